This is an optimization exercise on Yosys and OpenROAD, whose aim is small area, not a production implementation.
RTL that was checked went through simulation tests only; none was proved equivalent to the original.
Runs are listed by start time; runs that overlapped did not see each other's results, and the first one shown may already differ from the original design.
The series may have gaps, and a smaller design here may also do less where the tests do not look.
Function not checked in runs 11 and 17: the RTL went through the layout flow alone.
No driver is modelled on the clock port, so clocking that relies on it looks cheaper here than on a real chip.

### config.mk
export PLATFORM = sky130hd
export DESIGN_NAME = car_video_top
export DESIGN_NICKNAME = car_video_top
export VERILOG_FILES = /design/flow/design.v
export SDC_FILE = /design/flow/constraint.sdc
export NUM_CORES = 4
export LEC_CHECK = 0
export CAP_MARGIN = 20
export CORE_MARGIN = 2
export CORE_UTILIZATION = 45
export PLACE_DENSITY = 0.6
export SLEW_MARGIN = 20
### constraint.sdc
create_clock -name core_clock -period 13.4 [get_ports {clk_100mhz}]
set_input_delay 2.6800 -clock core_clock [delete_from_list [all_inputs] [get_ports {clk_100mhz}]]
set_output_delay 2.6800 -clock core_clock [all_outputs]
set_load 0.01 [all_outputs]
### design.v
`timescale 1ns/1ps
`default_nettype none
package car_video_pkg;
  typedef logic signed [18-1:0] world_coord_t;
  typedef logic [12-1:0] screen_count_t;
  typedef logic [3:0] color_idx_t;
  typedef struct packed {
    logic [7:0] red;
    logic [7:0] green;
    logic [7:0] blue;
  } rgb_t;
  typedef logic [9:0] tmds_word_t;
  typedef logic [7:0] apb_addr_t;
  typedef logic [31:0] apb_data_t;
  localparam color_idx_t COLOR_BLACK  = 4'h0;
  localparam color_idx_t COLOR_GRAY   = 4'h1;
  localparam color_idx_t COLOR_WHITE  = 4'h2;
  localparam color_idx_t COLOR_RED    = 4'h3;
  localparam color_idx_t COLOR_PINK   = 4'h4;
  localparam color_idx_t COLOR_DBROWN = 4'h5;
  localparam color_idx_t COLOR_BROWN  = 4'h6;
  localparam color_idx_t COLOR_ORANGE = 4'h7;
  localparam color_idx_t COLOR_YELLOW = 4'h8;
  localparam color_idx_t COLOR_DGREEN = 4'h9;
  localparam color_idx_t COLOR_GREEN  = 4'hA;
  localparam color_idx_t COLOR_LGREEN = 4'hB;
  localparam color_idx_t COLOR_PURPLE = 4'hC;
  localparam color_idx_t COLOR_DBLUE  = 4'hD;
  localparam color_idx_t COLOR_BLUE   = 4'hE;
  localparam color_idx_t COLOR_LBLUE  = 4'hF;
endpackage
`default_nettype wire
`timescale 1ns/1ps
`default_nettype none
module video_timing #(
  parameter int H_ACTIVE = 1280,
  parameter int H_FRONT  = 110,
  parameter int H_SYNC   = 40,
  parameter int H_BACK   = 220,
  parameter int V_ACTIVE = 720,
  parameter int V_FRONT  = 5,
  parameter int V_SYNC   = 5,
  parameter int V_BACK   = 20
) (
  input wire clk_100mhz,
  input wire sys_rst,
  output car_video_pkg::screen_count_t hcount,
  output car_video_pkg::screen_count_t vcount,
  output logic hsync,
  output logic vsync,
  output logic active,
  output logic new_frame
);
  localparam car_video_pkg::screen_count_t H_LAST   = 12'(H_ACTIVE + H_FRONT + H_SYNC + H_BACK - 1);
  localparam car_video_pkg::screen_count_t V_LAST   = 12'(V_ACTIVE + V_FRONT + V_SYNC + V_BACK - 1);
  localparam car_video_pkg::screen_count_t HS_START = 12'(H_ACTIVE + H_FRONT);
  localparam car_video_pkg::screen_count_t HS_END   = 12'(H_ACTIVE + H_FRONT + H_SYNC);
  localparam car_video_pkg::screen_count_t VS_START = 12'(V_ACTIVE + V_FRONT);
  localparam car_video_pkg::screen_count_t VS_END   = 12'(V_ACTIVE + V_FRONT + V_SYNC);
  localparam car_video_pkg::screen_count_t H_VIS    = 12'(H_ACTIVE);
  localparam car_video_pkg::screen_count_t V_VIS    = 12'(V_ACTIVE);
  always_ff @(posedge clk_100mhz) begin
    if (sys_rst) begin
      hcount <= '0;
      vcount <= '0;
    end else if (hcount == H_LAST) begin
      hcount <= '0;
      vcount <= (vcount == V_LAST) ? '0 : vcount + 1'b1;  
    end else begin
      hcount <= hcount + 1'b1;
    end
  end
  assign hsync     = (hcount >= HS_START) && (hcount < HS_END);
  assign vsync     = (vcount >= VS_START) && (vcount < VS_END);
  assign active    = (hcount < H_VIS) && (vcount < V_VIS);
  assign new_frame = (hcount == H_VIS) && (vcount == V_VIS);  
endmodule
`default_nettype wire
`timescale 1ns/1ps
`default_nettype none
module scene_regs (
  input wire clk_100mhz,
  input wire sys_rst,
  input wire psel,
  input wire penable,
  input wire pwrite,
  input wire car_video_pkg::apb_addr_t paddr,
  input wire car_video_pkg::apb_data_t pwdata,
  input wire [3:0] btn,
  input wire new_frame,
  output car_video_pkg::apb_data_t prdata,
  output logic pready,
  output logic pslverr,
  output car_video_pkg::world_coord_t camera_x,
  output car_video_pkg::world_coord_t camera_y,
  output car_video_pkg::world_coord_t car_x,
  output car_video_pkg::world_coord_t car_y,
  output car_video_pkg::world_coord_t body_w,
  output car_video_pkg::world_coord_t body_h,
  output car_video_pkg::world_coord_t wheel_r,
  output car_video_pkg::color_idx_t bg_color
);
  localparam car_video_pkg::world_coord_t STEP = $signed(18'(5));
  function automatic [31:0] sext(input logic [18-1:0] v);
    sext = {{(32-18){v[18-1]}}, v};
  endfunction
  logic access;
  logic addr_ok;
  logic wr_en;
  car_video_pkg::world_coord_t wdata_w;
  car_video_pkg::apb_data_t rd_word;
  assign access  = psel && penable;         
  assign wr_en   = access && pwrite && addr_ok;
  assign wdata_w = $signed(18'(pwdata[18-1:0]));
  assign pready  = 1'b1;                    
  assign pslverr = access && !addr_ok;
  always_comb begin
    addr_ok = 1'b1;
    rd_word = '0;
    case (paddr)
      8'h00: rd_word = sext(camera_x);
      8'h04: rd_word = sext(camera_y);
      8'h08:    rd_word = sext(car_x);
      8'h0C:    rd_word = sext(car_y);
      8'h10:   rd_word = sext(body_w);
      8'h14:   rd_word = sext(body_h);
      8'h18:  rd_word = sext(wheel_r);
      8'h1C: rd_word = {28'd0, bg_color};
      default:        addr_ok = 1'b0;
    endcase
  end
  assign prdata = (access && !pwrite) ? rd_word : '0;
  always_ff @(posedge clk_100mhz) begin
    if (sys_rst) begin
      camera_x <= $signed(18'(0));
      camera_y <= $signed(18'(0));
      car_x    <= $signed(18'(500));
      car_y    <= $signed(18'(300));
      body_w   <= $signed(18'(200));
      body_h   <= $signed(18'(100));
      wheel_r  <= $signed(18'(25));
      bg_color <= 4'hF;
    end else begin
      if (new_frame) begin
        if (btn[3]) camera_x <= camera_x - STEP;
        else if (btn[2]) camera_x <= camera_x + STEP;
        else if (btn[1]) camera_y <= camera_y - STEP;
        else if (btn[0]) camera_y <= camera_y + STEP;
      end
      if (wr_en) begin
        case (paddr)
          8'h00: camera_x <= wdata_w;
          8'h04: camera_y <= wdata_w;
          8'h08:    car_x    <= wdata_w;
          8'h0C:    car_y    <= wdata_w;
          8'h10:   body_w   <= wdata_w;
          8'h14:   body_h   <= wdata_w;
          8'h18:  wheel_r  <= wdata_w;
          default:        bg_color <= pwdata[3:0];  
        endcase
      end
    end
  end
endmodule
`default_nettype wire
`timescale 1ns/1ps
`default_nettype none
module car_renderer #(
  parameter int V_ACTIVE = 720
) (
  input wire clk_100mhz,
  input wire sys_rst,
  input wire car_video_pkg::screen_count_t hcount,
  input wire car_video_pkg::screen_count_t vcount,
  input wire hsync,
  input wire vsync,
  input wire active,
  input wire car_video_pkg::world_coord_t camera_x,
  input wire car_video_pkg::world_coord_t camera_y,
  input wire car_video_pkg::world_coord_t car_x,
  input wire car_video_pkg::world_coord_t car_y,
  input wire car_video_pkg::world_coord_t body_w,
  input wire car_video_pkg::world_coord_t body_h,
  input wire car_video_pkg::world_coord_t wheel_r,
  input wire car_video_pkg::color_idx_t bg_color,
  output car_video_pkg::rgb_t pixel_rgb,
  output logic hsync_out,
  output logic vsync_out,
  output logic active_out
);
  localparam car_video_pkg::world_coord_t EDGE  = $signed(18'(3));
  localparam car_video_pkg::world_coord_t Y_TOP = $signed(18'(V_ACTIVE - 1));  
  function automatic signed [18-1:0] abs_w(input logic signed [18-1:0] v);
    abs_w = (v < 0) ? -v : v;
  endfunction
  function automatic [23:0] palette(input logic [3:0] idx);
    case (idx)
      car_video_pkg::COLOR_BLACK:  palette = 24'h000000;
      car_video_pkg::COLOR_GRAY:   palette = 24'h808080;
      car_video_pkg::COLOR_WHITE:  palette = 24'hFFFFFF;
      car_video_pkg::COLOR_RED:    palette = 24'hFF0000;
      car_video_pkg::COLOR_PINK:   palette = 24'hFFC0CB;
      car_video_pkg::COLOR_DBROWN: palette = 24'h654321;
      car_video_pkg::COLOR_BROWN:  palette = 24'h8B4513;
      car_video_pkg::COLOR_ORANGE: palette = 24'hFFA500;
      car_video_pkg::COLOR_YELLOW: palette = 24'hFFFF00;
      car_video_pkg::COLOR_DGREEN: palette = 24'h006400;
      car_video_pkg::COLOR_GREEN:  palette = 24'h00FF00;
      car_video_pkg::COLOR_LGREEN: palette = 24'h90EE90;
      car_video_pkg::COLOR_PURPLE: palette = 24'h800080;
      car_video_pkg::COLOR_DBLUE:  palette = 24'h00008B;
      car_video_pkg::COLOR_BLUE:   palette = 24'h0000FF;
      default:      palette = 24'h87CEEB;  
    endcase
  endfunction
  car_video_pkg::world_coord_t world_x, world_y;
  car_video_pkg::world_coord_t dx, dx2, dy;      
  car_video_pkg::world_coord_t abs_dx, abs_dx2, abs_dy;
  logic in_wheel1, in_wheel2, in_body;
  logic wheel_edge, body_edge;
  car_video_pkg::color_idx_t pixel_idx;
  car_video_pkg::color_idx_t idx_q;
  logic [2:0] ctrl_q1, ctrl_q2;   
  assign world_x = $signed(18'({1'b0, hcount})) + camera_x;
  assign world_y = Y_TOP - $signed(18'({1'b0, vcount})) + camera_y;  
  assign dx      = world_x - car_x;
  assign dx2     = world_x - (car_x + body_w);
  assign dy      = world_y - car_y;
  assign abs_dx  = abs_w(dx);
  assign abs_dx2 = abs_w(dx2);
  assign abs_dy  = abs_w(dy);
  assign in_wheel1 = (abs_dx < wheel_r) && (abs_dy < wheel_r);
  assign in_wheel2 = (abs_dx2 < wheel_r) && (abs_dy < wheel_r);
  assign in_body   = (dx >= 0) && (dx < body_w) && (dy >= 0) && (dy < body_h);
  assign wheel_edge = (abs_dy >= wheel_r - EDGE) ||
                      (in_wheel1 ? (abs_dx >= wheel_r - EDGE) : (abs_dx2 >= wheel_r - EDGE));
  assign body_edge  = (dx < EDGE) || (dx >= body_w - EDGE) ||
                      (dy < EDGE) || (dy >= body_h - EDGE);
  always_comb begin
    if (in_wheel1 || in_wheel2) begin
      pixel_idx = wheel_edge ? car_video_pkg::COLOR_BLACK : car_video_pkg::COLOR_BROWN;  
    end else if (in_body) begin
      pixel_idx = body_edge ? car_video_pkg::COLOR_BLACK : car_video_pkg::COLOR_RED;
    end else begin
      pixel_idx = bg_color;
    end
  end
  always_ff @(posedge clk_100mhz) begin
    idx_q     <= pixel_idx;
    pixel_rgb <= palette(idx_q);
  end
  always_ff @(posedge clk_100mhz) begin
    if (sys_rst) begin
      ctrl_q1 <= '0;
      ctrl_q2 <= '0;
    end else begin
      ctrl_q1 <= {active, vsync, hsync};
      ctrl_q2 <= ctrl_q1;
    end
  end
  assign hsync_out  = ctrl_q2[0];
  assign vsync_out  = ctrl_q2[1];
  assign active_out = ctrl_q2[2];
endmodule
`default_nettype wire
`timescale 1ns/1ps
`default_nettype none
module tmds_encoder (
  input wire clk_100mhz,
  input wire sys_rst,
  input wire [7:0] data,
  input wire [1:0] control,
  input wire video_enable,
  output car_video_pkg::tmds_word_t tmds
);
  function automatic [3:0] count_ones(input logic [7:0] v);
    logic [3:0] n;
    n = '0;
    for (int i = 0; i < 8; i++) begin
      n = n + {3'd0, v[i]};
    end
    count_ones = n;
  endfunction
  logic [3:0] data_ones, qm_ones;
  logic use_xnor;
  logic [8:0] q_m;
  logic signed [4:0] balance;      
  logic signed [4:0] disparity;    
  logic signed [4:0] next_disparity;
  car_video_pkg::tmds_word_t next_word;
  car_video_pkg::tmds_word_t ctrl_word;
  assign data_ones = count_ones(data);
  assign use_xnor  = (data_ones > 4'd4) || ((data_ones == 4'd4) && !data[0]);
  always_comb begin
    q_m[0] = data[0];
    for (int i = 1; i < 8; i++) begin
      q_m[i] = use_xnor ? ~(q_m[i-1] ^ data[i]) : (q_m[i-1] ^ data[i]);
    end
    q_m[8] = ~use_xnor;  
  end
  assign qm_ones = count_ones(q_m[7:0]);
  assign balance = $signed(5'(qm_ones) - 5'(4'd8 - qm_ones));
  always_comb begin
    if ((disparity == 0) || (balance == 0)) begin
      next_word      = {~q_m[8], q_m[8], q_m[8] ? q_m[7:0] : ~q_m[7:0]};
      next_disparity = q_m[8] ? disparity + balance : disparity - balance;
    end else if (((disparity > 0) && (balance > 0)) || ((disparity < 0) && (balance < 0))) begin
      next_word      = {1'b1, q_m[8], ~q_m[7:0]};  
      next_disparity = disparity + (q_m[8] ? 5'sd2 : 5'sd0) - balance;
    end else begin
      next_word      = {1'b0, q_m[8], q_m[7:0]};
      next_disparity = disparity - (q_m[8] ? 5'sd0 : 5'sd2) + balance;
    end
  end
  always_comb begin
    case (control)
      2'b00:   ctrl_word = 10'b1101010100;
      2'b01:   ctrl_word = 10'b0010101011;
      2'b10:   ctrl_word = 10'b0101010100;
      default: ctrl_word = 10'b1010101011;
    endcase
  end
  always_ff @(posedge clk_100mhz) begin
    if (sys_rst) begin
      tmds      <= '0;
      disparity <= '0;
    end else if (!video_enable) begin
      tmds      <= ctrl_word;   
      disparity <= '0;
    end else begin
      tmds      <= next_word;
      disparity <= next_disparity;
    end
  end
endmodule
`default_nettype wire
`timescale 1ns/1ps
`default_nettype none
module car_video_top #(
  parameter int H_ACTIVE = 1280,
  parameter int H_FRONT  = 110,
  parameter int H_SYNC   = 40,
  parameter int H_BACK   = 220,
  parameter int V_ACTIVE = 720,
  parameter int V_FRONT  = 5,
  parameter int V_SYNC   = 5,
  parameter int V_BACK   = 20
) (
  input wire clk_100mhz,
  input wire sys_rst,
  input wire psel,
  input wire penable,
  input wire pwrite,
  input wire car_video_pkg::apb_addr_t paddr,
  input wire car_video_pkg::apb_data_t pwdata,
  output car_video_pkg::apb_data_t prdata,
  output logic pready,
  output logic pslverr,
  input wire [3:0] btn,
  output car_video_pkg::tmds_word_t tmds_red,
  output car_video_pkg::tmds_word_t tmds_green,
  output car_video_pkg::tmds_word_t tmds_blue
);
  car_video_pkg::screen_count_t hcount, vcount;
  logic hsync, vsync, active, new_frame;
  car_video_pkg::world_coord_t camera_x, camera_y, car_x, car_y;
  car_video_pkg::world_coord_t body_w, body_h, wheel_r;
  car_video_pkg::color_idx_t bg_color;
  car_video_pkg::rgb_t pixel_rgb;
  logic hsync_d, vsync_d, active_d;   
  video_timing #(
    .H_ACTIVE(H_ACTIVE), .H_FRONT(H_FRONT), .H_SYNC(H_SYNC), .H_BACK(H_BACK),
    .V_ACTIVE(V_ACTIVE), .V_FRONT(V_FRONT), .V_SYNC(V_SYNC), .V_BACK(V_BACK)
  ) i_video_timing (
    .clk_100mhz(clk_100mhz), .sys_rst(sys_rst),
    .hcount(hcount), .vcount(vcount),
    .hsync(hsync), .vsync(vsync), .active(active), .new_frame(new_frame)
  );
  scene_regs i_scene_regs (
    .clk_100mhz(clk_100mhz), .sys_rst(sys_rst),
    .psel(psel), .penable(penable), .pwrite(pwrite), .paddr(paddr), .pwdata(pwdata),
    .btn(btn), .new_frame(new_frame),
    .prdata(prdata), .pready(pready), .pslverr(pslverr),
    .camera_x(camera_x), .camera_y(camera_y), .car_x(car_x), .car_y(car_y),
    .body_w(body_w), .body_h(body_h), .wheel_r(wheel_r), .bg_color(bg_color)
  );
  car_renderer #(
    .V_ACTIVE(V_ACTIVE)
  ) i_car_renderer (
    .clk_100mhz(clk_100mhz), .sys_rst(sys_rst),
    .hcount(hcount), .vcount(vcount), .hsync(hsync), .vsync(vsync), .active(active),
    .camera_x(camera_x), .camera_y(camera_y), .car_x(car_x), .car_y(car_y),
    .body_w(body_w), .body_h(body_h), .wheel_r(wheel_r), .bg_color(bg_color),
    .pixel_rgb(pixel_rgb),
    .hsync_out(hsync_d), .vsync_out(vsync_d), .active_out(active_d)
  );
  tmds_encoder i_tmds_red (
    .clk_100mhz(clk_100mhz), .sys_rst(sys_rst),
    .data(pixel_rgb.red), .control(2'b00), .video_enable(active_d),
    .tmds(tmds_red)
  );
  tmds_encoder i_tmds_green (
    .clk_100mhz(clk_100mhz), .sys_rst(sys_rst),
    .data(pixel_rgb.green), .control(2'b00), .video_enable(active_d),
    .tmds(tmds_green)
  );
  tmds_encoder i_tmds_blue (
    .clk_100mhz(clk_100mhz), .sys_rst(sys_rst),
    .data(pixel_rgb.blue), .control({vsync_d, hsync_d}), .video_enable(active_d),
    .tmds(tmds_blue)
  );
endmodule
`default_nettype wire
### run.sh
#!/bin/bash
# synth_recipe.tcl (not shown) runs the flow's synth.tcl, then flattens the netlist and writes it again
# the make line also repeats each setting of config.mk as NAME=value (left out here)
make -C /OpenROAD-flow-scripts/flow DESIGN_CONFIG=/design/flow/config.mk WORK_HOME=/design/flow/orfs CLKGATE_MAP_FILE= SYNTH_SCRIPT=/design/flow/synth_recipe.tcl finish
==> run notes, run 1 <==
Initial DRT Pass Iterations=8; All-Layer GR Usage=0.283; Crit path buffers/inverters=1; fill cell total of the finished layout=5,239; maximum number of pins on one net before global-route repair=70; pre-CTS WS=4570 ps; total detailed-routing wirelength=about 81,000 µm; Crit-path slowest cell=sky130_fd_sc_hd__a21oi_2; Register-to-Register Path Depth=30; flip-flop and latch area=4580 µm²; number of buffers on the longest clock path=3; share of post-route cells with drive strength above 1=0.0395; flop-to-flop setup slack=4480 ps; wire length per cell=21.1 µm; Min Hold Slack=435 ps; mean cell area of the mapped netlist=7.86 µm²; total core area=53,600 µm²; share of Yosys cell area claimed by the top area cell type=0.189; initial drt markers=2,134; DR vias=22,500; ys async rst share=0; Yosys warnings=4; die height=236 µm; main combinational cell family by area after synthesis=adder cells; antenna violations before repair=0; FP Rows=85; clock tree from TritonCTS=built; number of DRC violations after detailed routing=0; worst slew margin relative to its limit=0.325; die area=55,800 µm²; number of nets in the finished design=3,578; most common cell in the netlist=sky130_fd_sc_hd__ha_1; most instantiated cells after synthesis=sky130_fd_sc_hd__ha_1 (341), sky130_fd_sc_hd__nand2_1 (306), sky130_fd_sc_hd__inv_1 (305); Hold-fix buffers, CTS=0; Crit path arrival time=9430 ps; Max H-tree Level=1; worst hold path depth=1; run status=finished clean; area used by multi-input combinational logic=18,100 µm²; ant diodes=0; actual slew at the worst max-slew pin=987 ps; global placement routability congestion=1.01; Skew-Pair Late Insertion Delay=620 ps; Final period util=0.665; Startpoint Class=flip-flop; post-CTS setup buffer count=0; Most common cell on crit path=sky130_fd_sc_hd__o21ai_0; highest attainable clock frequency=0.112 GHz; wire length of the first global-routing pass=124,000 µm; synthesized-area fraction occupied by and/or/nand/nor cells=0.186; Finish-stage setup viols=0; multiplexer fraction of the synthesized cell area=0.00835; synthesis-to-layout area growth=10.9%; Setup crit end kind=flip-flop; # resized after CTS=0; cts bufs inserted=30; number of vias per cell after detailed routing=5.87; Yosys reg bits=229; kind of critical path=flip-flop to flip-flop; final worst clock skew=46.2 ps; leading area contributor after synthesis=sky130_fd_sc_hd__dfxtp_1; Post-synth EDFFs=0; remaining global-route overflow=0; Initial Utilization=0.453; vias in the first global route=approximately 21,000; top cells by area in the synthesized netlist=sky130_fd_sc_hd__dfxtp_1 (19%), sky130_fd_sc_hd__ha_1 (18%), sky130_fd_sc_hd__xnor2_1 (8.1%); slowest cell delay on critical path=620 ps; compound-gate portion of the synthesized area=0.205; final number of max-transition violations=0; type of the tightest min-delay check=flip-flop to flip-flop; Final WS setup=4480 ps; crit path time final=8920 ps; Root Buffer Master=sky130_fd_sc_hd__clkbuf_16; total of max-cap violations=0; setup repair after global routing missed its margin=false; family with the most delay on the worst path=compound AO/OA/AOI/OAI gates; Port Buf Inserts=97; most common flop cell mapped by yosys=sky130_fd_sc_hd__dfxtp_1; post-synthesis instance total=3,090; distinct cell type count of the synthesized netlist=90; count of clock tree sinks=~230; Post-Route Setup TNS=0 ps; die boundary width=236 µm; xor and xnor area share after synthesis=0.106; final cell utilization of the core=0.502; Levels on crit path=30; critical path data required time=13,920 ps; final count of hold timing violations=0; adder and majority cell fraction of the synthesized area=0.237; fraction of the yosys area taken by sequential cells=0.189; sum of net half-perimeters after detailed placement=64,400 µm; num ports=113; clock slew at the register clock pins of the worst setup and hold paths=approximately 60 ps; crit path max fanout=18; ANT nets after route=0; Post-Synthesis Cell Area=24,300 µm²
-- worst reg2reg max path: cells and delay by family (launching register included) --
family / cells / cell delay [ps]
compound gates: 19 / 4600
simple gates: 4 / 940
buf+inv: 1 / 240
xor+xnor: 2 / 760
fa+ha+maj: 4 / 1740
flops: 1 / 550
-- logic make-up (layout without fill, tap and decap cells) --
kind of cell	after synthesis	in the layout
AOI/OAI and AO/OA	762	762
xor gates and xnor gates	292	292
adders and majority gates	418	418
buffers and inverters	428	479
DFF	229	229
muxes	20	20
other	1	1
and+or+nand+nor	940	940
-- registers in the layout, indices dropped and copies added (netlist names) --
name / cells
i_scene_regs.car_y: 18
i_video_timing.vcount: 12
i_scene_regs.wheel_r: 18
i_tmds_green.tmds: 10
i_car_renderer.idx_q: 4
i_car_renderer.ctrl_q2: 3
i_scene_regs.camera_x: 18
i_tmds_red.tmds: 10
i_video_timing.hcount: 12
i_scene_regs.car_x: 18
i_car_renderer.ctrl_q1: 3
i_scene_regs.bg_color: 4
i_tmds_blue.disparity: 4
i_scene_regs.body_w: 18
i_scene_regs.camera_y: 18
i_scene_regs.body_h: 18
i_car_renderer.pixel_rgb: 23
i_tmds_green.disparity: 4
i_tmds_blue.tmds: 10
i_tmds_red.disparity: 4
-- metrics by stage --
step / std cells / cell area, µm²
after detailed placement: 3781 / 25800
after global placement: 3781 / 25800
final: 3837 / 26900
after CTS: 3837 / 26900
after floorplan: 3090 / 24300
after global routing: 3837 / 26900
-- layer usage --
metal / vias up / routed length (µm) / GRT usage
met5: - / 0 / 0
met4: 0 / 4080 / 0.124
met3: 178 / 4990 / 0.0332
met2: 770 / 36100 / 0.458
met1: 10700 / 35800 / 0.378
li1: 10900 / - / -
-- cell type report --
cell class / count / share of cell area
Inverter: 306 / 0.0427
Timing Repair Buffer: 117 / 0.0415
Tap cell: 696 / 0.0323
Multi-Input combinational cell: 2433 / 0.671
Clock buffer: 36 / 0.0306
Clock inverter: 20 / 0.0115
Sequential cell: 229 / 0.170
-- cell usage in the layout, fill, tap and decap left out, types with 30 or more instances in the layout --
master / Yosys / routed
sky130_fd_sc_hd__a31oi_1: 41 / 40
sky130_fd_sc_hd__a21o_1: 52 / 52
sky130_fd_sc_hd__nand3_1: 55 / 55
sky130_fd_sc_hd__o211ai_1: 40 / 40
sky130_fd_sc_hd__o21ai_0: 125 / 125
sky130_fd_sc_hd__nand2_1: 306 / 303
sky130_fd_sc_hd__o21a_1: 37 / 37
sky130_fd_sc_hd__nor2b_1: 46 / 46
sky130_fd_sc_hd__xor2_1: 67 / 67
sky130_fd_sc_hd__a211oi_1: 52 / 52
sky130_fd_sc_hd__clkbuf_16: 0 / 30
sky130_fd_sc_hd__inv_1: 305 / 305
sky130_fd_sc_hd__nand4_1: 49 / 49
sky130_fd_sc_hd__fa_1: 71 / 71
sky130_fd_sc_hd__a21oi_1: 228 / 228
sky130_fd_sc_hd__dfxtp_1: 229 / 229
sky130_fd_sc_hd__a22oi_1: 39 / 39
sky130_fd_sc_hd__nor2_1: 237 / 237
sky130_fd_sc_hd__nand2b_1: 33 / 33
sky130_fd_sc_hd__nor3_1: 62 / 57
sky130_fd_sc_hd__ha_1: 341 / 341
sky130_fd_sc_hd__clkdlybuf4s50_1: 0 / 96
sky130_fd_sc_hd__xnor2_1: 224 / 224
sky130_fd_sc_hd__nor4_1: 33 / 31
-- path summary, 6_finish.rpt --
path	startpoint	to
max	i_video_timing.hcount[1]$_SDFF_PP0_	i_car_renderer.idx_q[2]$_DFF_P_
min	i_car_renderer.ctrl_q1[0]$_SDFF_PP0_	i_car_renderer.ctrl_q2[0]$_SDFF_PP0_
max reg2reg	i_video_timing.hcount[1]$_SDFF_PP0_	i_car_renderer.idx_q[2]$_DFF_P_
min reg2reg	i_car_renderer.ctrl_q1[0]$_SDFF_PP0_	i_car_renderer.ctrl_q2[0]$_SDFF_PP0_
Power of run 1 is not shown: the default activity estimate is doubtful for this run.
==> inputs of run 2 (changes only) <==
==> design.v (replaced) <==
`timescale 1ns/1ps
`default_nettype none
package car_video_pkg;
  typedef logic signed [18-1:0] world_coord_t;
  typedef logic [12-1:0] screen_count_t;
  typedef logic [3:0] color_idx_t;
  typedef struct packed {
    logic [7:0] red;
    logic [7:0] green;
    logic [7:0] blue;
  } rgb_t;
  typedef logic [9:0] tmds_word_t;
  typedef logic [7:0] apb_addr_t;
  typedef logic [31:0] apb_data_t;
  localparam color_idx_t COLOR_BLACK  = 4'h0;
  localparam color_idx_t COLOR_GRAY   = 4'h1;
  localparam color_idx_t COLOR_WHITE  = 4'h2;
  localparam color_idx_t COLOR_RED    = 4'h3;
  localparam color_idx_t COLOR_PINK   = 4'h4;
  localparam color_idx_t COLOR_DBROWN = 4'h5;
  localparam color_idx_t COLOR_BROWN  = 4'h6;
  localparam color_idx_t COLOR_ORANGE = 4'h7;
  localparam color_idx_t COLOR_YELLOW = 4'h8;
  localparam color_idx_t COLOR_DGREEN = 4'h9;
  localparam color_idx_t COLOR_GREEN  = 4'hA;
  localparam color_idx_t COLOR_LGREEN = 4'hB;
  localparam color_idx_t COLOR_PURPLE = 4'hC;
  localparam color_idx_t COLOR_DBLUE  = 4'hD;
  localparam color_idx_t COLOR_BLUE   = 4'hE;
  localparam color_idx_t COLOR_LBLUE  = 4'hF;
endpackage
`default_nettype wire
`timescale 1ns/1ps
`default_nettype none
module video_timing (
  input wire clk_100mhz,
  input wire sys_rst,
  output logic [10:0] hcount,
  output logic signed [10:0] ycount,
  output logic hsync_d,
  output logic vsync_d,
  output logic active_d,
  output logic new_frame
);
  localparam int H_TOTAL  = 1280 + 110 + 40 + 220;
  localparam int V_TOTAL  = 720 + 5 + 5 + 20;
  localparam int Y_TOP    = 720 - 1;
  localparam int Y_LAST   = Y_TOP - (V_TOTAL - 1);
  localparam int HS_START = 1280 + 110;
  localparam int HS_END   = HS_START + 40;
  localparam int VS_START = Y_TOP - (720 + 5);    
  localparam int VS_END   = VS_START - 5;
  localparam int LAT      = 3;
  function automatic [10:0] inc11(input logic [10:0] v);
    logic c;
    c = 1'b1;
    for (int i = 0; i < 11; i++) begin
      inc11[i] = v[i] ^ c;
      c = c & v[i];
    end
  endfunction
  function automatic [10:0] dec11(input logic [10:0] v);
    logic b;
    b = 1'b1;
    for (int i = 0; i < 11; i++) begin
      dec11[i] = v[i] ^ b;
      b = b & ~v[i];
    end
  endfunction
  logic h_last, y_last;
  assign h_last = (hcount == 11'(H_TOTAL - 1));
  assign y_last = (ycount == 11'(Y_LAST));
  always_ff @(posedge clk_100mhz) begin
    if (sys_rst) begin
      hcount <= '0;
      ycount <= 11'(Y_TOP);
    end else if (h_last) begin
      hcount <= '0;
      ycount <= y_last ? 11'(Y_TOP) : $signed(dec11(ycount));
    end else begin
      hcount <= inc11(hcount);
    end
  end
  logic h_ge_lat;
  assign h_ge_lat  = (hcount >= 11'(LAT));
  assign hsync_d   = (hcount >= 11'(HS_START + LAT)) && (hcount < 11'(HS_END + LAT));
  assign active_d  = h_ge_lat && (hcount < 11'(1280 + LAT)) && !ycount[10];
  assign vsync_d   = h_ge_lat
                   ? ((ycount <= VS_START) && (ycount > VS_END))
                   : ((ycount <= VS_START - 1) && (ycount > VS_END - 1));
  assign new_frame = (hcount == 11'(1280)) && (ycount == -11'sd1);
endmodule
`default_nettype wire
`timescale 1ns/1ps
`default_nettype none
module scene_regs (
  input wire clk_100mhz,
  input wire sys_rst,
  input wire psel,
  input wire penable,
  input wire pwrite,
  input wire [7:0] paddr,
  input wire [31:0] pwdata,
  input wire [3:0] btn,
  input wire new_frame,
  output logic [31:0] prdata,
  output logic pready,
  output logic pslverr,
  output logic signed [17:0] camera_x,
  output logic signed [17:0] camera_y,
  output logic [17:0] car_x_n,    
  output logic [17:0] car_y_n,    
  output logic [17:0] body_w_n,    
  output logic [17:0] body_h_n,    
  output logic [17:0] wheel_r_n,    
  output logic [3:0] bg_color
);
  function automatic [17:0] pan(input logic [17:0] v, input logic down);
    logic [17:0] k;
    logic c;
    k = {{15{down}}, ~down, down, 1'b1};   
    c = 1'b0;
    for (int i = 0; i < 18; i++) begin
      pan[i] = v[i] ^ k[i] ^ c;
      c = (v[i] & k[i]) | (c & (v[i] ^ k[i]));
    end
  endfunction
  logic access, addr_ok, wr;
  logic [7:0] sel;
  logic [17:0] wdata;
  logic [17:0] rd;
  assign access  = psel && penable;
  assign addr_ok = (paddr[7:5] == 3'd0) && (paddr[1:0] == 2'd0);
  assign wr      = access && pwrite && addr_ok;
  assign pready  = 1'b1;
  assign pslverr = access && !addr_ok;
  assign wdata   = pwdata[17:0];
  always_comb begin
    sel = '0;
    sel[paddr[4:2]] = 1'b1;
  end
  always_comb begin
    case (paddr[4:2])
      3'd0: rd = camera_x;
      3'd1: rd = camera_y;
      3'd2: rd = ~car_x_n;
      3'd3: rd = ~car_y_n;
      3'd4: rd = ~body_w_n;
      3'd5: rd = ~body_h_n;
      3'd6: rd = ~wheel_r_n;
      default: rd = {14'd0, bg_color};
    endcase
  end
  assign prdata = (access && !pwrite && addr_ok) ? {{14{rd[17]}}, rd} : 32'd0;
  logic pan_x, pan_y;
  assign pan_x = new_frame && (btn[3] || btn[2]);
  assign pan_y = new_frame && !btn[3] && !btn[2] && (btn[1] || btn[0]);
  function automatic [17:0] with_rst(input logic [17:0] v, input logic [17:0] r);
    with_rst = sys_rst ? r : v;
  endfunction
  logic [7:0] ld;
  assign ld = {8{sys_rst}} | ({8{wr}} & sel);
  always_ff @(posedge clk_100mhz) begin
    if (ld[0] || pan_x) camera_x <= ld[0] ? with_rst(wdata, 18'(0)) : pan(camera_x, btn[3]);
    if (ld[1] || pan_y) camera_y <= ld[1] ? with_rst(wdata, 18'(0)) : pan(camera_y, btn[1]);
    if (ld[2]) car_x_n <= ~with_rst(wdata, 18'(500));
    if (ld[3]) car_y_n <= ~with_rst(wdata, 18'(300));
    if (ld[4]) body_w_n <= ~with_rst(wdata, 18'(200));
    if (ld[5]) body_h_n <= ~with_rst(wdata, 18'(100));
    if (ld[6]) wheel_r_n <= ~with_rst(wdata, 18'(25));
    if (ld[7]) bg_color <= sys_rst ? 4'hF : pwdata[3:0];
  end
endmodule
`default_nettype wire
`timescale 1ns/1ps
`default_nettype none
module car_renderer (
  input wire [10:0] hcount,
  input wire signed [10:0] ycount,    
  input wire signed [17:0] camera_x,
  input wire signed [17:0] camera_y,
  input wire [17:0] car_x_n,
  input wire [17:0] car_y_n,
  input wire [17:0] body_w_n,
  input wire [17:0] body_h_n,
  input wire [17:0] wheel_r_n,
  input wire [3:0] bg_color,
  output logic [3:0] idx
);
  localparam logic [3:0] BLACK = 4'h0;
  localparam logic [3:0] RED   = 4'h3;
  localparam logic [3:0] BROWN = 4'h6;
  function automatic [18:0] add19(input logic [18:0] a, input logic [18:0] b, input logic cin);
    logic c;
    c = cin;
    for (int i = 0; i < 19; i++) begin
      add19[i] = a[i] ^ b[i] ^ c;
      c = (a[i] & b[i]) | (c & (a[i] ^ b[i]));
    end
  endfunction
  function automatic [18:0] sx(input logic [17:0] v);
    sx = {v[17], v};
  endfunction
  function automatic near_neg(input logic [18:0] z);
    near_neg = (&z[18:2]) && (z[1:0] != 2'b00);
  endfunction
  function automatic [1:0] wheel_axis(input logic [17:0] d, input logic [17:0] r_n);
    logic s, dmin, ins, edg;
    logic [18:0] x;
    s    = d[17];
    dmin = s && (d[16:0] == 17'd0);
    x = add19({2'b00, d[16:0] ^ {17{s}}}, sx(r_n), 1'b1);
    if (dmin) begin
      ins = (r_n != ~18'h20000);
      edg   = (r_n == ~18'h20003);
    end else if (!s) begin
      ins = x[18];
      edg   = near_neg(x);
    end else begin
      ins = x[18] && !(&x);
      edg   = (&x[18:2]) && (x[1:0] != 2'b11);
    end
    wheel_axis = {ins, edg};
  endfunction
  logic [17:0] dx, dy;
  logic [18:0] dxw, dyh;        
  logic [1:0] wx1, wx2, wy;
  logic in_w1, in_w2, in_body, w_edge, b_edge;
  assign dx  = 18'(add19(add19(sx(camera_x), sx(car_x_n), 1'b1), {8'd0, hcount}, 1'b0));
  assign dy  = 18'(add19(add19(sx(camera_y), sx(car_y_n), 1'b1), {9'd0, ycount[9:0]}, 1'b0));
  assign dxw = add19(sx(dx), sx(body_w_n), 1'b1);
  assign dyh = add19(sx(dy), sx(body_h_n), 1'b1);
  assign wx1 = wheel_axis(dx, wheel_r_n);
  assign wx2 = wheel_axis(dxw[17:0], wheel_r_n);
  assign wy  = wheel_axis(dy, wheel_r_n);
  assign in_w1   = wx1[1] && wy[1];
  assign in_w2   = wx2[1] && wy[1];
  assign w_edge  = wy[0] || (in_w1 ? wx1[0] : wx2[0]);
  assign in_body = !dx[17] && dxw[18] && !dy[17] && dyh[18];
  assign b_edge  = ((dx[17:2] == 16'd0) && (dx[1:0] != 2'b11)) || near_neg(dxw) ||
                   ((dy[17:2] == 16'd0) && (dy[1:0] != 2'b11)) || near_neg(dyh);
  always_comb begin
    if (in_w1 || in_w2)   idx = w_edge ? BLACK : BROWN;
    else if (in_body)     idx = b_edge ? BLACK : RED;
    else                  idx = bg_color;
  end
endmodule
`default_nettype wire
`timescale 1ns/1ps
`default_nettype none
module tmds_encoder #(
  parameter int CH = 0   
) (
  input wire [3:0] idx,
  input wire signed [3:0] disp,
  output logic [9:0] word,
  output logic signed [3:0] next_disp
);
  logic [8:0] q_m;
  logic b_zero, b_neg;           
  logic [3:0] p_step, n_step;    
  logic [3:0] step;
  logic inv;
  if (CH == 0) begin : g_ch0
    always_comb begin
      case (idx)
        4'd0: begin q_m = 9'b100000000; b_zero = 1'b0; b_neg = 1'b1; p_step = 4'b0101; n_step = 4'b1100; end
        4'd1: begin q_m = 9'b110000000; b_zero = 1'b0; b_neg = 1'b1; p_step = 4'b0100; n_step = 4'b1101; end
        4'd2: begin q_m = 9'b011111111; b_zero = 1'b0; b_neg = 1'b0; p_step = 4'b1100; n_step = 4'b0011; end
        4'd3: begin q_m = 9'b011111111; b_zero = 1'b0; b_neg = 1'b0; p_step = 4'b1100; n_step = 4'b0011; end
        4'd4: begin q_m = 9'b011111111; b_zero = 1'b0; b_neg = 1'b0; p_step = 4'b1100; n_step = 4'b0011; end
        4'd5: begin q_m = 9'b100100011; b_zero = 1'b0; b_neg = 1'b1; p_step = 4'b0010; n_step = 4'b1111; end
        4'd6: begin q_m = 9'b101111001; b_zero = 1'b0; b_neg = 1'b0; p_step = 4'b0000; n_step = 4'b0001; end
        4'd7: begin q_m = 9'b011111111; b_zero = 1'b0; b_neg = 1'b0; p_step = 4'b1100; n_step = 4'b0011; end
        4'd8: begin q_m = 9'b011111111; b_zero = 1'b0; b_neg = 1'b0; p_step = 4'b1100; n_step = 4'b0011; end
        4'd9: begin q_m = 9'b100000000; b_zero = 1'b0; b_neg = 1'b1; p_step = 4'b0101; n_step = 4'b1100; end
        4'd10: begin q_m = 9'b100000000; b_zero = 1'b0; b_neg = 1'b1; p_step = 4'b0101; n_step = 4'b1100; end
        4'd11: begin q_m = 9'b101110000; b_zero = 1'b0; b_neg = 1'b1; p_step = 4'b0010; n_step = 4'b1111; end
        4'd12: begin q_m = 9'b110000000; b_zero = 1'b0; b_neg = 1'b1; p_step = 4'b0100; n_step = 4'b1101; end
        4'd13: begin q_m = 9'b100000000; b_zero = 1'b0; b_neg = 1'b1; p_step = 4'b0101; n_step = 4'b1100; end
        4'd14: begin q_m = 9'b100000000; b_zero = 1'b0; b_neg = 1'b1; p_step = 4'b0101; n_step = 4'b1100; end
        4'd15: begin q_m = 9'b101111101; b_zero = 1'b0; b_neg = 1'b0; p_step = 4'b1111; n_step = 4'b0010; end
        default: begin q_m = 9'b0; b_zero = 1'b0; b_neg = 1'b0; p_step = 4'b0; n_step = 4'b0; end
      endcase
    end
  end
  if (CH == 1) begin : g_ch1
    always_comb begin
      case (idx)
        4'd0: begin q_m = 9'b100000000; b_zero = 1'b0; b_neg = 1'b1; p_step = 4'b0101; n_step = 4'b1100; end
        4'd1: begin q_m = 9'b110000000; b_zero = 1'b0; b_neg = 1'b1; p_step = 4'b0100; n_step = 4'b1101; end
        4'd2: begin q_m = 9'b011111111; b_zero = 1'b0; b_neg = 1'b0; p_step = 4'b1100; n_step = 4'b0011; end
        4'd3: begin q_m = 9'b100000000; b_zero = 1'b0; b_neg = 1'b1; p_step = 4'b0101; n_step = 4'b1100; end
        4'd4: begin q_m = 9'b101000000; b_zero = 1'b0; b_neg = 1'b1; p_step = 4'b0100; n_step = 4'b1101; end
        4'd5: begin q_m = 9'b111000001; b_zero = 1'b0; b_neg = 1'b1; p_step = 4'b0010; n_step = 4'b1111; end
        4'd6: begin q_m = 9'b111000011; b_zero = 1'b1; b_neg = 1'b0; p_step = 4'b0001; n_step = 4'b0000; end
        4'd7: begin q_m = 9'b101100011; b_zero = 1'b1; b_neg = 1'b0; p_step = 4'b0001; n_step = 4'b0000; end
        4'd8: begin q_m = 9'b011111111; b_zero = 1'b0; b_neg = 1'b0; p_step = 4'b1100; n_step = 4'b0011; end
        4'd9: begin q_m = 9'b111011100; b_zero = 1'b0; b_neg = 1'b0; p_step = 4'b0000; n_step = 4'b0001; end
        4'd10: begin q_m = 9'b011111111; b_zero = 1'b0; b_neg = 1'b0; p_step = 4'b1100; n_step = 4'b0011; end
        4'd11: begin q_m = 9'b011110000; b_zero = 1'b1; b_neg = 1'b0; p_step = 4'b0000; n_step = 4'b1111; end
        4'd12: begin q_m = 9'b100000000; b_zero = 1'b0; b_neg = 1'b1; p_step = 4'b0101; n_step = 4'b1100; end
        4'd13: begin q_m = 9'b100000000; b_zero = 1'b0; b_neg = 1'b1; p_step = 4'b0101; n_step = 4'b1100; end
        4'd14: begin q_m = 9'b100000000; b_zero = 1'b0; b_neg = 1'b1; p_step = 4'b0101; n_step = 4'b1100; end
        4'd15: begin q_m = 9'b000010000; b_zero = 1'b0; b_neg = 1'b1; p_step = 4'b0011; n_step = 4'b1100; end
        default: begin q_m = 9'b0; b_zero = 1'b0; b_neg = 1'b0; p_step = 4'b0; n_step = 4'b0; end
      endcase
    end
  end
  if (CH == 2) begin : g_ch2
    always_comb begin
      case (idx)
        4'd0: begin q_m = 9'b100000000; b_zero = 1'b0; b_neg = 1'b1; p_step = 4'b0101; n_step = 4'b1100; end
        4'd1: begin q_m = 9'b110000000; b_zero = 1'b0; b_neg = 1'b1; p_step = 4'b0100; n_step = 4'b1101; end
        4'd2: begin q_m = 9'b011111111; b_zero = 1'b0; b_neg = 1'b0; p_step = 4'b1100; n_step = 4'b0011; end
        4'd3: begin q_m = 9'b100000000; b_zero = 1'b0; b_neg = 1'b1; p_step = 4'b0101; n_step = 4'b1100; end
        4'd4: begin q_m = 9'b000010011; b_zero = 1'b0; b_neg = 1'b1; p_step = 4'b0001; n_step = 4'b1110; end
        4'd5: begin q_m = 9'b100011111; b_zero = 1'b0; b_neg = 1'b0; p_step = 4'b0000; n_step = 4'b0001; end
        4'd6: begin q_m = 9'b111110001; b_zero = 1'b0; b_neg = 1'b0; p_step = 4'b0000; n_step = 4'b0001; end
        4'd7: begin q_m = 9'b100000000; b_zero = 1'b0; b_neg = 1'b1; p_step = 4'b0101; n_step = 4'b1100; end
        4'd8: begin q_m = 9'b100000000; b_zero = 1'b0; b_neg = 1'b1; p_step = 4'b0101; n_step = 4'b1100; end
        4'd9: begin q_m = 9'b100000000; b_zero = 1'b0; b_neg = 1'b1; p_step = 4'b0101; n_step = 4'b1100; end
        4'd10: begin q_m = 9'b100000000; b_zero = 1'b0; b_neg = 1'b1; p_step = 4'b0101; n_step = 4'b1100; end
        4'd11: begin q_m = 9'b101110000; b_zero = 1'b0; b_neg = 1'b1; p_step = 4'b0010; n_step = 4'b1111; end
        4'd12: begin q_m = 9'b110000000; b_zero = 1'b0; b_neg = 1'b1; p_step = 4'b0100; n_step = 4'b1101; end
        4'd13: begin q_m = 9'b101111001; b_zero = 1'b0; b_neg = 1'b0; p_step = 4'b0000; n_step = 4'b0001; end
        4'd14: begin q_m = 9'b011111111; b_zero = 1'b0; b_neg = 1'b0; p_step = 4'b1100; n_step = 4'b0011; end
        4'd15: begin q_m = 9'b011110011; b_zero = 1'b0; b_neg = 1'b0; p_step = 4'b1110; n_step = 4'b0001; end
        default: begin q_m = 9'b0; b_zero = 1'b0; b_neg = 1'b0; p_step = 4'b0; n_step = 4'b0; end
      endcase
    end
  end
  function automatic [3:0] add4(input logic [3:0] a, input logic [3:0] b);
    logic c;
    c = 1'b0;
    for (int i = 0; i < 4; i++) begin
      add4[i] = a[i] ^ b[i] ^ c;
      c = (a[i] & b[i]) | (c & (a[i] ^ b[i]));
    end
  endfunction
  assign inv       = ((disp == 4'sd0) || b_zero) ? !q_m[8] : (disp[3] == b_neg);
  assign step      = inv ? p_step : n_step;
  assign next_disp = $signed(add4(disp, step));
  assign word = {inv, q_m[8], q_m[7:0] ^ {8{inv}}};
endmodule
`default_nettype wire
`timescale 1ns/1ps
`default_nettype none
module car_video_top #(
  parameter int H_ACTIVE = 1280,
  parameter int H_FRONT  = 110,
  parameter int H_SYNC   = 40,
  parameter int H_BACK   = 220,
  parameter int V_ACTIVE = 720,
  parameter int V_FRONT  = 5,
  parameter int V_SYNC   = 5,
  parameter int V_BACK   = 20
) (
  input wire clk_100mhz,
  input wire sys_rst,
  input wire psel,
  input wire penable,
  input wire pwrite,
  input wire car_video_pkg::apb_addr_t paddr,
  input wire car_video_pkg::apb_data_t pwdata,
  output car_video_pkg::apb_data_t prdata,
  output logic pready,
  output logic pslverr,
  input wire [3:0] btn,
  output car_video_pkg::tmds_word_t tmds_red,
  output car_video_pkg::tmds_word_t tmds_green,
  output car_video_pkg::tmds_word_t tmds_blue
);
  logic [10:0] hcount;
  logic signed [10:0] ycount;
  logic hsync_d, vsync_d, active_d, new_frame;
  logic signed [17:0] camera_x, camera_y;
  logic [17:0] car_x_n, car_y_n, body_w_n, body_h_n, wheel_r_n;
  logic [3:0] bg_color;
  logic [3:0] idx, idx_q1, idx_q2, idx_q3;
  logic rst_q3;
  logic signed [3:0] disp_r, disp_g, disp_b;
  logic signed [3:0] next_r, next_g, next_b;
  logic [9:0] word_r, word_g, word_b;
  video_timing i_video_timing (
    .clk_100mhz(clk_100mhz), .sys_rst(sys_rst),
    .hcount(hcount), .ycount(ycount),
    .hsync_d(hsync_d), .vsync_d(vsync_d), .active_d(active_d), .new_frame(new_frame)
  );
  scene_regs i_scene_regs (
    .clk_100mhz(clk_100mhz), .sys_rst(sys_rst),
    .psel(psel), .penable(penable), .pwrite(pwrite), .paddr(paddr), .pwdata(pwdata),
    .btn(btn), .new_frame(new_frame),
    .prdata(prdata), .pready(pready), .pslverr(pslverr),
    .camera_x(camera_x), .camera_y(camera_y), .car_x_n(car_x_n), .car_y_n(car_y_n),
    .body_w_n(body_w_n), .body_h_n(body_h_n), .wheel_r_n(wheel_r_n), .bg_color(bg_color)
  );
  car_renderer i_car_renderer (
    .hcount(hcount), .ycount(ycount),
    .camera_x(camera_x), .camera_y(camera_y), .car_x_n(car_x_n), .car_y_n(car_y_n),
    .body_w_n(body_w_n), .body_h_n(body_h_n), .wheel_r_n(wheel_r_n), .bg_color(bg_color),
    .idx(idx)
  );
  always_ff @(posedge clk_100mhz) begin
    idx_q1 <= idx;
    idx_q2 <= idx_q1;
    idx_q3 <= idx_q2;
    rst_q3 <= sys_rst;
    disp_r <= active_d ? next_r : 4'sd0;
    disp_g <= active_d ? next_g : 4'sd0;
    disp_b <= active_d ? next_b : 4'sd0;
  end
  tmds_encoder #(.CH(0)) i_tmds_red   (.idx(idx_q3), .disp(disp_r), .word(word_r), .next_disp(next_r));
  tmds_encoder #(.CH(1)) i_tmds_green (.idx(idx_q3), .disp(disp_g), .word(word_g), .next_disp(next_g));
  tmds_encoder #(.CH(2)) i_tmds_blue  (.idx(idx_q3), .disp(disp_b), .word(word_b), .next_disp(next_b));
  localparam logic [9:0] CTRL_00 = 10'b1101010100;
  localparam logic [9:0] CTRL_01 = 10'b0010101011;
  localparam logic [9:0] CTRL_10 = 10'b0101010100;
  localparam logic [9:0] CTRL_11 = 10'b1010101011;
  logic [9:0] ctrl_b;
  always_comb begin
    case ({vsync_d, hsync_d})
      2'b00:   ctrl_b = CTRL_00;
      2'b01:   ctrl_b = CTRL_01;
      2'b10:   ctrl_b = CTRL_10;
      default: ctrl_b = CTRL_11;
    endcase
  end
  assign tmds_red   = rst_q3 ? 10'd0 : active_d ? word_r : CTRL_00;
  assign tmds_green = rst_q3 ? 10'd0 : active_d ? word_g : CTRL_00;
  assign tmds_blue  = rst_q3 ? 10'd0 : active_d ? word_b : ctrl_b;
endmodule
`default_nettype wire
==> run 2 against run 1 <==
Against the previous run: the layout now fails its checks (negative setup slack); wire length down 47%; critical path depth increased by 22; count of clock-buffer cells in the layout increased by 1; non-clock buffer count rose by 82; clock skew down 21 ps; final cell count fell by 46%; critical path type unchanged; critical endpoint is now idx_q1[1]$_DFF_P_; highest routed layer unchanged.
==> run notes, run 2 <==
setup repair after global routing missed its margin=true; slowest cell delay on critical path=~520 ps; kind of critical path=flip-flop to flip-flop; global placement routability congestion=0.904; number of nets in the finished design=between 1,500 and 2,000; FP Rows=67; final count of hold timing violations=0; share of Yosys cell area claimed by the top area cell type=0.254; num ports=113; All-Layer GR Usage=0.248; Skew-Pair Late Insertion Delay=between 500 and 600 ps; Yosys reg bits=219; post-route cell area=18,500 µm²; Post-Synthesis Cell Area=~15,000 µm²; DR vias=roughly 11,000; Root Buffer Master=sky130_fd_sc_hd__clkbuf_16; actual slew at the worst max-slew pin=1120 ps; first element of the critical path=i_scene_regs.camera_x[0]$_DFFE_PP_; Initial Utilization=0.458; critical path data required time=~14,000 ps; wire length of the first global-routing pass=about 67,000 µm; commonest non-fill, non-tap cell in the layout=sky130_fd_sc_hd__inv_1; Final WS setup=-2120 ps; Placement Cell Area=17,500 µm²; final worst clock skew=approximately 25 ps; Hold Path Origin=idx_q1[3]$_SDFF_PP0_; fraction of the yosys area taken by sequential cells=0.369; number of buffers on the longest clock path=3; Final period util=1.16; clock slew at the register clock pins of the worst setup and hold paths=60 ps; Hold EP=idx_q2[3]$_DFF_P_; remaining global-route overflow=0; sum of net half-perimeters after detailed placement=33,500 µm; mean cell area of the mapped netlist=10.7 µm²; count of clock tree sinks=around 220; share of post-route cells with drive strength above 1=0.175; worst slew margin relative to its limit=0.251; most common flop cell mapped by yosys=sky130_fd_sc_hd__edfxtp_1; launch point of the worst reg-to-reg path=i_scene_regs.camera_x[0]$_DFFE_PP_; failed layout checks=negative setup slack; Finish-stage setup viols=4; worst hold path depth=0; run status=finished with violations; Initial DRT Pass Iterations=5; cts bufs inserted=26; synthesis-to-layout area growth=20.4%; ANT nets after route=0; Yosys warnings=7; Post-synth EDFFs=130; Max H-tree Level=1; number of DRC violations after detailed routing=0; maximum number of pins on one net before global-route repair=47; highest attainable clock frequency=0.0645 GHz; die area=35,700 µm²; most instantiated cells after synthesis=sky130_fd_sc_hd__fa_1 (171), sky130_fd_sc_hd__inv_1 (163), sky130_fd_sc_hd__nand2_1 (136); flop-to-flop setup slack=-2120 ps; most common cell in the netlist=sky130_fd_sc_hd__fa_1; die boundary width=189 µm; leading area contributor after synthesis=sky130_fd_sc_hd__edfxtp_1; top cells by area in the synthesized netlist=sky130_fd_sc_hd__edfxtp_1 (25%), sky130_fd_sc_hd__fa_1 (22%), sky130_fd_sc_hd__dfxtp_1 (12%); ant diodes=0; post-synthesis instance total=1,443; crit path time final=15,520 ps; number of vias per cell after detailed routing=5.35; Most common cell on crit path=sky130_fd_sc_hd__fa_2; clock tree from TritonCTS=built; most frequent cells in the layout=sky130_fd_sc_hd__inv_1 (156), sky130_fd_sc_hd__nand2_1 (136), sky130_fd_sc_hd__nor2_1 (135); total detailed-routing wirelength=42,800 µm; total core area=33,600 µm²; Crit path arrival time=between 15,000 and 20,000 ps; crit path max fanout=2; initial drt markers=around 1,100; capturing point of the worst reg2reg path=idx_q1[1]$_DFF_P_; Port Buf Inserts=97; Crit-path slowest cell=sky130_fd_sc_hd__fa_2; type of the tightest min-delay check=flip-flop to flip-flop; distinct cell type count of the synthesized netlist=72; final number of max-transition violations=0; vias in the first global route=11,600; die height=189 µm; ys async rst share=0; Setup crit end kind=flip-flop; antenna violations before repair=1; Register-to-Register Path Depth=52; wire length per cell=20.7 µm; Startpoint Class=flip-flop; total of max-cap violations=0
==> run 2: worst max-delay path by stage <==
stage / cells after the start / slack (ps) / endpoint
global placement: 52 / -2340 / idx_q1[1]$_DFF_P_
floorplan: 54 / -1880 / idx_q1[1]$_DFF_P_
CTS: 52 / -2120 / idx_q1[1]$_DFF_P_
finish: 52 / -2120 / idx_q1[1]$_DFF_P_
global route: 52 / -2640 / idx_q1[2]$_DFF_P_
detailed placement: 52 / -2530 / idx_q1[1]$_DFF_P_
==> run 2: kinds of logic (layout without fill, tap and decap cells) <==
kind of cell / after synthesis / count (layout) / share of synthesized area
and+or+nand+nor: 416 / 416 / 0.128
adders and majority gates: 238 / 238 / 0.277
buffers and inverters: 237 / 413 / 0.0650
DFF: 219 / 219 / 0.369
AOI/OAI and AO/OA: 196 / 196 / 0.0772
xor gates and xnor gates: 89 / 89 / 0.0516
muxes: 47 / 47 / 0.0314
other: 1 / 1 / 0.000244
==> run 2: timing repair <==
action / in CTS / in global routing
gates resized for setup: 32 / 8
setup buffers: 5 / 5
hold buffers: 0 / 0
pin swaps: 16 / 6
setup endpoints to repair: 4 / 4
==> run 2: layout make-up <==
type,count,area [µm²]
Sequential cell,219,5690
Tap cell,448,561
Clock buffer,37,777
Fill cell,2952,15100
Timing Repair Buffer,199,1740
Multi-Input combinational cell,987,9040
Inverter,167,629
Clock inverter,10,96.3
==> run 2: stage by stage <==
step            util  hold slack, ps  instances  setup slack, ps  TNS (ps)
2_1_floorplan      -             310       1443            -1880     -6960
3_3_place_gp   0.519             310       2009            -2340     -9100
3_5_place_dp   0.519             312       2009            -2530     -9860
4_1_cts        0.549             326       2061            -2120     -7750
5_1_grt        0.551             330       2067            -2640     -9650
6_report       0.551             326       2067            -2120     -7690
==> run 2: critical path: cells and delay by family, from the launching register on <==
| kind | cells | cell delay, ps |
|---|---|---|
| flops | 1 | 370 |
| simple gates | 2 | 360 |
| fa+ha+maj | 37 | 13130 |
| compound gates | 5 | 810 |
| xor+xnor | 1 | 170 |
| buf+inv | 7 | 540 |
==> run 2: layer usage <==
metal | global-route usage | wire, µm | vias to the layer above
li1 | - | - | 5147
met1 | 0.337 | 18200 | 5419
met2 | 0.404 | 20100 | 422
met3 | 0.0467 | 3420 | 69
met4 | 0.0718 | 1040 | 0
met5 | 0 | 0 | -
Power of run 2 is not shown: the default activity estimate is doubtful for this run.
==> inputs of run 3 (changes only) <==
--- a/config.mk
+++ b/config.mk
@@ -7,6 +7,8 @@
 export LEC_CHECK = 0
-export CAP_MARGIN = 20
+export CAP_MARGIN = 0
 export CORE_MARGIN = 2
-export CORE_UTILIZATION = 45
-export PLACE_DENSITY = 0.6
-export SLEW_MARGIN = 20
+export CORE_UTILIZATION = 65
+export CTS_BUF_LIST = sky130_fd_sc_hd__clkbuf_8
+export GPL_TIMING_DRIVEN = 0
+export PLACE_DENSITY = 0.8
+export SLEW_MARGIN = 0
==> run 3 against run 2 <==
Against the previous run: still fails the layout checks on negative setup slack; wire length increased by 4.6%; critical path depth rose by 2; sequential share of layout area rose by 0.55 points; final cell count is 5.0% lower; via count increased by 7.3%; fmax fell by 2.4%; critical endpoint is now idx_q1[2]$_DFF_P_; non-clock buffer count increased by 1; count of clock-buffer cells in the layout grew 4.
==> run notes, run 3 <==
Post-synth EDFFs=130; mean cell area of the mapped netlist=around 11 µm²; most common flop cell mapped by yosys=sky130_fd_sc_hd__edfxtp_1; Crit-path slowest cell=sky130_fd_sc_hd__fa_2; global placement routability congestion=0.977; Register-to-Register Path Depth=between 50 and 60; capturing point of the worst reg2reg path=idx_q1[2]$_DFF_P_; final worst clock skew=24.0 ps; Post-Route Setup TNS=-9210 ps; actual slew at the worst max-slew pin=1290 ps; DR vias=11,900; die boundary width=158 µm; Finish-stage setup viols=4; num ports=around 110; post-synthesis instance total=1,443; cts bufs inserted=39; setup repair after global routing missed its margin=true; Hold-fix buffers, CTS=0; most frequent cells in the layout=sky130_fd_sc_hd__inv_1 (168), sky130_fd_sc_hd__nand2_1 (136), sky130_fd_sc_hd__nor2_1 (135); final cell utilization of the core=0.780; worst slew margin relative to its limit=0.138; slowest cell delay on critical path=550 ps; share of post-route cells with drive strength above 1=0.159; type of the tightest min-delay check=flip-flop to flip-flop; Hold EP=idx_q2[0]$_DFF_P_; kind of critical path=flip-flop to flip-flop; All-Layer GR Usage=0.368; most instantiated cells after synthesis=sky130_fd_sc_hd__fa_1 (171), sky130_fd_sc_hd__inv_1 (163), sky130_fd_sc_hd__nand2_1 (136); Post-Synthesis Cell Area=15,400 µm²; die area=24,900 µm²; number of DRC violations after detailed routing=0; wire length per cell=22.8 µm; clock slew at the register clock pins of the worst setup and hold paths=60 ps; Port Buf Inserts=97; total detailed-routing wirelength=44,700 µm; run status=finished with violations; family with the most delay on the worst path=adder cells; highest attainable clock frequency=0.0629 GHz; most common cell in the netlist=sky130_fd_sc_hd__fa_1; Final period util=1.19; Initial DRT Pass Iterations=6; Crit path buffers/inverters=8; Initial Utilization=0.660; Most common cell on crit path=sky130_fd_sc_hd__fa_2; leading area contributor after synthesis=sky130_fd_sc_hd__edfxtp_1; Final WS setup=-2490 ps; number of nets in the finished design=~1,900; distinct cell type count of the synthesized netlist=72; top cells by area in the synthesized netlist=sky130_fd_sc_hd__edfxtp_1 (25%), sky130_fd_sc_hd__fa_1 (22%), sky130_fd_sc_hd__dfxtp_1 (12%); Skew-Pair Late Insertion Delay=between 500 and 600 ps; ys async rst share=0; Yosys reg bits=219; synthesis-to-layout area growth=18.3%; launch point of the worst reg-to-reg path=i_scene_regs.camera_x[0]$_DFFE_PP_; remaining global-route overflow=0; share of Yosys cell area claimed by the top area cell type=0.254; number of vias per cell after detailed routing=6.04; sum of net half-perimeters after detailed placement=34,400 µm; total of max-cap violations=0; Startpoint Class=flip-flop; fraction of the yosys area taken by sequential cells=0.369; Yosys warnings=7; first element of the critical path=i_scene_regs.camera_x[0]$_DFFE_PP_; Root Buffer Master=sky130_fd_sc_hd__clkbuf_8; worst hold path depth=0; crit path max fanout=2; final number of max-transition violations=0; flop-to-flop setup slack=-2490 ps; Crit path arrival time=16,320 ps; ANT nets after route=0; ant diodes=0; vias in the first global route=approximately 12,000; crit path time final=15,890 ps; clock tree from TritonCTS=built; FP Rows=between 50 and 60; wire length of the first global-routing pass=between 60,000 and 70,000 µm; initial drt markers=1,261; die height=158 µm; total core area=23,300 µm²; failed layout checks=negative setup slack; maximum number of pins on one net before global-route repair=19; critical path data required time=13,830 ps; Max H-tree Level=2; antenna violations before repair=0; final count of hold timing violations=0; number of buffers on the longest clock path=3; Hold Path Origin=idx_q1[0]$_SDFF_PP0_; count of clock tree sinks=219; commonest non-fill, non-tap cell in the layout=sky130_fd_sc_hd__inv_1; Setup crit end kind=flip-flop
-- run 3: cell counts after synthesis --
No cell type changed its count.
-- run 3: worst max path at each step --
stage                             end  depth (start not counted)
detailed placement  idx_q1[2]$_DFF_P_                         57
finish              idx_q1[2]$_DFF_P_                         54
floorplan           idx_q1[1]$_DFF_P_                         54
global placement    idx_q1[2]$_DFF_P_                         57
global route        idx_q1[2]$_DFF_P_                         54
CTS                 idx_q1[2]$_DFF_P_                         54
-- run 3: per-stage QoR --
step	setup slack, ps	cell area (µm²)	hold slack [ps]	instances
2_1_floorplan	-1880	15600	310	1443
3_3_place_gp	-2800	17000	311	1859
3_5_place_dp	-3080	17000	315	1860
4_1_cts	-2470	18100	329	1956
5_1_grt	-2810	18200	335	1964
6_report	-2490	18200	328	1964
-- run 3: what timing repair did --
action | CTS | global route
pin swaps | 23 | 14
setup buffers | 24 | 8
setup endpoints to repair | 4 | 4
hold endpoints to repair | 0 | 0
resized for setup | 35 | 21
gates cloned | 0 | 0
-- run 3: layout make-up --
class                           instances  area (µm²)
Buffer                                 70         409
Tap cell                              319         399
Fill cell                            1543        5120
Clock buffer                           41         564
Multi-Input combinational cell        987        9110
Sequential cell                       219        5690
Timing Repair Buffer                  130        1240
Clock inverter                         31         161
Inverter                              167         634
-- run 3: kinds of logic after synthesis --
kind of cell,Yosys count,synth area share
AOI/OAI and AO/OA,196,0.0772
other,1,0.000244
xor gates and xnor gates,89,0.0516
buffers and inverters,237,0.0650
muxes,47,0.0314
adders and majority gates,238,0.277
and+or+nand+nor,416,0.128
DFF,219,0.369
-- run 3: metal layers --
| layer | vias to the layer above | part of all wire | routed length, µm | GRT usage |
|---|---|---|---|---|
| li1 | 5179 | - | - | - |
| met1 | 5749 | 0.39 | 17300 | 0.491 |
| met2 | 781 | 0.46 | 20400 | 0.576 |
| met3 | 155 | 0.12 | 5220 | 0.108 |
| met4 | 0 | 0.041 | 1820 | 0.133 |
| met5 | - | 0 | 0 | 0 |
-- run 3: worst register-to-register path, delay by kind of cell, from the launching register on --
kind | cells | cell delay (ps)
xor gates and xnor gates | 1 | 150
buffers and inverters | 8 | 530
and+or+nand+nor | 2 | 430
adders and majority gates | 38 | 13320
DFF | 1 | 380
AOI/OAI and AO/OA | 5 | 1000
Power of run 3 is not shown: the default activity estimate is doubtful for this run.
==> inputs of run 4 (changes only) <==
--- a/design.v
+++ b/design.v
@@ -37,4 +37,4 @@
   input wire sys_rst,
-  output logic [10:0] hcount,
-  output logic signed [10:0] ycount,
+  output logic [10:0] hpos,
+  output logic [9:0] ypos,
   output logic hsync_d,
@@ -46,9 +46,8 @@
   localparam int V_TOTAL  = 720 + 5 + 5 + 20;
-  localparam int Y_TOP    = 720 - 1;
-  localparam int Y_LAST   = Y_TOP - (V_TOTAL - 1);
   localparam int HS_START = 1280 + 110;
   localparam int HS_END   = HS_START + 40;
-  localparam int VS_START = Y_TOP - (720 + 5);    
-  localparam int VS_END   = VS_START - 5;
   localparam int LAT      = 3;
+  function automatic [9:0] yv(input int v);
+    yv = 10'(720 - v);
+  endfunction
   function automatic [10:0] inc11(input logic [10:0] v);
@@ -61,7 +60,7 @@
   endfunction
-  function automatic [10:0] dec11(input logic [10:0] v);
+  function automatic [9:0] dec10(input logic [9:0] v);
     logic b;
     b = 1'b1;
-    for (int i = 0; i < 11; i++) begin
-      dec11[i] = v[i] ^ b;
+    for (int i = 0; i < 10; i++) begin
+      dec10[i] = v[i] ^ b;
       b = b & ~v[i];
@@ -69,24 +68,25 @@
   endfunction
-  logic h_last, y_last;
-  assign h_last = (hcount == 11'(H_TOTAL - 1));
-  assign y_last = (ycount == 11'(Y_LAST));
+  logic h_last, y_last, y_blank;
+  assign h_last = (hpos == 11'(H_TOTAL));
+  assign y_last = (ypos == yv(V_TOTAL - 1));
   always_ff @(posedge clk_100mhz) begin
     if (sys_rst) begin
-      hcount <= '0;
-      ycount <= 11'(Y_TOP);
+      hpos <= 11'd1;
+      ypos <= yv(0);
     end else if (h_last) begin
-      hcount <= '0;
-      ycount <= y_last ? 11'(Y_TOP) : $signed(dec11(ycount));
+      hpos <= 11'd1;
+      ypos <= y_last ? yv(0) : dec10(ypos);
     end else begin
-      hcount <= inc11(hcount);
+      hpos <= inc11(hpos);
     end
   end
+  assign y_blank = (ypos == 10'd0) || (&ypos[9:5]);
   logic h_ge_lat;
-  assign h_ge_lat  = (hcount >= 11'(LAT));
-  assign hsync_d   = (hcount >= 11'(HS_START + LAT)) && (hcount < 11'(HS_END + LAT));
-  assign active_d  = h_ge_lat && (hcount < 11'(1280 + LAT)) && !ycount[10];
+  assign h_ge_lat  = (hpos >= 11'(LAT + 1));
+  assign hsync_d   = (hpos >= 11'(HS_START + LAT + 1)) && (hpos < 11'(HS_END + LAT + 1));
+  assign active_d  = h_ge_lat && (hpos < 11'(1280 + LAT + 1)) && !y_blank;
   assign vsync_d   = h_ge_lat
-                   ? ((ycount <= VS_START) && (ycount > VS_END))
-                   : ((ycount <= VS_START - 1) && (ycount > VS_END - 1));
-  assign new_frame = (hcount == 11'(1280)) && (ycount == -11'sd1);
+                   ? ((ypos >= yv(720 + 5 + 5 - 1)) && (ypos <= yv(720 + 5)))
+                   : ((ypos >= yv(720 + 5 + 5)) && (ypos <= yv(720 + 5 + 1)));
+  assign new_frame = (hpos == 11'(1280 + 1)) && (ypos == yv(720));
 endmodule
@@ -160,2 +160,4 @@
   endfunction
+  logic [17:0] panned;
+  assign panned = pan((btn[3] || btn[2]) ? camera_x : camera_y, btn[3] || (!btn[2] && btn[1]));
   logic [7:0] ld;
@@ -163,4 +165,4 @@
   always_ff @(posedge clk_100mhz) begin
-    if (ld[0] || pan_x) camera_x <= ld[0] ? with_rst(wdata, 18'(0)) : pan(camera_x, btn[3]);
-    if (ld[1] || pan_y) camera_y <= ld[1] ? with_rst(wdata, 18'(0)) : pan(camera_y, btn[1]);
+    if (ld[0] || pan_x) camera_x <= ld[0] ? with_rst(wdata, 18'(0)) : panned;
+    if (ld[1] || pan_y) camera_y <= ld[1] ? with_rst(wdata, 18'(0)) : panned;
     if (ld[2]) car_x_n <= ~with_rst(wdata, 18'(500));
@@ -177,4 +179,4 @@
 module car_renderer (
-  input wire [10:0] hcount,
-  input wire signed [10:0] ycount,    
+  input wire [10:0] hpos,     
+  input wire [9:0] ypos,      
   input wire signed [17:0] camera_x,
@@ -208,15 +210,16 @@
     logic s, dmin, ins, edg;
-    logic [18:0] x;
+    logic [18:0] a, b;
     s    = d[17];
     dmin = s && (d[16:0] == 17'd0);
-    x = add19({2'b00, d[16:0] ^ {17{s}}}, sx(r_n), 1'b1);
-    if (dmin) begin
+    a = add19(sx(d), sx(r_n), 1'b1);      
+    b = add19(sx(d), ~sx(r_n), 1'b0);     
+    if (dmin) begin                       
       ins = (r_n != ~18'h20000);
-      edg   = (r_n == ~18'h20003);
-    end else if (!s) begin
-      ins = x[18];
-      edg   = near_neg(x);
-    end else begin
-      ins = x[18] && !(&x);
-      edg   = (&x[18:2]) && (x[1:0] != 2'b11);
+      edg = (r_n == ~18'h20003);
+    end else if (!s) begin                
+      ins = a[18];
+      edg = near_neg(a);
+    end else begin                        
+      ins = !b[18] && (b != 19'd0);
+      edg = (b[18:2] == 17'd0) && (b[1:0] != 2'b00);
     end
@@ -228,4 +231,4 @@
   logic in_w1, in_w2, in_body, w_edge, b_edge;
-  assign dx  = 18'(add19(add19(sx(camera_x), sx(car_x_n), 1'b1), {8'd0, hcount}, 1'b0));
-  assign dy  = 18'(add19(add19(sx(camera_y), sx(car_y_n), 1'b1), {9'd0, ycount[9:0]}, 1'b0));
+  assign dx  = 18'(add19(add19(sx(camera_x), sx(car_x_n), 1'b0), {8'd0, hpos}, 1'b0));
+  assign dy  = 18'(add19(add19(sx(camera_y), sx(car_y_n), 1'b0), {9'd0, ypos}, 1'b0));
   assign dxw = add19(sx(dx), sx(body_w_n), 1'b1);
@@ -260,77 +263,58 @@
   logic b_zero, b_neg;           
-  logic [3:0] p_step, n_step;    
-  logic [3:0] step;
+  logic [3:0] m_step;            
   logic inv;
   if (CH == 0) begin : g_ch0
-    always_comb begin
-      case (idx)
-        4'd0: begin q_m = 9'b100000000; b_zero = 1'b0; b_neg = 1'b1; p_step = 4'b0101; n_step = 4'b1100; end
-        4'd1: begin q_m = 9'b110000000; b_zero = 1'b0; b_neg = 1'b1; p_step = 4'b0100; n_step = 4'b1101; end
-        4'd2: begin q_m = 9'b011111111; b_zero = 1'b0; b_neg = 1'b0; p_step = 4'b1100; n_step = 4'b0011; end
-        4'd3: begin q_m = 9'b011111111; b_zero = 1'b0; b_neg = 1'b0; p_step = 4'b1100; n_step = 4'b0011; end
-        4'd4: begin q_m = 9'b011111111; b_zero = 1'b0; b_neg = 1'b0; p_step = 4'b1100; n_step = 4'b0011; end
-        4'd5: begin q_m = 9'b100100011; b_zero = 1'b0; b_neg = 1'b1; p_step = 4'b0010; n_step = 4'b1111; end
-        4'd6: begin q_m = 9'b101111001; b_zero = 1'b0; b_neg = 1'b0; p_step = 4'b0000; n_step = 4'b0001; end
-        4'd7: begin q_m = 9'b011111111; b_zero = 1'b0; b_neg = 1'b0; p_step = 4'b1100; n_step = 4'b0011; end
-        4'd8: begin q_m = 9'b011111111; b_zero = 1'b0; b_neg = 1'b0; p_step = 4'b1100; n_step = 4'b0011; end
-        4'd9: begin q_m = 9'b100000000; b_zero = 1'b0; b_neg = 1'b1; p_step = 4'b0101; n_step = 4'b1100; end
-        4'd10: begin q_m = 9'b100000000; b_zero = 1'b0; b_neg = 1'b1; p_step = 4'b0101; n_step = 4'b1100; end
-        4'd11: begin q_m = 9'b101110000; b_zero = 1'b0; b_neg = 1'b1; p_step = 4'b0010; n_step = 4'b1111; end
-        4'd12: begin q_m = 9'b110000000; b_zero = 1'b0; b_neg = 1'b1; p_step = 4'b0100; n_step = 4'b1101; end
-        4'd13: begin q_m = 9'b100000000; b_zero = 1'b0; b_neg = 1'b1; p_step = 4'b0101; n_step = 4'b1100; end
-        4'd14: begin q_m = 9'b100000000; b_zero = 1'b0; b_neg = 1'b1; p_step = 4'b0101; n_step = 4'b1100; end
-        4'd15: begin q_m = 9'b101111101; b_zero = 1'b0; b_neg = 1'b0; p_step = 4'b1111; n_step = 4'b0010; end
-        default: begin q_m = 9'b0; b_zero = 1'b0; b_neg = 1'b0; p_step = 4'b0; n_step = 4'b0; end
-      endcase
-    end
+    assign q_m[0] = 16'h81fc >> idx;
+    assign q_m[1] = 16'h01bc >> idx;
+    assign q_m[2] = 16'h819c >> idx;
+    assign q_m[3] = 16'h81dc >> idx;
+    assign q_m[4] = 16'h89dc >> idx;
+    assign q_m[5] = 16'h89fc >> idx;
+    assign q_m[6] = 16'h89dc >> idx;
+    assign q_m[7] = 16'h119e >> idx;
+    assign q_m[8] = 16'hfe63 >> idx;
+    assign b_zero = 16'h0000 >> idx;
+    assign b_neg = 16'h7e23 >> idx;
+    assign m_step[0] = 16'he79d >> idx;
+    assign m_step[1] = 16'h6fbd >> idx;
+    assign m_step[2] = 16'h1822 >> idx;
+    assign m_step[3] = 16'h7e23 >> idx;
   end
   if (CH == 1) begin : g_ch1
-    always_comb begin
-      case (idx)
-        4'd0: begin q_m = 9'b100000000; b_zero = 1'b0; b_neg = 1'b1; p_step = 4'b0101; n_step = 4'b1100; end
-        4'd1: begin q_m = 9'b110000000; b_zero = 1'b0; b_neg = 1'b1; p_step = 4'b0100; n_step = 4'b1101; end
-        4'd2: begin q_m = 9'b011111111; b_zero = 1'b0; b_neg = 1'b0; p_step = 4'b1100; n_step = 4'b0011; end
-        4'd3: begin q_m = 9'b100000000; b_zero = 1'b0; b_neg = 1'b1; p_step = 4'b0101; n_step = 4'b1100; end
-        4'd4: begin q_m = 9'b101000000; b_zero = 1'b0; b_neg = 1'b1; p_step = 4'b0100; n_step = 4'b1101; end
-        4'd5: begin q_m = 9'b111000001; b_zero = 1'b0; b_neg = 1'b1; p_step = 4'b0010; n_step = 4'b1111; end
-        4'd6: begin q_m = 9'b111000011; b_zero = 1'b1; b_neg = 1'b0; p_step = 4'b0001; n_step = 4'b0000; end
-        4'd7: begin q_m = 9'b101100011; b_zero = 1'b1; b_neg = 1'b0; p_step = 4'b0001; n_step = 4'b0000; end
-        4'd8: begin q_m = 9'b011111111; b_zero = 1'b0; b_neg = 1'b0; p_step = 4'b1100; n_step = 4'b0011; end
-        4'd9: begin q_m = 9'b111011100; b_zero = 1'b0; b_neg = 1'b0; p_step = 4'b0000; n_step = 4'b0001; end
-        4'd10: begin q_m = 9'b011111111; b_zero = 1'b0; b_neg = 1'b0; p_step = 4'b1100; n_step = 4'b0011; end
-        4'd11: begin q_m = 9'b011110000; b_zero = 1'b1; b_neg = 1'b0; p_step = 4'b0000; n_step = 4'b1111; end
-        4'd12: begin q_m = 9'b100000000; b_zero = 1'b0; b_neg = 1'b1; p_step = 4'b0101; n_step = 4'b1100; end
-        4'd13: begin q_m = 9'b100000000; b_zero = 1'b0; b_neg = 1'b1; p_step = 4'b0101; n_step = 4'b1100; end
-        4'd14: begin q_m = 9'b100000000; b_zero = 1'b0; b_neg = 1'b1; p_step = 4'b0101; n_step = 4'b1100; end
-        4'd15: begin q_m = 9'b000010000; b_zero = 1'b0; b_neg = 1'b1; p_step = 4'b0011; n_step = 4'b1100; end
-        default: begin q_m = 9'b0; b_zero = 1'b0; b_neg = 1'b0; p_step = 4'b0; n_step = 4'b0; end
-      endcase
-    end
+    assign q_m[0] = 16'h05e4 >> idx;
+    assign q_m[1] = 16'h05c4 >> idx;
+    assign q_m[2] = 16'h0704 >> idx;
+    assign q_m[3] = 16'h0704 >> idx;
+    assign q_m[4] = 16'h8f04 >> idx;
+    assign q_m[5] = 16'h0d84 >> idx;
+    assign q_m[6] = 16'h0ff4 >> idx;
+    assign q_m[7] = 16'h0f66 >> idx;
+    assign q_m[8] = 16'h72fb >> idx;
+    assign b_zero = 16'h08c0 >> idx;
+    assign b_neg = 16'hf03b >> idx;
+    assign m_step[0] = 16'h7dcd >> idx;
+    assign m_step[1] = 16'h7ded >> idx;
+    assign m_step[2] = 16'h88f2 >> idx;
+    assign m_step[3] = 16'hf8fb >> idx;
   end
   if (CH == 2) begin : g_ch2
-    always_comb begin
-      case (idx)
-        4'd0: begin q_m = 9'b100000000; b_zero = 1'b0; b_neg = 1'b1; p_step = 4'b0101; n_step = 4'b1100; end
-        4'd1: begin q_m = 9'b110000000; b_zero = 1'b0; b_neg = 1'b1; p_step = 4'b0100; n_step = 4'b1101; end
-        4'd2: begin q_m = 9'b011111111; b_zero = 1'b0; b_neg = 1'b0; p_step = 4'b1100; n_step = 4'b0011; end
-        4'd3: begin q_m = 9'b100000000; b_zero = 1'b0; b_neg = 1'b1; p_step = 4'b0101; n_step = 4'b1100; end
-        4'd4: begin q_m = 9'b000010011; b_zero = 1'b0; b_neg = 1'b1; p_step = 4'b0001; n_step = 4'b1110; end
-        4'd5: begin q_m = 9'b100011111; b_zero = 1'b0; b_neg = 1'b0; p_step = 4'b0000; n_step = 4'b0001; end
-        4'd6: begin q_m = 9'b111110001; b_zero = 1'b0; b_neg = 1'b0; p_step = 4'b0000; n_step = 4'b0001; end
-        4'd7: begin q_m = 9'b100000000; b_zero = 1'b0; b_neg = 1'b1; p_step = 4'b0101; n_step = 4'b1100; end
-        4'd8: begin q_m = 9'b100000000; b_zero = 1'b0; b_neg = 1'b1; p_step = 4'b0101; n_step = 4'b1100; end
-        4'd9: begin q_m = 9'b100000000; b_zero = 1'b0; b_neg = 1'b1; p_step = 4'b0101; n_step = 4'b1100; end
-        4'd10: begin q_m = 9'b100000000; b_zero = 1'b0; b_neg = 1'b1; p_step = 4'b0101; n_step = 4'b1100; end
-        4'd11: begin q_m = 9'b101110000; b_zero = 1'b0; b_neg = 1'b1; p_step = 4'b0010; n_step = 4'b1111; end
-        4'd12: begin q_m = 9'b110000000; b_zero = 1'b0; b_neg = 1'b1; p_step = 4'b0100; n_step = 4'b1101; end
-        4'd13: begin q_m = 9'b101111001; b_zero = 1'b0; b_neg = 1'b0; p_step = 4'b0000; n_step = 4'b0001; end
-        4'd14: begin q_m = 9'b011111111; b_zero = 1'b0; b_neg = 1'b0; p_step = 4'b1100; n_step = 4'b0011; end
-        4'd15: begin q_m = 9'b011110011; b_zero = 1'b0; b_neg = 1'b0; p_step = 4'b1110; n_step = 4'b0001; end
-        default: begin q_m = 9'b0; b_zero = 1'b0; b_neg = 1'b0; p_step = 4'b0; n_step = 4'b0; end
-      endcase
-    end
+    assign q_m[0] = 16'he074 >> idx;
+    assign q_m[1] = 16'hc034 >> idx;
+    assign q_m[2] = 16'h4024 >> idx;
+    assign q_m[3] = 16'h6024 >> idx;
+    assign q_m[4] = 16'he874 >> idx;
+    assign q_m[5] = 16'he844 >> idx;
+    assign q_m[6] = 16'he844 >> idx;
+    assign q_m[7] = 16'hd046 >> idx;
+    assign q_m[8] = 16'h3feb >> idx;
+    assign b_zero = 16'h0000 >> idx;
+    assign b_neg = 16'h1f9b >> idx;
+    assign m_step[0] = 16'hc78d >> idx;
+    assign m_step[1] = 16'h4f9d >> idx;
+    assign m_step[2] = 16'h1812 >> idx;
+    assign m_step[3] = 16'h1f9b >> idx;
   end
-  function automatic [3:0] add4(input logic [3:0] a, input logic [3:0] b);
+  function automatic [3:0] add4(input logic [3:0] a, input logic [3:0] b, input logic cin);
     logic c;
-    c = 1'b0;
+    c = cin;
     for (int i = 0; i < 4; i++) begin
@@ -341,4 +325,3 @@
   assign inv       = ((disp == 4'sd0) || b_zero) ? !q_m[8] : (disp[3] == b_neg);
-  assign step      = inv ? p_step : n_step;
-  assign next_disp = $signed(add4(disp, step));
+  assign next_disp = $signed(add4(disp, m_step ^ {4{inv}}, q_m[8]));
   assign word = {inv, q_m[8], q_m[7:0] ^ {8{inv}}};
@@ -373,4 +356,4 @@
 );
-  logic [10:0] hcount;
-  logic signed [10:0] ycount;
+  logic [10:0] hpos;
+  logic [9:0] ypos;
   logic hsync_d, vsync_d, active_d, new_frame;
@@ -386,3 +369,3 @@
     .clk_100mhz(clk_100mhz), .sys_rst(sys_rst),
-    .hcount(hcount), .ycount(ycount),
+    .hpos(hpos), .ypos(ypos),
     .hsync_d(hsync_d), .vsync_d(vsync_d), .active_d(active_d), .new_frame(new_frame)
@@ -398,3 +381,3 @@
   car_renderer i_car_renderer (
-    .hcount(hcount), .ycount(ycount),
+    .hpos(hpos), .ypos(ypos),
     .camera_x(camera_x), .camera_y(camera_y), .car_x_n(car_x_n), .car_y_n(car_y_n),
==> run 4 against run 3 <==
Against the previous run: the run now finishes clean; count of clock-buffer cells in the layout is 24 lower; synthesized cell count decreased by 2.3%; clock skew shrank 3.1 ps; critical path depth shrank 22; wire length decreased by 3.9%; final cell count decreased by 7.1%; die area fell by 2.9%; design area is 8.6% lower; worst setup slack improved by 4300 ps; first-iteration DRC count up 4.4%; via count is 3.6% lower; sequential cell count shrank 43.
==> run notes, run 4 <==
run status=finished clean; most instantiated cells after synthesis=sky130_fd_sc_hd__fa_1 (212), sky130_fd_sc_hd__inv_1 (186), sky130_fd_sc_hd__nand2_1 (145); Finish-stage setup viols=0; mean cell area of the mapped netlist=10.6 µm²; first element of the critical path=i_scene_regs.camera_x[0]$_DFFE_PP_; actual slew at the worst max-slew pin=1120 ps; Yosys warnings=7; Setup crit end kind=flip-flop; Crit path arrival time=11,940 ps; launch point of the worst reg-to-reg path=i_scene_regs.camera_x[0]$_DFFE_PP_; number of DRC violations after detailed routing=0; fraction of the yosys area taken by sequential cells=0.323; share of Yosys cell area claimed by the top area cell type=0.284; critical path data required time=13,790 ps; final worst clock skew=about 21 ps; Hold Path Origin=idx_q1[2]$_DFF_P_; Post-Route Setup TNS=0 ps; commonest non-fill, non-tap cell in the layout=sky130_fd_sc_hd__fa_1; distinct cell type count of the synthesized netlist=62; fill cell total of the finished layout=between 1,500 and 2,000; Hold-fix buffers, CTS=0; Register-to-Register Path Depth=32; ant diodes=0; leading area contributor after synthesis=sky130_fd_sc_hd__fa_1; slowest cell delay on critical path=830 ps; top cells by area in the synthesized netlist=sky130_fd_sc_hd__fa_1 (28%), sky130_fd_sc_hd__edfxtp_1 (26%), sky130_fd_sc_hd__dfxtp_1 (6.2%); worst slew margin relative to its limit=0.251; synthesis-to-layout area growth=11.5%; Most common cell on crit path=sky130_fd_sc_hd__fa_1; post-synthesis instance total=1,410; crit path time final=11,550 ps; Yosys reg bits=about 180; vias in the first global route=11,700; die boundary width=156 µm; crit path max fanout=4; most common flop cell mapped by yosys=sky130_fd_sc_hd__edfxtp_1; Crit-path slowest cell=sky130_fd_sc_hd__fa_1; sum of net half-perimeters after detailed placement=35,200 µm; DR vias=11,400; ANT nets after route=0; wire length of the first global-routing pass=66,600 µm; clock slew at the register clock pins of the worst setup and hold paths=roughly 100 ps; initial drt markers=1,317; Startpoint Class=flip-flop; number of vias per cell after detailed routing=6.27; Initial DRT Pass Iterations=6; global placement routability congestion=0.997; FP Rows=55; clock tree from TritonCTS=built; most common cell in the netlist=sky130_fd_sc_hd__fa_1; remaining global-route overflow=0; antenna violations before repair=0; most frequent cells in the layout=sky130_fd_sc_hd__fa_1 (212), sky130_fd_sc_hd__inv_1 (188), sky130_fd_sc_hd__nand2_1 (145); total core area=between 20,000 and 25,000 µm²; type of the tightest min-delay check=flip-flop to flip-flop; ys async rst share=0; count of clock tree sinks=~180; Max H-tree Level=4; All-Layer GR Usage=0.372; worst hold path depth=0; Port Buf Inserts=97; die height=156 µm; Initial Utilization=0.661; Post-Synthesis Cell Area=14,900 µm²; total detailed-routing wirelength=about 43,000 µm; cts bufs inserted=17; Root Buffer Master=sky130_fd_sc_hd__clkbuf_8; share of post-route cells with drive strength above 1=0.0507; Final period util=0.862; Post-synth EDFFs=130; post-CTS setup buffer count=0; num ports=113; Skew-Pair Late Insertion Delay=approximately 470 ps; highest attainable clock frequency=0.0866 GHz; number of buffers on the longest clock path=2; number of nets in the finished design=1,845; final count of hold timing violations=0; wire length per cell=between 20 and 25 µm; die area=about 24,000 µm²; total of max-cap violations=0; # resized after CTS=0; final number of max-transition violations=0; setup repair after global routing missed its margin=false; maximum number of pins on one net before global-route repair=19; kind of critical path=flip-flop to flip-flop
-- run 4: cell count changes after synthesis, moves of 9 or more --
cell | previous run | this run
sky130_fd_sc_hd__a221oi_1 | 5 | 14
sky130_fd_sc_hd__ha_1 | 67 | 58
sky130_fd_sc_hd__xnor2_1 | 62 | 22
sky130_fd_sc_hd__inv_1 | 163 | 186
sky130_fd_sc_hd__nor2_1 | 135 | 92
sky130_fd_sc_hd__nor4_1 | 14 | 26
sky130_fd_sc_hd__nand2b_1 | 12 | 26
sky130_fd_sc_hd__a21oi_1 | 74 | 98
sky130_fd_sc_hd__fa_1 | 171 | 212
sky130_fd_sc_hd__nand2_1 | 136 | 145
sky130_fd_sc_hd__dfxtp_1 | 89 | 46
sky130_fd_sc_hd__mux2i_1 | 37 | 23
-- run 4: metal layers --
metal / wire length (µm) / GRT usage
met1: 16600 / 0.522
met2: 19800 / 0.581
met3: 5230 / 0.0917
met4: 1330 / 0.117
met5: 0 / 0
-- run 4: area by class of cell --
class | count | area, µm² | share of cell area
plain buffers | 70 | 349 | 0.0210
inverters | 187 | 702 | 0.0422
well taps | 285 | 357 | 0.0214
clock inverters | 15 | 159 | 0.00954
multi-input cells | 977 | 9050 | 0.544
flip-flops and latches | 176 | 4820 | 0.290
clock buffers | 17 | 234 | 0.0141
repair buffers | 97 | 971 | 0.0583
-- run 4: worst paths after layout --
check | slack (ps) | endpoint
max | 1850 | idx_q1[2]$_DFF_P_
max reg2reg | 1850 | idx_q1[2]$_DFF_P_
min reg2reg | 330 | idx_q2[2]$_DFF_P_
min | 330 | idx_q2[2]$_DFF_P_
-- run 4: cells by family (layout without fill, tap and decap cells) --
| logic type | count (synthesis) | count (layout) | synth area share |
|---|---|---|---|
| XOR/XNOR | 47 | 47 | 0.0276 |
| AND/OR/NAND/NOR | 400 | 400 | 0.131 |
| buffers and inverters | 257 | 386 | 0.0704 |
| flip-flops | 176 | 176 | 0.323 |
| multiplexers | 29 | 29 | 0.0215 |
| other | 1 | 1 | 0.000251 |
| adder cells (fa/ha/maj) | 270 | 270 | 0.333 |
| AO/OA/AOI/OAI | 230 | 230 | 0.0935 |
-- run 4: worst max-delay path: cells and delay by family (launching register included) --
kind	cells	cell delay [ps]
AOI/OAI and AO/OA	4	620
and+or+nand+nor	3	770
buffers and inverters	4	260
adders and majority gates	21	9340
DFF	1	470
-- run 4: metrics by stage --
| step | cell area (µm²) | utilization | hold WS (ps) | setup slack [ps] | cells |
|---|---|---|---|---|---|
| 6_report | 16600 | 0.738 | 332 | 1850 | 1824 |
| 5_1_grt | 16600 | 0.738 | 347 | 1510 | 1824 |
| 4_1_cts | 16600 | 0.738 | 332 | 1940 | 1824 |
| 3_5_place_dp | 16300 | 0.720 | 312 | 1870 | 1792 |
| 3_3_place_gp | 16300 | 0.720 | 310 | 2000 | 1792 |
| 2_1_floorplan | 14900 | - | 310 | 3180 | 1410 |
Power of run 4 is not shown: the default activity estimate is doubtful for this run.
==> inputs of run 5 (changes only) <==
==> flow/run.sh (new file) <==
#!/bin/bash
# The standard layout (standard.sh, synthesis unchanged) with two changes:
#  - port buffers are sky130_fd_sc_hd__buf_1 instead of the resizer's default pick
#  - clock tree synthesis inserts no dummy loads
set -euo pipefail
export BUFFER_PORTS_ARGS="-buffer_cell sky130_fd_sc_hd__buf_1"
export CTS_ARGS="-sink_clustering_enable -repair_clock_nets -dont_use_dummy_load -buf_list sky130_fd_sc_hd__clkbuf_8"
bash standard.sh > standard.log 2>&1
==> standard.sh (new file) <==
#!/bin/bash
# synth_recipe.tcl (not shown) runs the flow's synth.tcl, then flattens the netlist and writes it again
# the make line also repeats each setting of config.mk as NAME=value (left out here)
make -C /OpenROAD-flow-scripts/flow DESIGN_CONFIG=/design/flow/config.mk WORK_HOME=/design/flow/orfs CLKGATE_MAP_FILE= SYNTH_SCRIPT=/design/flow/synth_recipe.tcl "${@:-finish}"
removed: run.sh
==> run 5 against run 4 <==
Against the previous run: critical path depth did not move; sequential cell count is the same; die area unchanged; worst hold slack worse by 16 ps; wire length fell by 2.9%; worst setup slack improved by 120 ps; clock skew increased by 28 ps; synthesized cell count stayed put; count of clock-buffer cells in the layout unchanged; largest cell class unchanged; highest routed layer unchanged.
==> run notes, run 5 <==
run status=finished clean; cts bufs inserted=17; die boundary width=156 µm; wire length per cell=roughly 23 µm; slowest cell delay on critical path=800 ps; most common flop cell mapped by yosys=sky130_fd_sc_hd__edfxtp_1; most instantiated cells after synthesis=sky130_fd_sc_hd__fa_1 (212), sky130_fd_sc_hd__inv_1 (186), sky130_fd_sc_hd__nand2_1 (145); highest layer used for signal routing=met4; ant diodes=0; Startpoint Class=flip-flop; global placement routability congestion=0.989; Skew-Pair Late Insertion Delay=between 400 and 500 ps; antenna violations before repair=1; Yosys warnings=7; Max H-tree Level=4; crit path max fanout=4; maximum number of pins on one net before global-route repair=21; # resized after CTS=0; Post-synth EDFFs=130; Post-Route Setup TNS=0 ps; clock slew at the register clock pins of the worst setup and hold paths=approximately 80 ps; Crit-path slowest cell=sky130_fd_sc_hd__fa_1; sum of net half-perimeters after detailed placement=34,500 µm; num ports=113; actual slew at the worst max-slew pin=1190 ps; share of Yosys cell area claimed by the top area cell type=0.284; count of clock tree sinks=around 180; critical path data required time=13,800 ps; DR vias=11,500; wire length of the first global-routing pass=64,000 µm; All-Layer GR Usage=0.356; most common cell in the netlist=sky130_fd_sc_hd__fa_1; remaining global-route overflow=0; commonest non-fill, non-tap cell in the layout=sky130_fd_sc_hd__fa_1; ys async rst share=0; number of DRC violations after detailed routing=0; Finish-stage setup viols=0; initial drt markers=between 1,000 and 1,500; mean cell area of the mapped netlist=between 10 and 15 µm²; kind of critical path=flip-flop to flip-flop; post-synthesis instance total=about 1,400; final number of max-transition violations=0; final worst clock skew=slightly below 50 ps; Final period util=0.853; vias in the first global route=11,500; post-CTS setup buffer count=0; Most common cell on crit path=sky130_fd_sc_hd__fa_1; clock tree from TritonCTS=built; Hold-fix buffers, CTS=0; worst slew margin relative to its limit=0.208; Yosys reg bits=176; Root Buffer Master=sky130_fd_sc_hd__clkbuf_8; Crit path arrival time=11,830 ps; number of nets in the finished design=1,845; Met2 Routed Length=slightly below 20,000 µm; distinct cell type count of the synthesized netlist=62; setup repair after global routing missed its margin=false; synthesis-to-layout area growth=6.39%; post-route non-filler standard cell count=~1,800; amount of wire on met3 after detailed routing=between 4000 and 5000 µm; Port Buf Inserts=97; Initial Utilization=0.661; FP Rows=55; fraction of the yosys area taken by sequential cells=0.323; highest attainable clock frequency=0.0875 GHz; ANT nets after route=0; Post-Synthesis Cell Area=~15,000 µm²; leading area contributor after synthesis=sky130_fd_sc_hd__fa_1; share of post-route cells with drive strength above 1=0.0427; top cells by area in the synthesized netlist=sky130_fd_sc_hd__fa_1 (28%), sky130_fd_sc_hd__edfxtp_1 (26%), sky130_fd_sc_hd__dfxtp_1 (6.2%); number of buffers on the longest clock path=2; Initial DRT Pass Iterations=5; die height=156 µm; type of the tightest min-delay check=flip-flop to flip-flop; most frequent cells in the layout=sky130_fd_sc_hd__fa_1 (212), sky130_fd_sc_hd__inv_1 (186), sky130_fd_sc_hd__nand2_1 (145); total detailed-routing wirelength=41,700 µm; total of max-cap violations=0; die area=24,200 µm²; crit path time final=11,430 ps; number of vias per cell after detailed routing=approximately 6.3; Setup crit end kind=flip-flop; total core area=between 20,000 and 25,000 µm²; total instance count after detailed placement=about 1,800; final count of hold timing violations=0; length of routed wiring on met1=15,900 µm
==> run 5: cell counts after synthesis <==
No cell type changed its count.
==> run 5: final timing paths <==
| check | slack [ps] | endpoint | depth (start not counted) | start |
|---|---|---|---|---|
| min | 320 | idx_q2[3]$_DFF_P_ | 0 | idx_q1[3]$_SDFF_PP0_ |
| max reg2reg | 1970 | idx_q1[2]$_DFF_P_ | 32 | i_scene_regs.camera_x[0]$_DFFE_PP_ |
| max | 1970 | idx_q1[2]$_DFF_P_ | 32 | i_scene_regs.camera_x[0]$_DFFE_PP_ |
| min reg2reg | 320 | idx_q2[3]$_DFF_P_ | 0 | idx_q1[3]$_SDFF_PP0_ |
==> run 5: cells by family (layout without fill, tap and decap cells) <==
family          count (synthesis)  count (layout)  share of synthesized area
fa+ha+maj                     270             270                      0.333
simple gates                  400             400                      0.131
mux                            29              29                     0.0215
compound gates                230             230                     0.0935
buf+inv                       257             371                     0.0704
flops                         176             176                      0.323
other cells                     1               1                   0.000251
xor+xnor                       47              47                     0.0276
==> run 5: per-stage QoR <==
stage	hold slack, ps	worst slack [ps]	util	cell area [µm²]
6_report	315	1970	0.704	15900
5_1_grt	326	1540	0.704	15900
4_1_cts	314	2010	0.704	15900
3_5_place_dp	313	2020	0.693	15600
3_3_place_gp	311	2100	0.693	15600
2_1_floorplan	310	3180	-	14900
==> run 5: final cells by class <==
cell class / instances / area (µm²)
Timing Repair Buffer: 97 / 364
Buffer: 70 / 349
Multi-Input combinational cell: 977 / 9050
Sequential cell: 176 / 4820
Tap cell: 285 / 357
Inverter: 187 / 702
Fill cell: 1691 / 6690
Clock buffer: 17 / 234
==> run 5: metal layers <==
layer / up-vias / track usage
met2: 789 / 0.575
met4: 0 / 0.118
met1: 5600 / 0.490
li1: 4962 / -
met5: - / 0
met3: 116 / 0.0731
==> run 5: worst max-delay path: cells and delay by family (launching register included) <==
family	cells	cell delay, ps
adder cells (fa/ha/maj)	21	9240
AO/OA/AOI/OAI	4	660
AND/OR/NAND/NOR	3	810
buffers and inverters	4	230
flip-flops	1	440
Power of run 5 is not shown: the default activity estimate is doubtful for this run.
==> inputs of run 6 (changes only) <==
--- a/flow/run.sh
+++ b/flow/run.sh
@@ -4,4 +4,6 @@
 #  - clock tree synthesis inserts no dummy loads
+#  - the buffers ABC put in are removed at floorplan (repair_design re-buffers as needed)
 set -euo pipefail
 export BUFFER_PORTS_ARGS="-buffer_cell sky130_fd_sc_hd__buf_1"
+export REMOVE_ABC_BUFFERS=1
 export CTS_ARGS="-sink_clustering_enable -repair_clock_nets -dont_use_dummy_load -buf_list sky130_fd_sc_hd__clkbuf_8"
==> run 6 against run 5 <==
Against the previous run: global-route usage down 1.2 points; worst hold slack better by 5.4 ps; worst setup slack better by 160 ps; die area unchanged; fmax up 1.4%; clock skew down 13 ps; sequential cell count unchanged; critical path depth unchanged; core utilization down 1.2 points; count of clock-buffer cells in the layout unchanged; critical path type unchanged; highest routed layer unchanged.
==> run notes, run 6 <==
final worst clock skew=36.3 ps; Crit path buffers/inverters=4; die boundary width=156 µm; crit path time final=roughly 11,000 ps; family with the most delay on the worst path=adder cells; Most common cell on crit path=sky130_fd_sc_hd__fa_1; most instantiated cells after synthesis=sky130_fd_sc_hd__fa_1 (212), sky130_fd_sc_hd__inv_1 (186), sky130_fd_sc_hd__nand2_1 (145); ant diodes=0; die area=about 24,000 µm²; most common cell in the netlist=sky130_fd_sc_hd__fa_1; Setup crit end kind=flip-flop; final number of max-transition violations=0; launch point of the worst reg-to-reg path=i_scene_regs.camera_x[0]$_DFFE_PP_; antenna violations before repair=0; distinct cell type count of the synthesized netlist=62; Yosys reg bits=176; Max H-tree Level=4; synthesis-to-layout area growth=4.64%; Startpoint Class=flip-flop; DR vias=11,100; number of vias per cell after detailed routing=about 6.3; type of the tightest min-delay check=flip-flop to flip-flop; share of Yosys cell area claimed by the top area cell type=0.284; wire length of the first global-routing pass=61,900 µm; vias in the first global route=11,200; clock tree from TritonCTS=built; count of clock tree sinks=176; commonest non-fill, non-tap cell in the layout=sky130_fd_sc_hd__fa_1; wire length per cell=between 20 and 25 µm; Crit path arrival time=~12,000 ps; top cells by area in the synthesized netlist=sky130_fd_sc_hd__fa_1 (28%), sky130_fd_sc_hd__edfxtp_1 (26%), sky130_fd_sc_hd__dfxtp_1 (6.2%); highest attainable clock frequency=0.0887 GHz; Post-Route Setup TNS=0 ps; actual slew at the worst max-slew pin=1240 ps; Initial Utilization=0.661; fraction of the yosys area taken by sequential cells=0.323; initial drt markers=approximately 1,200; All-Layer GR Usage=0.344; # resized after CTS=0; final count of hold timing violations=0; Port Buf Inserts=97; kind of critical path=flip-flop to flip-flop; Root Buffer Master=sky130_fd_sc_hd__clkbuf_8; Final period util=0.841; clock slew at the register clock pins of the worst setup and hold paths=80 ps; maximum number of pins on one net before global-route repair=58; Post-synth EDFFs=130; mean cell area of the mapped netlist=~11 µm²; total instance count after detailed placement=1,726; final cell utilization of the core=0.692; Initial DRT Pass Iterations=6; ys async rst share=0; Register-to-Register Path Depth=32; total of max-cap violations=0; die height=156 µm; run status=finished clean; share of post-route cells with drive strength above 1=0.0316; critical path data required time=13,770 ps; cts bufs inserted=17; post-synthesis instance total=between 1,000 and 1,500; crit path max fanout=4; number of nets in the finished design=1,779; leading area contributor after synthesis=sky130_fd_sc_hd__fa_1; Hold-fix buffers, CTS=0; Post-Synthesis Cell Area=14,900 µm²; global placement routability congestion=a little under 1; Yosys warnings=7; total core area=22,600 µm²; Skew-Pair Late Insertion Delay=480 ps; ANT nets after route=0; FP Rows=55; post-route non-filler standard cell count=1,743; most frequent cells in the layout=sky130_fd_sc_hd__fa_1 (212), sky130_fd_sc_hd__inv_1 (186), sky130_fd_sc_hd__nand2_1 (145); setup repair after global routing missed its margin=false; sum of net half-perimeters after detailed placement=31,400 µm; total detailed-routing wirelength=around 40,000 µm; slowest cell delay on critical path=810 ps; Hold Path Origin=idx_q2[2]$_DFF_P_; Finish-stage setup viols=0; remaining global-route overflow=0; Crit-path slowest cell=sky130_fd_sc_hd__fa_1; fill cell total of the finished layout=1,719; most common flop cell mapped by yosys=sky130_fd_sc_hd__edfxtp_1; number of buffers on the longest clock path=2; post-CTS setup buffer count=0; capturing point of the worst reg2reg path=idx_q1[1]$_DFF_P_; num ports=113; worst hold path depth=0; number of DRC violations after detailed routing=0; worst slew margin relative to its limit=0.168; flop-to-flop setup slack=2130 ps; Hold EP=idx_q3[2]$_DFF_P_
## run 6: cell types whose count changed in the layout (fill, tap and decap cells not counted), sizes merged
cell,previous run,this run
clkbuf,56,17
buf,128,101
## run 6: worst max-delay path by stage
stage	from	endpoint	slack (ps)	depth (start not counted)
floorplan	btn[2]	i_scene_regs.camera_x[17]$_DFFE_PP_	2570	26
global placement	btn[2]	i_scene_regs.camera_x[17]$_DFFE_PP_	1080	27
detailed placement	i_scene_regs.camera_x[0]$_DFFE_PP_	idx_q1[1]$_DFF_P_	2150	32
CTS	i_scene_regs.camera_x[0]$_DFFE_PP_	idx_q1[1]$_DFF_P_	2110	32
global route	i_scene_regs.camera_x[0]$_DFFE_PP_	idx_q1[1]$_DFF_P_	1700	32
finish	i_scene_regs.camera_x[0]$_DFFE_PP_	idx_q1[1]$_DFF_P_	2130	32
## run 6: cells by family after synthesis
group                    synth area share
multiplexers                       0.0215
XOR/XNOR                           0.0276
flip-flops                          0.323
adder cells (fa/ha/maj)             0.333
buffers and inverters              0.0704
other                            0.000251
AO/OA/AOI/OAI                      0.0935
AND/OR/NAND/NOR                     0.131
## run 6: per-layer routing
layer	share of wire	up-vias	global-route usage
met5	0	-	0
met4	0.029	0	0.104
met2	0.46	716	0.543
met3	0.12	87	0.0853
li1	-	4837	-
met1	0.39	5416	0.481
## run 6: metrics by stage
step	hold slack (ps)	instance area (µm²)	setup slack, ps
2_1_floorplan	310	14600	2570
3_3_place_gp	310	15300	1080
3_5_place_dp	312	15400	2150
4_1_cts	315	15600	2110
5_1_grt	326	15600	1700
6_report	321	15600	2130
## run 6: final cells by class
type	count	area [µm²]	area share
inverters	187	702	0.0449
repair buffers	101	442	0.0283
clock buffers	17	234	0.0150
flip-flops and latches	176	4820	0.309
multi-input cells	977	9060	0.580
well taps	285	357	0.0228
Power of run 6 is not shown: the default activity estimate is doubtful for this run.
==> inputs of run 7 (changes only) <==
--- a/design.v
+++ b/design.v
@@ -105,2 +105,4 @@
   input wire new_frame,
+  input wire [17:0] pan_x,      
+  input wire [17:0] pan_y,      
   output logic [31:0] prdata,
@@ -117,12 +119,2 @@
 );
-  function automatic [17:0] pan(input logic [17:0] v, input logic down);
-    logic [17:0] k;
-    logic c;
-    k = {{15{down}}, ~down, down, 1'b1};   
-    c = 1'b0;
-    for (int i = 0; i < 18; i++) begin
-      pan[i] = v[i] ^ k[i] ^ c;
-      c = (v[i] & k[i]) | (c & (v[i] ^ k[i]));
-    end
-  endfunction
   logic access, addr_ok, wr;
@@ -154,5 +146,5 @@
   assign prdata = (access && !pwrite && addr_ok) ? {{14{rd[17]}}, rd} : 32'd0;
-  logic pan_x, pan_y;
-  assign pan_x = new_frame && (btn[3] || btn[2]);
-  assign pan_y = new_frame && !btn[3] && !btn[2] && (btn[1] || btn[0]);
+  logic pan_x_en, pan_y_en;
+  assign pan_x_en = new_frame && (btn[3] || btn[2]);
+  assign pan_y_en = new_frame && !btn[3] && !btn[2] && (btn[1] || btn[0]);
   function automatic [17:0] with_rst(input logic [17:0] v, input logic [17:0] r);
@@ -160,4 +152,2 @@
   endfunction
-  logic [17:0] panned;
-  assign panned = pan((btn[3] || btn[2]) ? camera_x : camera_y, btn[3] || (!btn[2] && btn[1]));
   logic [7:0] ld;
@@ -165,4 +155,4 @@
   always_ff @(posedge clk_100mhz) begin
-    if (ld[0] || pan_x) camera_x <= ld[0] ? with_rst(wdata, 18'(0)) : panned;
-    if (ld[1] || pan_y) camera_y <= ld[1] ? with_rst(wdata, 18'(0)) : panned;
+    if (ld[0] || pan_x_en) camera_x <= ld[0] ? with_rst(wdata, 18'(0)) : pan_x;
+    if (ld[1] || pan_y_en) camera_y <= ld[1] ? with_rst(wdata, 18'(0)) : pan_y;
     if (ld[2]) car_x_n <= ~with_rst(wdata, 18'(500));
@@ -189,3 +179,7 @@
   input wire [3:0] bg_color,
-  output logic [3:0] idx
+  input wire new_frame,
+  input wire [3:0] btn,
+  output logic [3:0] idx,
+  output logic [17:0] pan_x,     
+  output logic [17:0] pan_y      
 );
@@ -231,4 +225,13 @@
   logic in_w1, in_w2, in_body, w_edge, b_edge;
-  assign dx  = 18'(add19(add19(sx(camera_x), sx(car_x_n), 1'b0), {8'd0, hpos}, 1'b0));
-  assign dy  = 18'(add19(add19(sx(camera_y), sx(car_y_n), 1'b0), {9'd0, ypos}, 1'b0));
+  localparam logic [17:0] PAN_X_UP = 18'(5 - (1280 + 1));
+  localparam logic [17:0] PAN_X_DN = 18'(-5 - (1280 + 1));
+  localparam logic [17:0] PAN_Y_UP = 18'(5);
+  localparam logic [17:0] PAN_Y_DN = 18'(-5);
+  logic [17:0] car_x_op, car_y_op;
+  assign car_x_op = !new_frame ? car_x_n : btn[3] ? PAN_X_DN : PAN_X_UP;
+  assign car_y_op = !new_frame ? car_y_n : btn[1] ? PAN_Y_DN : PAN_Y_UP;
+  assign dx  = 18'(add19(add19(sx(camera_x), sx(car_x_op), 1'b0), {8'd0, hpos}, 1'b0));
+  assign dy  = 18'(add19(add19(sx(camera_y), sx(car_y_op), 1'b0), {9'd0, ypos}, 1'b0));
+  assign pan_x = dx;
+  assign pan_y = dy;
   assign dxw = add19(sx(dx), sx(body_w_n), 1'b1);
@@ -362,2 +365,3 @@
   logic [3:0] bg_color;
+  logic [17:0] pan_x, pan_y;
   logic [3:0] idx, idx_q1, idx_q2, idx_q3;
@@ -375,3 +379,3 @@
     .psel(psel), .penable(penable), .pwrite(pwrite), .paddr(paddr), .pwdata(pwdata),
-    .btn(btn), .new_frame(new_frame),
+    .btn(btn), .new_frame(new_frame), .pan_x(pan_x), .pan_y(pan_y),
     .prdata(prdata), .pready(pready), .pslverr(pslverr),
@@ -384,3 +388,3 @@
     .body_w_n(body_w_n), .body_h_n(body_h_n), .wheel_r_n(wheel_r_n), .bg_color(bg_color),
-    .idx(idx)
+    .new_frame(new_frame), .btn(btn), .idx(idx), .pan_x(pan_x), .pan_y(pan_y)
   );
@@ -411,5 +415,5 @@
   end
-  assign tmds_red   = rst_q3 ? 10'd0 : active_d ? word_r : CTRL_00;
-  assign tmds_green = rst_q3 ? 10'd0 : active_d ? word_g : CTRL_00;
-  assign tmds_blue  = rst_q3 ? 10'd0 : active_d ? word_b : ctrl_b;
+  assign tmds_red   = active_d ? word_r : rst_q3 ? 10'd0 : CTRL_00;
+  assign tmds_green = active_d ? word_g : rst_q3 ? 10'd0 : CTRL_00;
+  assign tmds_blue  = active_d ? word_b : rst_q3 ? 10'd0 : ctrl_b;
 endmodule
==> flow/run.sh (replaced) <==
#!/bin/bash
# The standard layout (standard.sh) with these changes:
#  - synthesis maps the logic with an area-oriented ABC script (flow/abc_area.script) in
#    place of ORFS's speed script; the rest of the synthesis script is ORFS's, unchanged,
#    so the registers are those of the standard synthesis
#  - port buffers are sky130_fd_sc_hd__buf_1 instead of the resizer's default pick
#  - the buffers ABC put in are removed at floorplan (repair_design re-buffers as needed)
#  - clock tree synthesis inserts no dummy loads
set -euo pipefail
here=$PWD
rm -rf "$here/scripts_synth"
cp -r "$FLOW_HOME/scripts" "$here/scripts_synth"
cp "$here/flow/abc_area.script" "$here/scripts_synth/abc_speed.script"
SCRIPTS_DIR="$here/scripts_synth" bash standard.sh synth > synth.log 2>&1
export BUFFER_PORTS_ARGS="-buffer_cell sky130_fd_sc_hd__buf_1"
export REMOVE_ABC_BUFFERS=1
export CTS_ARGS="-sink_clustering_enable -repair_clock_nets -dont_use_dummy_load -buf_list sky130_fd_sc_hd__clkbuf_8"
bash standard.sh > standard.log 2>&1
==> flow/abc_area.script (new file) <==
strash
&get -n
&st
&syn2
&dch
&nf -R 1000
&st
&syn2
&dch
&nf -R 1000
&put
topo
==> run 7 against run 6 <==
Against the previous run: still clean on timing, DRC and antenna; die area fell by 7.6%; global-route usage grew 3.6 points; first-iteration DRC count decreased by 0.16%; final cell count down 7.3%; wire length rose by 1.8%; worst hold slack got worse by 9.5 ps.
==> run notes, run 7 <==
mean cell area of the mapped netlist=11.2 µm²; M2 GR Usage=0.556; number of buffers on the longest clock path=2; num ports=113; global placement routability congestion=1.04; Crit path arrival time=13,530 ps; Startpoint Class=input pin; Initial DRT Pass Iterations=8; Most common cell on crit path=sky130_fd_sc_hd__fa_1; first element of the critical path=btn[3]; remaining global-route overflow=0; number of nets in the finished design=1,647; Yosys reg bits=176; Initial Utilization=0.659; clock tree from TritonCTS=built; Hold Path Origin=idx_q1[2]$_DFF_P_; fraction of the yosys area taken by sequential cells=0.351; Hold-fix buffers, CTS=0; number of vias per cell after detailed routing=6.64; family with the most delay on the worst path=adder cells; total detailed-routing wirelength=40,500 µm; kind of critical path=input pin to flip-flop; fill cell total of the finished layout=about 1,500; Global Route met3 Usage=0.113; maximum number of pins on one net before global-route repair=between 40 and 50; antenna violations before repair=0; Register-to-Register Path Depth=36; Setup crit end kind=flip-flop; total core area=20,900 µm²; most utilized layer in the global route result=met2; wire length of the first global-routing pass=61,900 µm; Levels on crit path=34; Max H-tree Level=4; wire length per cell=25.1 µm; Post-synth EDFFs=130; type of the tightest min-delay check=flip-flop to flip-flop; Port Buf Inserts=97; final number of max-transition violations=0; die height=149 µm; All-Layer GR Usage=0.380; run status=finished clean; crit path max fanout=8; ant diodes=0; distinct cell type count of the synthesized netlist=53; Final WS setup=283 ps; Final period util=0.979; sum of net half-perimeters after detailed placement=30,600 µm; clock slew at the register clock pins of the worst setup and hold paths=roughly 90 ps; Min Hold Slack=311 ps; most instantiated cells after synthesis=sky130_fd_sc_hd__fa_1 (196), sky130_fd_sc_hd__edfxtp_1 (130), sky130_fd_sc_hd__nand2_1 (123); highest attainable clock frequency=0.0762 GHz; Post-Synthesis Cell Area=13,800 µm²; slowest cell delay on critical path=740 ps; cts bufs inserted=17; critical path data required time=between 10,000 and 15,000 ps; commonest non-fill, non-tap cell in the layout=sky130_fd_sc_hd__fa_1; Yosys warnings=7; post-synthesis instance total=1,228; number of DRC violations after detailed routing=0; synthesis-to-layout area growth=8.53%; Crit path buffers/inverters=3; Crit-path slowest cell=sky130_fd_sc_hd__fa_1; actual slew at the worst max-slew pin=1270 ps; final count of hold timing violations=0; final worst clock skew=39.5 ps; initial drt markers=approximately 1,200; pre-CTS WS=-910 ps; count of clock tree sinks=176; total of max-cap violations=0; DR vias=10,700; launch point of the worst reg-to-reg path=i_video_timing.hpos[2]$_SDFF_PP0_; most frequent cells in the layout=sky130_fd_sc_hd__fa_1 (179), sky130_fd_sc_hd__edfxtp_1 (130), sky130_fd_sc_hd__nand2_1 (120); die area=22,300 µm²; leading area contributor after synthesis=sky130_fd_sc_hd__fa_1; share of post-route cells with drive strength above 1=0.0552; share of Yosys cell area claimed by the top area cell type=0.285; met1 track utilization from global routing=0.537; vias in the first global route=about 11,000; most common cell in the netlist=sky130_fd_sc_hd__fa_1; Finish-stage setup viols=0; Skew-Pair Late Insertion Delay=490 ps; crit path time final=13,120 ps; FP Rows=53; Root Buffer Master=sky130_fd_sc_hd__clkbuf_8; top cells by area in the synthesized netlist=sky130_fd_sc_hd__fa_1 (29%), sky130_fd_sc_hd__edfxtp_1 (28%), sky130_fd_sc_hd__dfxtp_1 (6.7%); most common flop cell mapped by yosys=sky130_fd_sc_hd__edfxtp_1; die boundary width=about 150 µm; worst hold path depth=0; ANT nets after route=0; worst slew margin relative to its limit=0.156; ys async rst share=0
[run 7: cell count changes after synthesis, moves of 21 or more]
cell / change
sky130_fd_sc_hd__a21oi_1: -29
sky130_fd_sc_hd__clkbuf_1: -39
sky130_fd_sc_hd__clkinv_1: +95
sky130_fd_sc_hd__inv_1: -186
sky130_fd_sc_hd__nand2_1: -22
sky130_fd_sc_hd__nor2_1: +21
sky130_fd_sc_hd__o22ai_1: +26
[run 7: per-layer routing]
metal	up-vias	wire, µm
li1	4547	-
met1	5243	15700
met2	814	17800
met3	125	5230
met4	0	1750
met5	-	0
[run 7: layout make-up]
class,instances,area [µm²],share of cell area
multi-input cells,941,8640,0.578
flip-flops and latches,176,4820,0.323
repair buffers,112,537,0.0359
inverters,95,357,0.0239
well taps,275,344,0.0230
clock buffers,17,234,0.0157
[run 7: worst paths after layout]
check	to	slack [ps]
worst max-delay path	idx_q1[1]$_DFF_P_	280
worst min-delay path	idx_q2[2]$_DFF_P_	310
worst max register to register	idx_q1[1]$_DFF_P_	460
worst min register to register	idx_q2[2]$_DFF_P_	310
[run 7: repair_timing]
item                       4_1_cts  5_1_grt
setup buffers                    0        7
gates resized for setup          9       31
pin swaps                        1       10
hold endpoints to repair         0        0
setup endpoints to repair        4        4
[run 7: logic make-up (layout without fill, tap and decap cells)]
| family | count (synthesis) | count (layout) | share of synthesized area |
|---|---|---|---|
| adders and majority gates | 255 | 255 | 0.339 |
| DFF | 176 | 176 | 0.351 |
| and+or+nand+nor | 397 | 397 | 0.137 |
| muxes | 3 | 3 | 0.00218 |
| AOI/OAI and AO/OA | 239 | 239 | 0.107 |
| other | 1 | 1 | 0.000273 |
| buffers and inverters | 111 | 224 | 0.0346 |
| xor gates and xnor gates | 46 | 46 | 0.0293 |
[run 7: stage by stage]
stage,setup TNS (ps),utilization,cells,area (µm²)
CTS,0,0.706,1609,14800
floorplan,0,-,1212,13600
finish,0,0.715,1616,14900
global route,-103,0.715,1616,14900
detailed placement,-3180,0.694,1592,14500
global placement,-4610,0.687,1584,14300
Power of run 7 is not shown: the default activity estimate is doubtful for this run.
==> inputs of run 8 (changes only) <==
--- a/config.mk
+++ b/config.mk
@@ -13,2 +13,3 @@
 export PLACE_DENSITY = 0.8
+export SETUP_SLACK_MARGIN = 0.6
 export SLEW_MARGIN = 0
==> run 8 against run 7 <==
Against the previous run: fmax rose by 4.2%; highest routed layer unchanged; die area unchanged; sequential cell count unchanged; wire length is 2.6% higher; final cell count up 1.7%; still clean on timing, DRC and antenna.
==> run notes, run 8 <==
run status=finished clean; number of buffers on the longest clock path=2; vias in the first global route=10,800; Initial Utilization=0.659; fraction of the yosys area taken by sequential cells=0.351; Most common cell on crit path=sky130_fd_sc_hd__fa_1; Port Buf Inserts=between 90 and 100; synthesis-to-layout area growth=11.0%; share of post-route cells with drive strength above 1=0.110; Hold-fix buffers, CTS=0; Yosys warnings=7; clock slew at the register clock pins of the worst setup and hold paths=90 ps; most frequent cells in the layout=sky130_fd_sc_hd__fa_1 (136), sky130_fd_sc_hd__edfxtp_1 (130), sky130_fd_sc_hd__nand2_1 (121); Post-synth EDFFs=130; final worst clock skew=about 40 ps; Crit-path slowest cell=sky130_fd_sc_hd__or4_1; Finish-stage setup viols=0; cts bufs inserted=17; sum of net half-perimeters after detailed placement=30,600 µm; ys async rst share=0; flop-to-flop setup slack=roughly 970 ps; most instantiated cells after synthesis=sky130_fd_sc_hd__fa_1 (196), sky130_fd_sc_hd__edfxtp_1 (130), sky130_fd_sc_hd__nand2_1 (123); Post-Route Setup TNS=0 ps; die height=149 µm; commonest non-fill, non-tap cell in the layout=sky130_fd_sc_hd__fa_1; antenna violations before repair=0; share of Yosys cell area claimed by the top area cell type=0.285; slowest cell delay on critical path=about 540 ps; actual slew at the worst max-slew pin=1280 ps; Hold EP=idx_q2[2]$_DFF_P_; highest attainable clock frequency=0.0794 GHz; Register-to-Register Path Depth=between 40 and 50; setup repair after global routing missed its margin=false; Post-Synthesis Cell Area=13,800 µm²; post-route non-filler standard cell count=about 1,600; distinct cell type count of the synthesized netlist=53; post-synthesis instance total=1,228; type of the tightest min-delay check=flip-flop to flip-flop; remaining global-route overflow=0; pre-CTS WS=-910 ps; wire length of the first global-routing pass=62,800 µm; count of clock tree sinks=176; final number of max-transition violations=0; Final period util=0.940; total core area=20,900 µm²; most common flop cell mapped by yosys=sky130_fd_sc_hd__edfxtp_1; clock tree from TritonCTS=built; Hold Path Origin=idx_q1[2]$_DFF_P_; initial drt markers=1,225; mean cell area of the mapped netlist=11.2 µm²; leading area contributor after synthesis=sky130_fd_sc_hd__fa_1; critical path data required time=13,750 ps; number of DRC violations after detailed routing=0; Yosys reg bits=176; crit path time final=12,590 ps; fill cell total of the finished layout=about 1,500; worst slew margin relative to its limit=0.147; ANT nets after route=0; Final WS setup=809 ps; kind of critical path=input pin to flip-flop; Initial DRT Pass Iterations=5; FP Rows=53; num ports=113; top cells by area in the synthesized netlist=sky130_fd_sc_hd__fa_1 (29%), sky130_fd_sc_hd__edfxtp_1 (28%), sky130_fd_sc_hd__dfxtp_1 (6.7%); total detailed-routing wirelength=between 40,000 and 50,000 µm; maximum number of pins on one net before global-route repair=42; launch point of the worst reg-to-reg path=i_video_timing.ypos[1]$_SDFFE_PP0P_; final cell utilization of the core=0.731; global placement routability congestion=1.04; die boundary width=149 µm; Max H-tree Level=4; number of nets in the finished design=1,674; capturing point of the worst reg2reg path=idx_q1[1]$_DFF_P_; total of max-cap violations=0; Root Buffer Master=sky130_fd_sc_hd__clkbuf_8; Crit path arrival time=approximately 13,000 ps; Skew-Pair Late Insertion Delay=490 ps; worst hold path depth=0; final count of hold timing violations=0; DR vias=10,900; All-Layer GR Usage=0.387; wire length per cell=25.3 µm; total instance count after detailed placement=1,592; ant diodes=0; number of vias per cell after detailed routing=6.62; crit path max fanout=3; Startpoint Class=input pin; most common cell in the netlist=sky130_fd_sc_hd__fa_1; die area=22,300 µm²; Setup crit end kind=flip-flop
## run 8: changes by cell type in the layout (fill, tap and decap cells not counted), sizes merged
cell	delta
buf	+28
clkinv	-2
inv	+2
clkbuf	-1
## run 8: repair_timing
action	4_1_cts	5_1_grt
setup endpoints to repair	4	4
gates resized for setup	57	32
pin swaps	17	22
setup buffers	17	17
## run 8: kinds of logic (layout without fill, tap and decap cells)
logic type      after synthesis  count (layout)  share of synthesized area
simple gates                397             397                      0.137
fa+ha+maj                   255             255                      0.339
compound gates              239             239                      0.107
flops                       176             176                      0.351
buf+inv                     111             251                     0.0346
xor+xnor                     46              46                     0.0293
mux                           3               3                    0.00218
other cells                   1               1                   0.000273
## run 8: how the worst max path moves through the flow
| stage | startpoint | end | slack, ps | depth (start not counted) |
|---|---|---|---|---|
| 3_3_place_gp | i_video_timing.hpos[2]$_SDFF_PP0_ | idx_q1[1]$_DFF_P_ | -1260 | 37 |
| 6_report | btn[1] | idx_q1[1]$_DFF_P_ | 810 | 33 |
| 3_5_place_dp | btn[3] | idx_q1[1]$_DFF_P_ | -910 | 35 |
| 5_1_grt | btn[1] | idx_q1[1]$_DFF_P_ | 590 | 33 |
| 4_1_cts | btn[1] | idx_q1[1]$_DFF_P_ | 620 | 33 |
| 2_1_floorplan | btn[3] | idx_q1[1]$_DFF_P_ | 550 | 33 |
## run 8: area by class of cell
type / count / area [µm²] / area share
Clock buffer: 17 / 234 / 0.0153
Inverter: 95 / 357 / 0.0234
Multi-Input combinational cell: 941 / 8770 / 0.574
Sequential cell: 176 / 4820 / 0.316
Tap cell: 275 / 344 / 0.0225
Timing Repair Buffer: 139 / 739 / 0.0484
## run 8: per-stage QoR
stage / instance area [µm²] / hold slack (ps)
floorplan: 13600 / 310
global placement: 14300 / 311
detailed placement: 14500 / 314
CTS: 15000 / 299
global route: 15300 / 299
finish: 15300 / 307
## run 8: layer usage
metal  GRT usage  vias to the layer above  wire [µm]
met1       0.541                     5284      15700
met3       0.120                      145       5630
met4       0.177                        0       1960
li1            -                     4607          -
met5           0                        -          0
met2       0.560                      836      18200
## run 8: critical path: cells and delay by family
kind / cells / cell delay [ps]
adder cells (fa/ha/maj): 18 / 7320
buffers and inverters: 5 / 600
AO/OA/AOI/OAI: 2 / 670
AND/OR/NAND/NOR: 5 / 1020
XOR/XNOR: 3 / 670
Power of run 8 is not shown: the default activity estimate is doubtful for this run.
==> inputs of run 9 (changes only) <==
--- a/flow/run.sh
+++ b/flow/run.sh
@@ -7,3 +7,3 @@
 #  - the buffers ABC put in are removed at floorplan (repair_design re-buffers as needed)
-#  - clock tree synthesis inserts no dummy loads
+#  - clock tree synthesis inserts no dummy loads and clusters at most 10 sinks per leaf buffer
 set -euo pipefail
@@ -16,3 +16,3 @@
 export REMOVE_ABC_BUFFERS=1
-export CTS_ARGS="-sink_clustering_enable -repair_clock_nets -dont_use_dummy_load -buf_list sky130_fd_sc_hd__clkbuf_8"
+export CTS_ARGS="-sink_clustering_enable -sink_clustering_size 10 -sink_clustering_max_diameter 50 -repair_clock_nets -dont_use_dummy_load -buf_list sky130_fd_sc_hd__clkbuf_8"
 bash standard.sh > standard.log 2>&1
==> run 9 against run 8 <==
Against the previous run: final cell count stayed put; via count stayed put; wire length stayed put; first-iteration DRC count stayed put; global-route usage stayed put; clock skew stayed put; die area stayed put; worst hold slack stayed put; synthesized cell count stayed put; register-to-register slack hardly changed; area after synthesis stayed put.
==> run notes, run 9 <==
maximum number of pins on one net before global-route repair=42; sum of net half-perimeters after detailed placement=slightly above 30,000 µm; Setup crit end kind=flip-flop; final number of max-transition violations=0; total of max-cap violations=0; die boundary width=149 µm; FP Rows=53; vias in the first global route=10,800; final count of hold timing violations=0; most common cell in the netlist=sky130_fd_sc_hd__fa_1; Max H-tree Level=4; ant diodes=0; Root Buffer Master=sky130_fd_sc_hd__clkbuf_8; Post-synth EDFFs=130; kind of critical path=input pin to flip-flop; post-synthesis instance total=1,228; number of buffers on the longest clock path=2; crit path time final=12,590 ps; initial drt markers=between 1,000 and 1,500; Initial Utilization=0.659; actual slew at the worst max-slew pin=1280 ps; top cells by area in the synthesized netlist=sky130_fd_sc_hd__fa_1 (29%), sky130_fd_sc_hd__edfxtp_1 (28%), sky130_fd_sc_hd__dfxtp_1 (6.7%); worst hold path depth=0; most frequent cells in the layout=sky130_fd_sc_hd__fa_1 (136), sky130_fd_sc_hd__edfxtp_1 (130), sky130_fd_sc_hd__nand2_1 (121); remaining global-route overflow=0; Crit path buffers/inverters=5; Crit-path slowest cell=sky130_fd_sc_hd__or4_1; Crit path arrival time=12,940 ps; run status=finished clean; DR vias=10,900; Yosys warnings=7; total detailed-routing wirelength=41,600 µm; die area=22,300 µm²; commonest non-fill, non-tap cell in the layout=sky130_fd_sc_hd__fa_1; Startpoint Class=input pin; highest attainable clock frequency=between 0.07 and 0.08 GHz; Hold Path Origin=idx_q1[2]$_DFF_P_; synthesis-to-layout area growth=11.0%; Finish-stage setup viols=0; Post-Synthesis Cell Area=13,800 µm²; global placement routability congestion=1.04; Final period util=0.940; antenna violations before repair=0; fill cell total of the finished layout=1,470; flop-to-flop setup slack=approximately 970 ps; Port Buf Inserts=97; leading area contributor after synthesis=sky130_fd_sc_hd__fa_1; family with the most delay on the worst path=adder cells; critical path data required time=13,750 ps; total core area=20,900 µm²; capturing point of the worst reg2reg path=idx_q1[1]$_DFF_P_; cts bufs inserted=17; final worst clock skew=40.0 ps; slowest cell delay on critical path=540 ps; setup repair after global routing missed its margin=false; worst slew margin relative to its limit=0.147; most instantiated cells after synthesis=sky130_fd_sc_hd__fa_1 (196), sky130_fd_sc_hd__edfxtp_1 (130), sky130_fd_sc_hd__nand2_1 (123); wire length per cell=about 25 µm; die height=149 µm; fraction of the yosys area taken by sequential cells=0.351; clock slew at the register clock pins of the worst setup and hold paths=around 90 ps; Yosys reg bits=176; share of Yosys cell area claimed by the top area cell type=0.285; Initial DRT Pass Iterations=5; mean cell area of the mapped netlist=11.2 µm²; type of the tightest min-delay check=flip-flop to flip-flop; num ports=113; ANT nets after route=0; crit path max fanout=3; distinct cell type count of the synthesized netlist=53; Hold-fix buffers, CTS=0; ys async rst share=0; share of post-route cells with drive strength above 1=0.110; most common flop cell mapped by yosys=sky130_fd_sc_hd__edfxtp_1; count of clock tree sinks=176; Most common cell on crit path=sky130_fd_sc_hd__fa_1; Register-to-Register Path Depth=43; All-Layer GR Usage=0.387; number of vias per cell after detailed routing=6.62; number of nets in the finished design=1,674; wire length of the first global-routing pass=62,800 µm; launch point of the worst reg-to-reg path=i_video_timing.ypos[1]$_SDFFE_PP0P_; Skew-Pair Late Insertion Delay=between 400 and 500 ps; final cell utilization of the core=0.731; clock tree from TritonCTS=built; number of DRC violations after detailed routing=0; Hold EP=idx_q2[2]$_DFF_P_
run 9: cell counts after synthesis:
Identical to the previous run, type by type.
run 9: cell type report:
type                       count  area [µm²]  share of cell area
clock buffer                  17         234              0.0153
tap                          275         344              0.0225
sequential                   176        4820               0.316
timing repair buffer         139         739              0.0484
multi-input combinational    941        8770               0.574
inverter                      95         357              0.0234
run 9: logic make-up (layout without fill, tap and decap cells):
group,Yosys count,count (layout),share of synthesized area
flip-flops,176,176,0.351
buffers and inverters,111,251,0.0346
adder cells (fa/ha/maj),255,255,0.339
other,1,1,0.000273
XOR/XNOR,46,46,0.0293
multiplexers,3,3,0.00218
AO/OA/AOI/OAI,239,239,0.107
AND/OR/NAND/NOR,397,397,0.137
run 9: worst max path at each step:
stage / start / to / depth (start not counted)
floorplan: btn[3] / idx_q1[1]$_DFF_P_ / 33
global placement: i_video_timing.hpos[2]$_SDFF_PP0_ / idx_q1[1]$_DFF_P_ / 37
detailed placement: btn[3] / idx_q1[1]$_DFF_P_ / 35
CTS: btn[1] / idx_q1[1]$_DFF_P_ / 33
global route: btn[1] / idx_q1[1]$_DFF_P_ / 33
finish: btn[1] / idx_q1[1]$_DFF_P_ / 33
run 9: worst reg2reg max path, delay by kind of cell (launching register included):
kind / cells / cell delay (ps)
DFF: 1 / 430
adders and majority gates: 21 / 8030
buffers and inverters: 7 / 680
AOI/OAI and AO/OA: 4 / 550
and+or+nand+nor: 11 / 2670
run 9: per-layer routing:
metal	track usage	vias to the layer above	wire, µm	part of all wire
met3	0.120	145	5630	0.14
met2	0.560	836	18200	0.44
li1	-	4607	-	-
met4	0.177	0	1960	0.047
met5	0	-	0	0
met1	0.541	5284	15700	0.38
run 9: stage by stage:
stage / TNS, ps / cells / worst slack, ps / cell area [µm²] / hold slack [ps]
floorplan: 0 / 1212 / 550 / 13600 / 310
global placement: -4610 / 1584 / -1260 / 14300 / 311
detailed placement: -3180 / 1592 / -910 / 14500 / 314
CTS: 0 / 1626 / 615 / 15000 / 299
global route: 0 / 1643 / 594 / 15300 / 299
finish: 0 / 1643 / 809 / 15300 / 307
run 9: timing repair:
| item | 4_1_cts | 5_1_grt |
|---|---|---|
| setup endpoints to repair | 4 | 4 |
| pin swaps | 17 | 22 |
| setup buffers | 17 | 17 |
| gates resized for setup | 57 | 32 |
Power of run 9 is not shown: the default activity estimate is doubtful for this run.
==> inputs of run 10 (changes only) <==
--- a/flow/run.sh
+++ b/flow/run.sh
@@ -7,3 +7,4 @@
 #  - the buffers ABC put in are removed at floorplan (repair_design re-buffers as needed)
-#  - clock tree synthesis inserts no dummy loads and clusters at most 10 sinks per leaf buffer
+#  - clock tree synthesis inserts no dummy loads, and clock buffers driving 12 or more
+#    flip-flops are then swapped for clkbuf_16 (flow/post_cts.tcl) to keep clock slew low
 set -euo pipefail
@@ -16,3 +17,4 @@
 export REMOVE_ABC_BUFFERS=1
-export CTS_ARGS="-sink_clustering_enable -sink_clustering_size 10 -sink_clustering_max_diameter 50 -repair_clock_nets -dont_use_dummy_load -buf_list sky130_fd_sc_hd__clkbuf_8"
+export CTS_ARGS="-sink_clustering_enable -repair_clock_nets -dont_use_dummy_load -buf_list sky130_fd_sc_hd__clkbuf_8"
+export POST_CTS_TCL="$here/flow/post_cts.tcl"
 bash standard.sh > standard.log 2>&1
==> flow/post_cts.tcl (new file) <==
set n_up 0
foreach inst [[ord::get_db_block] getInsts] {
  if {[[$inst getMaster] getName] ne "sky130_fd_sc_hd__clkbuf_8"} { continue }
  set net [[$inst findITerm X] getNet]
  if {$net eq "NULL"} { continue }
  set loads [expr {[llength [$net getITerms]] - 1}]
  if {$loads >= 12} {
    replace_cell [get_cells [$inst getName]] sky130_fd_sc_hd__clkbuf_16
    incr n_up
  }
}
puts "post_cts: upsized $n_up clock buffers"
if {$n_up > 0} {
  estimate_parasitics -placement
  detailed_placement
  check_placement -verbose
}
--- a/config.mk
+++ b/config.mk
@@ -13,3 +13,3 @@
 export PLACE_DENSITY = 0.8
-export SETUP_SLACK_MARGIN = 0.6
+export SETUP_SLACK_MARGIN = 0.3
 export SLEW_MARGIN = 0
==> run 10 against run 9 <==
Against the previous run: still clean on timing, DRC and antenna; first-iteration DRC count increased by 15%; wire length down 0.73%; count of clock-buffer cells in the layout stayed put; register-to-register slack worse by 260 ps; critical endpoint unchanged.
==> run notes, run 10 <==
ys async rst share=0; number of vias per cell after detailed routing=6.67; All-Layer GR Usage=0.383; run status=finished clean; xor and xnor area share after synthesis=0.0293; final worst clock skew=between 20 and 30 ps; crit path time final=12,980 ps; Finish-stage setup viols=0; Yosys reg bits=176; crit path max fanout=7; mean cell area of the mapped netlist=11.2 µm²; ant diodes=0; die area=~22,000 µm²; Skew-Pair Late Insertion Delay=410 ps; synthesized-area fraction occupied by and/or/nand/nor cells=0.137; most common cell in the netlist=sky130_fd_sc_hd__fa_1; count of clock tree sinks=176; Post-Synthesis Cell Area=13,800 µm²; clock slew at the register clock pins of the worst setup and hold paths=70 ps; total core area=around 21,000 µm²; top cells by area in the synthesized netlist=sky130_fd_sc_hd__fa_1 (29%), sky130_fd_sc_hd__edfxtp_1 (28%), sky130_fd_sc_hd__dfxtp_1 (6.7%); main combinational cell family by area after synthesis=adder cells; launch point of the worst reg-to-reg path=i_video_timing.ypos[1]$_SDFFE_PP0P_; Post-Route Setup TNS=0 ps; Crit-path slowest cell=sky130_fd_sc_hd__or4_1; Hold Path Origin=idx_q2[1]$_DFF_P_; post-synthesis instance total=1,228; synthesis-to-layout area growth=10.8%; Final period util=0.968; kind of critical path=input pin to flip-flop; Setup crit end kind=flip-flop; slowest cell delay on critical path=540 ps; actual slew at the worst max-slew pin=1300 ps; Yosys warnings=7; total of max-cap violations=0; maximum number of pins on one net before global-route repair=42; final number of max-transition violations=0; compound-gate portion of the synthesized area=0.107; leading area contributor after synthesis=sky130_fd_sc_hd__fa_1; Initial DRT Pass Iterations=5; Final WS setup=roughly 420 ps; critical path data required time=13,700 ps; total detailed-routing wirelength=41,300 µm; type of the tightest min-delay check=flip-flop to flip-flop; DR vias=about 11,000; most frequent cells in the layout=sky130_fd_sc_hd__fa_1 (157), sky130_fd_sc_hd__edfxtp_1 (130), sky130_fd_sc_hd__nand2_1 (120); fraction of the yosys area taken by sequential cells=0.351; Min Hold Slack=329 ps; pre-CTS WS=-910 ps; wire length of the first global-routing pass=62,200 µm; most instantiated cells after synthesis=sky130_fd_sc_hd__fa_1 (196), sky130_fd_sc_hd__edfxtp_1 (130), sky130_fd_sc_hd__nand2_1 (123); Crit path arrival time=13,280 ps; vias in the first global route=10,700; Most common cell on crit path=sky130_fd_sc_hd__fa_1; first element of the critical path=btn[1]; number of nets in the finished design=1,667; die boundary width=149 µm; global placement routability congestion=1.04; wire length per cell=25.2 µm; sum of net half-perimeters after detailed placement=30,600 µm; fill cell total of the finished layout=1,497; highest attainable clock frequency=0.0771 GHz; worst slew margin relative to its limit=0.131; most common flop cell mapped by yosys=sky130_fd_sc_hd__edfxtp_1; initial drt markers=1,404; adder and majority cell fraction of the synthesized area=0.339; num ports=113; Initial Utilization=0.659; Placement Cell Area=between 10,000 and 15,000 µm²; Port Buf Inserts=97; final count of hold timing violations=0; ANT nets after route=0; post-route cell area=15,200 µm²; setup repair after global routing missed its margin=false; Startpoint Class=input pin; multiplexer fraction of the synthesized cell area=0.00218; number of DRC violations after detailed routing=0; antenna violations before repair=0; FP Rows=53; remaining global-route overflow=0; share of post-route cells with drive strength above 1=0.0889; distinct cell type count of the synthesized netlist=53; clock tree from TritonCTS=built; commonest non-fill, non-tap cell in the layout=sky130_fd_sc_hd__fa_1; Post-synth EDFFs=130; share of Yosys cell area claimed by the top area cell type=0.285; die height=about 150 µm
## run 10: changes by cell type in the layout (fill, tap and decap cells not counted), moves of 7 or more
cell	delta
sky130_fd_sc_hd__buf_4	-7
sky130_fd_sc_hd__clkbuf_16	+7
sky130_fd_sc_hd__clkbuf_8	-7
sky130_fd_sc_hd__fa_1	+21
sky130_fd_sc_hd__fa_2	-21
## run 10: through the flow
step / instances / utilization
finish: 1636 / 0.730
global route: 1636 / 0.730
detailed placement: 1592 / 0.694
global placement: 1584 / 0.687
floorplan: 1212 / -
## run 10: cell type report
type	instances	area [µm²]	area share
Clock buffer	17	313	0.0205
Inverter	95	357	0.0234
Multi-Input combinational cell	941	8720	0.572
Sequential cell	176	4820	0.316
Tap cell	275	344	0.0226
Timing Repair Buffer	132	687	0.0451
## run 10: worst paths after layout
path,to,slack (ps),depth (start not counted)
hold reg to reg,idx_q3[1]$_DFF_P_,330,0
setup / recovery,idx_q1[1]$_DFF_P_,420,33
setup reg to reg,idx_q1[1]$_DFF_P_,710,43
hold / removal,idx_q3[1]$_DFF_P_,330,0
## run 10: cells by family after synthesis
family	Yosys count
fa+ha+maj	255
flops	176
buf+inv	111
xor+xnor	46
compound gates	239
simple gates	397
mux	3
other cells	1
## run 10: layer usage
| layer | routed length (µm) | track usage | up-vias | part of all wire |
|---|---|---|---|---|
| li1 | - | - | 4586 | - |
| met1 | 15800 | 0.540 | 5351 | 0.38 |
| met2 | 18400 | 0.561 | 853 | 0.45 |
| met3 | 5380 | 0.115 | 126 | 0.13 |
| met4 | 1690 | 0.163 | 0 | 0.041 |
| met5 | 0 | 0 | - | 0 |
## run 10: worst max-delay path, delay by kind of cell
family	cells	cell delay, ps
adder cells (fa/ha/maj)	18	7450
AND/OR/NAND/NOR	5	1080
XOR/XNOR	3	720
AO/OA/AOI/OAI	2	700
buffers and inverters	5	640
Power of run 10 is not shown: the default activity estimate is doubtful for this run.
==> inputs of run 11 (changes only) <==
--- a/design.v
+++ b/design.v
@@ -202,9 +202,7 @@
   endfunction
-  function automatic [1:0] wheel_axis(input logic [17:0] d, input logic [17:0] r_n);
+  function automatic [1:0] wheel_axis(input logic [17:0] d, input logic [17:0] r_n,
+                                      input logic [18:0] a, input logic [18:0] b);
     logic s, dmin, ins, edg;
-    logic [18:0] a, b;
     s    = d[17];
     dmin = s && (d[16:0] == 17'd0);
-    a = add19(sx(d), sx(r_n), 1'b1);      
-    b = add19(sx(d), ~sx(r_n), 1'b0);     
     if (dmin) begin                       
@@ -223,20 +221,28 @@
   logic [18:0] dxw, dyh;        
+  logic [18:0] ax1, bx1, ax2, bx2, ay, by;
   logic [1:0] wx1, wx2, wy;
   logic in_w1, in_w2, in_body, w_edge, b_edge;
-  localparam logic [17:0] PAN_X_UP = 18'(5 - (1280 + 1));
-  localparam logic [17:0] PAN_X_DN = 18'(-5 - (1280 + 1));
-  localparam logic [17:0] PAN_Y_UP = 18'(5);
-  localparam logic [17:0] PAN_Y_DN = 18'(-5);
-  logic [17:0] car_x_op, car_y_op;
-  assign car_x_op = !new_frame ? car_x_n : btn[3] ? PAN_X_DN : PAN_X_UP;
-  assign car_y_op = !new_frame ? car_y_n : btn[1] ? PAN_Y_DN : PAN_Y_UP;
+  localparam logic [17:0] PAN_X_OP = 18'(-(1280 + 1));
+  localparam logic [17:0] PAN_UP   = 18'(5 - 1);    
+  localparam logic [17:0] PAN_DN   = 18'(-5 - 1);
+  logic [17:0] car_x_op, car_y_op, r_op, bh_op;
+  assign car_x_op = new_frame ? PAN_X_OP : car_x_n;
+  assign car_y_op = new_frame ? 18'd0 : car_y_n;
+  assign r_op     = !new_frame ? wheel_r_n : btn[3] ? PAN_DN : PAN_UP;
+  assign bh_op    = !new_frame ? body_h_n : btn[1] ? PAN_DN : PAN_UP;
   assign dx  = 18'(add19(add19(sx(camera_x), sx(car_x_op), 1'b0), {8'd0, hpos}, 1'b0));
   assign dy  = 18'(add19(add19(sx(camera_y), sx(car_y_op), 1'b0), {9'd0, ypos}, 1'b0));
-  assign pan_x = dx;
-  assign pan_y = dy;
   assign dxw = add19(sx(dx), sx(body_w_n), 1'b1);
-  assign dyh = add19(sx(dy), sx(body_h_n), 1'b1);
-  assign wx1 = wheel_axis(dx, wheel_r_n);
-  assign wx2 = wheel_axis(dxw[17:0], wheel_r_n);
-  assign wy  = wheel_axis(dy, wheel_r_n);
+  assign dyh = add19(sx(dy), sx(bh_op), 1'b1);
+  assign ax1 = add19(sx(dx), sx(r_op), 1'b1);          
+  assign bx1 = add19(sx(dx), ~sx(r_op), 1'b0);         
+  assign ax2 = add19(sx(dxw[17:0]), sx(r_op), 1'b1);   
+  assign bx2 = add19(sx(dxw[17:0]), ~sx(r_op), 1'b0);
+  assign ay  = add19(sx(dy), sx(r_op), 1'b1);
+  assign by  = add19(sx(dy), ~sx(r_op), 1'b0);
+  assign pan_x = ax1[17:0];
+  assign pan_y = dyh[17:0];
+  assign wx1 = wheel_axis(dx, wheel_r_n, ax1, bx1);
+  assign wx2 = wheel_axis(dxw[17:0], wheel_r_n, ax2, bx2);
+  assign wy  = wheel_axis(dy, wheel_r_n, ay, by);
   assign in_w1   = wx1[1] && wy[1];
--- a/config.mk
+++ b/config.mk
@@ -13,3 +13,2 @@
 export PLACE_DENSITY = 0.8
-export SETUP_SLACK_MARGIN = 0.3
 export SLEW_MARGIN = 0
==> run 11 against run 10 <==
Against the previous run: fmax is 0.43% higher; critical path type unchanged; highest routed layer unchanged; sequential cell count unchanged; still clean; worst setup slack better by 55 ps; critical endpoint unchanged; global-route usage is 0.16 points lower; largest cell class unchanged.
==> run notes, run 11 <==
kind of critical path=input pin to flip-flop; FP Rows=53; Crit path arrival time=roughly 13,000 ps; most frequent cells in the layout=sky130_fd_sc_hd__fa_1 (197), sky130_fd_sc_hd__clkinv_1 (135), sky130_fd_sc_hd__edfxtp_1 (130); Post-Synthesis Cell Area=14,000 µm²; remaining global-route overflow=0; fraction of the yosys area taken by sequential cells=0.344; ANT nets after route=0; Yosys reg bits=176; worst hold path depth=0; Most common cell on crit path=sky130_fd_sc_hd__fa_1; fill cell total of the finished layout=1,517; flop-to-flop setup slack=540 ps; share of Yosys cell area claimed by the top area cell type=0.281; length of routed wiring on met1=15,800 µm; top cells by area in the synthesized netlist=sky130_fd_sc_hd__fa_1 (28%), sky130_fd_sc_hd__edfxtp_1 (28%), sky130_fd_sc_hd__dfxtp_1 (6.6%); Hold EP=idx_q2[3]$_DFF_P_; clock tree from TritonCTS=built; Startpoint Class=input pin; Finish-stage setup viols=0; Final period util=0.964; number of vias per cell after detailed routing=6.73; Register-to-Register Path Depth=39; die height=between 150 and 200 µm; post-synthesis instance total=1,274; ant diodes=0; crit path time final=12,920 ps; num ports=113; wire length per cell=24.9 µm; actual slew at the worst max-slew pin=between 1000 and 1500 ps; leading area contributor after synthesis=sky130_fd_sc_hd__fa_1; Yosys warnings=7; Post-synth EDFFs=between 100 and 150; Initial DRT Pass Iterations=6; critical path data required time=13,750 ps; ys async rst share=0; launch point of the worst reg-to-reg path=i_video_timing.ypos[2]$_SDFFE_PP0P_; worst slew margin relative to its limit=0.137; sum of net half-perimeters after detailed placement=~32,000 µm; number of DRC violations after detailed routing=0; area used by multi-input combinational logic=8590 µm²; Met2 Routed Length=18,200 µm; distinct cell type count of the synthesized netlist=54; Setup crit end kind=flip-flop; total of max-cap violations=0; number of nets in the finished design=1,690; crit path max fanout=15; maximum number of pins on one net before global-route repair=43; setup repair after global routing missed its margin=false; highest layer used for signal routing=met4; Min Hold Slack=327 ps; run status=finished clean; DR vias=11,200; amount of wire on met3 after detailed routing=5700 µm; Crit-path slowest cell=sky130_fd_sc_hd__and2_0; Initial Utilization=0.665; die boundary width=151 µm; final cell utilization of the core=0.717; Skew-Pair Late Insertion Delay=420 ps; wire length of the first global-routing pass=between 60,000 and 70,000 µm; initial drt markers=roughly 1,300; total detailed-routing wirelength=41,300 µm; highest attainable clock frequency=about 0.077 GHz; All-Layer GR Usage=0.382; final worst clock skew=28.7 ps; antenna violations before repair=0; share of post-route cells with drive strength above 1=0.0239; synthesis-to-layout area growth=7.83%; type of the tightest min-delay check=flip-flop to flip-flop; final number of max-transition violations=0; flip-flop and latch area=4820 µm²; vias in the first global route=11,100; slowest cell delay on critical path=800 ps; mean cell area of the mapped netlist=between 10 and 15 µm²; Port Buf Inserts=97; count of clock tree sinks=176; global placement routability congestion=0.999; Hold Path Origin=idx_q1[3]$_SDFF_PP0_; commonest non-fill, non-tap cell in the layout=sky130_fd_sc_hd__fa_1; most common cell in the netlist=sky130_fd_sc_hd__fa_1; total core area=21,100 µm²; final count of hold timing violations=0; most common flop cell mapped by yosys=sky130_fd_sc_hd__edfxtp_1; capturing point of the worst reg2reg path=idx_q1[1]$_DFF_P_; most instantiated cells after synthesis=sky130_fd_sc_hd__fa_1 (197), sky130_fd_sc_hd__clkinv_1 (135), sky130_fd_sc_hd__edfxtp_1 (130); die area=22,800 µm²; clock slew at the register clock pins of the worst setup and hold paths=70 ps
run 11: changes by cell type after synthesis, sizes merged, moves of 8 or more:
cell	previous run	this run
a21oi	69	92
clkinv	95	135
nand2	123	93
nand2b	31	39
o21ai	55	42
o221a	2	10
o22ai	37	51
run 11: layout make-up:
type | instances | area share
repair buffers | 107 | 0.0352
flip-flops and latches | 176 | 0.319
inverters | 135 | 0.0335
well taps | 275 | 0.0227
multi-input cells | 947 | 0.568
clock buffers | 17 | 0.0214
run 11: worst max-delay path: cells and delay by family:
| kind | cells | cell delay, ps |
|---|---|---|
| buffers and inverters | 1 | 270 |
| and+or+nand+nor | 7 | 2240 |
| AOI/OAI and AO/OA | 4 | 1070 |
| adders and majority gates | 17 | 6970 |
run 11: logic make-up (layout without fill, tap and decap cells):
family,Yosys count,count (layout),synth area share
and+or+nand+nor,382,382,0.133
AOI/OAI and AO/OA,266,266,0.118
adders and majority gates,257,257,0.335
DFF,176,176,0.344
buffers and inverters,151,259,0.0447
xor gates and xnor gates,38,38,0.0237
muxes,3,3,0.00232
other,1,1,0.000267
run 11: worst max-delay path by stage:
stage                                             start           endpoint  slack [ps]  cells past startpoint
finish                                           btn[3]  idx_q1[1]$_DFF_P_         480                     29
detailed placement                               btn[3]  idx_q1[1]$_DFF_P_         220                     29
floorplan           i_video_timing.ypos[2]$_SDFFE_PP0P_  idx_q1[1]$_DFF_P_         940                     38
global route                                     btn[3]  idx_q1[1]$_DFF_P_          70                     29
global placement    i_video_timing.ypos[2]$_SDFFE_PP0P_  idx_q1[1]$_DFF_P_       -1590                     36
run 11: through the flow:
step / setup WS, ps / instance area (µm²) / cells / TNS (ps)
2_1_floorplan: 936 / 13900 / 1258 / 0
3_3_place_gp: -1590 / 14600 / 1630 / -6330
3_5_place_dp: 217 / 14800 / 1640 / 0
5_1_grt: 70.7 / 15100 / 1657 / 0
6_report: 479 / 15100 / 1657 / 0
run 11: metal layers:
| layer | GRT usage | vias to the layer above |
|---|---|---|
| met5 | 0 | - |
| met3 | 0.116 | 134 |
| li1 | - | 4703 |
| met2 | 0.566 | 844 |
| met1 | 0.534 | 5471 |
| met4 | 0.154 | 0 |
Power of run 11 is not shown: default switching activity piles up to over one toggle a cycle in this logic, so the estimate is an artifact.
==> inputs of run 12 (changes only) <==
--- a/design.v
+++ b/design.v
@@ -90,3 +90,5 @@
                    : ((ypos >= yv(720 + 5 + 5)) && (ypos <= yv(720 + 5 + 1)));
-  assign new_frame = (hpos == 11'(1280 + 1)) && (ypos == yv(720));
+  always_ff @(posedge clk_100mhz) begin
+    new_frame <= !sys_rst && (hpos == 11'(1280)) && (ypos == yv(720));
+  end
 endmodule
@@ -236,8 +238,8 @@
   assign dyh = add19(sx(dy), sx(bh_op), 1'b1);
-  assign ax1 = add19(sx(dx), sx(r_op), 1'b1);          
-  assign bx1 = add19(sx(dx), ~sx(r_op), 1'b0);         
-  assign ax2 = add19(sx(dxw[17:0]), sx(r_op), 1'b1);   
-  assign bx2 = add19(sx(dxw[17:0]), ~sx(r_op), 1'b0);
-  assign ay  = add19(sx(dy), sx(r_op), 1'b1);
-  assign by  = add19(sx(dy), ~sx(r_op), 1'b0);
+  assign ax1 = add19(sx(dx), sx(r_op), 1'b1);              
+  assign bx1 = add19(sx(dx), ~sx(wheel_r_n), 1'b0);        
+  assign ax2 = add19(sx(dxw[17:0]), sx(wheel_r_n), 1'b1);  
+  assign bx2 = add19(sx(dxw[17:0]), ~sx(wheel_r_n), 1'b0);
+  assign ay  = add19(sx(dy), sx(wheel_r_n), 1'b1);
+  assign by  = add19(sx(dy), ~sx(wheel_r_n), 1'b0);
   assign pan_x = ax1[17:0];
--- a/config.mk
+++ b/config.mk
@@ -7,3 +7,3 @@
 export LEC_CHECK = 0
-export CAP_MARGIN = 0
+export CAP_MARGIN = 10
 export CORE_MARGIN = 2
@@ -13,2 +13,2 @@
 export PLACE_DENSITY = 0.8
-export SLEW_MARGIN = 0
+export SLEW_MARGIN = 10
==> run 12 against run 11 <==
Against the previous run: still clean; fmax increased by 0.98%; sequential cell count rose by 1; critical path depth up 3; die area is 0.18% higher; clock skew decreased by 12 ps; sequential share of layout area grew 0.25 points; register-to-register slack improved by 60 ps; non-clock buffer count down 4; final cell count down 0.24%; global-route usage fell by 1.4 points; critical path type is now flip-flop to flip-flop.
==> run notes, run 12 <==
run status=finished clean; Yosys reg bits=177; most common cell in the netlist=sky130_fd_sc_hd__fa_1; family with the most delay on the worst path=adder cells; ANT nets after route=0; Final WS setup=605 ps; Crit path arrival time=roughly 13,000 ps; commonest non-fill, non-tap cell in the layout=sky130_fd_sc_hd__fa_1; ant diodes=0; wire length of the first global-routing pass=around 61,000 µm; Most common cell on crit path=sky130_fd_sc_hd__fa_1; fraction of the yosys area taken by sequential cells=0.345; synthesis-to-layout area growth=7.24%; setup repair after global routing missed its margin=false; actual slew at the worst max-slew pin=around 1400 ps; number of nets in the finished design=around 1,700; Port Buf Inserts=97; clock tree from TritonCTS=built; die area=~23,000 µm²; num ports=113; crit path max fanout=29; maximum number of pins on one net before global-route repair=50; top cells by area in the synthesized netlist=sky130_fd_sc_hd__fa_1 (28%), sky130_fd_sc_hd__edfxtp_1 (28%), sky130_fd_sc_hd__dfxtp_1 (6.7%); fill cell total of the finished layout=roughly 1,600; highest attainable clock frequency=0.0782 GHz; All-Layer GR Usage=0.368; global placement routability congestion=0.980; wire length per cell=23.9 µm; number of DRC violations after detailed routing=0; total detailed-routing wirelength=39,600 µm; flip-flop and latch area=between 4000 and 5000 µm²; share of post-route cells with drive strength above 1=0.0218; most common flop cell mapped by yosys=sky130_fd_sc_hd__edfxtp_1; worst slew margin relative to its limit=0.0816; Finish-stage setup viols=0; mean cell area of the mapped netlist=around 11 µm²; clock slew at the register clock pins of the worst setup and hold paths=60 ps; final number of max-transition violations=0; Skew-Pair Late Insertion Delay=between 400 and 500 ps; Post-synth EDFFs=130; slowest cell delay on critical path=1230 ps; most instantiated cells after synthesis=sky130_fd_sc_hd__fa_1 (197), sky130_fd_sc_hd__clkinv_1 (157), sky130_fd_sc_hd__edfxtp_1 (130); kind of critical path=flip-flop to flip-flop; Post-Synthesis Cell Area=14,100 µm²; Final period util=0.955; remaining global-route overflow=0; critical path data required time=13,760 ps; ys async rst share=0; initial drt markers=1,071; total of max-cap violations=0; die boundary width=151 µm; vias in the first global route=10,900; post-synthesis instance total=around 1,300; Placement Cell Area=14,700 µm²; Initial DRT Pass Iterations=5; leading area contributor after synthesis=sky130_fd_sc_hd__fa_1; sum of net half-perimeters after detailed placement=29,600 µm; Initial Utilization=0.664; share of Yosys cell area claimed by the top area cell type=0.281; FP Rows=between 50 and 60; Crit-path slowest cell=sky130_fd_sc_hd__dfxtp_1; post-route cell area=between 15,000 and 20,000 µm²; pre-CTS WS=approximately 490 ps; number of vias per cell after detailed routing=between 6 and 7; type of the tightest min-delay check=flip-flop to flip-flop; most frequent cells in the layout=sky130_fd_sc_hd__fa_1 (197), sky130_fd_sc_hd__clkinv_1 (156), sky130_fd_sc_hd__edfxtp_1 (130); Setup crit end kind=flip-flop; count of clock tree sinks=about 180; Crit path buffers/inverters=2; final worst clock skew=16.7 ps; area used by multi-input combinational logic=8520 µm²; DR vias=10,800; total core area=21,200 µm²; Yosys warnings=7; distinct cell type count of the synthesized netlist=51; crit path time final=around 13,000 ps; antenna violations before repair=0; Startpoint Class=flip-flop; die height=151 µm; final count of hold timing violations=0
run 12: cell count changes in the layout (fill, tap and decap cells not counted), sizes merged, moves of 9 or more:
cell,before,now
nor2,114,91
clkinv,135,156
a22oi,8,22
nand2b,39,26
or2,7,20
a211oi,22,13
run 12: stage by stage:
stage | util | TNS [ps] | cells | hold WS, ps
finish | 0.712 | 0 | 1653 | 326
floorplan | - | 0 | 1258 | 310
global route | 0.712 | 0 | 1653 | 329
global placement | 0.692 | -346 | 1630 | 312
detailed placement | 0.696 | 0 | 1636 | 312
run 12: area by class of cell:
class	instances	share of cell area
clock buffers	17	0.0230
repair buffers	103	0.0280
flip-flops and latches	177	0.321
multi-input cells	924	0.565
well taps	275	0.0228
inverters	157	0.0393
run 12: path summary, 6_finish.rpt:
kind	end	depth (start not counted)	slack, ps	start
setup reg to reg	idx_q1[1]$_DFF_P_	32	600	i_video_timing.new_frame$_DFF_P_
hold / removal	idx_q3[2]$_DFF_P_	0	330	idx_q2[2]$_DFF_P_
setup / recovery	idx_q1[1]$_DFF_P_	32	600	i_video_timing.new_frame$_DFF_P_
hold reg to reg	idx_q3[2]$_DFF_P_	0	330	idx_q2[2]$_DFF_P_
run 12: worst reg2reg max path, delay by kind of cell (launching register included):
family | cells | cell delay (ps)
adder cells (fa/ha/maj) | 21 | 9150
flip-flops | 1 | 1230
AND/OR/NAND/NOR | 6 | 1660
buffers and inverters | 2 | 170
AO/OA/AOI/OAI | 3 | 550
run 12: logic make-up (layout without fill, tap and decap cells):
| kind of cell | count (synthesis) | after routing | share of synthesized area |
|---|---|---|---|
| compound gates | 273 | 273 | 0.120 |
| mux | 1 | 1 | 0.000712 |
| buf+inv | 173 | 277 | 0.0505 |
| xor+xnor | 42 | 42 | 0.0262 |
| simple gates | 351 | 351 | 0.124 |
| flops | 177 | 177 | 0.345 |
| other cells | 1 | 1 | 0.000267 |
| fa+ha+maj | 256 | 256 | 0.333 |
run 12: routing by layer:
metal / vias up / track usage / wire length, µm / share of wire
met5: - / 0 / 0 / 0
met4: 0 / 0.154 / 1490 / 0.038
met3: 125 / 0.0919 / 4180 / 0.11
met2: 691 / 0.606 / 19300 / 0.49
met1: 5350 / 0.471 / 14600 / 0.37
li1: 4677 / - / - / -
Power of run 12 is left out for the same reason.
==> inputs of run 13 (changes only) <==
--- a/config.mk
+++ b/config.mk
@@ -13,2 +13,3 @@
 export PLACE_DENSITY = 0.8
+export SETUP_SLACK_MARGIN = 0.8
 export SLEW_MARGIN = 10
==> run 13 against run 12 <==
Against the previous run: critical endpoint unchanged; still clean; synthesized cell count is the same; highest routed layer unchanged; wire length is essentially flat; clock skew grew 1.3 ps; die area is the same; worst setup slack gained 770 ps.
==> run notes, run 13 <==
die height=151 µm; Startpoint Class=flip-flop; most instantiated cells after synthesis=sky130_fd_sc_hd__fa_1 (197), sky130_fd_sc_hd__clkinv_1 (157), sky130_fd_sc_hd__edfxtp_1 (130); clock slew at the register clock pins of the worst setup and hold paths=around 70 ps; fill cell total of the finished layout=1,572; critical path data required time=approximately 14,000 ps; total of max-cap violations=0; commonest non-fill, non-tap cell in the layout=sky130_fd_sc_hd__fa_1; leading area contributor after synthesis=sky130_fd_sc_hd__fa_1; distinct cell type count of the synthesized netlist=51; share of Yosys cell area claimed by the top area cell type=0.281; setup repair after global routing missed its margin=false; Setup crit end kind=flip-flop; final worst clock skew=around 18 ps; final count of hold timing violations=0; Final period util=0.897; Final WS setup=1380 ps; DR vias=10,900; crit path time final=12,020 ps; Post-synth EDFFs=130; Register-to-Register Path Depth=32; number of nets in the finished design=between 1,500 and 2,000; ant diodes=0; die area=22,800 µm²; crit path max fanout=29; number of vias per cell after detailed routing=6.58; post-route cell area=15,100 µm²; Port Buf Inserts=slightly below 100; Initial Utilization=0.664; worst slew margin relative to its limit=0.178; All-Layer GR Usage=0.368; remaining global-route overflow=0; total detailed-routing wirelength=39,500 µm; Crit-path slowest cell=sky130_fd_sc_hd__fa_1; most common cell in the netlist=sky130_fd_sc_hd__fa_1; pre-CTS WS=between 400 and 500 ps; worst hold path depth=0; maximum number of pins on one net before global-route repair=50; run status=finished clean; ys async rst share=0; most common flop cell mapped by yosys=sky130_fd_sc_hd__edfxtp_1; Post-Synthesis Cell Area=14,100 µm²; Yosys warnings=7; share of post-route cells with drive strength above 1=0.0232; global placement routability congestion=about 0.98; total core area=roughly 21,000 µm²; ANT nets after route=0; Crit path arrival time=about 12,000 ps; fraction of the yosys area taken by sequential cells=0.345; count of clock tree sinks=between 150 and 200; top cells by area in the synthesized netlist=sky130_fd_sc_hd__fa_1 (28%), sky130_fd_sc_hd__edfxtp_1 (28%), sky130_fd_sc_hd__dfxtp_1 (6.7%); synthesis-to-layout area growth=7.33%; sum of net half-perimeters after detailed placement=29,600 µm; Yosys reg bits=177; antenna violations before repair=0; Skew-Pair Late Insertion Delay=420 ps; mean cell area of the mapped netlist=11.0 µm²; most frequent cells in the layout=sky130_fd_sc_hd__fa_1 (197), sky130_fd_sc_hd__clkinv_1 (156), sky130_fd_sc_hd__edfxtp_1 (130); Placement Cell Area=14,700 µm²; post-synthesis instance total=1,274; initial drt markers=1,170; highest attainable clock frequency=between 0.08 and 0.09 GHz; slowest cell delay on critical path=730 ps; type of the tightest min-delay check=flip-flop to flip-flop; die boundary width=151 µm; final number of max-transition violations=0; vias in the first global route=around 11,000; num ports=113; clock tree from TritonCTS=built; Most common cell on crit path=sky130_fd_sc_hd__fa_1; Initial DRT Pass Iterations=5; FP Rows=53; Post-Route Setup TNS=0 ps; kind of critical path=flip-flop to flip-flop; number of DRC violations after detailed routing=0; actual slew at the worst max-slew pin=between 1000 and 1500 ps; wire length of the first global-routing pass=between 60,000 and 70,000 µm; wire length per cell=23.9 µm; Finish-stage setup viols=0
[run 13: cells by family (layout without fill, tap and decap cells)]
kind of cell | after synthesis | count (layout) | share of synthesized area
AO/OA/AOI/OAI | 273 | 273 | 0.120
XOR/XNOR | 42 | 42 | 0.0262
adder cells (fa/ha/maj) | 256 | 256 | 0.333
buffers and inverters | 173 | 277 | 0.0505
flip-flops | 177 | 177 | 0.345
multiplexers | 1 | 1 | 0.000712
other | 1 | 1 | 0.000267
AND/OR/NAND/NOR | 351 | 351 | 0.124
[run 13: worst paths after layout]
kind                                     from                end  slack (ps)
max          i_video_timing.new_frame$_DFF_P_  idx_q1[1]$_DFF_P_        1380
min                         idx_q2[3]$_DFF_P_  idx_q3[3]$_DFF_P_         320
max reg2reg  i_video_timing.new_frame$_DFF_P_  idx_q1[1]$_DFF_P_        1380
min reg2reg                 idx_q2[3]$_DFF_P_  idx_q3[3]$_DFF_P_         320
[run 13: area by class of cell]
cell class / count / area, µm² / area share
multi-input combinational: 924 / 8530 / 0.565
sequential: 177 / 4850 / 0.321
inverter: 157 / 594 / 0.0394
timing repair buffer: 103 / 422 / 0.0280
clock buffer: 17 / 347 / 0.0230
tap: 275 / 344 / 0.0228
[run 13: layer usage]
layer	wire [µm]	up-vias	share of wire	track usage
li1	-	4679	-	-
met1	14300	5373	0.36	0.471
met2	19200	704	0.49	0.606
met3	4470	129	0.11	0.0919
met4	1550	0	0.039	0.154
met5	0	-	0	0
[run 13: worst max-delay path: cells and delay by family, from the launching register on]
family / cells / cell delay (ps)
buf+inv: 2 / 170
simple gates: 6 / 1570
flops: 1 / 470
compound gates: 3 / 550
fa+ha+maj: 21 / 9200
[run 13: stage by stage]
| stage | utilization | hold slack [ps] | std cells |
|---|---|---|---|
| floorplan | - | 310 | 1258 |
| global placement | 0.692 | 312 | 1630 |
| detailed placement | 0.696 | 312 | 1636 |
| global route | 0.713 | 329 | 1653 |
| finish | 0.713 | 324 | 1653 |
Power of run 13 is left out for the same reason.
==> inputs of run 14 (changes only) <==
--- a/config.mk
+++ b/config.mk
@@ -9,6 +9,6 @@
 export CORE_MARGIN = 2
-export CORE_UTILIZATION = 65
+export CORE_UTILIZATION = 78
 export CTS_BUF_LIST = sky130_fd_sc_hd__clkbuf_8
 export GPL_TIMING_DRIVEN = 0
-export PLACE_DENSITY = 0.8
+export PLACE_DENSITY = 0.88
 export SETUP_SLACK_MARGIN = 0.8
==> run 14 against run 13 <==
Against the previous run: largest cell class unchanged; via count is 3.0% higher; area after synthesis unchanged; still clean; critical endpoint unchanged; worst hold slack lost 6.4 ps.
==> run notes, run 14 <==
Initial Utilization=0.788; critical path data required time=13,750 ps; Skew-Pair Late Insertion Delay=slightly above 400 ps; total detailed-routing wirelength=41,300 µm; synthesis-to-layout area growth=6.79%; fraction of the yosys area taken by sequential cells=0.345; ant diodes=0; num ports=~110; most instantiated cells after synthesis=sky130_fd_sc_hd__fa_1 (197), sky130_fd_sc_hd__clkinv_1 (157), sky130_fd_sc_hd__edfxtp_1 (130); clock slew at the register clock pins of the worst setup and hold paths=80 ps; number of DRC violations after detailed routing=0; remaining global-route overflow=0; wire length of the first global-routing pass=around 64,000 µm; Crit path arrival time=12,520 ps; Finish-stage setup viols=0; number of vias per cell after detailed routing=6.97; ANT nets after route=0; final count of hold timing violations=0; distinct cell type count of the synthesized netlist=51; type of the tightest min-delay check=flip-flop to flip-flop; Initial DRT Pass Iterations=5; die area=19,100 µm²; maximum number of pins on one net before global-route repair=50; crit path max fanout=29; actual slew at the worst max-slew pin=1280 ps; Final period util=0.908; DR vias=11,200; crit path time final=12,170 ps; global placement routability congestion=0.978; pre-CTS WS=634 ps; top cells by area in the synthesized netlist=sky130_fd_sc_hd__fa_1 (28%), sky130_fd_sc_hd__edfxtp_1 (28%), sky130_fd_sc_hd__dfxtp_1 (6.7%); Yosys warnings=7; slowest cell delay on critical path=800 ps; Port Buf Inserts=97; kind of critical path=flip-flop to flip-flop; final cell utilization of the core=0.841; Final WS setup=1230 ps; Crit path buffers/inverters=7; Crit-path slowest cell=sky130_fd_sc_hd__fa_1; die height=138 µm; Min Hold Slack=318 ps; Most common cell on crit path=sky130_fd_sc_hd__fa_1; sum of net half-perimeters after detailed placement=between 30,000 and 40,000 µm; All-Layer GR Usage=0.449; commonest non-fill, non-tap cell in the layout=sky130_fd_sc_hd__fa_1; setup repair after global routing missed its margin=false; wire length per cell=25.7 µm; total core area=17,800 µm²; FP Rows=49; worst slew margin relative to its limit=0.147; run status=finished clean; Post-Synthesis Cell Area=14,100 µm²; leading area contributor after synthesis=sky130_fd_sc_hd__fa_1; final number of max-transition violations=0; antenna violations before repair=0; final worst clock skew=15.4 ps; Startpoint Class=flip-flop; most common flop cell mapped by yosys=sky130_fd_sc_hd__edfxtp_1; most frequent cells in the layout=sky130_fd_sc_hd__fa_1 (197), sky130_fd_sc_hd__clkinv_1 (156), sky130_fd_sc_hd__edfxtp_1 (130); Yosys reg bits=177; total of max-cap violations=0; Post-synth EDFFs=130; Setup crit end kind=flip-flop; highest attainable clock frequency=0.0822 GHz; vias in the first global route=around 12,000; die boundary width=138 µm; ys async rst share=0; family with the most delay on the worst path=adder cells; share of Yosys cell area claimed by the top area cell type=0.281; post-synthesis instance total=1,274; mean cell area of the mapped netlist=11.0 µm²; Post-Route Setup TNS=0 ps; initial drt markers=1,272; clock tree from TritonCTS=built; number of nets in the finished design=1,686; share of post-route cells with drive strength above 1=0.0232; most common cell in the netlist=sky130_fd_sc_hd__fa_1; count of clock tree sinks=177
-- run 14: cell counts after synthesis --
No cell type changed its count.
-- run 14: final cells by class --
type	instances	area (µm²)
Inverter	157	594
Fill cell	999	2830
Clock buffer	17	324
Tap cell	229	287
Timing Repair Buffer	104	430
Multi-Input combinational cell	924	8530
Sequential cell	177	4850
-- run 14: per-layer routing --
metal	vias to the layer above	wire length, µm	part of all wire	track usage
met5	-	0	0	0
met4	0	2470	0.060	0.231
met3	213	5400	0.13	0.128
met2	956	20000	0.48	0.736
met1	5372	13400	0.32	0.553
li1	4672	-	-	-
-- run 14: final timing paths --
kind                                                        from           endpoint  slack, ps  cells past startpoint
worst max register to register  i_video_timing.new_frame$_DFF_P_  idx_q1[1]$_DFF_P_       1230                     38
worst min register to register                 idx_q2[1]$_DFF_P_  idx_q3[1]$_DFF_P_        320                      0
worst max-delay path            i_video_timing.new_frame$_DFF_P_  idx_q1[1]$_DFF_P_       1230                     38
worst min-delay path                           idx_q2[1]$_DFF_P_  idx_q3[1]$_DFF_P_        320                      0
-- run 14: stage by stage --
stage / std cells / instance area, µm²
6_report: 1608 / 15000
5_1_grt: 1608 / 15000
3_5_place_dp: 1591 / 14700
3_3_place_gp: 1584 / 14600
2_1_floorplan: 1258 / 13900
-- run 14: kinds of logic after synthesis --
group                      Yosys count  synth area share
DFF                                177             0.345
AOI/OAI and AO/OA                  273             0.120
muxes                                1          0.000712
adders and majority gates          256             0.333
buffers and inverters              173            0.0505
xor gates and xnor gates            42            0.0262
and+or+nand+nor                    351             0.124
other                                1          0.000267
Power of run 14 is left out for the same reason.
==> inputs of run 15 (changes only) <==
--- a/flow/run.sh
+++ b/flow/run.sh
@@ -5,2 +5,6 @@
 #    so the registers are those of the standard synthesis
+#  - after synthesis, full adders are flipped where that saves inverters (a full adder
+#    with all inputs and outputs inverted is the same adder: flow/polfix.py); the result
+#    is kept only if a SAT miter proves it equal to the synthesized netlist
+#    (flow/check_equiv.sh); flip-flops are not touched
 #  - port buffers are sky130_fd_sc_hd__buf_1 instead of the resizer's default pick
@@ -11,2 +15,3 @@
 here=$PWD
+res="$here/orfs/results/sky130hd/car_video_top/base"
 rm -rf "$here/scripts_synth"
@@ -14,3 +19,11 @@
 cp "$here/flow/abc_area.script" "$here/scripts_synth/abc_speed.script"
-SCRIPTS_DIR="$here/scripts_synth" bash standard.sh synth > synth.log 2>&1
+SCRIPTS_DIR="$here/scripts_synth" bash standard.sh "$res/1_2_yosys.v" > synth.log 2>&1
+cp "$res/1_2_yosys.v" "$here/yosys_abc.v"
+if python3 "$here/flow/polfix.py" "$here/yosys_abc.v" "$here/yosys_polfix.v" > polfix.log 2>&1 &&
+   bash "$here/flow/check_equiv.sh" "$here/yosys_abc.v" "$here/yosys_polfix.v" > check_equiv.log 2>&1; then
+  echo "polarity fix proven equal; using it" >> polfix.log
+  cp "$here/yosys_polfix.v" "$res/1_2_yosys.v"
+else
+  echo "polarity fix not used" >> polfix.log
+fi
 export BUFFER_PORTS_ARGS="-buffer_cell sky130_fd_sc_hd__buf_1"
==> flow/check_equiv.sh (new file) <==
#!/bin/bash
# usage: check_equiv.sh before.v after.v
# Proves two mapped netlists with the same flip-flops equivalent: the flip-flops are cut
# into ports (cutff.py) and a SAT miter proves every output and flip-flop input equal.
set -euo pipefail
d=$(cd "$(dirname "$0")" && pwd)
LIB=$FLOW_HOME/platforms/sky130hd/lib/sky130_fd_sc_hd__tt_025C_1v80.lib
python3 "$d/cutff.py" "$1" eq_gold.v
python3 "$d/cutff.py" "$2" eq_gate.v
for x in gold gate; do
  yosys -p "read_liberty -ignore_miss_func $LIB; read_verilog -overwrite $d/fa_models.v; read_verilog eq_$x.v; hierarchy -top car_video_top; flatten; proc; opt_clean; rename car_video_top $x; write_rtlil eq_$x.il" > "eq_$x.log" 2>&1
done
yosys -p "read_rtlil eq_gold.il; read_rtlil eq_gate.il; miter -equiv -flatten -make_outputs gold gate miter; hierarchy -top miter; sat -verify -prove trigger 0 -timeout 1200 miter" > eq_sat.log 2>&1
==> flow/cutff.py (new file) <==
#!/usr/bin/env python3
# Replace flip-flop instances by ports (Q -> input, D/DE -> outputs) so that two netlists
# with the same flip-flops can be compared combinationally.  usage: cutff.py in.v out.v
import re, sys
src = open(sys.argv[1]).read()
m = re.search(r'^module\s+(\S+)\s*\((.*?)\);', src, re.M | re.S)
cell_re = re.compile(r'\n(\s*)(sky130_fd_sc_hd__(?:e?df\w+))\s+(\\\S+\s|\S+)\s*\((.*?)\);', re.S)
newports = []; decls = []; assigns = []
def repl(mm):
    typ, name, body = mm.group(2), mm.group(3).strip(), mm.group(4)
    pins = dict((p, n.strip()) for p, n in re.findall(r'\.(\w+)\s*\(\s*(.*?)\s*\)\s*(?:,|$)', body, re.S))
    key = re.sub(r'[^A-Za-z0-9_]', '_', name)
    def esc(n): return n + ' ' if n.startswith('\\') else n
    for p, n in pins.items():
        if p == 'CLK':
            continue
        if p in ('Q', 'Q_N'):
            pn = f'ffq_{key}_{p}'
            newports.append(pn); decls.append(f'  input {pn};')
            assigns.append(f'  assign {esc(n)} = {pn};')
        else:
            pn = f'ffd_{key}_{p}'
            newports.append(pn); decls.append(f'  output {pn};')
            assigns.append(f'  assign {pn} = {esc(n)};')
    return '\n'
body = cell_re.sub(repl, src[m.end():])
hdr = src[:m.start(2)] + m.group(2) + ', ' + ', '.join(newports) + src[m.end(2):m.end()]
body = '\n' + '\n'.join(decls) + '\n' + '\n'.join(assigns) + '\n' + body
open(sys.argv[2], 'w').write(hdr + body)
==> flow/fa_models.v (new file) <==
module sky130_fd_sc_hd__fa_1(input A, input B, input CIN, output COUT, output SUM);
  assign SUM = A ^ B ^ CIN;
  assign COUT = (A & B) | (A & CIN) | (B & CIN);
endmodule
module sky130_fd_sc_hd__fa_2(input A, input B, input CIN, output COUT, output SUM);
  assign SUM = A ^ B ^ CIN;
  assign COUT = (A & B) | (A & CIN) | (B & CIN);
endmodule
module sky130_fd_sc_hd__ha_1(input A, input B, output COUT, output SUM);
  assign SUM = A ^ B;
  assign COUT = A & B;
endmodule
module sky130_fd_sc_hd__ha_2(input A, input B, output COUT, output SUM);
  assign SUM = A ^ B;
  assign COUT = A & B;
endmodule
==> flow/polfix.py (new file) <==
#!/usr/bin/env python3
"""Full-adder polarity optimisation on a mapped sky130 netlist.

A full adder is self-dual: FA(~a,~b,~c) = (~cout, ~sum).  So a full adder whose inputs
are inverted can take the uninverted signals instead and give inverted outputs.  This pass
chooses for each full adder whether to flip it so that the fewest inverters are needed,
then rewrites the netlist: every inverter that only served polarity is removed and one
inverter is put back for each signal that is still needed in the other polarity.
Flip-flops and all other cells are left as they are.

usage: polfix.py in.v out.v
"""
import re, sys, random

INV_RE = re.compile(r'sky130_fd_sc_hd__(clk)?inv_\d+$')
FA_RE = re.compile(r'sky130_fd_sc_hd__fa_\d+$')
INV_CELL = 'sky130_fd_sc_hd__clkinv_1'

src = open(sys.argv[1]).read()
m = re.search(r'^module\s+(\S+)\s*\(', src, re.M)
body_start = src.index(';', m.end()) + 1
body_end = src.rindex('endmodule')
head, body, tail = src[:body_start], src[body_start:body_end], src[body_end:]

# split body into statements
stmts = []
for st in re.finditer(r'\s*(.*?;)', body, re.S):
    stmts.append(st.group(1))

cell_re = re.compile(r'^(\S+)\s+(\\\S+\s|\S+)\s*\((.*)\)\s*;$', re.S)
pin_re = re.compile(r'\.(\w+)\s*\(\s*(.*?)\s*\)\s*(?:,|$)', re.S)

cells = []      # dict(type, name, pins(list of [pin, net]), idx)
others = []     # non-cell statements (decls, assigns), kept verbatim
order = []
for s in stmts:
    if s.startswith(('input', 'output', 'wire', 'reg', 'assign', 'inout')):
        order.append(('stmt', s))
        continue
    cm = cell_re.match(s)
    if not cm:
        order.append(('stmt', s))
        continue
    typ, name, pinstr = cm.group(1), cm.group(2).strip(), cm.group(3)
    pins = [[p, n.strip()] for p, n in pin_re.findall(pinstr)]
    c = dict(type=typ, name=name, pins=pins)
    cells.append(c)
    order.append(('cell', c))

OUT_PINS = {'Y', 'X', 'Q', 'Q_N', 'COUT', 'SUM', 'HI', 'LO'}
def norm(n):
    return n.strip()

# nets used by assigns or ports: keep their polarity/driver untouched
port_nets = set()
for kind, s in order:
    if kind == 'stmt' and s.startswith(('assign', 'output', 'input', 'inout')):
        for tok in re.findall(r'\\\S+|[A-Za-z_][\w$]*(?:\s*\[\d+\])?', s):
            port_nets.add(tok.strip())
def is_port(n):
    base = re.sub(r'\s*\[\d+(:\d+)?\]$', '', n.strip())
    return n.strip() in port_nets or base in port_nets

driver = {}
for c in cells:
    for p, n in c['pins']:
        if p in OUT_PINS:
            driver[n] = (c, p)

invs = [c for c in cells if INV_RE.match(c['type'])]
fas = [c for c in cells if FA_RE.match(c['type'])]
# inverters whose output is a port or an assign operand stay as ordinary cells
removable = set()
for c in invs:
    y = dict(c['pins'])['Y']
    if not is_port(y):
        removable.add(id(c))

def base_of(n):
    par = 0
    seen = 0
    while n in driver and id(driver[n][0]) in removable and seen < 100:
        n = dict(driver[n][0]['pins'])['A']
        par ^= 1
        seen += 1
    return n, par

fa_ok = []
for c in fas:
    outs = [n for p, n in c['pins'] if p in ('COUT', 'SUM')]
    fa_ok.append(not any(is_port(n) for n in outs))

# consumers: (cell, pin index, base, parity, fa index or None)
fa_index = {id(c): i for i, c in enumerate(fas)}
uses = {}   # base -> list of [fa_idx or None, parity]
cons = []
for c in cells:
    if id(c) in removable:
        continue
    for k, (p, n) in enumerate(c['pins']):
        if p in OUT_PINS or p == 'CLK':
            continue
        b, par = base_of(n)
        fi = fa_index.get(id(c))
        cons.append((c, k, b, par, fi))
        uses.setdefault(b, []).append((fi, par))
# ports / assigns reading an inverted net through a removable inverter
for n in list(driver):
    if is_port(n) and id(driver[n][0]) in removable:
        pass  # excluded above: removable inverters never drive ports
for kind, s in order:
    if kind == 'stmt' and s.startswith('assign'):
        for tok in re.findall(r'\\\S+|[A-Za-z_][\w$]*(?:\s*\[\d+\])?', s.split('=', 1)[1]):
            b, par = base_of(tok.strip())
            uses.setdefault(b, []).append((None, par))

drv_fa = {}
for i, c in enumerate(fas):
    for p, n in c['pins']:
        if p in ('COUT', 'SUM'):
            drv_fa[n] = i

def cost_base(b, flip):
    avail = flip[drv_fa[b]] if b in drv_fa else 0
    for fi, par in uses.get(b, []):
        need = par ^ (flip[fi] if fi is not None else 0)
        if need != avail:
            return 1
    return 0

# bases touched by each FA
touch = [set() for _ in fas]
for b, lst in uses.items():
    for fi, par in lst:
        if fi is not None:
            touch[fi].add(b)
for b, fi in drv_fa.items():
    touch[fi].add(b)

flip = [0] * len(fas)
def total(fl):
    return sum(cost_base(b, fl) for b in uses)
best = total(flip)
start = best
orig_inv = len(removable)
rng = random.Random(1)
improved = True
while improved:
    improved = False
    idxs = list(range(len(fas)))
    rng.shuffle(idxs)
    for i in idxs:
        if not fa_ok[i]:
            continue
        before = sum(cost_base(b, flip) for b in touch[i])
        flip[i] ^= 1
        after = sum(cost_base(b, flip) for b in touch[i])
        if after < before:
            improved = True
        else:
            flip[i] ^= 1
# simulated annealing over single flips, keeping the best
import math
cur = total(flip); bestv = cur; bestf = flip[:]
T = 2.0
for it in range(200000):
    i = rng.randrange(len(fas))
    if not fa_ok[i]:
        continue
    before = sum(cost_base(b, flip) for b in touch[i])
    flip[i] ^= 1
    after = sum(cost_base(b, flip) for b in touch[i])
    d = after - before
    if d <= 0 or rng.random() < math.exp(-d / T):
        cur += d
        if cur < bestv:
            bestv = cur; bestf = flip[:]
    else:
        flip[i] ^= 1
    T = max(0.05, 2.0 * (1 - it / 200000))
flip = bestf
import os
if os.environ.get('NOFLIP'): flip = [0]*len(fas)
final = total(flip)
sys.stderr.write(f"removable inverters {orig_inv}, polarity cost before {start}, after {final}, flipped {sum(flip)}\n")

# ---- rewrite
newcells = []
k = 0
def fresh(prefix):
    global k
    k += 1
    return f'\\pol_{prefix}_{k} '
phys = {}   # (base, polarity) -> net name
for b in uses:
    avail = flip[drv_fa[b]] if b in drv_fa else 0
    if avail == 0:
        phys[(b, 0)] = b
    else:
        phys[(b, 1)] = fresh('n')
    if cost_base(b, flip):
        other = 1 - avail
        if other == 0:
            phys[(b, 0)] = b
        else:
            phys[(b, 1)] = fresh('i')
        newcells.append(dict(type=INV_CELL, name=fresh('inv').strip() + ' ',
                             pins=[['A', phys[(b, avail)]], ['Y', phys[(b, other)]]]))
# FA outputs of flipped adders go to the inverted-polarity nets
for i, c in enumerate(fas):
    if flip[i]:
        for pin in c['pins']:
            if pin[0] in ('COUT', 'SUM'):
                b = pin[1]
                if b in uses:
                    pin[1] = phys[(b, 1)]
                else:
                    pin[1] = fresh('u')
for c, kk, b, par, fi in cons:
    need = par ^ (flip[fi] if fi is not None else 0)
    c['pins'][kk][1] = phys[(b, need)]

out = [head]
decl = set()
for (b, pol), n in phys.items():
    if n != b:
        decl.add(n)
for c in fas:
    for p, n in c['pins']:
        if n.startswith('\\pol_'):
            decl.add(n)
for n in sorted(decl):
    out.append(f'\n  wire {n};')
def esc(n):
    return n + ' ' if n.startswith('\\') and not n.endswith(' ') else n
def emit_cell(c):
    pins = ',\n'.join(f'    .{p}({esc(n)})' for p, n in c['pins'])
    return f'\n  {c["type"]} {c["name"]} (\n{pins}\n  );'
for kind, s in order:
    if kind == 'stmt':
        out.append('\n  ' + s)
    else:
        if id(s) in removable:
            continue
        out.append(emit_cell(s))
for c in newcells:
    out.append(emit_cell(c))
out.append('\n' + tail)
open(sys.argv[2], 'w').write(''.join(out))
--- a/config.mk
+++ b/config.mk
@@ -9,6 +9,6 @@
 export CORE_MARGIN = 2
-export CORE_UTILIZATION = 78
+export CORE_UTILIZATION = 65
 export CTS_BUF_LIST = sky130_fd_sc_hd__clkbuf_8
 export GPL_TIMING_DRIVEN = 0
-export PLACE_DENSITY = 0.88
+export PLACE_DENSITY = 0.8
 export SETUP_SLACK_MARGIN = 0.8
==> run 15 against run 14 <==
Against the previous run: wire length shrank 1.9%; sequential share of layout area rose by 0.073 points; fmax rose by 0.69%; via count shrank 4.4%; register-to-register slack better by 80 ps; die area grew 18%; final cell count up 1.0%; design area decreased by 0.23%; count of clock-buffer cells in the layout unchanged.
==> run notes, run 15 <==
run status=finished clean; setup repair after global routing missed its margin=false; Startpoint Class=flip-flop; most frequent cells in the layout=sky130_fd_sc_hd__fa_1 (197), sky130_fd_sc_hd__edfxtp_1 (130), sky130_fd_sc_hd__clkinv_1 (126); flip-flop and latch area=approximately 4800 µm²; launch point of the worst reg-to-reg path=i_video_timing.new_frame$_DFF_P_; post-synthesis instance total=1,244; first element of the critical path=i_video_timing.new_frame$_DFF_P_; worst slew margin relative to its limit=0.145; global placement routability congestion=0.958; ant diodes=0; Most common cell on crit path=sky130_fd_sc_hd__fa_1; antenna violations before repair=0; fill cell total of the finished layout=1,529; wire length per cell=24.9 µm; crit path time final=12,090 ps; num ports=roughly 110; clock slew at the register clock pins of the worst setup and hold paths=60 ps; crit path max fanout=29; final cell utilization of the core=0.712; sum of net half-perimeters after detailed placement=around 30,000 µm; die area=22,600 µm²; FP Rows=53; commonest non-fill, non-tap cell in the layout=sky130_fd_sc_hd__fa_1; type of the tightest min-delay check=flip-flop to flip-flop; ANT nets after route=0; Initial Utilization=0.663; Skew-Pair Late Insertion Delay=~410 ps; Final period util=0.902; die height=150 µm; critical path data required time=~14,000 ps; initial drt markers=1,246; number of nets in the finished design=1,656; Min Hold Slack=329 ps; Port Buf Inserts=97; Hold Path Origin=idx_q2[1]$_DFF_P_; count of clock tree sinks=177; Post-Route Setup TNS=0 ps; clock tree from TritonCTS=built; vias in the first global route=11,000; Finish-stage setup viols=0; final worst clock skew=12.7 ps; die boundary width=about 150 µm; total core area=21,000 µm²; number of DRC violations after detailed routing=0; kind of critical path=flip-flop to flip-flop; wire length of the first global-routing pass=around 62,000 µm; highest attainable clock frequency=about 0.083 GHz; post-route cell area=about 15,000 µm²; share of post-route cells with drive strength above 1=0.0237; Yosys warnings=7; synthesis-to-layout area growth=7.41%; number of vias per cell after detailed routing=6.60; total detailed-routing wirelength=40,500 µm; DR vias=10,700; total of max-cap violations=0; All-Layer GR Usage=0.381; final number of max-transition violations=0; mean cell area of the mapped netlist=about 11 µm²; Crit path arrival time=~12,000 ps; Placement Cell Area=14,600 µm²; Setup crit end kind=flip-flop; area used by multi-input combinational logic=8530 µm²; maximum number of pins on one net before global-route repair=50; final count of hold timing violations=0; slowest cell delay on critical path=760 ps; remaining global-route overflow=0; Post-Synthesis Cell Area=13,900 µm²; Initial DRT Pass Iterations=6; Crit-path slowest cell=sky130_fd_sc_hd__fa_1; actual slew at the worst max-slew pin=1280 ps
[run 15: through the flow]
| step | cells | setup slack [ps] |
|---|---|---|
| global placement | 1600 | -581 |
| floorplan | 1228 | 1930 |
| finish | 1624 | 1310 |
| detailed placement | 1607 | 31.0 |
| global route | 1624 | 933 |
[run 15: final timing paths]
check,depth (start not counted),endpoint,slack (ps)
max,30,idx_q1[3]$_SDFF_PP0_,1310
min,0,idx_q3[1]$_DFF_P_,330
max reg2reg,30,idx_q1[3]$_SDFF_PP0_,1310
min reg2reg,0,idx_q3[1]$_DFF_P_,330
[run 15: area by class of cell]
cell class | count | area share
well taps | 275 | 0.0230
flip-flops and latches | 177 | 0.324
clock buffers | 17 | 0.0231
repair buffers | 104 | 0.0285
inverters | 127 | 0.0323
multi-input cells | 924 | 0.569
[run 15: layer usage]
| layer | global-route usage | vias up | share of wire |
|---|---|---|---|
| met1 | 0.486 | 5265 | 0.36 |
| met2 | 0.630 | 700 | 0.49 |
| met5 | 0 | - | 0 |
| met4 | 0.161 | 0 | 0.043 |
| met3 | 0.0876 | 137 | 0.11 |
| li1 | - | 4614 | - |
[run 15: worst max-delay path, delay by kind of cell (launching register included)]
kind / cells / cell delay [ps]
and+or+nand+nor: 7 / 1630
AOI/OAI and AO/OA: 2 / 380
DFF: 1 / 480
adders and majority gates: 21 / 9490
Power of run 15 is left out for the same reason.
==> inputs of run 16 (changes only) <==
--- a/flow/run.sh
+++ b/flow/run.sh
@@ -11,3 +11,3 @@
 #  - the buffers ABC put in are removed at floorplan (repair_design re-buffers as needed)
-#  - clock tree synthesis inserts no dummy loads, and clock buffers driving 12 or more
+#  - clock tree synthesis inserts no dummy loads, and clock buffers driving 16 or more
 #    flip-flops are then swapped for clkbuf_16 (flow/post_cts.tcl) to keep clock slew low
--- a/flow/post_cts.tcl
+++ b/flow/post_cts.tcl
@@ -6,3 +6,3 @@
   set loads [expr {[llength [$net getITerms]] - 1}]
-  if {$loads >= 12} {
+  if {$loads >= 16} {
     replace_cell [get_cells [$inst getName]] sky130_fd_sc_hd__clkbuf_16
--- a/config.mk
+++ b/config.mk
@@ -9,6 +9,6 @@
 export CORE_MARGIN = 2
-export CORE_UTILIZATION = 65
+export CORE_UTILIZATION = 78
 export CTS_BUF_LIST = sky130_fd_sc_hd__clkbuf_8
 export GPL_TIMING_DRIVEN = 0
-export PLACE_DENSITY = 0.8
+export PLACE_DENSITY = 0.88
 export SETUP_SLACK_MARGIN = 0.8
==> run 16 against run 15 <==
Against the previous run: still clean on timing, DRC and antenna; area after synthesis unchanged; count of clock-buffer cells in the layout is the same; non-clock buffer count unchanged; clock skew is 17 ps higher; design area decreased by 0.89%; core utilization grew 14 points; first-iteration DRC count increased by 21%; global-route usage increased by 8.3 points; highest routed layer unchanged.
==> run notes, run 16 <==
share of post-route cells with drive strength above 1=0.0245; die height=around 140 µm; total core area=between 15,000 and 20,000 µm²; Placement Cell Area=14,500 µm²; slowest cell delay on critical path=740 ps; ant diodes=0; Crit path arrival time=approximately 13,000 ps; sum of net half-perimeters after detailed placement=30,100 µm; critical path data required time=13,740 ps; actual slew at the worst max-slew pin=1290 ps; remaining global-route overflow=0; crit path time final=12,180 ps; length of routed wiring on met1=between 10,000 and 15,000 µm; worst slew margin relative to its limit=0.140; global placement routability congestion=1.05; clock tree from TritonCTS=built; highest attainable clock frequency=0.0821 GHz; num ports=113; Post-Synthesis Cell Area=approximately 14,000 µm²; count of clock tree sinks=177; final number of max-transition violations=0; post-route cell area=14,800 µm²; Skew-Pair Late Insertion Delay=between 400 and 500 ps; All-Layer GR Usage=0.464; antenna violations before repair=0; initial drt markers=approximately 1,500; final worst clock skew=29.5 ps; number of nets in the finished design=roughly 1,700; type of the tightest min-delay check=flip-flop to flip-flop; Initial Utilization=0.803; die boundary width=138 µm; Yosys warnings=7; kind of critical path=flip-flop to flip-flop; Port Buf Inserts=between 90 and 100; vias in the first global route=about 11,000; Startpoint Class=flip-flop; maximum number of pins on one net before global-route repair=50; wire length of the first global-routing pass=62,400 µm; die area=around 19,000 µm²; Met2 Routed Length=19,900 µm; total of max-cap violations=0; post-synthesis instance total=1,244; DR vias=11,200; commonest non-fill, non-tap cell in the layout=sky130_fd_sc_hd__fa_1; clock slew at the register clock pins of the worst setup and hold paths=100 ps; crit path max fanout=29; Setup crit end kind=flip-flop; amount of wire on met3 after detailed routing=~5400 µm; Crit path buffers/inverters=0; highest layer used for signal routing=met4; Finish-stage setup viols=0; FP Rows=48; setup repair after global routing missed its margin=false; run status=finished clean; most frequent cells in the layout=sky130_fd_sc_hd__fa_1 (197), sky130_fd_sc_hd__edfxtp_1 (130), sky130_fd_sc_hd__clkinv_1 (126); total detailed-routing wirelength=41,200 µm; Initial DRT Pass Iterations=6; Most common cell on crit path=sky130_fd_sc_hd__fa_1; Final period util=0.909; number of DRC violations after detailed routing=0; mean cell area of the mapped netlist=11.2 µm²; ANT nets after route=0; synthesis-to-layout area growth=6.45%; Crit-path slowest cell=sky130_fd_sc_hd__fa_1; final count of hold timing violations=0; wire length per cell=26.2 µm; number of vias per cell after detailed routing=7.11; family with the most delay on the worst path=adder cells
## run 16: metal layers
metal	GRT usage	vias to the layer above
met5	0	-
met4	0.265	0
met3	0.149	227
met2	0.756	977
met1	0.546	5388
li1	-	4607
## run 16: per-stage QoR
stage	hold WS (ps)	utilization	setup WS, ps	std cells	setup TNS, ps
after floorplan	310	-	1930	1228	0
after global placement	310	0.834	-306	1550	-708
after detailed placement	312	0.838	246	1557	0
after global routing	332	0.855	800	1574	0
final	325	0.855	1220	1574	0
## run 16: worst paths after layout
check / from / endpoint / slack [ps] / cells after the start
setup / recovery: i_video_timing.new_frame$_DFF_P_ / idx_q1[1]$_DFF_P_ / 1220 / 30
hold / removal: idx_q2[2]$_DFF_P_ / idx_q3[2]$_DFF_P_ / 320 / 0
setup reg to reg: i_video_timing.new_frame$_DFF_P_ / idx_q1[1]$_DFF_P_ / 1220 / 30
hold reg to reg: idx_q2[2]$_DFF_P_ / idx_q3[2]$_DFF_P_ / 320 / 0
## run 16: layout make-up
| type | count | area [µm²] |
|---|---|---|
| multi-input combinational | 924 | 8530 |
| sequential | 177 | 4850 |
| fill | 938 | 2510 |
| inverter | 127 | 482 |
| timing repair buffer | 104 | 429 |
| tap | 225 | 282 |
| clock buffer | 17 | 268 |
## run 16: worst register-to-register path, delay by kind of cell, from the launching register on
family                   cells  cell delay (ps)
adder cells (fa/ha/maj)     21             9530
AND/OR/NAND/NOR              6             1580
AO/OA/AOI/OAI                3              500
flip-flops                   1              490
Power of run 16 is left out for the same reason.
==> inputs of run 17 (changes only) <==
--- a/design.v
+++ b/design.v
@@ -71,11 +71,17 @@
   assign y_last = (ypos == yv(V_TOTAL - 1));
+  localparam logic [10:0] H_RST = 11'd1;
+  localparam logic [9:0]  Y_RST = yv(0);
+  logic [10:0] hpos_q;
+  logic [9:0]  ypos_q;
+  assign hpos = hpos_q ^ H_RST;
+  assign ypos = ypos_q ^ Y_RST;
   always_ff @(posedge clk_100mhz) begin
     if (sys_rst) begin
-      hpos <= 11'd1;
-      ypos <= yv(0);
+      hpos_q <= '0;
+      ypos_q <= '0;
     end else if (h_last) begin
-      hpos <= 11'd1;
-      ypos <= y_last ? yv(0) : dec10(ypos);
+      hpos_q <= '0;
+      ypos_q <= y_last ? 10'd0 : (dec10(ypos) ^ Y_RST);
     end else begin
-      hpos <= inc11(hpos);
+      hpos_q <= inc11(hpos) ^ H_RST;
     end
==> run 17 against run 16 <==
Against the previous run: synthesized cell count up 1.7%; wire length up 10%; first-iteration DRC count up 27%; count of clock-buffer cells in the layout unchanged; critical path depth up 1; highest routed layer is now met5; final cell count up 1.5%.
==> run notes, run 17 <==
num ports=roughly 110; wire length per cell=28.4 µm; Most common cell on crit path=sky130_fd_sc_hd__fa_1; share of post-route cells with drive strength above 1=0.0234; Startpoint Class=flip-flop; Skew-Pair Late Insertion Delay=around 400 ps; crit path time final=12,260 ps; vias in the first global route=11,900; setup repair after global routing missed its margin=false; Initial DRT Pass Iterations=6; actual slew at the worst max-slew pin=1400 ps; final worst clock skew=~33 ps; commonest non-fill, non-tap cell in the layout=sky130_fd_sc_hd__fa_1; ANT nets after route=0; worst slew margin relative to its limit=0.0657; number of DRC violations after detailed routing=0; global placement routability congestion=~1.0; total core area=between 15,000 and 20,000 µm²; antenna violations before repair=0; crit path max fanout=29; Port Buf Inserts=97; remaining global-route overflow=0; kind of critical path=flip-flop to flip-flop; slowest cell delay on critical path=660 ps; final number of max-transition violations=0; number of nets in the finished design=1,675; clock slew at the register clock pins of the worst setup and hold paths=approximately 90 ps; die boundary width=138 µm; run status=finished clean; clock tree from TritonCTS=built; die height=138 µm; DR vias=11,800; wire length of the first global-routing pass=69,200 µm; die area=19,100 µm²; final count of hold timing violations=0; Yosys warnings=7; maximum number of pins on one net before global-route repair=50; total of max-cap violations=0; Crit path arrival time=12,550 ps; critical path data required time=13,690 ps; type of the tightest min-delay check=flip-flop to flip-flop; mean cell area of the mapped netlist=11.1 µm²; Post-Synthesis Cell Area=14,100 µm²; Final period util=0.915; FP Rows=49; most frequent cells in the layout=sky130_fd_sc_hd__fa_1 (197), sky130_fd_sc_hd__clkinv_1 (132), sky130_fd_sc_hd__edfxtp_1 (130); Final WS setup=~1100 ps; number of vias per cell after detailed routing=7.38; Post-Route Setup TNS=0 ps; Crit path buffers/inverters=0; count of clock tree sinks=177; highest attainable clock frequency=approximately 0.082 GHz; ant diodes=0; Finish-stage setup viols=0; Setup crit end kind=flip-flop; family with the most delay on the worst path=adder cells; pre-CTS WS=290 ps; Initial Utilization=0.788; post-synthesis instance total=roughly 1,300; total detailed-routing wirelength=45,400 µm; initial drt markers=1,904; sum of net half-perimeters after detailed placement=around 32,000 µm; Crit-path slowest cell=sky130_fd_sc_hd__dfxtp_4; All-Layer GR Usage=0.490; synthesis-to-layout area growth=6.40%
## run 17: cell type report
class | count | area, µm²
Clock buffer | 17 | 268
Fill cell | 1004 | 2890
Inverter | 133 | 504
Multi-Input combinational cell | 939 | 8640
Sequential cell | 177 | 4850
Tap cell | 229 | 287
Timing Repair Buffer | 102 | 408
## run 17: per-stage QoR
step / util / cell area [µm²] / hold WS (ps) / cells
global route: 0.838 / 15000 / 310 / 1597
detailed placement: 0.822 / 14700 / 312 / 1580
global placement: 0.817 / 14600 / 312 / 1575
finish: 0.838 / 15000 / 298 / 1597
floorplan: - / 13900 / 310 / 1249
## run 17: final timing paths
path / slack, ps / end / cells past startpoint / startpoint
worst min-delay path: 300 / idx_q2[3]$_DFF_P_ / 0 / idx_q1[3]$_SDFF_PP0_
worst max register to register: 1140 / idx_q1[0]$_SDFF_PP0_ / 31 / i_video_timing.new_frame$_DFF_P_
worst max-delay path: 1140 / idx_q1[0]$_SDFF_PP0_ / 31 / i_video_timing.new_frame$_DFF_P_
worst min register to register: 300 / idx_q2[3]$_DFF_P_ / 0 / idx_q1[3]$_SDFF_PP0_
## run 17: worst reg2reg max path, delay by kind of cell, from the launching register on
kind,cells,cell delay (ps)
fa+ha+maj,21,9500
simple gates,7,1490
flops,1,660
compound gates,3,510
## run 17: metal layers
layer | global-route usage | vias to the layer above | wire length (µm)
met1 | 0.656 | 5586 | 15100
met3 | 0.183 | 287 | 7540
met5 | 0 | - | 36
met4 | 0.239 | 2 | 2790
li1 | - | 4679 | -
met2 | 0.720 | 1238 | 19900
Power of run 17 is left out for the same reason.
==> inputs of run 18 (changes only) <==
--- a/design.v
+++ b/design.v
@@ -71,7 +71,4 @@
   assign y_last = (ypos == yv(V_TOTAL - 1));
-  localparam logic [10:0] H_RST = 11'd1;
-  localparam logic [9:0]  Y_RST = yv(0);
-  logic [10:0] hpos_q;
-  logic [9:0]  ypos_q;
-  assign hpos = hpos_q ^ H_RST;
+  localparam logic [9:0] Y_RST = yv(0);
+  logic [9:0] ypos_q;
   assign ypos = ypos_q ^ Y_RST;
@@ -79,9 +76,9 @@
     if (sys_rst) begin
-      hpos_q <= '0;
+      hpos   <= 11'd1;
       ypos_q <= '0;
     end else if (h_last) begin
-      hpos_q <= '0;
+      hpos   <= 11'd1;
       ypos_q <= y_last ? 10'd0 : (dec10(ypos) ^ Y_RST);
     end else begin
-      hpos_q <= inc11(hpos) ^ H_RST;
+      hpos   <= inc11(hpos);
     end
==> run 18 against run 17 <==
Against the previous run: global-route usage rose by 1.8 points; register-to-register slack got worse by 60 ps; fmax fell by 0.46%; die area fell by 0.51%; via count rose by 0.15%; non-clock buffer count did not move; largest cell class unchanged; highest routed layer is now met4.
==> run notes, run 18 <==
remaining global-route overflow=0; wire length per cell=28.9 µm; total detailed-routing wirelength=45,400 µm; count of clock tree sinks=177; first element of the critical path=i_video_timing.new_frame$_DFF_P_; wire length of the first global-routing pass=68,200 µm; setup repair after global routing missed its margin=false; Port Buf Inserts=97; commonest non-fill, non-tap cell in the layout=sky130_fd_sc_hd__fa_1; Final WS setup=1080 ps; FP Rows=48; kind of critical path=flip-flop to flip-flop; most frequent cells in the layout=sky130_fd_sc_hd__fa_1 (197), sky130_fd_sc_hd__edfxtp_1 (130), sky130_fd_sc_hd__clkinv_1 (126); initial drt markers=1,654; crit path time final=12,320 ps; Post-Synthesis Cell Area=14,000 µm²; Finish-stage setup viols=0; Crit path arrival time=12,600 ps; crit path max fanout=28; Min Hold Slack=a little over 300 ps; launch point of the worst reg-to-reg path=i_video_timing.new_frame$_DFF_P_; number of nets in the finished design=1,652; number of DRC violations after detailed routing=0; pre-CTS WS=between 200 and 300 ps; Initial DRT Pass Iterations=8; Crit path buffers/inverters=0; highest attainable clock frequency=between 0.08 and 0.09 GHz; final worst clock skew=29.7 ps; clock slew at the register clock pins of the worst setup and hold paths=90 ps; sum of net half-perimeters after detailed placement=31,500 µm; ANT nets after route=0; clock tree from TritonCTS=built; type of the tightest min-delay check=flip-flop to flip-flop; actual slew at the worst max-slew pin=1380 ps; Setup crit end kind=flip-flop; run status=finished clean; Startpoint Class=flip-flop; ant diodes=0; total of max-cap violations=0; slowest cell delay on critical path=710 ps; Initial Utilization=0.803; final cell utilization of the core=0.853; worst slew margin relative to its limit=0.0820; post-synthesis instance total=1,242; synthesis-to-layout area growth=6.23%; maximum number of pins on one net before global-route repair=51; die height=about 140 µm; DR vias=11,800; global placement routability congestion=1.03; final number of max-transition violations=0; All-Layer GR Usage=0.508; number of vias per cell after detailed routing=7.52; family with the most delay on the worst path=adder cells; final count of hold timing violations=0; Crit-path slowest cell=sky130_fd_sc_hd__fa_1; critical path data required time=around 14,000 ps; vias in the first global route=between 10,000 and 15,000; num ports=113; Most common cell on crit path=sky130_fd_sc_hd__fa_1; share of post-route cells with drive strength above 1=0.0238; antenna violations before repair=0; Hold Path Origin=idx_q1[3]$_SDFF_PP0_; die area=19,000 µm²; Final period util=0.919; total core area=~17,000 µm²; die boundary width=approximately 140 µm; mean cell area of the mapped netlist=11.3 µm²; Yosys warnings=7; Skew-Pair Late Insertion Delay=410 ps
## run 18: cell types whose count changed in the layout (fill, tap and decap cells not counted), moves of 4 or more
cell | previous run | this run
sky130_fd_sc_hd__nand2_1 | 92 | 74
sky130_fd_sc_hd__or4_1 | 12 | 4
sky130_fd_sc_hd__nand3_1 | 18 | 11
sky130_fd_sc_hd__clkinv_1 | 132 | 126
sky130_fd_sc_hd__a211oi_1 | 13 | 18
sky130_fd_sc_hd__nand4_1 | 16 | 21
sky130_fd_sc_hd__nand2b_1 | 27 | 31
sky130_fd_sc_hd__o211ai_1 | 4 | 8
sky130_fd_sc_hd__xnor2_1 | 27 | 31
## run 18: final timing paths
path | slack (ps) | to | cells after the start
min | 310 | idx_q2[3]$_DFF_P_ | 0
min reg2reg | 310 | idx_q2[3]$_DFF_P_ | 0
max reg2reg | 1080 | idx_q1[1]$_DFF_P_ | 31
max | 1080 | idx_q1[1]$_DFF_P_ | 31
## run 18: stage by stage
step | instance area, µm² | cells | setup TNS, ps
finish | 14800 | 1570 | 0
global route | 14800 | 1570 | 0
detailed placement | 14600 | 1553 | 0
global placement | 14500 | 1548 | -1130
floorplan | 13900 | 1226 | 0
## run 18: routing by layer
metal,global-route usage,up-vias,share of wire
li1,-,4613,-
met5,0,-,0
met1,0.644,5571,0.32
met3,0.226,330,0.17
met4,0.284,0,0.072
met2,0.735,1296,0.43
## run 18: final cells by class
cell class	count	area, µm²
fill	935	2570
inverter	127	484
multi-input combinational	922	8570
timing repair buffer	102	408
tap	225	282
sequential	177	4850
clock buffer	17	256
## run 18: worst reg2reg max path: cells and delay by family (launching register included)
kind | cells | cell delay (ps)
and+or+nand+nor | 6 | 1250
DFF | 1 | 680
adders and majority gates | 21 | 9460
AOI/OAI and AO/OA | 4 | 800
Power of run 18 is left out for the same reason.

-- afterwards: timing with drivers on the ports --
In the flow no input, the clock included, has a driving cell. The finished layouts below were timed again as built, in two steps. Step 1, drivers: a clkbuf_16 drives clk_100mhz and a buf_2 each remaining input, both assumed. Step 2 adds t to the input delays and takes it off the output delays; t is the mean of the earliest and latest rising clock arrival at the registers after step 1. Input paths then give back, and output paths get back, about the clock's delay inside the block. Three values: no drivers, after step 1, after step 2; two values: the first two.
run | shift t [ns] | setup WS [ns] | hold WS [ns] | worst setup path after step 2
run 1 | 0.652 | 4.484 / 4.484 / 4.484 | 0.435 / 0.435 / 0.435 | register to register
run 2 | 0.600 | -2.115 / -2.115 / -2.115 | 0.326 / 0.326 / 0.326 | register to register
run 3 | 0.591 | -2.492 / -2.492 / -2.492 | 0.328 / 0.328 / 0.328 | register to register
run 4 | 0.506 | 1.848 / 1.848 / 1.783 | 0.332 / 0.332 / 0.332 | input to register
run 5 | 0.507 | 1.966 / 1.966 / 1.966 | 0.315 / 0.315 / 0.315 | register to register
run 6 | 0.502 | 2.129 / 2.129 / 2.129 | 0.321 / 0.321 / 0.321 | register to register
run 7 | 0.516 | 0.283 / 0.309 / -0.207 | 0.311 / 0.311 / 0.311 | input to register
run 8 | 0.510 | 0.809 / 0.828 / 0.318 | 0.307 / 0.307 / 0.307 | input to register
run 9 | 0.510 | 0.809 / 0.828 / 0.318 | 0.307 / 0.307 / 0.307 | input to register
run 10 | 0.450 | 0.424 / 0.447 / -0.003 | 0.329 / 0.328 / 0.328 | input to register
run 11 | 0.453 | 0.479 / 0.503 / 0.051 | 0.327 / 0.327 / 0.327 | input to register
run 12 | 0.467 | 0.605 / 0.605 / 0.605 | 0.326 / 0.326 / 0.326 | register to register
run 13 | 0.461 | 1.375 / 1.375 / 1.375 | 0.324 / 0.324 / 0.324 | register to register
run 14 | 0.446 | 1.230 / 1.230 / 1.230 | 0.318 / 0.318 / 0.318 | register to register
run 15 | 0.456 | 1.313 / 1.313 / 1.313 | 0.329 / 0.329 / 0.329 | register to register
run 16 | 0.444 | 1.220 / 1.220 / 1.220 | 0.325 / 0.325 / 0.325 | register to register
run 17 | 0.440 | 1.139 / 1.139 / 1.072 | 0.298 / 0.298 / 0.298 | input to register
run 18 | 0.442 | 1.083 / 1.083 / 1.083 | 0.309 / 0.309 / 0.309 | register to register
With both steps, setup timing fails in run 7 and run 10, where it was met with ideal ports.
